Background: an optimization exercise with open tools, aiming at small area and a short achievable clock period. Do not read the settings as production practice. RTL that was checked went through simulation tests only; none was proved equivalent to the original. The runs stand in the order in which they began. Some may have run side by side, so a run need not build on the results above it, and the first need not be the original design. Not every run is shown, and edits may drop behaviour that the tests do not exercise. The RTL of run 2 was laid out without a check of its function. Power figures rest on the tool's default switching activity, not on a simulated workload.

[flow/run.sh]
#!/bin/bash
# synth_recipe.tcl (not shown) runs the flow's synth.tcl, then flattens the netlist and writes it again
# the make line also repeats each setting of config.mk as NAME=value (left out here)
make -C /OpenROAD-flow-scripts/flow DESIGN_CONFIG=/design/flow/config.mk WORK_HOME=/design/flow/orfs CLKGATE_MAP_FILE= SYNTH_SCRIPT=/design/flow/synth_recipe.tcl finish
[flow/config.mk]
export PLATFORM = sky130hd
export DESIGN_NAME = sd_dma_sink
export DESIGN_NICKNAME = sd_dma_sink
export VERILOG_FILES = /design/flow/design.v
export SDC_FILE = /design/flow/constraint.sdc
export NUM_CORES = 4
export LEC_CHECK = 0
export CAP_MARGIN = 20
export CORE_MARGIN = 2
export CORE_UTILIZATION = 40
export SLEW_MARGIN = 20
[flow/constraint.sdc]
create_clock -name core_clock -period 5.0 [get_ports {clk}]
set_input_delay 1.0000 -clock core_clock [delete_from_list [all_inputs] [get_ports {clk}]]
set_output_delay 1.0000 -clock core_clock [all_outputs]
set_load 0.01 [all_outputs]
[flow/design.v]
module sd_dma_sink #(
   parameter int FIFO_DEPTH_LOG2  = 6,
   parameter int BLOCK_BYTES_LOG2 = 9
) (
   input  logic                     clk,
   input  logic                     reset_n,
   input  logic [31:0]              wb_adr_i,
   input  logic [31:0]              wb_dat_i,
   input  logic [3:0]               wb_sel_i,
   input  logic                     wb_we_i,
   input  logic                     wb_cyc_i,
   input  logic                     wb_stb_i,
   input  logic [2:0]               wb_cti_i,
   input  logic [1:0]               wb_bte_i,
   output logic                     wb_ack_o,
   output logic [31:0]              wb_dat_o,
   input  logic                     flush,
   output logic [7:0]               out_data,
   output logic                     out_valid,
   input  logic                     out_ready,
   output logic                     block_done,
   output logic [FIFO_DEPTH_LOG2:0] fifo_level,
   output logic                     overflow_err
);
   localparam int unsigned DEPTH = 1 << FIFO_DEPTH_LOG2;
   localparam int          LW    = FIFO_DEPTH_LOG2 + 1;
   typedef enum logic {
      S_IDLE = 1'b0,
      S_ACK  = 1'b1
   } bus_state_t;
   bus_state_t                  state;
   logic                        ack_q;
   logic                        ovf_q;
   logic [31:0]                 mem [DEPTH];
   logic [FIFO_DEPTH_LOG2-1:0]  wr_ptr;
   logic [FIFO_DEPTH_LOG2-1:0]  rd_ptr;
   logic [LW-1:0]               level;
   logic [31:0]                 word_q;
   logic [1:0]                  idx_q;
   logic                        valid_q;
   logic [BLOCK_BYTES_LOG2-1:0] byte_cnt;
   logic                        done_q;
   logic req;
   logic has_space;
   logic take_req;
   logic push;
   logic pop;
   logic accept;
   logic last_byte;
   assign req       = wb_cyc_i & wb_stb_i;
   assign has_space = (level < LW'(DEPTH));
   assign take_req  = (state == S_IDLE) & req & has_space & ~flush;
   assign push      = take_req & wb_we_i & (wb_sel_i == 4'hF);
   assign accept    = valid_q & out_ready;
   assign last_byte = accept & (idx_q == 2'd3);
   assign pop       = ~flush & (level != '0) & (~valid_q | last_byte);
   logic unused_bus;
   assign unused_bus = ^{wb_adr_i, wb_cti_i, wb_bte_i};
   always_ff @(posedge clk or negedge reset_n) begin
      if (!reset_n) begin
         state <= S_IDLE;
         ack_q <= 1'b0;
         ovf_q <= 1'b0;
      end else if (flush) begin
         state <= S_IDLE;
         ack_q <= 1'b0;
      end else begin
         case (state)
            S_IDLE: begin
               if (take_req) begin
                  state <= S_ACK;
                  ack_q <= 1'b1;
                  if (wb_we_i && (wb_sel_i != 4'hF)) begin
                     ovf_q <= 1'b1;
                  end
               end
            end
            S_ACK: begin
               state <= S_IDLE;
               ack_q <= 1'b0;
            end
            default: begin
               state <= S_IDLE;
               ack_q <= 1'b0;
            end
         endcase
      end
   end
   assign wb_ack_o = ack_q;
   assign wb_dat_o = '0;
   assign overflow_err = ovf_q;
   always_ff @(posedge clk or negedge reset_n) begin
      if (!reset_n) begin
         wr_ptr <= '0;
         rd_ptr <= '0;
         level  <= '0;
      end else if (flush) begin
         wr_ptr <= '0;
         rd_ptr <= '0;
         level  <= '0;
      end else begin
         if (push) wr_ptr <= wr_ptr + 1'b1;
         if (pop)  rd_ptr <= rd_ptr + 1'b1;
         case ({push, pop})
            2'b10:   level <= level + 1'b1;
            2'b01:   level <= level - 1'b1;
            default: level <= level;
         endcase
      end
   end
   always_ff @(posedge clk) begin
      if (push) begin
         mem[wr_ptr] <= wb_dat_i;
      end
   end
   assign fifo_level = level;
   always_ff @(posedge clk or negedge reset_n) begin
      if (!reset_n) begin
         word_q  <= '0;
         idx_q   <= '0;
         valid_q <= 1'b0;
      end else if (flush) begin
         idx_q   <= '0;
         valid_q <= 1'b0;
      end else if (pop) begin
         word_q  <= mem[rd_ptr];
         idx_q   <= '0;
         valid_q <= 1'b1;
      end else if (accept) begin
         idx_q <= idx_q + 1'b1;
         if (idx_q == 2'd3) begin
            valid_q <= 1'b0;
         end
      end
   end
   always_comb begin
      out_data = 8'h00;
      case (idx_q)
         2'd0:    out_data = word_q[7:0];
         2'd1:    out_data = word_q[15:8];
         2'd2:    out_data = word_q[23:16];
         default: out_data = word_q[31:24];
      endcase
   end
   assign out_valid = valid_q;
   always_ff @(posedge clk or negedge reset_n) begin
      if (!reset_n) begin
         byte_cnt <= '0;
         done_q   <= 1'b0;
      end else if (flush) begin
         byte_cnt <= '0;
         done_q   <= 1'b0;
      end else begin
         done_q <= accept & (byte_cnt == '1);
         if (accept) begin
            byte_cnt <= byte_cnt + 1'b1;
         end
      end
   end
   assign block_done = done_q;
endmodule
==> out/summary.txt, run 1 <==
Status - timing/DRC/antenna clean
IO Port Bufs - 61
Die area - 209000 µm²
Drt drc - 0
Post-Syn Area - 82300 µm²
# fillers - 17.0k
Crit path capture - out_data[6]
Sw Ratio - 26.1%
Static leakage - 28.5 nW
Combinational fraction of design power - 17.1%
CTS clk-pin slew, worst paths - 70 ps
Clock Sinks - 2115
Place WS - 828 ps
Routed Antenna Nets - 0
Top cells by area, synth - edfxtp_1 (75%), mux4_2 (9.1%), mux2i_1 (5.6%)
TritonCTS clock tree - done
Sequential power share - 47.1%
Synth unique cells - 60
Start point of the critical path - idx_q[1]$_DFFE_PN0P_
Post-CTS Setup Inserts - 0
Wirelength per Cell - 28.3 µm
Vias in the first global route - 40.7k
Setup TNS - 0 ps
FF+latch count, synth - 2115
Worst Hold Class - input port to async pin
Top cell type's share of synthesized area - 74.7%
P_int - 0.0313 W
First-pass GRT wire length - 290000 µm
Peak supply drop - 0.363 mV
RSZ-0062 raised after global routing - false
Layout area overhead - 14.4%
DRT Wirelength - 201000 µm
Crit Path Category - flip-flop to output port
Htree depth - 4
Req. time, crit path - 4000 ps
Initial antenna violation count - 7
Sequential area share after synthesis - 76.8%
FMAX - 224 MHz
Worst r2r src - rd_ptr[0]$_DFFE_PN0P_
CP Data Arrival Time - 3470 ps
Layout cell share with drive strength beyond 1 - 22.6%
Tcrit/Tclk final - 89.4%
Max-Cap Viols - 0
Final Slew Violations - 0
CTS Buf Count - 205
Overflow after GRT - 0
Syn. warnings - 1
Iter 0 DRT Violations - 4277
Largest net degree at the start of global routing - 68
Internal reg-to-reg setup slack - 1380 ps
Design Area, Final - 94100 µm²
Core Rows - 166
Post-DR vias/cell - 5.68
Routed via count - 40.5k
Slew margin rel. - 23.2%
EDFF count, synth - 2048
Final hold vios - 0
Net Sw Power - 0.0111 W
Power per cell area - 451 nW/µm²
Post-synth top area cell - edfxtp_1
Reg-to-reg endpoint - word_q[31]$_DFFE_PN0P_
GR Util All Layers - 19.0%
Gpl congestion - 0.825
Worst-Margin Slew - 1140 ps
Gates resized, CTS repair - 0
Die H - 458 µm
Crit Path Max Fanout - 8
Final total power - 0.0424 W
Endpoint class of the critical path - output port
Most frequent cell after synthesis - edfxtp_1
Final-report setup violation count - 0
Skew-Pair Late Insertion Delay - 840 ps
Initial Utilization - 40.2%
Final min period - 4470 ps
Drt first pass iters - 6
Clock Power Share - 35.8%
Post-Syn Area per Cell - 20.5 µm²
Hold Buf Count CTS - 0
Post-synth top cells - edfxtp_1 (2048), mux2i_1 (462), mux4_2 (332), a22oi_1 (123), buf_2 (107)
Setup ws final - 531 ps
Final-stage net count - 4346
DP Area - 87400 µm²
Clk buf depth - 3
Core area - 205000 µm²
Synthesized instance count - 4021
Clock Skews - 26.6 ps
Critical Path Source Type - flip-flop
DP Wirelength - 114000 µm
Async set or reset register ratio after synthesis - 3.17%
Hold Worst Slack - 233 ps
Root Driver - clkbuf_16
Predominant post-synthesis flop cell - edfxtp_1
Worst r2r path cells - 8
Die Width - 458 µm
Boundary Pins - 131
how the worst min path moves through the flow:
stage / start / endpoint / slack, ps
CTS: reset_n / word_q[27]$_DFFE_PN0P_ / 190
global route: reset_n / word_q[27]$_DFFE_PN0P_ / 210
finish: reset_n / word_q[1]$_DFFE_PN0P_ / 230
floorplan: word_q[3]$_DFFE_PN0P_ / word_q[3]$_DFFE_PN0P_ / 490
detailed placement: ack_q$_DFFE_PN0P_ / ack_q$_DFFE_PN0P_ / 480
global placement: ack_q$_DFFE_PN0P_ / ack_q$_DFFE_PN0P_ / 470
worst max-delay path, cell delays in order (launching register included):
cell and delay, ps:
dfrtp_1 470, inv_1 120, ha_1 620, a222oi_1 230
mux2i_1 520, clkdlybuf4s50_1 650
layout make-up:
class	instances	area [µm²]	share of cell area [%]
Antenna cell	4	10.0	0.0106
Clock buffer	265	5540	5.89
Clock inverter	117	1020	1.08
Inverter	16	60.1	0.0638
Multi-Input combinational cell	1648	18400	19.5
Sequential cell	2115	63200	67.2
Tap cell	2688	3360	3.57
Timing Repair Buffer	269	2530	2.69
stage by stage:
stage | instances | util (%)
after global placement | 6735 | 42.7
after detailed placement | 6735 | 42.7
after CTS | 7117 | 45.9
after global routing | 7120 | 46.0
final | 7122 | 46.0
after floorplan | 4052 | -
cells by family (layout without fill, tap and decap cells):
family | after synthesis | in the layout | synth area share (%)
fa+ha+maj | 11 | 11 | 0.167
flops | 2115 | 2115 | 76.8
mux | 802 | 802 | 14.8
buf+inv | 289 | 667 | 1.74
xor+xnor | 17 | 17 | 0.181
other cells | 1 | 36 | 0.00456
compound gates | 513 | 513 | 4.74
simple gates | 273 | 273 | 1.56
state kept, by name, summed over array words and instances, names as in the netlist:
register,flops
ack_q,1
byte_cnt,9
done_q,1
idx_q,2
level,7
mem,2048
ovf_q,1
rd_ptr,6
state,1
valid_q,1
word_q,32
wr_ptr,6
routing by layer:
layer  wire length, µm  up-vias  track usage [%]
li1                  -    17206                -
met1             86500    21679             26.7
met2             96000     1316             30.2
met3             14800      263             4.53
met4              4090        4             4.62
met5                20        -                0
cells in the final DEF (no fill, tap or decap), drive strengths merged, types with 53 or more instances in the layout:
cell type / instances
nor2: 103
a221oi: 58
mux4: 332
edfxtp: 2048
nand2: 68
clkbuf: 265
dfrtp: 67
a22o: 84
a21oi: 53
mux2i: 462
buf: 241
clkinv: 89
a22oi: 123
power groups by stage:
stage	logic, W	clock network (W)	registers [W]
finish	0.00725	0.0152	0.0200
global route	0.00774	0.0162	0.0200
CTS	0.00728	0.0155	0.0200
detailed placement	0.00726	0	0.0203
global placement	0.00721	0	0.0203
floorplan	0.00476	0	0.0201
==> inputs of run 2 (changes only) <==
==> flow/design.v (replaced) <==
module sd_dma_sink #(
   parameter int FIFO_DEPTH_LOG2  = 6,
   parameter int BLOCK_BYTES_LOG2 = 9
) (
   input  logic                     clk,
   input  logic                     reset_n,
   input  logic [31:0]              wb_adr_i,
   input  logic [31:0]              wb_dat_i,
   input  logic [3:0]               wb_sel_i,
   input  logic                     wb_we_i,
   input  logic                     wb_cyc_i,
   input  logic                     wb_stb_i,
   input  logic [2:0]               wb_cti_i,
   input  logic [1:0]               wb_bte_i,
   output logic                     wb_ack_o,
   output logic [31:0]              wb_dat_o,
   input  logic                     flush,
   output logic [7:0]               out_data,
   output logic                     out_valid,
   input  logic                     out_ready,
   output logic                     block_done,
   output logic [FIFO_DEPTH_LOG2:0] fifo_level,
   output logic                     overflow_err
);
   localparam int unsigned DEPTH = 1 << FIFO_DEPTH_LOG2;
   localparam int          LW    = FIFO_DEPTH_LOG2 + 1;
   localparam int          AW    = FIFO_DEPTH_LOG2;
   logic                        ack_q;      
   logic                        ovf_q;
   logic [LW-1:0]               level;
   logic [31:0]                 st_data;    
   logic                        st_we;      
   logic                        byp_q;      
   logic [AW-1:0]               wp;         
   logic [AW-1:0]               rp;         
   logic [31:0]                 mem [DEPTH];
   logic [7:0]                  out_q;      
   logic [23:0]                 rem_q;      
   logic [1:0]                  idx_q;
   logic                        valid_q;
   logic [BLOCK_BYTES_LOG2-1:0] byte_cnt;
   logic                        done_q;
   logic req, take, push, accept, last_byte, pop, load;
   logic [31:0] head;
   assign req       = wb_cyc_i & wb_stb_i;
   assign take      = ~ack_q & req & ~level[LW-1] & ~flush;
   assign push      = take & wb_we_i & (wb_sel_i == 4'hF);
   assign accept    = valid_q & out_ready;
   assign last_byte = accept & (idx_q == 2'd3);
   assign pop       = ~flush & (level != '0) & (~valid_q | last_byte);
   assign load      = (level != '0) & (~valid_q | (out_ready & (idx_q == 2'd3)));
   logic unused_bus;
   assign unused_bus = ^{wb_adr_i, wb_cti_i, wb_bte_i};
   always_ff @(posedge clk or negedge reset_n) begin
      if (!reset_n) begin
         ack_q <= 1'b0;
         ovf_q <= 1'b0;
      end else begin
         ack_q <= take;
         if (take & wb_we_i & (wb_sel_i != 4'hF)) ovf_q <= 1'b1;
      end
   end
   assign wb_ack_o     = ack_q;
   assign wb_dat_o     = '0;
   assign overflow_err = ovf_q;
   always_ff @(posedge clk or negedge reset_n) begin
      if (!reset_n) begin
         level <= '0;
         wp    <= '0;
         rp    <= '0;
         st_we <= 1'b0;
         byp_q <= 1'b0;
      end else begin
         st_we <= push;
         byp_q <= push & ((level == '0) | ((level == LW'(1)) & pop));
         if (flush) begin
            level <= '0;
            wp    <= '0;
            rp    <= '0;
         end else begin
            if (st_we) wp <= wp + 1'b1;
            if (pop)   rp <= rp + 1'b1;
            case ({push, pop})
               2'b10:   level <= level + 1'b1;
               2'b01:   level <= level - 1'b1;
               default: level <= level;
            endcase
         end
      end
   end
   always_ff @(posedge clk) begin
      st_data <= wb_dat_i;
   end
   always_ff @(posedge clk) begin
      if (st_we) mem[wp] <= st_data;
   end
   assign head = byp_q ? st_data : mem[rp];
   assign fifo_level = level;
   always_ff @(posedge clk or negedge reset_n) begin
      if (!reset_n) begin
         idx_q   <= '0;
         valid_q <= 1'b0;
      end else if (flush) begin
         idx_q   <= '0;
         valid_q <= 1'b0;
      end else if (pop) begin
         idx_q   <= '0;
         valid_q <= 1'b1;
      end else if (accept) begin
         idx_q <= idx_q + 1'b1;
         if (idx_q == 2'd3) valid_q <= 1'b0;
      end
   end
   always_ff @(posedge clk) begin
      if (load) begin
         out_q <= head[7:0];
         rem_q <= head[31:8];
      end else if (out_ready) begin
         out_q        <= rem_q[7:0];
         rem_q[15:0]  <= rem_q[23:8];
      end
   end
   assign out_data  = out_q;
   assign out_valid = valid_q;
   always_ff @(posedge clk or negedge reset_n) begin
      if (!reset_n) begin
         byte_cnt <= '0;
         done_q   <= 1'b0;
      end else if (flush) begin
         byte_cnt <= '0;
         done_q   <= 1'b0;
      end else begin
         done_q <= accept & (byte_cnt == '1);
         if (accept) byte_cnt <= byte_cnt + 1'b1;
      end
   end
   assign block_done = done_q;
endmodule
==> out/summary.txt, run 2 <==
Status - complete, but fails checks (was timing/DRC/antenna clean)
Violated checks - antenna violations
Peak supply drop - 0.369 mV (was 0.363 mV)
TritonCTS clock tree - done (unchanged)
GR Util All Layers - 20.0% (was 19.0%)
Clk buf depth - 3 (unchanged)
Critical Path Source Type - flip-flop (unchanged)
Skew-Pair Late Insertion Delay - 860 ps (was 840 ps)
Predominant post-synthesis flop cell - edfxtp_1 (unchanged)
Drt first pass iters - 6 (unchanged)
Core area - 204000 µm² (was 205000 µm²)
Async set or reset register ratio after synthesis - 1.68% (was 3.17%)
CTS clk-pin slew, worst paths - 70 ps (about the same)
Tcrit/Tclk final - 77.1% (was 89.4%)
Root Driver - clkbuf_16 (unchanged)
Slowest-stage cell, CP - dfrtp_4 (was clkdlybuf4s50_1)
Final min period - 3850 ps (was 4470 ps)
Final-stage net count - 4006 (was 4346)
Internal reg-to-reg setup slack - 1150 ps (was 1380 ps)
IO Port Bufs - 61 (unchanged)
Synthesized instance count - 3654 (was 4021)
Most frequent cell after synthesis - edfxtp_1 (unchanged)
FF+latch count, synth - 2148 (was 2115)
Start point of the critical path - rp[0]$_DFFE_PN0P_ (was idx_q[1]$_DFFE_PN0P_)
FMAX - 259 MHz (was 224 MHz)
Clock Sinks - 2148 (was 2115)
Slew margin rel. - 16.4% (was 23.2%)
Max reg flops - 2048 (unchanged)
Worst Hold Class - input port to async pin (unchanged)
Req. time, crit path - 5580 ps (was 4000 ps)
Post-synth top cells - edfxtp_1 (2080), mux4_2 (538), a22oi_1 (132), a21oi_1 (124), nor2_1 (121) (was edfxtp_1 (2048), mux2i_1 (462), mux4_2 (332), a22oi_1 (123), buf_2 (107))
Clock Skews - 74.4 ps (was 26.6 ps)
DP Wirelength - 119000 µm (was 114000 µm)
Top cells by area, synth - edfxtp_1 (76%), mux4_2 (15%), a22oi_1 (1.2%) (was edfxtp_1 (75%), mux4_2 (9.1%), mux2i_1 (5.6%))
Worst r2r path cells - 6 (was 8)
Final Slew Violations - 0 (unchanged)
RSZ-0062 raised after global routing - false (unchanged)
Post-DR vias/cell - 5.75 (was 5.68)
Crit path buffers/inverters - 2 (unchanged)
Post-Syn Area per Cell - 22.4 µm² (was 20.5 µm²)
CP Cell Sequence - buf_12 > buf_12 > mux4_2 > mux4_2 > a2111oi_0 > a21oi_1 (was inv_1 > ha_1 > a222oi_1 > mux2i_1 > clkdlybuf4s50_1)
CTS Buf Count - 209 (was 205)
Post-Syn Area - 82000 µm² (was 82300 µm²)
Wirelength per Cell - 30.7 µm (was 28.3 µm)
Layout area overhead - 14.2% (was 14.4%)
Routed Antenna Nets - 1 (was 0)
Syn. warnings - 1 (unchanged)
Design Area, Final - 93600 µm² (was 94100 µm²)
DP Area - 87100 µm² (was 87400 µm²)
CP peak stage delay - 970 ps (was 650 ps)
Worst r2r src - rp[0]$_DFFE_PN0P_ (was rd_ptr[0]$_DFFE_PN0P_)
Post-synth top area cell - edfxtp_1 (unchanged)
Overflow after GRT - 0 (unchanged)
First-pass GRT wire length - 296000 µm (was 290000 µm)
Biggest regs - mem (2048), st_data (32), rem_q (24) (was mem (2048), word_q (32), byte_cnt (9))
Die Width - 457 µm (was 458 µm)
Static leakage - 28.5 nW (about the same)
Die area - 209000 µm² (about the same)
Final-report setup violation count - 0 (unchanged)
Power per cell area - 455 nW/µm² (was 451 nW/µm²)
Worst-Margin Slew - 1220 ps (was 1140 ps)
Crit Path Category - flip-flop to flip-flop (was flip-flop to output port)
Crit Path Max Fanout - 31 (was 8)
Max-Cap Viols - 0 (unchanged)
Initial Utilization - 40.1% (was 40.2%)
Commonest non-fill, non-tap cell in the layout - edfxtp_1 (unchanged)
Largest delay share family, worst path - multiplexers (was buffers and inverters)
Most flops, register - mem (unchanged)
Final cell count without fillers - 6783 (was 7122)
Post-CTS Setup Inserts - 0 (unchanged)
Placed cell count - 6394 (was 6735)
CP Data Arrival Time - 4440 ps (was 3470 ps)
Most frequent cells in the layout - edfxtp_1 (2080), mux4_2 (538), clkbuf_16 (210) (was edfxtp_1 (2048), mux2i_1 (462), mux4_2 (332))
Htree depth - 4 (unchanged)
Gpl congestion - 0.860 (was 0.825)
Largest net degree at the start of global routing - 66 (was 68)
Reg-to-reg endpoint - rem_q[4]$_DFFE_PP_ (was word_q[31]$_DFFE_PN0P_)
Top cell type's share of synthesized area - 76.2% (was 74.7%)
Final hold vios - 0 (unchanged)
Hold Worst Slack - 291 ps (was 233 ps)
Layout cell share with drive strength beyond 1 - 27.8% (was 22.6%)
Hold Buf Count CTS - 0 (unchanged)
Final total power - 0.0426 W (was 0.0424 W)
Endpoint class of the critical path - flip-flop (was output port)
Setup TNS - 0 ps (unchanged)
Vias in the first global route - 39.7k (was 40.7k)
EDFF count, synth - 2080 (was 2048)
Synth unique cells - 57 (was 60)
Gates resized, CTS repair - 0 (unchanged)
Iter 0 DRT Violations - 4872 (was 4277)
Core Rows - 166 (unchanged)
Boundary Pins - 131 (unchanged)
Sequential area share after synthesis - 78.1% (was 76.8%)
Drt drc - 0 (unchanged)
Routed via count - 39.0k (was 40.5k)
DRT Wirelength - 209000 µm (was 201000 µm)
Die H - 457 µm (was 458 µm)
Initial antenna violation count - 11 (was 7)
[run 2: changes by cell type in the layout (fill, tap and decap cells not counted), moves of 28 or more]
cell	delta
a221oi_1	-53
mux4_2	+206
nand2_1	-31
mux2i_1	-423
a31o_2	-28
dfxtp_2	+32
clkdlybuf4s50_1	+32
dfrtp_1	-31
o21bai_1	-28
edfxtp_1	+32
a22o_1	-81
a21oi_1	+71
a211o_1	-30
[run 2: routing by layer]
layer / global-route usage [%] / part of all wire [%]
met1: 27.3 / 40
met2: 32.3 / 49
met4: 5.74 / 2.8
met5: 0 / 0.0058
met3: 4.38 / 8.1
[run 2: cell families (layout without fill, tap and decap cells)]
kind of cell               after synthesis  count (layout)  share of synthesized area (%)
muxes                                  583             583                           15.3
other                                    1              38                        0.00457
xor gates and xnor gates                24              24                          0.256
buffers and inverters                  255             659                           1.66
AOI/OAI and AO/OA                      368             368                           3.00
adders and majority gates                9               9                          0.137
DFF                                   2148            2148                           78.1
and+or+nand+nor                        266             266                           1.52
[run 2: layout make-up]
type	instances	area, µm²
timing repair buffer	261	2380
sequential	2148	64100
inverter	15	56.3
multi-input combinational	1282	17200
tap	2688	3360
clock inverter	102	901
clock buffer	281	5610
fill	16861	111000
antenna	6	15.0
[run 2: worst max-delay path by stage]
stage / end / cells past startpoint
after floorplan: mem[47][0]$_DFFE_PP_ / 4
after global placement: rem_q[4]$_DFFE_PP_ / 6
after detailed placement: rem_q[4]$_DFFE_PP_ / 6
after CTS: rem_q[4]$_DFFE_PP_ / 6
after global routing: out_q[7]$_DFFE_PP_ / 6
final: rem_q[4]$_DFFE_PP_ / 6
[run 2: report_power, final]
part           switching (W)  internal [W]
clock network        0.00680       0.00827
registers           0.000329        0.0200
logic                0.00370       0.00352
[run 2: per-stage QoR]
step / utilization, % / setup slack (ps)
finish: 45.9 / 1150
global route: 45.8 / 1060
CTS: 45.8 / 1130
detailed placement: 42.7 / 1120
global placement: 42.7 / 1130
floorplan: - / 1180
==> inputs of run 3 (changes only) <==
--- a/flow/design.v
+++ b/flow/design.v
@@ -33,4 +33,4 @@
    logic                        byp_q;      
+   logic                        byp2_q;     
    logic [AW-1:0]               wp;         
-   logic [AW-1:0]               rp;         
    logic [31:0]                 mem [DEPTH];
@@ -69,6 +69,7 @@
          wp    <= '0;
-         rp    <= '0;
          st_we <= 1'b0;
          byp_q <= 1'b0;
+         byp2_q <= 1'b0;
       end else begin
+         byp2_q <= byp_q & ~pop & ~flush;
          st_we <= push;
@@ -78,6 +79,4 @@
             wp    <= '0;
-            rp    <= '0;
-         end else begin
+            end else begin
             if (st_we) wp <= wp + 1'b1;
-            if (pop)   rp <= rp + 1'b1;
             case ({push, pop})
@@ -91,8 +90,37 @@
    always_ff @(posedge clk) begin
-      st_data <= wb_dat_i;
+      if (push) st_data <= wb_dat_i;
+   end
+   logic             ph;
+   logic [DEPTH-1:0] wrow, rsel;
+   logic [31:0]      col;
+   logic [31:0]      rd_or [DEPTH+1];
+   logic [31:0]      hd_q;      
+   logic             hd_ph;     
+   always_ff @(posedge clk or negedge reset_n) begin
+      if (!reset_n) ph <= 1'b0;
+      else          ph <= ~ph;
+   end
+   always_comb begin
+      for (int i = 0; i < DEPTH; i++) begin
+         wrow[i] = (wp == AW'(i)) & (~level[LW-1] | st_we);
+      end
+   end
+   assign col = ~{32{st_we}} | (st_data ^ {32{ph}});
+   always_ff @(posedge clk or negedge reset_n) begin
+      if (!reset_n)   rsel <= DEPTH'(1);
+      else if (flush) rsel <= DEPTH'(1);
+      else if (pop)   rsel <= {rsel[DEPTH-2:0], rsel[DEPTH-1]};
+   end
+   assign rd_or[0] = '0;
+   for (genvar i = 0; i < DEPTH; i++) begin : g_row
+      always_ff @(posedge clk) begin
+         mem[i] <= ~(({32{wrow[i]}} & col) | mem[i]);
+      end
+      assign rd_or[i+1] = rd_or[i] | (mem[i] & {32{rsel[i]}});
    end
    always_ff @(posedge clk) begin
-      if (st_we) mem[wp] <= st_data;
+      hd_q  <= rd_or[DEPTH];
+      hd_ph <= ph;
    end
-   assign head = byp_q ? st_data : mem[rp];
+   assign head = (byp_q | byp2_q) ? st_data : (hd_q ^ {32{hd_ph}});
    assign fifo_level = level;
@@ -115,8 +143,14 @@
       if (load) begin
-         out_q <= head[7:0];
          rem_q <= head[31:8];
       end else if (out_ready) begin
-         out_q        <= rem_q[7:0];
          rem_q[15:0]  <= rem_q[23:8];
       end
+   end
+   logic sel_ld, sel_sh, sel_hd;
+   assign sel_ld = load;
+   assign sel_sh = ~load & out_ready;
+   assign sel_hd = ~load & ~out_ready;
+   always_ff @(posedge clk) begin
+      out_q <= (head[7:0] & {8{sel_ld}}) | (rem_q[7:0] & {8{sel_sh}}) |
+               (out_q & {8{sel_hd}});
    end
--- a/flow/config.mk
+++ b/flow/config.mk
@@ -10,2 +10,5 @@
 export CORE_UTILIZATION = 40
+export CTS_CLUSTER_DIAMETER = 80
+export CTS_CLUSTER_SIZE = 20
+export SETUP_SLACK_MARGIN = 2.4
 export SLEW_MARGIN = 20
==> out/summary.txt, run 3 <==
Status - timing/DRC/antenna clean (was complete, but fails checks)
DP Wirelength - 194000 µm (was 119000 µm)
Boundary Pins - 131 (unchanged)
FF+latch count, synth - 2241 (was 2148)
Crit Path Max Fanout - 13 (was 31)
Simple logic cell fraction of the synthesized area - 3.62% (was 1.52%)
TritonCTS clock tree - done (unchanged)
Htree depth - 4 (unchanged)
Synthesized instance count - 6828 (was 3654)
Gpl congestion - 0.911 (was 0.860)
Initial Utilization - 40.2% (was 40.1%)
EDFF count, synth - 56 (was 2080)
GR Util All Layers - 35.9% (was 20.0%)
# fillers - 16.5k (was 16.9k)
IO Port Bufs - 61 (unchanged)
Top cell type's share of synthesized area - 57.7% (was 76.2%)
Drt drc - 0 (unchanged)
Die Width - 430 µm (was 457 µm)
Final-stage net count - 6771 (was 4006)
Sequential area share after synthesis - 63.3% (was 78.1%)
Power per cell area - 415 nW/µm² (was 455 nW/µm²)
Max reg flops - 2048 (unchanged)
Predominant post-synthesis flop cell - dfxtp_1 (was edfxtp_1)
Synth unique cells - 50 (was 57)
Final total power - 0.0338 W (was 0.0426 W)
Peak supply drop - 0.342 mV (was 0.369 mV)
Clk buf depth - 3 (unchanged)
Post-Syn Area - 72500 µm² (was 82000 µm²)
Clock Sinks - 2241 (was 2148)
Crit path capture - hd_q[3]$_DFF_P_ (was rem_q[4]$_DFFE_PP_)
Initial antenna violation count - 22 (was 11)
Core Rows - 156 (was 166)
Syn. warnings - 3 (was 1)
Final hold vios - 0 (unchanged)
Commonest non-fill, non-tap cell in the layout - a21oi_1 (was edfxtp_1)
Root Driver - clkbuf_16 (unchanged)
Top cells by area, synth - dfxtp_1 (58%), a21oi_1 (15%), a221oi_1 (6.2%) (was edfxtp_1 (76%), mux4_2 (15%), a22oi_1 (1.2%))
CP peak stage delay - 680 ps (was 970 ps)
DRT Wirelength - 345000 µm (was 209000 µm)
Iter 0 DRT Violations - 10.9k (was 4872)
Most frequent cell after synthesis - a21oi_1 (was edfxtp_1)
Layout area overhead - 12.4% (was 14.2%)
Vias in the first global route - 56.6k (was 39.7k)
FMAX - 363 MHz (was 259 MHz)
Critical Path Source Type - flip-flop (unchanged)
Largest net degree at the start of global routing - 95 (was 66)
Post-Syn Area per Cell - 10.6 µm² (was 22.4 µm²)
Async set or reset register ratio after synthesis - 4.28% (was 1.68%)
RSZ-0062 raised after global routing - true (was false)
Post-synthesis compound-gate area fraction - 27.5% (was 3.00%)
CTS clk-pin slew, worst paths - 90 ps (was 70 ps)
Slew margin rel. - 18.9% (was 16.4%)
Post-DR vias/cell - 6.94 (was 5.75)
Most frequent cells in the layout - a21oi_1 (2123), dfxtp_1 (2088), a22o_1 (512) (was edfxtp_1 (2080), mux4_2 (538), clkbuf_16 (210))
Routed Antenna Nets - 0 (was 1)
Post-synth top cells - a21oi_1 (2123), dfxtp_1 (2089), clkbuf_1 (562), a221oi_1 (512), a22o_1 (512) (was edfxtp_1 (2080), mux4_2 (538), a22oi_1 (132), a21oi_1 (124), nor2_1 (121))
Layout cell share with drive strength beyond 1 - 10.8% (was 27.8%)
Core area - 180000 µm² (was 204000 µm²)
Wirelength per Cell - 37.9 µm (was 30.7 µm)
Setup TNS - 0 ps (unchanged)
Most flops, register - mem (unchanged)
Reg-to-reg endpoint - hd_q[3]$_DFF_P_ (was rem_q[4]$_DFFE_PP_)
Tcrit/Tclk final - 55.1% (was 77.1%)
Worst r2r src - rsel[18]$_DFFE_PN0P_ (was rp[0]$_DFFE_PN0P_)
Slowest-stage cell, CP - dfrtp_4 (unchanged)
Endpoint class of the critical path - flip-flop (unchanged)
First-pass GRT wire length - 465000 µm (was 296000 µm)
CP Data Arrival Time - 3440 ps (was 4440 ps)
Worst-Margin Slew - 1220 ps (about the same)
Static leakage - 33.9 nW (was 28.5 nW)
Post-synthesis mux area share - 0.198% (was 15.3%)
Drt first pass iters - 6 (unchanged)
CP Cell Sequence - buf_4 > a22o_1 > a221oi_1 > nand4_1 > or4_1 (was buf_12 > buf_12 > mux4_2 > mux4_2 > a2111oi_0 > a21oi_1)
Start point of the critical path - rsel[18]$_DFFE_PN0P_ (was rp[0]$_DFFE_PN0P_)
Final min period - 2760 ps (was 3850 ps)
Die H - 430 µm (was 457 µm)
Final-report setup violation count - 0 (unchanged)
Biggest regs - mem (2048), rsel (64) (was mem (2048), st_data (32), rem_q (24))
Routed via count - 63.2k (was 39.0k)
Worst r2r path cells - 5 (was 6)
Skew-Pair Late Insertion Delay - 860 ps (about the same)
Main combinational cell family by area after synthesis - compound AO/OA/AOI/OAI gates (was multiplexers)
Final Slew Violations - 0 (unchanged)
Adder-cell share of the synthesized area - 0.190% (was 0.137%)
Die area - 185000 µm² (was 209000 µm²)
Post-synth top area cell - dfxtp_1 (was edfxtp_1)
Crit Path Category - flip-flop to flip-flop (unchanged)
CTS Buf Count - 133 (was 209)
Internal reg-to-reg setup slack - 2240 ps (was 1150 ps)
Worst Hold Class - input port to async pin (unchanged)
Max-Cap Viols - 0 (unchanged)
Overflow after GRT - 0 (unchanged)
XOR/XNOR share of the synthesized area - 0.954% (was 0.256%)
Req. time, crit path - 5690 ps (was 5580 ps)
Clock Skews - 43.6 ps (was 74.4 ps)
run 3: cell count changes in the layout (fill, tap and decap cells not counted), moves of 161 or more:
cell	delta
a22o_1	+509
dfxtp_1	+2088
mux4_2	-538
nand2_1	+161
edfxtp_1	-2024
a221oi_1	+497
a21oi_1	+1999
run 3: routing by layer:
metal  GRT usage, %  vias to the layer above  part of all wire [%]
li1               -                    24990                     -
met1           46.1                    31050                    36
met2           49.7                     5629                    39
met3           14.1                     1516                    16
met4           23.2                       12                   8.0
met5              0                        -                 0.057
run 3: what timing repair did:
action | CTS | global route
setup endpoints to repair | 1147 | 584
hold buffers | 0 | 0
gates resized for setup | 96 | 29
pin swaps | 27 | 12
setup buffers | 83 | 39
run 3: cell families (layout without fill, tap and decap cells):
family	Yosys count	in the layout
flops	2241	2241
compound gates	3206	3206
fa+ha+maj	11	11
buf+inv	740	598
simple gates	536	536
mux	14	14
xor+xnor	79	79
other cells	1	55
run 3: how the worst min path moves through the flow:
stage / slack [ps] / startpoint / endpoint / cells after the start
2_1_floorplan: 340 / ph$_DFF_PN0_ / hd_ph$_DFF_P_ / 0
3_3_place_gp: 400 / mem[8][11]$_DFF_P_ / mem[8][11]$_DFF_P_ / 1
3_5_place_dp: 400 / mem[54][23]$_DFF_P_ / mem[54][23]$_DFF_P_ / 1
4_1_cts: 300 / reset_n / byte_cnt[4]$_DFFE_PN0P_ / 1
5_1_grt: 370 / reset_n / byte_cnt[3]$_DFFE_PN0P_ / 1
6_report: 280 / reset_n / byte_cnt[4]$_DFFE_PN0P_ / 1
run 3: where the power goes:
part | internal, W | switching [W] | leakage [nW] | total (W)
Clock | 0.00510 | 0.00622 | 1.83 | 0.0113
Sequential | 0.0188 | 0.000581 | 19.3 | 0.0193
Combinational | 0.00112 | 0.00203 | 12.8 | 0.00315
run 3: critical path, delay by kind of cell, from the launching register on:
| kind | cells | cell delay [ps] |
|---|---|---|
| buffers and inverters | 1 | 350 |
| DFF | 1 | 680 |
| AOI/OAI and AO/OA | 2 | 600 |
| and+or+nand+nor | 2 | 950 |
run 3: metrics by stage:
step	instances	hold WS [ps]	util (%)	setup slack [ps]	area, µm²
finish	9110	276	45.2	2240	81500
global route	9087	365	45.2	2360	81500
CTS	9048	302	44.9	2400	81000
detailed placement	8793	399	42.2	1400	76100
global placement	8785	397	42.1	1410	75900
floorplan	6859	342	-	2410	72700
run 3: area by class of cell:
class | instances | area (µm²) | area share (%)
Timing Repair Buffer | 417 | 4200 | 5.15
Multi-Input combinational cell | 3878 | 24400 | 30.0
Clock buffer | 152 | 3520 | 4.31
Inverter | 9 | 57.6 | 0.0706
Antenna cell | 23 | 57.6 | 0.0706
Sequential cell | 2241 | 46100 | 56.5
Tap cell | 2370 | 2970 | 3.64
Clock inverter | 20 | 235 | 0.288
==> inputs of run 4 (changes only) <==
--- a/flow/design.v
+++ b/flow/design.v
@@ -30,3 +30,3 @@
    logic [LW-1:0]               level;
-   logic [31:0]                 st_data;    
+   logic [31:0]                 st_x;       
    logic                        st_we;      
@@ -34,3 +34,4 @@
    logic                        byp2_q;     
-   logic [AW-1:0]               wp;         
+   logic [7:0]                  wlo, whi;   
+   logic [7:0]                  whig;       
    logic [31:0]                 mem [DEPTH];
@@ -65,2 +66,17 @@
    assign overflow_err = ovf_q;
+   logic [LW-1:0] level_d;
+   logic [7:0]    whi_d;
+   always_comb begin
+      if (flush)                whi_d = 8'd1;
+      else if (st_we & wlo[7])  whi_d = {whi[6:0], whi[7]};
+      else                      whi_d = whi;
+   end
+   always_comb begin
+      if (flush) level_d = '0;
+      else case ({push, pop})
+         2'b10:   level_d = level + 1'b1;
+         2'b01:   level_d = level - 1'b1;
+         default: level_d = level;
+      endcase
+   end
    always_ff @(posedge clk or negedge reset_n) begin
@@ -68,3 +84,5 @@
          level <= '0;
-         wp    <= '0;
+         wlo   <= 8'd1;
+         whi   <= 8'd1;
+         whig  <= 8'd1;
          st_we <= 1'b0;
@@ -76,13 +94,7 @@
          byp_q <= push & ((level == '0) | ((level == LW'(1)) & pop));
-         if (flush) begin
-            level <= '0;
-            wp    <= '0;
-            end else begin
-            if (st_we) wp <= wp + 1'b1;
-            case ({push, pop})
-               2'b10:   level <= level + 1'b1;
-               2'b01:   level <= level - 1'b1;
-               default: level <= level;
-            endcase
-         end
+         level <= level_d;
+         whig  <= whi_d & {8{~level[LW-1] | flush | pop}};
+         whi   <= whi_d;
+         if (flush)      wlo <= 8'd1;
+         else if (st_we) wlo <= {wlo[6:0], wlo[7]};
       end
@@ -90,3 +102,3 @@
    always_ff @(posedge clk) begin
-      if (push) st_data <= wb_dat_i;
+      if (push) st_x <= wb_dat_i ^ {32{~ph}};
    end
@@ -97,3 +109,2 @@
    logic [31:0]      hd_q;      
-   logic             hd_ph;     
    always_ff @(posedge clk or negedge reset_n) begin
@@ -104,6 +115,6 @@
       for (int i = 0; i < DEPTH; i++) begin
-         wrow[i] = (wp == AW'(i)) & (~level[LW-1] | st_we);
+         wrow[i] = wlo[i % 8] & whig[i / 8];
       end
    end
-   assign col = ~{32{st_we}} | (st_data ^ {32{ph}});
+   assign col = ~{32{st_we}} | st_x;
    always_ff @(posedge clk or negedge reset_n) begin
@@ -122,5 +133,4 @@
       hd_q  <= rd_or[DEPTH];
-      hd_ph <= ph;
    end
-   assign head = (byp_q | byp2_q) ? st_data : (hd_q ^ {32{hd_ph}});
+   assign head = ((byp_q | byp2_q) ? st_x : hd_q) ^ {32{~byp_q ^ ph}};
    assign fifo_level = level;
==> flow/flow/run.sh (new file) <==
#!/bin/bash
set -e
cp standard.sh standard_sh_copy.log
export BUFFER_PORTS_ARGS="-buffer_cell sky130_fd_sc_hd__buf_4"
bash standard.sh > standard_flow.log 2>&1
==> flow/standard.sh (new file) <==
#!/bin/bash
# synth_recipe.tcl (not shown) runs the flow's synth.tcl, then flattens the netlist and writes it again
# the make line also repeats each setting of config.mk as NAME=value (left out here)
make -C /OpenROAD-flow-scripts/flow DESIGN_CONFIG=/design/flow/config.mk WORK_HOME=/design/flow/orfs CLKGATE_MAP_FILE= SYNTH_SCRIPT=/design/flow/synth_recipe.tcl "${@:-finish}"
--- a/flow/config.mk
+++ b/flow/config.mk
@@ -12,3 +12,3 @@
 export CTS_CLUSTER_SIZE = 20
-export SETUP_SLACK_MARGIN = 2.4
+export SETUP_SLACK_MARGIN = 2.7
 export SLEW_MARGIN = 20
removed: flow/run.sh
==> out/summary.txt, run 4 <==
Crit path buffers/inverters - 1 (unchanged)
Setup TNS - 0 ps (unchanged)
Worst r2r path cells - 3 (was 5)
IO Port Bufs - 61 (unchanged)
Predominant post-synthesis flop cell - dfxtp_1 (unchanged)
Peak supply drop - 0.281 mV (was 0.342 mV)
Slew margin rel. - 20.7% (was 18.9%)
Die H - 433 µm (was 430 µm)
Vias in the first global route - 56.1k (was 56.6k)
Final hold vios - 0 (unchanged)
CTS Buf Count - 132 (was 133)
Slowest-stage cell, CP - and2_2 (was dfrtp_4)
Iter 0 DRT Violations - 11.6k (was 10.9k)
FF+latch count, synth - 2258 (was 2241)
Net Sw Power - 0.00916 W (was 0.00883 W)
First-pass GRT wire length - 471000 µm (was 465000 µm)
Biggest regs - mem (2048), rsel (64) (unchanged)
Post-DR vias/cell - 6.93 (was 6.94)
Layout area overhead - 11.5% (was 12.4%)
EDFF count, synth - 56 (unchanged)
Reg-to-reg endpoint - mem[60][21]$_DFF_P_ (was hd_q[3]$_DFF_P_)
Synthesized instance count - 6907 (was 6828)
RSZ-0062 raised after global routing - true (unchanged)
Overflow after GRT - 0 (unchanged)
Top cells by area, synth - dfxtp_1 (57%), a21oi_1 (14%), a221oi_1 (6.1%) (was dfxtp_1 (58%), a21oi_1 (15%), a221oi_1 (6.2%))
CP Data Arrival Time - 3170 ps (was 3440 ps)
Die Width - 433 µm (was 430 µm)
P_int - 0.0259 W (was 0.0250 W)
Layout cell share with drive strength beyond 1 - 11.8% (was 10.8%)
Status - timing/DRC/antenna clean (unchanged)
Sequential power share - 59.1% (was 57.2%)
Drt first pass iters - 8 (was 6)
Post-synth top area cell - dfxtp_1 (unchanged)
Static leakage - 32.9 nW (was 33.9 nW)
CP peak stage delay - 880 ps (was 680 ps)
Synth unique cells - 48 (was 50)
Clock Sinks - 2258 (was 2241)
TritonCTS clock tree - done (unchanged)
Most frequent cells in the layout - a21oi_1 (2119), dfxtp_1 (2080), a22o_1 (512) (was a21oi_1 (2123), dfxtp_1 (2088), a22o_1 (512))
Most frequent cell after synthesis - a21oi_1 (unchanged)
Max-Cap Viols - 0 (unchanged)
Crit Path Category - flip-flop to flip-flop (unchanged)
Power per cell area - 428 nW/µm² (was 415 nW/µm²)
Htree depth - 4 (unchanged)
Drt drc - 0 (unchanged)
Core area - 183000 µm² (was 180000 µm²)
GR Util All Layers - 36.3% (was 35.9%)
Async set or reset register ratio after synthesis - 5.05% (was 4.28%)
Req. time, crit path - 5690 ps (about the same)
Initial Utilization - 40.2% (about the same)
Clock Power Share - 32.1% (was 33.5%)
Setup ws final - 2520 ps (was 2240 ps)
DRT Wirelength - 353000 µm (was 345000 µm)
Final-report setup violation count - 0 (unchanged)
Clk buf depth - 3 (unchanged)
Skew-Pair Late Insertion Delay - 860 ps (about the same)
Hold Worst Slack - 175 ps (was 276 ps)
Worst Hold Class - input port to async pin (unchanged)
Post-synth top cells - a21oi_1 (2119), dfxtp_1 (2088), a221oi_1 (512), a22o_1 (512), clkbuf_1 (494) (was a21oi_1 (2123), dfxtp_1 (2089), clkbuf_1 (562), a221oi_1 (512), a22o_1 (512))
Endpoint class of the critical path - flip-flop (unchanged)
Place WS - 1310 ps (was 1400 ps)
Die area - 187000 µm² (was 185000 µm²)
Worst-Margin Slew - 1190 ps (was 1220 ps)
Initial antenna violation count - 18 (was 22)
Routed Antenna Nets - 0 (unchanged)
Top cell type's share of synthesized area - 56.8% (was 57.7%)
Sw Ratio - 26.1% (about the same)
Boundary Pins - 131 (unchanged)
Tcrit/Tclk final - 49.7% (was 55.1%)
Most flops, register - mem (unchanged)
Final Slew Violations - 0 (unchanged)
Routed via count - 63.4k (was 63.2k)
CP Cell Sequence - and2_2 > buf_4 > a21oi_1 (was buf_4 > a22o_1 > a221oi_1 > nand4_1 > or4_1)
DP Wirelength - 184000 µm (was 194000 µm)
Wirelength per Cell - 38.6 µm (was 37.9 µm)
Post-Syn Area - 73600 µm² (was 72500 µm²)
Commonest non-fill, non-tap cell in the layout - a21oi_1 (unchanged)
Crit Path Max Fanout - 17 (was 13)
CTS clk-pin slew, worst paths - 100 ps (was 90 ps)
Cell depth of the worst setup path - 3 (was 5)
Sequential area share after synthesis - 63.0% (was 63.3%)
Clock Skews - 50.9 ps (was 43.6 ps)
Internal reg-to-reg setup slack - 2520 ps (was 2240 ps)
Post-Syn Area per Cell - 10.7 µm² (was 10.6 µm²)
FMAX - 403 MHz (was 363 MHz)
Final min period - 2480 ps (was 2760 ps)
Largest net degree at the start of global routing - 115 (was 95)
Worst r2r src - wlo[4]$_DFFE_PN0P_ (was rsel[18]$_DFFE_PN0P_)
Core Rows - 157 (was 156)
Max reg flops - 2048 (unchanged)
Gpl congestion - 0.888 (was 0.911)
Critical Path Source Type - flip-flop (unchanged)
Final-stage net count - 6717 (was 6771)
Largest delay share family, worst path - simple AND/OR/NAND/NOR gates (unchanged)
Combinational fraction of design power - 8.8% (was 9.3%)
Syn. warnings - 3 (unchanged)
Fin util - 44.9% (was 45.2%)
Root Driver - clkbuf_16 (unchanged)
==> run 4: cell types whose count changed in the layout (fill, tap and decap cells not counted), moves of 17 or more <==
cell and change:
and2_4 +26, nor2_4 -64, buf_12 -17, mux2i_1 +44, buf_4 -20, nand2b_4 +24, clkdlybuf4s50_1 -40, a221oi_2 +39
a221oi_1 -41, dlygate4sd2_1 -18, buf_6 +39, and2_2 +38, nand2_4 -18, nand2_1 -28
==> run 4: kinds of logic (layout without fill, tap and decap cells) <==
group | Yosys count | in the layout | synth area share, %
simple gates | 502 | 502 | 3.64
xor+xnor | 73 | 73 | 0.869
buf+inv | 827 | 555 | 4.67
compound gates | 3181 | 3183 | 26.9
other cells | 1 | 52 | 0.00510
fa+ha+maj | 7 | 7 | 0.119
mux | 58 | 58 | 0.793
flops | 2258 | 2258 | 63.0
==> run 4: stage by stage <==
step                      cell area, µm²  instances  power (W)
after floorplan                    73700       6938     0.0224
after global placement             75400       8809     0.0235
after detailed placement           75500       8810     0.0236
after CTS                          81300       9107     0.0347
after global routing               82000       9134     0.0359
final                              82000       9152     0.0351
==> run 4: worst max path at each step <==
stage	startpoint	to	slack, ps
6_report	wlo[4]$_DFFE_PN0P_	mem[60][21]$_DFF_P_	2520
3_5_place_dp	out_ready	rsel[23]$_DFFE_PN0P_	1310
3_3_place_gp	out_ready	rsel[35]$_DFFE_PN0P_	1360
2_1_floorplan	flush	level[3]$_DFFE_PN0P_	2410
4_1_cts	level[0]$_DFFE_PN0P_	fifo_level[0]	2580
5_1_grt	level[0]$_DFFE_PN0P_	fifo_level[0]	2600
==> run 4: power by group through the flow <==
stage / sequential, W / combinational, W / clock [W]
2_1_floorplan: 0.0207 / 0.00168 / 0
4_1_cts: 0.0207 / 0.00283 / 0.0112
6_report: 0.0207 / 0.00308 / 0.0113
3_5_place_dp: 0.0211 / 0.00255 / 0
5_1_grt: 0.0208 / 0.00324 / 0.0118
3_3_place_gp: 0.0211 / 0.00246 / 0
==> run 4: repair_timing <==
action | in CTS | in global routing
hold buffers | 0 | 0
pin swaps | 8 | 14
gates resized for setup | 226 | 87
setup endpoints to repair | 1207 | 187
cloned | 2 | 2
setup buffers | 123 | 23
==> run 4: cell type report <==
type,instances,area [µm²]
antenna,20,50.0
clock buffer,158,3520
clock inverter,14,168
fill,16707,101000
inverter,6,65.1
multi-input combinational,3855,24700
sequential,2258,46600
tap,2464,3080
timing repair buffer,376,3890
timing repair inverter,1,11.3
==> run 4: layer usage <==
| layer | wire length (µm) | global-route usage, % |
|---|---|---|
| met1 | 125000 | 46.7 |
| met2 | 138000 | 49.5 |
| met3 | 57300 | 13.0 |
| met4 | 32600 | 26.9 |
| met5 | 343 | 0.182 |
==> inputs of run 5 (changes only) <==
==> flow/run.sh (new file) <==
#!/bin/bash
# synth_recipe.tcl (not shown) runs the flow's synth.tcl, then flattens the netlist and writes it again
# the make line also repeats each setting of config.mk as NAME=value (left out here)
make -C /OpenROAD-flow-scripts/flow DESIGN_CONFIG=/design/flow/config.mk WORK_HOME=/design/flow/orfs CLKGATE_MAP_FILE= SYNTH_SCRIPT=/design/flow/synth_recipe.tcl finish
removed: flow/flow/run.sh
removed: flow/standard.sh
==> out/summary.txt, run 5 <==
GR Util All Layers - 36.8% (was 36.3%)
Area occupied by registers - 46600 µm² (about the same)
Sequential area share after synthesis - 63.0% (unchanged)
Post-synth top area cell - dfxtp_1 (unchanged)
Setup TNS - 0 ps (unchanged)
Overflow after GRT - 0 (unchanged)
FF+latch count, synth - 2258 (unchanged)
Routed Antenna Nets - 0 (unchanged)
Synth unique cells - 48 (unchanged)
Syn. warnings - 3 (unchanged)
Top cells by area, synth - dfxtp_1 (57%), a21oi_1 (14%), a221oi_1 (6.1%) (unchanged)
Crit Path Category - flip-flop to flip-flop (unchanged)
Final min period - 2460 ps (was 2480 ps)
Async set or reset register ratio after synthesis - 5.05% (unchanged)
Power per cell area - 428 nW/µm² (about the same)
CTS clk-pin slew, worst paths - 90 ps (was 100 ps)
Top cell type's share of synthesized area - 56.8% (unchanged)
Hold Worst Slack - 215 ps (was 175 ps)
IO Port Bufs - 61 (unchanged)
EDFF count, synth - 56 (unchanged)
First-pass GRT wire length - 477000 µm (was 471000 µm)
Worst r2r path cells - 3 (unchanged)
Synthesized instance count - 6907 (unchanged)
Gpl congestion - 0.912 (was 0.888)
CP Data Arrival Time - 3120 ps (was 3170 ps)
Iter 0 DRT Violations - 11.8k (was 11.6k)
Clock Sinks - 2258 (unchanged)
Post-synth top cells - a21oi_1 (2119), dfxtp_1 (2088), a221oi_1 (512), a22o_1 (512), clkbuf_1 (494) (unchanged)
Most frequent cells in the layout - a21oi_1 (2119), dfxtp_1 (2080), a22o_1 (512) (unchanged)
Placed cell count - 8805 (was 8810)
Layout area overhead - 11.1% (was 11.5%)
Most flops, register - mem (unchanged)
Boundary Pins - 131 (unchanged)
Max-Cap Viols - 0 (unchanged)
Fin util - 44.7% (was 44.9%)
FMAX - 406 MHz (was 403 MHz)
DRT Wirelength - 357000 µm (was 353000 µm)
TritonCTS clock tree - done (unchanged)
Largest net degree at the start of global routing - 115 (unchanged)
Drt first pass iters - 8 (unchanged)
Start point of the critical path - wlo[4]$_DFFE_PN0P_ (unchanged)
Final-report setup violation count - 0 (unchanged)
Slew margin rel. - 16.6% (was 20.7%)
Post-Syn Area - 73600 µm² (unchanged)
Vias in the first global route - 56.4k (was 56.1k)
Critical Path Source Type - flip-flop (unchanged)
Clock Skews - 34.9 ps (was 50.9 ps)
Die H - 433 µm (unchanged)
Final total power - 0.0350 W (was 0.0351 W)
Drt drc - 0 (unchanged)
Endpoint class of the critical path - flip-flop (unchanged)
Static leakage - 32.7 nW (was 32.9 nW)
Status - timing/DRC/antenna clean (unchanged)
Commonest non-fill, non-tap cell in the layout - a21oi_1 (unchanged)
Root Driver - clkbuf_16 (unchanged)
Peak supply drop - 0.316 mV (was 0.281 mV)
Core area - 183000 µm² (unchanged)
Final-stage net count - 6720 (was 6717)
Skew-Pair Late Insertion Delay - 830 ps (was 860 ps)
Tcrit/Tclk final - 49.3% (was 49.7%)
Die area - 187000 µm² (unchanged)
Final hold vios - 0 (unchanged)
Biggest regs - mem (2048), rsel (64) (unchanged)
Multi-input logic area - 24500 µm² (was 24700 µm²)
Htree depth - 4 (unchanged)
CTS Buf Count - 131 (was 132)
Clk buf depth - 3 (unchanged)
Predominant post-synthesis flop cell - dfxtp_1 (unchanged)
Worst Hold Class - input port to async pin (unchanged)
Worst r2r src - wlo[4]$_DFFE_PN0P_ (unchanged)
Final cell count without fillers - 9159 (was 9152)
DP Wirelength - 184000 µm (about the same)
Final Slew Violations - 0 (unchanged)
Core Rows - 157 (unchanged)
Post-DR vias/cell - 6.96 (was 6.93)
Max reg flops - 2048 (unchanged)
Die Width - 433 µm (unchanged)
Post-Syn Area per Cell - 10.7 µm² (unchanged)
Worst-Margin Slew - 1250 ps (was 1190 ps)
RSZ-0062 raised after global routing - true (unchanged)
Crit Path Max Fanout - 18 (was 17)
Wirelength per Cell - 38.9 µm (was 38.6 µm)
Most frequent cell after synthesis - a21oi_1 (unchanged)
Routed via count - 63.7k (was 63.4k)
Req. time, crit path - 5660 ps (was 5690 ps)
Layout cell share with drive strength beyond 1 - 10.7% (was 11.8%)
Initial Utilization - 40.2% (unchanged)
# fillers - 16.8k (was 16.7k)
Initial antenna violation count - 27 (was 18)
[run 5: cell counts after synthesis]
No cell type changed its count.
[run 5: path summary, 6_finish.rpt]
check                                            end  slack (ps)
worst max-delay path             mem[52][21]$_DFF_P_        2540
worst min-delay path                 st_we$_DFF_PN0_         210
worst max register to register   mem[52][21]$_DFF_P_        2540
worst min register to register   mem[61][25]$_DFF_P_         410
max in group asynchronous       rsel[22]$_DFFE_PN0P_        4100
min in group core_clock          mem[61][25]$_DFF_P_         410
[run 5: where the power goes]
group,total [W],internal (W),switching (W)
Clock,0.0112,0.00501,0.00616
Combinational,0.00308,0.00115,0.00193
Sequential,0.0207,0.0197,0.000979
Total,0.0350,0.0259,0.00907
[run 5: stage by stage]
stage	instance area (µm²)	setup slack (ps)
final	81700	2540
after global routing	81700	2610
after CTS	81200	2450
after detailed placement	75600	1400
after global placement	75500	1420
after floorplan	73700	2410
[run 5: area by class of cell]
| class | count | area share, % |
|---|---|---|
| timing repair buffer | 380 | 4.72 |
| sequential | 2258 | 57.0 |
| antenna | 31 | 0.0949 |
| tap | 2464 | 3.77 |
| multi-input combinational | 3855 | 30.0 |
| timing repair inverter | 1 | 0.0138 |
| inverter | 6 | 0.0612 |
| clock buffer | 159 | 4.33 |
| clock inverter | 5 | 0.0719 |
[run 5: cells by family after synthesis]
family / after synthesis / synth area share, %
multiplexers: 58 / 0.793
flip-flops: 2258 / 63.0
other: 1 / 0.00510
XOR/XNOR: 73 / 0.869
AND/OR/NAND/NOR: 502 / 3.64
adder cells (fa/ha/maj): 7 / 0.119
buffers and inverters: 827 / 4.67
AO/OA/AOI/OAI: 3181 / 26.9
[run 5: what timing repair did]
item / CTS / global route
setup buffers: 136 / 19
pin swaps: 6 / 12
hold buffers: 0 / 0
resized for setup: 270 / 55
gates cloned: 3 / 1
setup endpoints to repair: 883 / 1094
[run 5: critical path, stage by stage, from the launching register on]
cell and delay, ps:
dfrtp_1 570, and2_2 900, buf_4 580, a21oi_1 150
[run 5: per-layer routing]
layer	track usage, %	wire length [µm]	share of wire, %
met1	46.3	126000	35
met2	50.2	139000	39
met3	14.3	57700	16
met4	28.0	34200	9.6
met5	0.885	310	0.087
==> inputs of run 6 (changes only) <==
--- a/flow/design.v
+++ b/flow/design.v
@@ -26,6 +26,5 @@
    localparam int          LW    = FIFO_DEPTH_LOG2 + 1;
-   localparam int          AW    = FIFO_DEPTH_LOG2;
    logic                        ack_q;      
    logic                        ovf_q;
-   logic [LW-1:0]               level;
+   logic [LW-1:0]               level;      
    logic [31:0]                 st_x;       
@@ -34,5 +33,7 @@
    logic                        byp2_q;     
-   logic [7:0]                  wlo, whi;   
-   logic [7:0]                  whig;       
+   logic                        ph;         
+   logic [DEPTH-1:0]            wslot;      
+   logic [DEPTH-1:0]            rsel;       
    logic [31:0]                 mem [DEPTH];
+   logic [31:0]                 hd_q;       
    logic [7:0]                  out_q;      
@@ -66,35 +67,18 @@
    assign overflow_err = ovf_q;
-   logic [LW-1:0] level_d;
-   logic [7:0]    whi_d;
-   always_comb begin
-      if (flush)                whi_d = 8'd1;
-      else if (st_we & wlo[7])  whi_d = {whi[6:0], whi[7]};
-      else                      whi_d = whi;
-   end
-   always_comb begin
-      if (flush) level_d = '0;
-      else case ({push, pop})
-         2'b10:   level_d = level + 1'b1;
-         2'b01:   level_d = level - 1'b1;
-         default: level_d = level;
-      endcase
-   end
    always_ff @(posedge clk or negedge reset_n) begin
       if (!reset_n) begin
-         level <= '0;
-         wlo   <= 8'd1;
-         whi   <= 8'd1;
-         whig  <= 8'd1;
-         st_we <= 1'b0;
-         byp_q <= 1'b0;
+         level  <= '0;
+         st_we  <= 1'b0;
+         byp_q  <= 1'b0;
          byp2_q <= 1'b0;
       end else begin
+         st_we  <= push;
+         byp_q  <= push & ((level == '0) | ((level == LW'(1)) & pop));
          byp2_q <= byp_q & ~pop & ~flush;
-         st_we <= push;
-         byp_q <= push & ((level == '0) | ((level == LW'(1)) & pop));
-         level <= level_d;
-         whig  <= whi_d & {8{~level[LW-1] | flush | pop}};
-         whi   <= whi_d;
-         if (flush)      wlo <= 8'd1;
-         else if (st_we) wlo <= {wlo[6:0], wlo[7]};
+         if (flush) level <= '0;
+         else case ({push, pop})
+            2'b10:   level <= level + 1'b1;
+            2'b01:   level <= level - 1'b1;
+            default: level <= level;
+         endcase
       end
@@ -104,7 +88,5 @@
    end
-   logic             ph;
-   logic [DEPTH-1:0] wrow, rsel;
-   logic [31:0]      col;
-   logic [31:0]      rd_or [DEPTH+1];
-   logic [31:0]      hd_q;      
+   assign fifo_level = level;
+   logic [31:0] col;
+   logic [31:0] rd_or [DEPTH+1];
    always_ff @(posedge clk or negedge reset_n) begin
@@ -113,8 +95,8 @@
    end
-   always_comb begin
-      for (int i = 0; i < DEPTH; i++) begin
-         wrow[i] = wlo[i % 8] & whig[i / 8];
-      end
+   assign col = st_we ? st_x : {32{~level[LW-1]}};
+   always_ff @(posedge clk or negedge reset_n) begin
+      if (!reset_n)   wslot <= DEPTH'(1);
+      else if (flush) wslot <= DEPTH'(1);
+      else if (st_we) wslot <= {wslot[DEPTH-2:0], wslot[DEPTH-1]};
    end
-   assign col = ~{32{st_we}} | st_x;
    always_ff @(posedge clk or negedge reset_n) begin
@@ -127,3 +109,3 @@
       always_ff @(posedge clk) begin
-         mem[i] <= ~(({32{wrow[i]}} & col) | mem[i]);
+         mem[i] <= ~(({32{wslot[i]}} & col) | mem[i]);
       end
@@ -132,6 +114,5 @@
    always_ff @(posedge clk) begin
-      hd_q  <= rd_or[DEPTH];
+      hd_q <= rd_or[DEPTH];
    end
    assign head = ((byp_q | byp2_q) ? st_x : hd_q) ^ {32{~byp_q ^ ph}};
-   assign fifo_level = level;
    always_ff @(posedge clk or negedge reset_n) begin
@@ -155,3 +136,3 @@
       end else if (out_ready) begin
-         rem_q[15:0]  <= rem_q[23:8];
+         rem_q[15:0] <= rem_q[23:8];
       end
==> flow/flow/run.sh (new file) <==
#!/bin/bash
# The standard layout (standard.sh) with two changes:
#  - the port buffers inserted during placement are sky130_fd_sc_hd__buf_4
#    (buffer_ports otherwise picks a delay cell on this platform);
#  - clock tree synthesis without dummy loads, sink clusters of at most 20
#    flip-flops within 80 um.
set -e
export BUFFER_PORTS_ARGS="-buffer_cell sky130_fd_sc_hd__buf_4"
export CTS_ARGS="-sink_clustering_enable -repair_clock_nets -sink_clustering_size 20 -sink_clustering_max_diameter 80 -dont_use_dummy_load"
bash standard.sh > standard_flow.log 2>&1
==> flow/standard.sh (new file) <==
#!/bin/bash
# synth_recipe.tcl (not shown) runs the flow's synth.tcl, then flattens the netlist and writes it again
# the make line also repeats each setting of config.mk as NAME=value (left out here)
make -C /OpenROAD-flow-scripts/flow DESIGN_CONFIG=/design/flow/config.mk WORK_HOME=/design/flow/orfs CLKGATE_MAP_FILE= SYNTH_SCRIPT=/design/flow/synth_recipe.tcl "${@:-finish}"
removed: flow/run.sh
==> out/summary.txt, run 6 <==
Max reg flops - 2048 (unchanged)
Clk buf depth - 3 (unchanged)
Static leakage - 32.9 nW (was 32.7 nW)
Post-synth top cells - a21oi_1 (2116), dfxtp_1 (2088), a22o_1 (512), a221oi_1 (509), clkbuf_1 (348) (was a21oi_1 (2119), dfxtp_1 (2088), a221oi_1 (512), a22o_1 (512), clkbuf_1 (494))
Top cell type's share of synthesized area - 55.1% (was 56.8%)
Largest net degree at the start of global routing - 95 (was 115)
Post-Syn Area - 75900 µm² (was 73600 µm²)
Setup TNS - 0 ps (unchanged)
Post-Syn Area per Cell - 10.9 µm² (was 10.7 µm²)
Drt first pass iters - 6 (was 8)
RSZ-0062 raised after global routing - true (unchanged)
Worst-Margin Slew - 1330 ps (was 1250 ps)
Most frequent cells in the layout - a21oi_1 (2116), dfxtp_1 (2083), a22o_1 (512) (was a21oi_1 (2119), dfxtp_1 (2080), a22o_1 (512))
Post-synth top area cell - dfxtp_1 (unchanged)
Routed Antenna Nets - 0 (unchanged)
Die Width - 440 µm (was 433 µm)
Fin util - 44.6% (was 44.7%)
Max-Cap Viols - 0 (unchanged)
Syn. warnings - 3 (unchanged)
Main combinational cell family by area after synthesis - compound AO/OA/AOI/OAI gates (unchanged)
Power per cell area - 458 nW/µm² (was 428 nW/µm²)
Synth unique cells - 52 (was 48)
Skew-Pair Late Insertion Delay - 850 ps (was 830 ps)
Iter 0 DRT Violations - 12.0k (was 11.8k)
Slowest-stage cell, CP - dfrtp_4 (was and2_2)
EDFF count, synth - 56 (unchanged)
Crit Path Category - flip-flop to output port (was flip-flop to flip-flop)
Routed via count - 65.2k (was 63.7k)
Final min period - 2410 ps (was 2460 ps)
FF+latch count, synth - 2298 (was 2258)
Post-synthesis mux area share - 1.45% (was 0.793%)
Core Rows - 159 (was 157)
CP Data Arrival Time - 1410 ps (was 3120 ps)
Die area - 193000 µm² (was 187000 µm²)
Final hold vios - 0 (unchanged)
Commonest non-fill, non-tap cell in the layout - a21oi_1 (unchanged)
Critical Path Source Type - flip-flop (unchanged)
Vias in the first global route - 58.0k (was 56.4k)
Core area - 188000 µm² (was 183000 µm²)
XOR/XNOR share of the synthesized area - 0.854% (was 0.869%)
Initial antenna violation count - 27 (unchanged)
Peak supply drop - 0.417 mV (was 0.316 mV)
Slew margin rel. - 11.3% (was 16.6%)
Biggest regs - mem (2048), rsel (64), wslot (64) (was mem (2048), rsel (64))
Async set or reset register ratio after synthesis - 6.70% (was 5.05%)
DRT Wirelength - 366000 µm (was 357000 µm)
Wirelength per Cell - 39.5 µm (was 38.9 µm)
Placed cell count - 8909 (was 8805)
Synthesized instance count - 6975 (was 6907)
CP Cell Sequence - buf_6 (was and2_2 > buf_4 > a21oi_1)
Final cell count without fillers - 9265 (was 9159)
CTS Buf Count - 135 (was 131)
Endpoint class of the critical path - output port (was flip-flop)
Htree depth - 4 (unchanged)
CP peak stage delay - 480 ps (was 900 ps)
FMAX - 415 MHz (was 406 MHz)
Final-stage net count - 6842 (was 6720)
Top cells by area, synth - dfxtp_1 (55%), a21oi_1 (14%), a22o_1 (5.9%) (was dfxtp_1 (57%), a21oi_1 (14%), a221oi_1 (6.1%))
IO Port Bufs - 61 (unchanged)
Most frequent cell after synthesis - a21oi_1 (unchanged)
Clock Skews - 91.5 ps (was 34.9 ps)
Layout area overhead - 10.6% (was 11.1%)
Predominant post-synthesis flop cell - dfxtp_1 (unchanged)
Clock Sinks - 2298 (was 2258)
Req. time, crit path - 4000 ps (was 5660 ps)
Tcrit/Tclk final - 48.2% (was 49.3%)
Sequential area share after synthesis - 62.3% (was 63.0%)
GR Util All Layers - 36.1% (was 36.8%)
Post-DR vias/cell - 7.04 (was 6.96)
Status - timing/DRC/antenna clean (unchanged)
Crit path buffers/inverters - 1 (unchanged)
Boundary Pins - 131 (unchanged)
First-pass GRT wire length - 486000 µm (was 477000 µm)
Worst Hold Class - input port to async pin (unchanged)
Final total power - 0.0385 W (was 0.0350 W)
TritonCTS clock tree - done (unchanged)
Post-synthesis compound-gate area fraction - 26.4% (was 26.9%)
DP Wirelength - 190000 µm (was 184000 µm)
Gpl congestion - 0.902 (was 0.912)
Initial Utilization - 40.3% (was 40.2%)
Most flops, register - mem (unchanged)
Final Slew Violations - 0 (unchanged)
Die H - 440 µm (was 433 µm)
Simple logic cell fraction of the synthesized area - 2.90% (was 3.64%)
Largest delay share family, worst path - flip-flops (was simple AND/OR/NAND/NOR gates)
CTS clk-pin slew, worst paths - 80 ps (was 90 ps)
Layout cell share with drive strength beyond 1 - 12.9% (was 10.7%)
Drt drc - 0 (unchanged)
Root Driver - clkbuf_16 (unchanged)
Final-report setup violation count - 0 (unchanged)
Adder-cell share of the synthesized area - 0.115% (was 0.119%)
Hold Buf Count CTS - 0 (unchanged)
Crit Path Max Fanout - 2 (was 18)
Overflow after GRT - 0 (unchanged)
[run 6: cell count changes after synthesis, moves of 42 or more]
cell / previous run / this run
and2_1: 65 / 1
buf_2: 142 / 323
mux2i_1: 56 / 108
buf_6: 2 / 107
clkbuf_1: 494 / 348
buf_1: 148 / 16
dfrtp_1: 110 / 152
nor2_1: 27 / 79
[run 6: cell type report]
| type | instances | area (µm²) |
|---|---|---|
| fill | 17274 | 104000 |
| tap | 2495 | 3120 |
| inverter | 4 | 27.5 |
| sequential | 2298 | 47700 |
| multi-input combinational | 3882 | 25300 |
| antenna | 17 | 42.5 |
| timing repair buffer | 434 | 4470 |
| clock buffer | 135 | 3380 |
[run 6: worst paths after layout]
path	slack (ps)	startpoint	endpoint	cells after the start
max	2590	level[6]$_DFFE_PN0P_	fifo_level[6]	1
min in group core_clock	410	mem[35][31]$_DFF_P_	mem[35][31]$_DFF_P_	1
max reg2reg	2600	rsel[15]$_DFFE_PN0P_	hd_q[10]$_DFF_P_	5
min	330	reset_n	byte_cnt[7]$_DFFE_PN0P_	1
max in group asynchronous	3640	reset_n	rsel[19]$_DFFE_PN0P_	2
min reg2reg	410	mem[35][31]$_DFF_P_	mem[35][31]$_DFF_P_	1
[run 6: metal layers]
metal / track usage, % / share of wire [%]
met1: 45.4 / 35
met2: 50.2 / 39
met5: 0 / 0.065
met4: 25.7 / 8.9
met3: 14.3 / 17
[run 6: where the power goes]
group          internal (W)  switching [W]  total (W)  leakage (nW)
combinational       0.00173        0.00351    0.00523          11.3
sequential           0.0209        0.00140     0.0223          19.9
clock               0.00481        0.00612     0.0109          1.66
[run 6: kinds of logic after synthesis]
kind of cell / after synthesis
multiplexers: 110
adder cells (fa/ha/maj): 7
AND/OR/NAND/NOR: 438
flip-flops: 2298
XOR/XNOR: 74
other: 1
buffers and inverters: 836
AO/OA/AOI/OAI: 3211
[run 6: what timing repair did]
action                                 4_1_cts  5_1_grt
endpoints found under the hold margin        0        0
cloned                                       6       10
setup endpoints to repair                 2216      356
resized for setup                          267      109
setup buffers                              172       16
pin swaps                                   25       27
[run 6: stage by stage]
stage | setup WS, ps | hold WS (ps) | cell area [µm²]
2_1_floorplan | 2580 | 389 | 76100
3_3_place_gp | 1470 | 396 | 76800
3_5_place_dp | 1470 | 399 | 76800
4_1_cts | 2570 | 355 | 83100
5_1_grt | 2570 | 376 | 83900
6_report | 2590 | 327 | 84000
==> inputs of run 7 (changes only) <==
--- a/flow/config.mk
+++ b/flow/config.mk
@@ -12,3 +12,3 @@
 export CTS_CLUSTER_SIZE = 20
-export SETUP_SLACK_MARGIN = 2.7
+export SETUP_SLACK_MARGIN = 2.55
 export SLEW_MARGIN = 20
==> out/summary.txt, run 7 <==
Status - timing/DRC/antenna clean (unchanged)
Root Driver - clkbuf_16 (unchanged)
Crit Path Max Fanout - 21 (was 2)
First-pass GRT wire length - 485000 µm (was 486000 µm)
Largest delay share family, worst path - simple AND/OR/NAND/NOR gates (was flip-flops)
Commonest non-fill, non-tap cell in the layout - a21oi_1 (unchanged)
Most frequent cell after synthesis - a21oi_1 (unchanged)
Most flops, register - mem (unchanged)
Setup TNS - 0 ps (unchanged)
Tcrit/Tclk final - 50.3% (was 48.2%)
Clock Sinks - 2298 (unchanged)
CTS Buf Count - 133 (was 135)
Synth unique cells - 52 (unchanged)
Final min period - 2510 ps (was 2410 ps)
Reg-to-reg endpoint - hd_q[23]$_DFF_P_ (was hd_q[10]$_DFF_P_)
Slowest-stage cell, CP - dfrtp_4 (unchanged)
TritonCTS clock tree - done (unchanged)
Sequential area share after synthesis - 62.3% (unchanged)
Drt drc - 0 (unchanged)
Power per cell area - 462 nW/µm² (was 458 nW/µm²)
Place WS - 1670 ps (was 1470 ps)
GR Util All Layers - 36.2% (was 36.1%)
Post-Syn Area - 75900 µm² (unchanged)
Skew-Pair Late Insertion Delay - 860 ps (was 850 ps)
CP peak stage delay - 680 ps (was 480 ps)
Vias in the first global route - 57.2k (was 58.0k)
EDFF count, synth - 56 (unchanged)
DRT Wirelength - 365000 µm (was 366000 µm)
Layout cell share with drive strength beyond 1 - 11.1% (was 12.9%)
Static leakage - 32.3 nW (was 32.9 nW)
Routed via count - 64.9k (was 65.2k)
Worst Hold Class - input port to async pin (unchanged)
Slew margin rel. - 10.5% (was 11.3%)
IO Port Bufs - 61 (unchanged)
RSZ-0062 raised after global routing - true (unchanged)
Htree depth - 4 (unchanged)
Die area - 193000 µm² (unchanged)
Design Area, Final - 82600 µm² (was 84000 µm²)
CTS clk-pin slew, worst paths - 80 ps (about the same)
CP Cell Sequence - buf_6 > a221oi_1 > nand4_1 > or4_1 (was buf_6)
Final total power - 0.0381 W (was 0.0385 W)
Largest net degree at the start of global routing - 93 (was 95)
Core area - 188000 µm² (unchanged)
Worst r2r src - rsel[33]$_DFFE_PN0P_ (was rsel[15]$_DFFE_PN0P_)
Crit Path Category - flip-flop to flip-flop (was flip-flop to output port)
Most frequent cells in the layout - a21oi_1 (2116), dfxtp_1 (2088), a22o_1 (512) (was a21oi_1 (2116), dfxtp_1 (2083), a22o_1 (512))
Wirelength per Cell - 39.6 µm (was 39.5 µm)
Crit path buffers/inverters - 1 (unchanged)
Placed cell count - 8910 (was 8909)
Post-synth top cells - a21oi_1 (2116), dfxtp_1 (2088), a22o_1 (512), a221oi_1 (509), clkbuf_1 (348) (unchanged)
Internal reg-to-reg setup slack - 2490 ps (was 2600 ps)
Initial Utilization - 40.3% (unchanged)
Max reg flops - 2048 (unchanged)
Core Rows - 159 (unchanged)
Die H - 440 µm (unchanged)
Final Slew Violations - 0 (unchanged)
CP Data Arrival Time - 3190 ps (was 1410 ps)
Iter 0 DRT Violations - 12.3k (was 12.0k)
Routed Antenna Nets - 0 (unchanged)
Clock Skews - 74.2 ps (was 91.5 ps)
DP Area - 76900 µm² (was 76800 µm²)
Biggest regs - mem (2048), rsel (64), wslot (64) (unchanged)
Peak supply drop - 0.442 mV (was 0.417 mV)
Critical Path Source Type - flip-flop (unchanged)
Syn. warnings - 3 (unchanged)
Synthesized instance count - 6975 (unchanged)
Final cell count without fillers - 9231 (was 9265)
Die Width - 440 µm (unchanged)
Drt first pass iters - 7 (was 6)
Hold Buf Count CTS - 0 (unchanged)
Top cells by area, synth - dfxtp_1 (55%), a21oi_1 (14%), a22o_1 (5.9%) (unchanged)
Endpoint class of the critical path - flip-flop (was output port)
FF+latch count, synth - 2298 (unchanged)
DP Wirelength - 190000 µm (about the same)
Boundary Pins - 131 (unchanged)
Predominant post-synthesis flop cell - dfxtp_1 (unchanged)
Layout area overhead - 8.73% (was 10.6%)
Worst-Margin Slew - 1340 ps (was 1330 ps)
Gpl congestion - 0.895 (was 0.902)
Clk buf depth - 3 (unchanged)
Post-DR vias/cell - 7.03 (was 7.04)
Top cell type's share of synthesized area - 55.1% (unchanged)
Req. time, crit path - 5670 ps (was 4000 ps)
Async set or reset register ratio after synthesis - 6.70% (unchanged)
Overflow after GRT - 0 (unchanged)
Final-report setup violation count - 0 (unchanged)
Post-Syn Area per Cell - 10.9 µm² (unchanged)
Max-Cap Viols - 0 (unchanged)
Post-synth top area cell - dfxtp_1 (unchanged)
Worst r2r path cells - 4 (was 5)
# fillers - 17.5k (was 17.3k)
Final-stage net count - 6799 (was 6842)
FMAX - 398 MHz (was 415 MHz)
Setup ws final - 2490 ps (was 2590 ps)
Initial antenna violation count - 28 (was 27)
Final hold vios - 0 (unchanged)
## run 7: cell counts after synthesis
Identical to the previous run, type by type.
## run 7: how the worst max path moves through the flow
stage / startpoint / endpoint / slack, ps / cells after the start
floorplan: out_ready / rem_q[0]$_DFFE_PP_ / 2560 / 5
global placement: out_ready / rem_q[14]$_DFFE_PP_ / 1690 / 4
detailed placement: out_ready / rem_q[14]$_DFFE_PP_ / 1670 / 4
CTS: idx_q[0]$_DFFE_PN0P_ / level[0]$_DFFE_PN0P_ / 2390 / 8
global route: level[2]$_DFFE_PN0P_ / level[0]$_DFFE_PN0P_ / 2480 / 8
finish: rsel[33]$_DFFE_PN0P_ / hd_q[23]$_DFF_P_ / 2490 / 4
## run 7: layout make-up
cell class	instances	area, µm²	area share (%)
Clock buffer	133	3330	4.03
Inverter	4	15.0	0.0182
Timing Repair Buffer	399	3670	4.44
Antenna cell	26	65.1	0.0788
Multi-Input combinational cell	3876	24700	29.9
Tap cell	2495	3120	3.78
Sequential cell	2298	47700	57.7
## run 7: where the power goes
group	total, W	switching, W	leakage, nW	internal, W
clock network	0.0109	0.00616	1.64	0.00474
logic	0.00491	0.00339	10.8	0.00152
registers	0.0223	0.00140	19.9	0.0209
## run 7: cells by family after synthesis
logic type      after synthesis  synth area share (%)
xor+xnor                     74                 0.854
compound gates             3211                  26.4
flops                      2298                  62.3
buf+inv                     836                  5.91
fa+ha+maj                     7                 0.115
simple gates                438                  2.90
other cells                   1               0.00494
mux                         110                  1.45
## run 7: metal layers
| metal | GRT usage (%) | vias up | share of wire [%] |
|---|---|---|---|
| li1 | - | 25117 | - |
| met1 | 45.6 | 31814 | 35 |
| met2 | 49.9 | 6227 | 39 |
| met3 | 15.0 | 1750 | 17 |
| met4 | 25.0 | 26 | 9.0 |
| met5 | 0.893 | - | 0.11 |
## run 7: worst register-to-register path: cells and delay by family, from the launching register on
| family | cells | cell delay (ps) |
|---|---|---|
| buf+inv | 1 | 320 |
| compound gates | 1 | 500 |
| simple gates | 2 | 860 |
| flops | 1 | 680 |
## run 7: per-stage QoR
step	util [%]	hold slack, ps
final	43.9	251
after global placement	40.8	397
after detailed placement	40.8	399
after floorplan	-	389
after CTS	43.6	353
after global routing	43.8	348
## run 7: what timing repair did
action                                   CTS  global route
endpoints found under the setup margin  2103           213
setup buffers                            129            28
resized for setup                        145            28
gates cloned                               3             2
pin swaps                                  5             5
==> inputs of run 8 (changes only) <==
==> flow/flow/run.sh (replaced) <==
#!/bin/bash
# The standard layout (standard.sh) with two changes:
#  - the port buffers inserted during placement are sky130_fd_sc_hd__buf_4
#    (buffer_ports otherwise picks a delay cell on this platform);
#  - clock tree synthesis without dummy loads, sink clusters of at most 25
#    flip-flops within 90 um.
set -e
export BUFFER_PORTS_ARGS="-buffer_cell sky130_fd_sc_hd__buf_4"
export CTS_ARGS="-sink_clustering_enable -repair_clock_nets -sink_clustering_size 25 -sink_clustering_max_diameter 90 -dont_use_dummy_load"
bash standard.sh > standard_flow.log 2>&1
--- a/flow/config.mk
+++ b/flow/config.mk
@@ -10,5 +10,5 @@
 export CORE_UTILIZATION = 40
-export CTS_CLUSTER_DIAMETER = 80
-export CTS_CLUSTER_SIZE = 20
-export SETUP_SLACK_MARGIN = 2.55
+export CTS_CLUSTER_DIAMETER = 90
+export CTS_CLUSTER_SIZE = 25
+export SETUP_SLACK_MARGIN = 2.7
 export SLEW_MARGIN = 20
==> out/summary.txt, run 8 <==
Predominant post-synthesis flop cell - dfxtp_1 (unchanged)
Final total power - 0.0371 W (was 0.0381 W)
First-pass GRT wire length - 483000 µm (was 485000 µm)
Post-Syn Area per Cell - 10.9 µm² (unchanged)
Die area - 193000 µm² (unchanged)
Skew-Pair Late Insertion Delay - 750 ps (was 860 ps)
Clock Skews - 58.3 ps (was 74.2 ps)
Layout cell share with drive strength beyond 1 - 12.4% (was 11.1%)
Async set or reset register ratio after synthesis - 6.70% (unchanged)
Net Sw Power - 0.0107 W (was 0.0109 W)
Iter 0 DRT Violations - 11.3k (was 12.3k)
Static leakage - 32.5 nW (was 32.3 nW)
DP Wirelength - 190000 µm (about the same)
Reg-to-reg endpoint - hd_q[22]$_DFF_P_ (was hd_q[23]$_DFF_P_)
Worst Hold Class - input port to async pin (unchanged)
Initial Utilization - 40.3% (unchanged)
Vias in the first global route - 57.5k (was 57.2k)
Gpl congestion - 0.902 (was 0.895)
Power per cell area - 446 nW/µm² (was 462 nW/µm²)
Clk buf depth - 3 (unchanged)
Internal reg-to-reg setup slack - 2580 ps (was 2490 ps)
Post-Syn Area - 75900 µm² (unchanged)
Crit Path Category - flip-flop to flip-flop (unchanged)
CP Data Arrival Time - 3060 ps (was 3190 ps)
Sequential area share after synthesis - 62.3% (unchanged)
FMAX - 413 MHz (was 398 MHz)
Combinational fraction of design power - 14.2% (was 12.9%)
GR Util All Layers - 35.8% (was 36.2%)
Clock Power Share - 25.7% (was 28.6%)
Layout area overhead - 9.59% (was 8.73%)
Endpoint class of the critical path - flip-flop (unchanged)
Worst-Margin Slew - 1320 ps (was 1340 ps)
Top cells by area, synth - dfxtp_1 (55%), a21oi_1 (14%), a22o_1 (5.9%) (unchanged)
P_int - 0.0264 W (was 0.0272 W)
Die Width - 440 µm (unchanged)
Synthesized instance count - 6975 (unchanged)
CTS clk-pin slew, worst paths - 100 ps (was 80 ps)
Worst r2r path cells - 5 (was 4)
Most frequent cells in the layout - a21oi_1 (2116), dfxtp_1 (2088), a22o_1 (512) (unchanged)
Drt first pass iters - 8 (was 7)
Commonest non-fill, non-tap cell in the layout - a21oi_1 (unchanged)
Root Driver - clkbuf_16 (unchanged)
Status - timing/DRC/antenna clean (unchanged)
Core area - 188000 µm² (unchanged)
Most frequent cell after synthesis - a21oi_1 (unchanged)
Final Slew Violations - 0 (unchanged)
Final-report setup violation count - 0 (unchanged)
Setup TNS - 0 ps (unchanged)
Final min period - 2420 ps (was 2510 ps)
Critical Path Source Type - flip-flop (unchanged)
Htree depth - 3 (was 4)
CTS Buf Count - 103 (was 133)
Max-Cap Viols - 0 (unchanged)
Biggest regs - mem (2048), rsel (64), wslot (64) (unchanged)
Clock Sinks - 2298 (unchanged)
Post-synth top area cell - dfxtp_1 (unchanged)
Final hold vios - 0 (unchanged)
Hold Buf Count CTS - 0 (unchanged)
Req. time, crit path - 5640 ps (was 5670 ps)
Core Rows - 159 (unchanged)
Crit Path Max Fanout - 6 (was 21)
Largest net degree at the start of global routing - 95 (was 93)
Design Area, Final - 83200 µm² (was 82600 µm²)
Fin util - 44.2% (was 43.9%)
DP Area - 76800 µm² (was 76900 µm²)
Routed Antenna Nets - 0 (unchanged)
Post-DR vias/cell - 6.97 (was 7.03)
RSZ-0062 raised after global routing - true (unchanged)
Synth unique cells - 52 (unchanged)
Syn. warnings - 3 (unchanged)
Peak supply drop - 0.302 mV (was 0.442 mV)
Most flops, register - mem (unchanged)
Initial antenna violation count - 22 (was 28)
Die H - 440 µm (unchanged)
Top cell type's share of synthesized area - 55.1% (unchanged)
EDFF count, synth - 56 (unchanged)
Tcrit/Tclk final - 48.4% (was 50.3%)
Wirelength per Cell - 39.4 µm (was 39.6 µm)
Setup ws final - 2580 ps (was 2490 ps)
Worst r2r src - rsel[20]$_DFFE_PN0P_ (was rsel[33]$_DFFE_PN0P_)
Sequential power share - 60.1% (was 58.5%)
Place WS - 1470 ps (was 1670 ps)
TritonCTS clock tree - done (unchanged)
Slew margin rel. - 12.2% (was 10.5%)
Drt drc - 0 (unchanged)
Boundary Pins - 131 (unchanged)
Sw Ratio - 28.9% (was 28.7%)
Routed via count - 64.3k (was 64.9k)
Final-stage net count - 6808 (was 6799)
DRT Wirelength - 363000 µm (was 365000 µm)
FF+latch count, synth - 2298 (unchanged)
Max reg flops - 2048 (unchanged)
IO Port Bufs - 61 (unchanged)
Post-synth top cells - a21oi_1 (2116), dfxtp_1 (2088), a22o_1 (512), a221oi_1 (509), clkbuf_1 (348) (unchanged)
Overflow after GRT - 0 (unchanged)
==> run 8: cell count changes in the layout (fill, tap and decap cells not counted), sizes merged <==
cell,change
bufbuf,+2
nand2b,+1
clkbuf,-24
diode,-18
a21o,+4
buf,+26
==> run 8: cells by family (layout without fill, tap and decap cells) <==
kind of cell	Yosys count	after routing	synth area share [%]
adders and majority gates	7	7	0.115
and+or+nand+nor	438	440	2.90
AOI/OAI and AO/OA	3211	3218	26.4
DFF	2298	2298	62.3
other	1	40	0.00494
xor gates and xnor gates	74	74	0.854
muxes	110	110	1.45
buffers and inverters	836	540	5.91
==> run 8: per-layer routing <==
| layer | global-route usage (%) | part of all wire (%) | wire length (µm) |
|---|---|---|---|
| met1 | 45.4 | 35 | 128000 |
| met2 | 49.8 | 39 | 142000 |
| met3 | 13.6 | 16 | 59500 |
| met4 | 25.3 | 9.1 | 33200 |
| met5 | 0 | 0.040 | 147 |
==> run 8: area by class of cell <==
| type | instances | area, µm² |
|---|---|---|
| fillers | 17308 | 105000 |
| inverters | 4 | 31.3 |
| repair buffers | 433 | 4530 |
| clock buffers | 103 | 2580 |
| well taps | 2495 | 3120 |
| flip-flops and latches | 2298 | 47600 |
| multi-input cells | 3881 | 25300 |
| diodes | 8 | 20.0 |
==> run 8: worst max-delay path by stage <==
stage | from | end | cells after the start
2_1_floorplan | wb_cyc_i | level[4]$_DFFE_PN0P_ | 6
3_3_place_gp | out_ready | rsel[15]$_DFFE_PN0P_ | 7
3_5_place_dp | out_ready | rsel[61]$_DFFE_PN0P_ | 7
4_1_cts | level[6]$_DFFE_PN0P_ | fifo_level[6] | 1
5_1_grt | level[6]$_DFFE_PN0P_ | fifo_level[6] | 1
6_report | rsel[20]$_DFFE_PN0P_ | hd_q[22]$_DFF_P_ | 5
==> run 8: power by group through the flow <==
| stage | registers (W) | clock network (W) | logic (W) |
|---|---|---|---|
| floorplan | 0.0222 | 0 | 0.00302 |
| global placement | 0.0226 | 0 | 0.00409 |
| detailed placement | 0.0227 | 0 | 0.00425 |
| CTS | 0.0222 | 0.00941 | 0.00470 |
| global route | 0.0225 | 0.0100 | 0.00553 |
| finish | 0.0223 | 0.00952 | 0.00527 |
==> run 8: critical path, cell delays in order, from the launching register on <==
cell      delay [ps]
dfrtp_4          630
buf_12           180
buf_6            150
a221oi_2         280
nand4_1          330
or4_4            710
==> run 8: through the flow <==
stage	hold slack [ps]	cells
2_1_floorplan	389	7006
3_3_place_gp	396	8908
3_5_place_dp	399	8909
4_1_cts	409	9181
5_1_grt	404	9214
6_report	352	9222
==> run 8: repair_timing <==
| action | CTS | global route |
|---|---|---|
| setup endpoints to repair | 2210 | 649 |
| resized for setup | 238 | 135 |
| pin swaps | 21 | 31 |
| setup buffers | 163 | 23 |
| cloned | 6 | 10 |
==> inputs of run 9 (changes only) <==
--- a/flow/config.mk
+++ b/flow/config.mk
@@ -9,3 +9,3 @@
 export CORE_MARGIN = 2
-export CORE_UTILIZATION = 40
+export CORE_UTILIZATION = 50
 export CTS_CLUSTER_DIAMETER = 90
==> out/summary.txt, run 9 <==
EDFF count, synth - 56 (unchanged)
Worst Hold Class - input port to async pin (unchanged)
Area occupied by registers - 47600 µm² (about the same)
Commonest non-fill, non-tap cell in the layout - a21oi_1 (unchanged)
Die H - 394 µm (was 440 µm)
Max-Cap Viols - 0 (unchanged)
Worst-Margin Slew - 1300 ps (was 1320 ps)
First-pass GRT wire length - 474000 µm (was 483000 µm)
Req. time, crit path - 5620 ps (was 5640 ps)
Setup TNS - 0 ps (unchanged)
Power per cell area - 454 nW/µm² (was 446 nW/µm²)
Peak supply drop - 0.337 mV (was 0.302 mV)
Clock Sinks - 2298 (unchanged)
Static leakage - 32.2 nW (was 32.5 nW)
Die Width - 394 µm (was 440 µm)
GR Util met1 - 57.1% (was 45.4%)
Tcrit/Tclk final - 48.4% (about the same)
Top cells by area, synth - dfxtp_1 (55%), a21oi_1 (14%), a22o_1 (5.9%) (unchanged)
Final-stage net count - 6774 (was 6808)
Initial antenna violation count - 25 (was 22)
Clk buf depth - 3 (unchanged)
DP Wirelength - 187000 µm (was 190000 µm)
Die area - 155000 µm² (was 193000 µm²)
Max reg flops - 2048 (unchanged)
Hold Buf Count CTS - 0 (unchanged)
# fillers - 13.1k (was 17.3k)
GRT met3 Usage - 15.4% (was 13.6%)
Drt first pass iters - 10 (was 8)
Start point of the critical path - rsel[15]$_DFFE_PN0P_ (was rsel[20]$_DFFE_PN0P_)
Final hold vios - 0 (unchanged)
Root Driver - clkbuf_16 (unchanged)
Overflow after GRT - 0 (unchanged)
Final min period - 2420 ps (about the same)
Crit Path Category - flip-flop to flip-flop (unchanged)
Boundary Pins - 131 (unchanged)
CTS Buf Count - 102 (was 103)
Fin util - 54.0% (was 44.2%)
FMAX - 413 MHz (about the same)
Routed Antenna Nets - 0 (unchanged)
Post-synth top cells - a21oi_1 (2116), dfxtp_1 (2088), a22o_1 (512), a221oi_1 (509), clkbuf_1 (348) (unchanged)
Vias in the first global route - 56.5k (was 57.5k)
Htree depth - 3 (unchanged)
FF+latch count, synth - 2298 (unchanged)
Core Rows - 143 (was 159)
Worst r2r src - rsel[15]$_DFFE_PN0P_ (was rsel[20]$_DFFE_PN0P_)
Critical Path Source Type - flip-flop (unchanged)
Drt drc - 0 (unchanged)
Skew-Pair Late Insertion Delay - 790 ps (was 750 ps)
CP Data Arrival Time - 3040 ps (was 3060 ps)
Wirelength per Cell - 40.8 µm (was 39.4 µm)
Post-Syn Area - 75900 µm² (unchanged)
Post-synth top area cell - dfxtp_1 (unchanged)
Synth unique cells - 52 (unchanged)
Layout area overhead - 7.73% (was 9.59%)
Worst r2r path cells - 5 (unchanged)
Most frequent cell after synthesis - a21oi_1 (unchanged)
Largest net degree at the start of global routing - 82 (was 95)
Final-report setup violation count - 0 (unchanged)
IO Port Bufs - 61 (unchanged)
Clock Skews - 63.7 ps (was 58.3 ps)
Most flops, register - mem (unchanged)
Top cell type's share of synthesized area - 55.1% (unchanged)
TritonCTS clock tree - done (unchanged)
DRT Wirelength - 356000 µm (was 363000 µm)
Async set or reset register ratio after synthesis - 6.70% (unchanged)
Endpoint class of the critical path - flip-flop (unchanged)
Predominant post-synthesis flop cell - dfxtp_1 (unchanged)
Crit Path Max Fanout - 22 (was 6)
Gpl congestion - 0.896 (was 0.902)
Synthesized instance count - 6975 (unchanged)
Most Crowded Layer GR - met2 (unchanged)
Sequential area share after synthesis - 62.3% (unchanged)
Post-Syn Area per Cell - 10.9 µm² (unchanged)
Iter 0 DRT Violations - 11.9k (was 11.3k)
CTS clk-pin slew, worst paths - 100 ps (about the same)
RSZ-0062 raised after global routing - true (unchanged)
Slew margin rel. - 13.6% (was 12.2%)
Most frequent cells in the layout - a21oi_1 (2116), dfxtp_1 (2088), a22o_1 (512) (unchanged)
Multi-input logic area - 25000 µm² (was 25300 µm²)
Syn. warnings - 3 (unchanged)
Core area - 151000 µm² (was 188000 µm²)
Routed via count - 63.9k (was 64.3k)
Status - timing/DRC/antenna clean (unchanged)
GR Util All Layers - 43.7% (was 35.8%)
Biggest regs - mem (2048), rsel (64), wslot (64) (unchanged)
Initial Utilization - 50.2% (was 40.3%)
Post-DR vias/cell - 7.32 (was 6.97)
Final Slew Violations - 0 (unchanged)
Global-route track usage on met2 - 61.0% (was 49.8%)
Layout cell share with drive strength beyond 1 - 11.5% (was 12.4%)
-- run 9: cell counts after synthesis --
No cell type changed its count.
-- run 9: repair_timing --
item	in CTS	in global routing
setup endpoints to repair	2201	710
gates resized for setup	219	82
setup buffers	127	21
pin swaps	13	23
cloned	8	8
-- run 9: final cells by class --
type,count,share of cell area [%]
antenna,14,0.0428
clock buffer,102,3.12
inverter,4,0.0245
multi-input combinational,3882,30.6
sequential,2298,58.2
tap,2030,3.11
timing repair buffer,399,4.87
-- run 9: layer usage --
metal | wire length [µm] | part of all wire, %
met5 | 208 | 0.058
met4 | 31000 | 8.7
met3 | 58500 | 16
met2 | 139000 | 39
met1 | 127000 | 36
-- run 9: worst paths after layout --
check | to | slack, ps
max | hd_q[3]$_DFF_P_ | 2580
min | done_q$_DFF_PN0_ | 340
max reg2reg | hd_q[3]$_DFF_P_ | 2580
min reg2reg | mem[34][5]$_DFF_P_ | 410
max in group asynchronous | rsel[49]$_DFFE_PN0P_ | 3560
min in group core_clock | mem[34][5]$_DFF_P_ | 410
-- run 9: stage by stage --
| step | cells | power [W] | cell area, µm² | worst slack, ps | hold WS (ps) |
|---|---|---|---|---|---|
| finish | 8729 | 0.0371 | 81800 | 2580 | 342 |
| global route | 8715 | 0.0381 | 81800 | 2650 | 407 |
| CTS | 8686 | 0.0364 | 81100 | 2560 | 346 |
| detailed placement | 8449 | 0.0269 | 76300 | 1840 | 399 |
| global placement | 8449 | 0.0267 | 76300 | 1860 | 397 |
| floorplan | 7006 | 0.0253 | 76100 | 2580 | 389 |
-- run 9: kinds of logic after synthesis --
logic type | synth area share (%)
other | 0.00494
XOR/XNOR | 0.854
multiplexers | 1.45
AND/OR/NAND/NOR | 2.90
adder cells (fa/ha/maj) | 0.115
flip-flops | 62.3
buffers and inverters | 5.91
AO/OA/AOI/OAI | 26.4
-- run 9: critical path: stages (launching register included) --
cell and delay [ps]:
dfrtp_4 550, buf_8 280, a22o_1 260, a221oi_1 210, nand4_1 330, or4_4 640
-- run 9: power by group --
group / switching (W) / total [W] / internal (W)
Clock: 0.00581 / 0.00947 / 0.00365
Combinational: 0.00356 / 0.00535 / 0.00179
Sequential: 0.00139 / 0.0223 / 0.0209
==> inputs of run 10 (changes only) <==
--- a/flow/design.v
+++ b/flow/design.v
@@ -37,3 +37,4 @@
    logic [31:0]                 mem [DEPTH];
-   logic [31:0]                 hd_q;       
+   logic [31:0]                 hd_lo_q;    
+   logic [31:0]                 hd_hi_q;    
    logic [7:0]                  out_q;      
@@ -90,3 +91,4 @@
    logic [31:0] col;
-   logic [31:0] rd_or [DEPTH+1];
+   logic [31:0] rd_lo [DEPTH/2+1];
+   logic [31:0] rd_hi [DEPTH/2+1];
    always_ff @(posedge clk or negedge reset_n) begin
@@ -106,3 +108,2 @@
    end
-   assign rd_or[0] = '0;
    for (genvar i = 0; i < DEPTH; i++) begin : g_row
@@ -111,8 +112,14 @@
       end
-      assign rd_or[i+1] = rd_or[i] | (mem[i] & {32{rsel[i]}});
+   end
+   assign rd_lo[0] = '0;
+   assign rd_hi[0] = '0;
+   for (genvar i = 0; i < DEPTH/2; i++) begin : g_rd
+      assign rd_lo[i+1] = rd_lo[i] | (mem[i] & {32{rsel[i]}});
+      assign rd_hi[i+1] = rd_hi[i] | (mem[DEPTH/2+i] & {32{rsel[DEPTH/2+i]}});
    end
    always_ff @(posedge clk) begin
-      hd_q <= rd_or[DEPTH];
+      hd_lo_q <= rd_lo[DEPTH/2];
+      hd_hi_q <= rd_hi[DEPTH/2];
    end
-   assign head = ((byp_q | byp2_q) ? st_x : hd_q) ^ {32{~byp_q ^ ph}};
+   assign head = ((byp_q | byp2_q) ? st_x : (hd_lo_q | hd_hi_q)) ^ {32{~byp_q ^ ph}};
    always_ff @(posedge clk or negedge reset_n) begin
==> out/summary.txt, run 10 <==
Final-report setup violation count - 0 (unchanged)
Predominant post-synthesis flop cell - dfxtp_1 (unchanged)
Place WS - 1460 ps (was 1840 ps)
Final min period - 2370 ps (was 2420 ps)
Peak supply drop - 0.310 mV (was 0.337 mV)
Iter 0 DRT Violations - 8698 (was 11.9k)
Async set or reset register ratio after synthesis - 6.61% (was 6.70%)
Htree depth - 3 (unchanged)
Boundary Pins - 131 (unchanged)
Clock Skews - 54.3 ps (was 63.7 ps)
Die Width - 393 µm (was 394 µm)
Crit Path Category - flip-flop to flip-flop (unchanged)
Post-Syn Area per Cell - 10.4 µm² (was 10.9 µm²)
Commonest non-fill, non-tap cell in the layout - a21oi_1 (unchanged)
Post-synth top area cell - dfxtp_1 (unchanged)
Routed Antenna Nets - 0 (unchanged)
Hold Buf Count CTS - 0 (unchanged)
Drt drc - 0 (unchanged)
Status - timing/DRC/antenna clean (unchanged)
DRT Wirelength - 292000 µm (was 356000 µm)
Top cell type's share of synthesized area - 56.2% (was 55.1%)
GR Util All Layers - 36.7% (was 43.7%)
Top cells by area, synth - dfxtp_1 (56%), a21oi_1 (14%), a22oi_1 (10%) (was dfxtp_1 (55%), a21oi_1 (14%), a22o_1 (5.9%))
IO Port Bufs - 61 (unchanged)
RSZ-0062 raised after global routing - true (unchanged)
Worst r2r src - st_we$_DFF_PN0_ (was rsel[15]$_DFFE_PN0P_)
EDFF count, synth - 56 (unchanged)
Layout cell share with drive strength beyond 1 - 8.25% (was 11.5%)
Overflow after GRT - 0 (unchanged)
FF+latch count, synth - 2330 (was 2298)
Final hold vios - 0 (unchanged)
Hold Worst Slack - 315 ps (was 342 ps)
Post-Syn Area - 75500 µm² (was 75900 µm²)
Setup TNS - 0 ps (unchanged)
Vias in the first global route - 55.4k (was 56.5k)
Power per cell area - 470 nW/µm² (was 454 nW/µm²)
Sequential area share after synthesis - 63.5% (was 62.3%)
Synth unique cells - 48 (was 52)
Die area - 154000 µm² (was 155000 µm²)
TritonCTS clock tree - done (unchanged)
Most frequent cells in the layout - a21oi_1 (2144), dfxtp_1 (2115), a22oi_1 (1024) (was a21oi_1 (2116), dfxtp_1 (2088), a22o_1 (512))
Crit Path Max Fanout - 32 (was 22)
Biggest regs - mem (2048), rsel (64), wslot (64) (unchanged)
Gpl congestion - 0.841 (was 0.896)
Req. time, crit path - 5620 ps (about the same)
Slew margin rel. - 26.1% (was 13.6%)
Endpoint class of the critical path - flip-flop (unchanged)
First-pass GRT wire length - 408000 µm (was 474000 µm)
Core Rows - 142 (was 143)
Max reg flops - 2048 (unchanged)
Worst Hold Class - input port to async pin (unchanged)
Syn. warnings - 4 (was 3)
Layout area overhead - 5.84% (was 7.73%)
CP Data Arrival Time - 2980 ps (was 3040 ps)
Fin util - 53.3% (was 54.0%)
Most flops, register - mem (unchanged)
Internal reg-to-reg setup slack - 2630 ps (was 2580 ps)
DP Wirelength - 147000 µm (was 187000 µm)
Setup ws final - 2630 ps (was 2580 ps)
CTS clk-pin slew, worst paths - 100 ps (about the same)
CTS Buf Count - 103 (was 102)
Clock Sinks - 2330 (was 2298)
Largest net degree at the start of global routing - 82 (unchanged)
Initial Utilization - 50.4% (was 50.2%)
Final-stage net count - 6880 (was 6774)
Max-Cap Viols - 0 (unchanged)
Most frequent cell after synthesis - a21oi_1 (unchanged)
Antenna cells - 0 (was 14)
Wirelength per Cell - 33.2 µm (was 40.8 µm)
Tcrit/Tclk final - 47.3% (was 48.4%)
Drt first pass iters - 7 (was 10)
Core area - 150000 µm² (was 151000 µm²)
Post-DR vias/cell - 6.81 (was 7.32)
Critical Path Source Type - flip-flop (unchanged)
Worst r2r path cells - 5 (unchanged)
FMAX - 423 MHz (was 413 MHz)
Final cell count without fillers - 8807 (was 8729)
Skew-Pair Late Insertion Delay - 780 ps (was 790 ps)
Reg-to-reg endpoint - mem[24][26]$_DFF_P_ (was hd_q[3]$_DFF_P_)
Worst-Margin Slew - 1100 ps (was 1300 ps)
Final Slew Violations - 0 (unchanged)
Clk buf depth - 3 (unchanged)
Routed via count - 60.0k (was 63.9k)
Initial antenna violation count - 1 (was 25)
Die H - 393 µm (was 394 µm)
Placed cell count - 8665 (was 8449)
Static leakage - 30.7 nW (was 32.2 nW)
Post-synth top cells - a21oi_1 (2147), dfxtp_1 (2120), a22oi_1 (1024), clkbuf_1 (539), nand4_1 (259) (was a21oi_1 (2116), dfxtp_1 (2088), a22o_1 (512), a221oi_1 (509), clkbuf_1 (348))
Root Driver - clkbuf_16 (unchanged)
Synthesized instance count - 7230 (was 6975)
## run 10: changes by cell type in the layout (fill, tap and decap cells not counted), moves of 28 or more
cell and delta:
a21oi_1 +28, dfrtp_2 +48, nor2_1 +53, dfrtp_4 -47
a22o_1 -511, buf_4 -67, a22oi_1 +1024, buf_12 -30
or4_1 +43, nand4_1 +127, a221oi_1 -451, mux2i_1 -40
buf_6 -35, a221oi_2 -60
## run 10: cell type report
cell class                      instances  area (µm²)
Multi-Input combinational cell       4102       24500
Sequential cell                      2330       48200
Tap cell                             2016        2520
Fill cell                           13172       70000
Clock buffer                          103        2580
Timing Repair Buffer                  249        2160
Inverter                                7        38.8
## run 10: worst max-delay path by stage
stage / from / end / slack, ps / depth (start not counted)
detailed placement: out_ready / rem_q[10]$_DFFE_PP_ / 1460 / 5
finish: st_we$_DFF_PN0_ / mem[24][26]$_DFF_P_ / 2630 / 5
floorplan: flush / level[5]$_DFFE_PN0P_ / 2570 / 6
CTS: level[1]$_DFFE_PN0P_ / level[2]$_DFFE_PN0P_ / 2620 / 8
global route: st_we$_DFF_PN0_ / mem[18][4]$_DFF_P_ / 2640 / 5
global placement: out_ready / rem_q[11]$_DFFE_PP_ / 1510 / 5
## run 10: metal layers
metal | global-route usage (%) | vias to the layer above | part of all wire, %
met5 | 0 | - | 0
met4 | 16.4 | 0 | 5.3
met3 | 7.59 | 750 | 13
met2 | 53.5 | 4070 | 41
met1 | 52.5 | 29804 | 41
li1 | - | 25366 | -
## run 10: what timing repair did
action / in CTS / in global routing
gates cloned: 10 / 6
pin swaps: 5 / 2
setup buffers: 21 / 2
setup endpoints to repair: 2216 / 210
resized for setup: 70 / 30
## run 10: power by group
group | switching, W | internal, W
registers | 0.00128 | 0.0210
logic | 0.00412 | 0.00173
clock network | 0.00574 | 0.00369
total | 0.0111 | 0.0265
## run 10: per-stage QoR
stage          power, W  cell area [µm²]
2_1_floorplan    0.0260            75700
3_3_place_gp     0.0274            76500
3_5_place_dp     0.0277            76500
4_1_cts          0.0372            79700
5_1_grt          0.0389            79900
6_report         0.0376            79900
## run 10: cell families (layout without fill, tap and decap cells)
group                      after synthesis  after routing  synth area share, %
buffers and inverters                  842            359                 4.81
muxes                                   71             71                0.946
AOI/OAI and AO/OA                     3244           3255                 25.1
xor gates and xnor gates                75             75                0.870
and+or+nand+nor                        660            662                 4.67
other                                    1             32              0.00497
adders and majority gates                7              7                0.116
DFF                                   2330           2330                 63.5
## run 10: critical path, stage by stage, from the launching register on
cell,delay (ps)
dfrtp_4,660
nor2_4,210
buf_12,160
buf_4,370
a21o_2,650
a21oi_1,150
==> inputs of run 11 (changes only) <==
--- a/flow/config.mk
+++ b/flow/config.mk
@@ -12,3 +12,3 @@
 export CTS_CLUSTER_SIZE = 25
-export SETUP_SLACK_MARGIN = 2.7
+export SETUP_SLACK_MARGIN = 2.6
 export SLEW_MARGIN = 20
==> out/summary.txt, run 11 <==
Boundary Pins - 131 (unchanged)
Endpoint class of the critical path - flip-flop (unchanged)
CP peak stage delay - 760 ps (was 660 ps)
Layout cell share with drive strength beyond 1 - 7.81% (was 8.25%)
EDFF count, synth - 56 (unchanged)
Clock Power Share - 25.3% (was 25.1%)
Most frequent cells in the layout - a21oi_1 (2144), dfxtp_1 (2120), a22oi_1 (1024) (was a21oi_1 (2144), dfxtp_1 (2115), a22oi_1 (1024))
# fillers - 13.1k (was 13.2k)
GR Util All Layers - 36.3% (was 36.7%)
Wirelength per Cell - 33.1 µm (was 33.2 µm)
IO Port Bufs - 61 (unchanged)
Routed Antenna Nets - 0 (unchanged)
Biggest regs - mem (2048), rsel (64), wslot (64) (unchanged)
Static leakage - 30.5 nW (was 30.7 nW)
Async set or reset register ratio after synthesis - 6.61% (unchanged)
Hold Buf Count CTS - 0 (unchanged)
Final-report setup violation count - 0 (unchanged)
Syn. warnings - 4 (unchanged)
Top cell type's share of synthesized area - 56.2% (unchanged)
Slowest-stage cell, CP - dfrtp_2 (was dfrtp_4)
Skew-Pair Late Insertion Delay - 770 ps (was 780 ps)
Synth unique cells - 48 (unchanged)
Vias in the first global route - 54.2k (was 55.4k)
Combinational fraction of design power - 14.8% (was 15.6%)
Most flops, register - mem (unchanged)
Synthesized instance count - 7230 (unchanged)
Slew margin rel. - 32.7% (was 26.1%)
Reg-to-reg endpoint - hd_lo_q[23]$_DFF_P_ (was mem[24][26]$_DFF_P_)
Drt drc - 0 (unchanged)
Sequential area share after synthesis - 63.5% (unchanged)
Multi-input logic area - 24500 µm² (about the same)
Crit Path Max Fanout - 20 (was 32)
Clk buf depth - 3 (unchanged)
Root Driver - clkbuf_16 (unchanged)
Status - timing/DRC/antenna clean (unchanged)
Core area - 150000 µm² (unchanged)
Top cells by area, synth - dfxtp_1 (56%), a21oi_1 (14%), a22oi_1 (10%) (unchanged)
Sequential power share - 59.9% (was 59.4%)
Final Slew Violations - 0 (unchanged)
Worst r2r path cells - 4 (was 5)
Post-synth top area cell - dfxtp_1 (unchanged)
Fin util - 53.1% (was 53.3%)
Largest net degree at the start of global routing - 84 (was 82)
Net Sw Power - 0.0110 W (was 0.0111 W)
Crit Path Category - flip-flop to flip-flop (unchanged)
Power per cell area - 468 nW/µm² (was 470 nW/µm²)
Worst-Margin Slew - 999 ps (was 1100 ps)
Req. time, crit path - 5580 ps (was 5620 ps)
Die Width - 393 µm (unchanged)
Tcrit/Tclk final - 49.0% (was 47.3%)
Iter 0 DRT Violations - 8940 (was 8698)
Overflow after GRT - 0 (unchanged)
Htree depth - 3 (unchanged)
Gpl congestion - 0.841 (about the same)
Clock Skews - 60.8 ps (was 54.3 ps)
Peak supply drop - 0.292 mV (was 0.310 mV)
First-pass GRT wire length - 403000 µm (was 408000 µm)
RSZ-0062 raised after global routing - true (unchanged)
Post-Syn Area - 75500 µm² (unchanged)
Final-stage net count - 6859 (was 6880)
Predominant post-synthesis flop cell - dfxtp_1 (unchanged)
P_int - 0.0263 W (was 0.0265 W)
Post-Syn Area per Cell - 10.4 µm² (unchanged)
Post-synth top cells - a21oi_1 (2147), dfxtp_1 (2120), a22oi_1 (1024), clkbuf_1 (539), nand4_1 (259) (unchanged)
FMAX - 408 MHz (was 423 MHz)
Largest delay share family, worst path - simple AND/OR/NAND/NOR gates (was compound AO/OA/AOI/OAI gates)
DP Wirelength - 151000 µm (was 147000 µm)
Placed cell count - 8661 (was 8665)
Post-DR vias/cell - 6.80 (was 6.81)
Routed via count - 59.7k (was 60.0k)
Max-Cap Viols - 0 (unchanged)
Layout area overhead - 5.41% (was 5.84%)
Internal reg-to-reg setup slack - 2550 ps (was 2630 ps)
CP Cell Sequence - buf_4 > a22oi_1 > nand4_1 > or4_1 (was nor2_4 > buf_12 > buf_4 > a21o_2 > a21oi_1)
Setup TNS - 0 ps (unchanged)
Core Rows - 142 (unchanged)
TritonCTS clock tree - done (unchanged)
Crit path buffers/inverters - 1 (was 2)
Area occupied by registers - 48200 µm² (about the same)
Most frequent cell after synthesis - a21oi_1 (unchanged)
Worst r2r src - rsel[8]$_DFFE_PN0P_ (was st_we$_DFF_PN0_)
Initial antenna violation count - 1 (unchanged)
Design Area, Final - 79600 µm² (was 79900 µm²)
Sw Ratio - 29.5% (was 29.6%)
Clock Sinks - 2330 (unchanged)
CTS clk-pin slew, worst paths - 110 ps (was 100 ps)
CTS Buf Count - 103 (unchanged)
Critical Path Source Type - flip-flop (unchanged)
Final min period - 2450 ps (was 2370 ps)
DP Area - 76600 µm² (was 76500 µm²)
Worst Hold Class - input port to async pin (unchanged)
Max reg flops - 2048 (unchanged)
Final hold vios - 0 (unchanged)
DRT Wirelength - 291000 µm (was 292000 µm)
Drt first pass iters - 9 (was 7)
Final cell count without fillers - 8788 (was 8807)
Commonest non-fill, non-tap cell in the layout - a21oi_1 (unchanged)
CP Data Arrival Time - 3030 ps (was 2980 ps)
Die H - 393 µm (unchanged)
FF+latch count, synth - 2330 (unchanged)
Initial Utilization - 50.4% (unchanged)
Die area - 154000 µm² (unchanged)
## run 11: changes by cell type in the layout (fill, tap and decap cells not counted), moves of 3 or more
cell	delta
dfrtp_1	+3
a21o_2	-6
buf_16	-3
buf_6	-25
dfxtp_2	-3
dfxtp_1	+5
dfrtp_2	-5
buf_4	+10
## run 11: repair_timing
| action | in CTS | in global routing |
|---|---|---|
| pin swaps | 4 | 6 |
| cloned | 4 | 6 |
| setup buffers | 3 | 9 |
| resized for setup | 36 | 19 |
| endpoints found under the setup margin | 1366 | 892 |
## run 11: cell type report
cell class	instances	area share (%)
diodes	2	0.00629
clock buffers	103	3.24
inverters	7	0.0487
multi-input cells	4099	30.7
flip-flops and latches	2330	60.5
well taps	2016	3.17
repair buffers	231	2.33
## run 11: how the worst max path moves through the flow
stage | startpoint | end | slack (ps) | cells past startpoint
3_3_place_gp | out_ready | out_q[7]$_DFF_P_ | 1090 | 7
5_1_grt | st_we$_DFF_PN0_ | mem[51][23]$_DFF_P_ | 2580 | 4
4_1_cts | st_we$_DFF_PN0_ | mem[51][23]$_DFF_P_ | 2550 | 4
3_5_place_dp | out_ready | out_q[7]$_DFF_P_ | 1030 | 7
2_1_floorplan | flush | level[5]$_DFFE_PN0P_ | 2570 | 6
6_report | rsel[8]$_DFFE_PN0P_ | hd_lo_q[23]$_DFF_P_ | 2550 | 4
## run 11: kinds of logic after synthesis
logic type | Yosys count | synth area share, %
compound gates | 3244 | 25.1
flops | 2330 | 63.5
buf+inv | 842 | 4.81
simple gates | 660 | 4.67
xor+xnor | 75 | 0.870
mux | 71 | 0.946
fa+ha+maj | 7 | 0.116
other cells | 1 | 0.00497
## run 11: power groups by stage
| stage | logic [W] | clock network (W) | registers [W] |
|---|---|---|---|
| after global placement | 0.00475 | 0 | 0.0226 |
| final | 0.00551 | 0.00942 | 0.0223 |
| after detailed placement | 0.00497 | 0 | 0.0227 |
| after global routing | 0.00593 | 0.0101 | 0.0226 |
| after floorplan | 0.00371 | 0 | 0.0223 |
| after CTS | 0.00519 | 0.00943 | 0.0223 |
## run 11: worst reg2reg max path: stages, from the launching register on
cell and delay [ps]:
dfrtp_2 760, buf_4 440, a22oi_1 250, nand4_1 200, or4_1 650
## run 11: metrics by stage
| step | power (W) | hold slack, ps | setup slack, ps |
|---|---|---|---|
| 2_1_floorplan | 0.0260 | 389 | 2570 |
| 3_3_place_gp | 0.0274 | 397 | 1090 |
| 3_5_place_dp | 0.0277 | 400 | 1030 |
| 4_1_cts | 0.0369 | 330 | 2550 |
| 5_1_grt | 0.0386 | 370 | 2580 |
| 6_report | 0.0373 | 307 | 2550 |
## run 11: layer usage
layer	share of wire [%]	vias to the layer above	wire (µm)	GRT usage (%)
met1	41	29629	119000	52.8
met4	5.0	2	14500	14.5
li1	-	25360	-	-
met3	13	743	36600	7.40
met5	0.047	-	136	0.638
met2	41	4002	120000	52.6
==> inputs of run 12 (changes only) <==
--- a/flow/design.v
+++ b/flow/design.v
@@ -97,3 +97,7 @@
    end
-   assign col = st_we ? st_x : {32{~level[LW-1]}};
+   always_ff @(posedge clk or negedge reset_n) begin
+      if (!reset_n) col <= '1;
+      else          col <= push ? (wb_dat_i ^ {32{~ph}})
+                                : {32{~level[LW-1] | pop | flush}};
+   end
    always_ff @(posedge clk or negedge reset_n) begin
--- a/flow/config.mk
+++ b/flow/config.mk
@@ -12,3 +12,3 @@
 export CTS_CLUSTER_SIZE = 25
-export SETUP_SLACK_MARGIN = 2.6
+export SETUP_SLACK_MARGIN = 2.7
 export SLEW_MARGIN = 20
==> out/summary.txt, run 12 <==
Htree depth - 3 (unchanged)
Slowest-stage cell, CP - dfrtp_2 (unchanged)
Final-stage net count - 6923 (was 6859)
Final min period - 2350 ps (was 2450 ps)
Hold Worst Slack - 273 ps (was 307 ps)
Post-synthesis mux area share - 0.899% (was 0.946%)
Routed via count - 59.7k (about the same)
Main combinational cell family by area after synthesis - compound AO/OA/AOI/OAI gates (unchanged)
Post-synthesis compound-gate area fraction - 24.6% (was 25.1%)
Setup TNS - 0 ps (unchanged)
Post-synth top area cell - dfxtp_1 (unchanged)
Post-synth top cells - a21oi_1 (2149), dfxtp_1 (2120), a22oi_1 (1024), clkbuf_1 (691), nand4_1 (261) (was a21oi_1 (2147), dfxtp_1 (2120), a22oi_1 (1024), clkbuf_1 (539), nand4_1 (259))
Slew margin rel. - 26.3% (was 32.7%)
Max-Cap Viols - 0 (unchanged)
Layout cell share with drive strength beyond 1 - 7.77% (was 7.81%)
Drt first pass iters - 6 (was 9)
Initial antenna violation count - 0 (was 1)
CTS Buf Count - 104 (was 103)
Die area - 155000 µm² (was 154000 µm²)
CP peak stage delay - 690 ps (was 760 ps)
Vias in the first global route - 55.7k (was 54.2k)
Sequential area share after synthesis - 64.2% (was 63.5%)
Async set or reset register ratio after synthesis - 7.87% (was 6.61%)
CP Data Arrival Time - 2910 ps (was 3030 ps)
DP Wirelength - 147000 µm (was 151000 µm)
Routed Antenna Nets - 0 (unchanged)
Root Driver - clkbuf_16 (unchanged)
Post-Syn Area - 76000 µm² (was 75500 µm²)
Top cells by area, synth - dfxtp_1 (56%), a21oi_1 (14%), a22oi_1 (10%) (unchanged)
Syn. warnings - 4 (unchanged)
Final Slew Violations - 0 (unchanged)
Commonest non-fill, non-tap cell in the layout - a21oi_1 (unchanged)
Post-DR vias/cell - 6.73 (was 6.80)
Top cell type's share of synthesized area - 55.8% (was 56.2%)
Layout area overhead - 5.84% (was 5.41%)
Clock Skews - 43.4 ps (was 60.8 ps)
Simple logic cell fraction of the synthesized area - 4.90% (was 4.67%)
Boundary Pins - 131 (unchanged)
Endpoint class of the critical path - flip-flop (unchanged)
Synthesized instance count - 7295 (was 7230)
Core Rows - 143 (was 142)
Peak supply drop - 0.364 mV (was 0.292 mV)
Crit Path Max Fanout - 19 (was 20)
RSZ-0062 raised after global routing - true (unchanged)
Adder-cell share of the synthesized area - 0.115% (was 0.116%)
Power per cell area - 445 nW/µm² (was 468 nW/µm²)
Critical Path Source Type - flip-flop (unchanged)
Status - timing/DRC/antenna clean (unchanged)
Most frequent cells in the layout - a21oi_1 (2149), dfxtp_1 (2117), a22oi_1 (1024) (was a21oi_1 (2144), dfxtp_1 (2120), a22oi_1 (1024))
Max reg flops - 2048 (unchanged)
Final hold vios - 0 (unchanged)
Drt drc - 0 (unchanged)
Req. time, crit path - 5560 ps (was 5580 ps)
Skew-Pair Late Insertion Delay - 770 ps (about the same)
Worst Hold Class - input port to async pin (unchanged)
Static leakage - 30.8 nW (was 30.5 nW)
EDFF count, synth - 56 (unchanged)
First-pass GRT wire length - 404000 µm (was 403000 µm)
XOR/XNOR share of the synthesized area - 0.876% (was 0.870%)
CTS clk-pin slew, worst paths - 100 ps (was 110 ps)
Predominant post-synthesis flop cell - dfxtp_1 (unchanged)
Biggest regs - mem (2048), rsel (64), wslot (64) (unchanged)
Largest net degree at the start of global routing - 103 (was 84)
Tcrit/Tclk final - 47.0% (was 49.0%)
Core area - 151000 µm² (was 150000 µm²)
Overflow after GRT - 0 (unchanged)
FMAX - 426 MHz (was 408 MHz)
Clock Sinks - 2362 (was 2330)
Crit Path Category - flip-flop to flip-flop (unchanged)
Wirelength per Cell - 32.2 µm (was 33.1 µm)
CP Cell Sequence - buf_4 > a22oi_1 > nand4_1 > or4_1 (unchanged)
Worst-Margin Slew - 1100 ps (was 999 ps)
TritonCTS clock tree - done (unchanged)
Post-Syn Area per Cell - 10.4 µm² (about the same)
Synth unique cells - 46 (was 48)
Die H - 394 µm (was 393 µm)
IO Port Bufs - 61 (unchanged)
Iter 0 DRT Violations - 8695 (was 8940)
Most flops, register - mem (unchanged)
Die Width - 394 µm (was 393 µm)
DRT Wirelength - 286000 µm (was 291000 µm)
Gpl congestion - 0.829 (was 0.841)
Most frequent cell after synthesis - a21oi_1 (unchanged)
Worst r2r path cells - 4 (unchanged)
Initial Utilization - 50.2% (was 50.4%)
GR Util All Layers - 35.5% (was 36.3%)
Final-report setup violation count - 0 (unchanged)
Clk buf depth - 3 (unchanged)
FF+latch count, synth - 2362 (was 2330)
Hold Buf Count CTS - 0 (unchanged)
==> run 12: cell count changes after synthesis, moves of 4 or more <==
cell      change
nand2_1      +65
buf_2       -244
nor2_1        -6
buf_1        +97
dfstp_2      +32
clkbuf_1    +152
a21o_1       -31
o21ai_0       +4
==> run 12: where the power goes <==
group | internal [W] | total [W] | leakage [nW] | switching [W]
clock | 0.00372 | 0.00952 | 1.28 | 0.00580
sequential | 0.0212 | 0.0227 | 20.5 | 0.00153
combinational | 0.00139 | 0.00353 | 8.98 | 0.00215
==> run 12: final timing paths <==
path / slack, ps / endpoint / startpoint
worst min-delay path: 270 / byte_cnt[4]$_DFFE_PN0P_ / reset_n
max in group asynchronous: 3570 / wslot[49]$_DFFE_PN0P_ / reset_n
worst max register to register: 2650 / hd_lo_q[3]$_DFF_P_ / rsel[3]$_DFFE_PN0P_
worst max-delay path: 2650 / hd_lo_q[3]$_DFF_P_ / rsel[3]$_DFFE_PN0P_
min in group core_clock: 410 / mem[62][25]$_DFF_P_ / mem[62][25]$_DFF_P_
worst min register to register: 410 / mem[62][25]$_DFF_P_ / mem[62][25]$_DFF_P_
==> run 12: cells by family (layout without fill, tap and decap cells) <==
| logic type | Yosys count | in the layout |
|---|---|---|
| muxes | 68 | 68 |
| adders and majority gates | 7 | 7 |
| DFF | 2362 | 2362 |
| buffers and inverters | 841 | 348 |
| xor gates and xnor gates | 76 | 76 |
| and+or+nand+nor | 721 | 722 |
| AOI/OAI and AO/OA | 3219 | 3219 |
| other | 1 | 33 |
==> run 12: area by class of cell <==
type,count,area (µm²)
Tap cell,2030,2540
Timing Repair inverter,2,17.5
Antenna cell,1,2.50
Sequential cell,2362,49100
Timing Repair Buffer,236,2060
Fill cell,13207,70900
Clock buffer,104,2600
Inverter,6,35.0
Multi-Input combinational cell,4124,24100
==> run 12: per-layer routing <==
| layer | global-route usage, % | up-vias | share of wire [%] |
|---|---|---|---|
| li1 | - | 25456 | - |
| met1 | 50.4 | 29591 | 41 |
| met2 | 53.5 | 3869 | 43 |
| met3 | 5.75 | 772 | 11 |
| met4 | 15.2 | 0 | 5.2 |
| met5 | 0 | - | 0 |
==> run 12: repair_timing <==
item                                    4_1_cts  5_1_grt
pin swaps                                     1        2
gates resized for setup                      40       17
setup buffers                                19        2
endpoints found under the setup margin      201      180
cloned                                        4        2
==> run 12: critical path, delay by kind of cell (launching register included) <==
kind	cells	cell delay [ps]
buf+inv	1	390
compound gates	1	230
simple gates	2	840
flops	1	690
==> run 12: through the flow <==
stage	instance area (µm²)	setup WS [ps]	instances	utilization, %	power [W]
after global routing	80400	2640	8864	53.1	0.0370
after floorplan	76200	2590	7326	-	0.0247
after detailed placement	77300	1600	8733	51.1	0.0261
final	80400	2650	8865	53.1	0.0358
after CTS	80300	2630	8860	53.0	0.0355
after global placement	77200	1640	8727	51.0	0.0259
==> inputs of run 13 (changes only) <==
--- a/flow/config.mk
+++ b/flow/config.mk
@@ -9,3 +9,3 @@
 export CORE_MARGIN = 2
-export CORE_UTILIZATION = 50
+export CORE_UTILIZATION = 60
 export CTS_CLUSTER_DIAMETER = 90
==> out/summary.txt, run 13 <==
Static leakage - 30.7 nW (was 30.8 nW)
Biggest regs - mem (2048), rsel (64), wslot (64) (unchanged)
Clock Sinks - 2362 (unchanged)
Async set or reset register ratio after synthesis - 7.87% (unchanged)
Core area - 126000 µm² (was 151000 µm²)
FF+latch count, synth - 2362 (unchanged)
Drt drc - 0 (unchanged)
Wl on met1 - 111000 µm (was 117000 µm)
Synth unique cells - 46 (unchanged)
Initial Utilization - 60.4% (was 50.2%)
Routed Antenna Nets - 0 (unchanged)
Layout area overhead - 4.90% (was 5.84%)
Fin util - 63.4% (was 53.1%)
Worst-Margin Slew - 1310 ps (was 1100 ps)
Most flops, register - mem (unchanged)
Critical Path Source Type - flip-flop (unchanged)
Final total power - 0.0355 W (was 0.0358 W)
FMAX - 427 MHz (was 426 MHz)
Largest delay share family, worst path - flip-flops (was simple AND/OR/NAND/NOR gates)
Initial antenna violation count - 1 (was 0)
Place WS - 1500 ps (was 1600 ps)
Setup TNS - 0 ps (unchanged)
Synthesized instance count - 7295 (unchanged)
DP Wirelength - 143000 µm (was 147000 µm)
Crit path buffers/inverters - 1 (unchanged)
Htree depth - 3 (unchanged)
Overflow after GRT - 0 (unchanged)
Commonest non-fill, non-tap cell in the layout - a21oi_1 (unchanged)
Final hold vios - 0 (unchanged)
Tcrit/Tclk final - 46.8% (was 47.0%)
Crit Path Category - flip-flop to output port (was flip-flop to flip-flop)
Sequential area share after synthesis - 64.2% (unchanged)
Final min period - 2340 ps (was 2350 ps)
CP Cell Sequence - buf_6 (was buf_4 > a22oi_1 > nand4_1 > or4_1)
Post-DR vias/cell - 7.08 (was 6.73)
Post-synth top area cell - dfxtp_1 (unchanged)
Endpoint class of the critical path - output port (was flip-flop)
Slowest-stage cell, CP - dfrtp_2 (unchanged)
Top cell type's share of synthesized area - 55.8% (unchanged)
TritonCTS clock tree - done (unchanged)
Most frequent cells in the layout - a21oi_1 (2149), dfxtp_1 (2115), a22oi_1 (1024) (was a21oi_1 (2149), dfxtp_1 (2117), a22oi_1 (1024))
Max reg flops - 2048 (unchanged)
Vias in the first global route - 55.1k (was 55.7k)
DRT Wirelength - 275000 µm (was 286000 µm)
Hold Worst Slack - 328 ps (was 273 ps)
Final Slew Violations - 0 (unchanged)
Status - timing/DRC/antenna clean (unchanged)
RSZ-0062 raised after global routing - true (unchanged)
Crit Path Max Fanout - 4 (was 19)
CP peak stage delay - 470 ps (was 690 ps)
Die Width - 360 µm (was 394 µm)
Max-Cap Viols - 0 (unchanged)
Post-synth top cells - a21oi_1 (2149), dfxtp_1 (2120), a22oi_1 (1024), clkbuf_1 (691), nand4_1 (261) (unchanged)
Final-stage net count - 6919 (was 6923)
Final-report setup violation count - 0 (unchanged)
Clk buf depth - 3 (unchanged)
Worst Hold Class - input port to async pin (unchanged)
Slew margin rel. - 12.7% (was 26.3%)
Boundary Pins - 131 (unchanged)
Top cells by area, synth - dfxtp_1 (56%), a21oi_1 (14%), a22oi_1 (10%) (unchanged)
Routed via count - 60.0k (was 59.7k)
Iter 0 DRT Violations - 9224 (was 8695)
CTS Buf Count - 104 (unchanged)
Most frequent cell after synthesis - a21oi_1 (unchanged)
Drt first pass iters - 6 (unchanged)
Skew-Pair Late Insertion Delay - 770 ps (about the same)
First-pass GRT wire length - 391000 µm (was 404000 µm)
Gpl congestion - 0.830 (was 0.829)
Peak supply drop - 0.439 mV (was 0.364 mV)
Setup ws final - 2660 ps (was 2650 ps)
Power per cell area - 445 nW/µm² (about the same)
WL met3 - 35600 µm (was 32800 µm)
Layout cell share with drive strength beyond 1 - 7.76% (was 7.77%)
Clock Skews - 37.0 ps (was 43.4 ps)
Met2 WL - 115000 µm (was 122000 µm)
EDFF count, synth - 56 (unchanged)
Predominant post-synthesis flop cell - dfxtp_1 (unchanged)
Core Rows - 130 (was 143)
Syn. warnings - 4 (unchanged)
Root Driver - clkbuf_16 (unchanged)
Largest net degree at the start of global routing - 97 (was 103)
Top layer in use - met5 (was met4)
Antenna cells - 0 (was 1)
Wirelength per Cell - 32.5 µm (was 32.2 µm)
CTS clk-pin slew, worst paths - 100 ps (about the same)
Post-Syn Area - 76000 µm² (unchanged)
CP Data Arrival Time - 1340 ps (was 2910 ps)
Die area - 130000 µm² (was 155000 µm²)
Post-Syn Area per Cell - 10.4 µm² (unchanged)
IO Port Bufs - 61 (unchanged)
GR Util All Layers - 41.1% (was 35.5%)
Req. time, crit path - 4000 ps (was 5560 ps)
Die H - 360 µm (was 394 µm)
run 13: cell counts after synthesis:
Identical to the previous run, type by type.
run 13: where the power goes:
| group | internal [W] | switching, W |
|---|---|---|
| Clock | 0.00372 | 0.00572 |
| Sequential | 0.0212 | 0.00152 |
| Combinational | 0.00130 | 0.00201 |
| Total | 0.0262 | 0.00925 |
run 13: cell families (layout without fill, tap and decap cells):
logic type | after synthesis | count (layout) | synth area share [%]
fa+ha+maj | 7 | 7 | 0.115
flops | 2362 | 2362 | 64.2
other cells | 1 | 32 | 0.00493
simple gates | 721 | 721 | 4.90
compound gates | 3219 | 3219 | 24.6
xor+xnor | 76 | 76 | 0.876
buf+inv | 841 | 345 | 4.33
mux | 68 | 68 | 0.899
run 13: metal layers:
metal / vias to the layer above / track usage (%)
met1: 29588 / 59.8
met4: 2 / 16.9
met3: 808 / 8.07
met2: 4182 / 60.1
li1: 25466 / -
met5: - / 0
run 13: layout make-up:
type | instances | area, µm²
clock buffer | 104 | 2600
multi-input combinational | 4123 | 24100
timing repair buffer | 235 | 1900
tap | 1650 | 2060
inverter | 6 | 27.5
sequential | 2362 | 49100
fill | 10096 | 46000
run 13: path summary, 6_finish.rpt:
path                                           start  slack [ps]                     to  cells after the start
worst max-delay path            level[1]$_DFFE_PN0P_        2660          fifo_level[1]                      1
worst min-delay path                         reset_n         330  wslot[34]$_DFFE_PN0P_                      1
worst max register to register  rsel[20]$_DFFE_PN0P_        2670     hd_lo_q[4]$_DFF_P_                      4
worst min register to register   mem[54][21]$_DFF_P_         410    mem[54][21]$_DFF_P_                      1
max in group asynchronous                    reset_n        3560        st_we$_DFF_PN0_                      2
min in group core_clock          mem[54][21]$_DFF_P_         410    mem[54][21]$_DFF_P_                      1
run 13: stage by stage:
step | cells | cell area (µm²)
6_report | 8480 | 79700
5_1_grt | 8480 | 79700
4_1_cts | 8471 | 79500
3_5_place_dp | 8354 | 76800
3_3_place_gp | 8354 | 76700
2_1_floorplan | 7326 | 76200
run 13: repair_timing:
action	CTS	global route
gates resized for setup	30	12
setup buffers	13	8
pin swaps	1	2
endpoints found under the setup margin	175	109
hold buffers	0	0
cloned	0	1
==> inputs of run 14 (changes only) <==
--- a/flow/config.mk
+++ b/flow/config.mk
@@ -9,6 +9,6 @@
 export CORE_MARGIN = 2
-export CORE_UTILIZATION = 60
+export CORE_UTILIZATION = 70
 export CTS_CLUSTER_DIAMETER = 90
 export CTS_CLUSTER_SIZE = 25
-export SETUP_SLACK_MARGIN = 2.7
+export SETUP_SLACK_MARGIN = 2.8
 export SLEW_MARGIN = 20
==> out/summary.txt, run 14 <==
Post-Syn Area per Cell - 10.4 µm² (unchanged)
Largest net degree at the start of global routing - 100 (was 97)
Most flops, register - mem (unchanged)
Biggest regs - mem (2048), rsel (64), wslot (64) (unchanged)
GR Util All Layers - 46.6% (was 41.1%)
Async set or reset register ratio after synthesis - 7.87% (unchanged)
Vias in the first global route - 56.9k (was 55.1k)
Routed via count - 61.8k (was 60.0k)
Final-stage net count - 6945 (was 6919)
Worst r2r src - level[5]$_DFFE_PN0P_ (was rsel[20]$_DFFE_PN0P_)
IO Port Bufs - 61 (unchanged)
Predominant post-synthesis flop cell - dfxtp_1 (unchanged)
Final cell count without fillers - 8262 (was 8480)
Htree depth - 3 (unchanged)
CTS Buf Count - 104 (unchanged)
Endpoint class of the critical path - output port (unchanged)
DP Area - 76400 µm² (was 76800 µm²)
CP peak stage delay - 450 ps (was 470 ps)
Final Slew Violations - 0 (unchanged)
Crit path buffers/inverters - 1 (unchanged)
Die H - 334 µm (was 360 µm)
Top cells by area, synth - dfxtp_1 (56%), a21oi_1 (14%), a22oi_1 (10%) (unchanged)
Worst r2r path cells - 8 (was 4)
Most frequent cells in the layout - a21oi_1 (2141), dfxtp_1 (2112), a22oi_1 (1024) (was a21oi_1 (2149), dfxtp_1 (2115), a22oi_1 (1024))
Cell depth of the worst setup path - 1 (unchanged)
Wirelength per Cell - 32.8 µm (was 32.5 µm)
Gpl congestion - 0.852 (was 0.830)
Syn. warnings - 4 (unchanged)
First-pass GRT wire length - 382000 µm (was 391000 µm)
# fillers - 7451 (was 10.1k)
Synthesized instance count - 7295 (unchanged)
Core area - 107000 µm² (was 126000 µm²)
Layout area overhead - 5.55% (was 4.90%)
Start point of the critical path - valid_q$_DFFE_PN0P_ (was level[1]$_DFFE_PN0P_)
Placed cell count - 8097 (was 8354)
Overflow after GRT - 0 (unchanged)
Worst Hold Class - input port to async pin (unchanged)
Final hold vios - 0 (unchanged)
Slowest-stage cell, CP - dfrtp_1 (was dfrtp_2)
Boundary Pins - 131 (unchanged)
Static leakage - 31.0 nW (was 30.7 nW)
Post-synth top area cell - dfxtp_1 (unchanged)
Die Width - 334 µm (was 360 µm)
TritonCTS clock tree - done (unchanged)
Most frequent cell after synthesis - a21oi_1 (unchanged)
Drt first pass iters - 7 (was 6)
Tcrit/Tclk final - 46.3% (was 46.8%)
Post-synth top cells - a21oi_1 (2149), dfxtp_1 (2120), a22oi_1 (1024), clkbuf_1 (691), nand4_1 (261) (unchanged)
FMAX - 432 MHz (was 427 MHz)
Peak supply drop - 0.343 mV (was 0.439 mV)
Final min period - 2320 ps (was 2340 ps)
Crit Path Max Fanout - 4 (unchanged)
Die area - 111000 µm² (was 130000 µm²)
Initial antenna violation count - 1 (unchanged)
Slew margin rel. - 12.1% (was 12.7%)
RSZ-0062 raised after global routing - true (unchanged)
Clock Sinks - 2362 (unchanged)
Root Driver - clkbuf_16 (unchanged)
Post-DR vias/cell - 7.47 (was 7.08)
Sequential area share after synthesis - 64.2% (unchanged)
DRT Wirelength - 271000 µm (was 275000 µm)
Layout cell share with drive strength beyond 1 - 8.42% (was 7.76%)
CP Data Arrival Time - 1320 ps (was 1340 ps)
Core Rows - 120 (was 130)
Power per cell area - 455 nW/µm² (was 445 nW/µm²)
Routed Antenna Nets - 0 (unchanged)
Most Crowded Layer GR - met2 (unchanged)
Global-route track usage on met2 - 66.6% (was 60.1%)
Synth unique cells - 46 (unchanged)
Critical Path Source Type - flip-flop (unchanged)
DP Wirelength - 139000 µm (was 143000 µm)
GR Util met1 - 65.3% (was 59.8%)
Drt drc - 0 (unchanged)
CP Cell Sequence - buf_6 (unchanged)
Final total power - 0.0365 W (was 0.0355 W)
Design Area, Final - 80200 µm² (was 79700 µm²)
Req. time, crit path - 4000 ps (about the same)
Final-report setup violation count - 0 (unchanged)
Clk buf depth - 3 (unchanged)
Commonest non-fill, non-tap cell in the layout - a21oi_1 (unchanged)
Post-Syn Area - 76000 µm² (unchanged)
FF+latch count, synth - 2362 (unchanged)
Iter 0 DRT Violations - 10.5k (was 9224)
Setup TNS - 0 ps (unchanged)
Skew-Pair Late Insertion Delay - 760 ps (was 770 ps)
EDFF count, synth - 56 (unchanged)
Clock Skews - 40.4 ps (was 37.0 ps)
Top cell type's share of synthesized area - 55.8% (unchanged)
Largest delay share family, worst path - flip-flops (unchanged)
CTS clk-pin slew, worst paths - 100 ps (about the same)
Worst-Margin Slew - 1320 ps (was 1310 ps)
Crit Path Category - flip-flop to output port (unchanged)
GRT met3 Usage - 13.0% (was 8.07%)
Max reg flops - 2048 (unchanged)
Initial Utilization - 70.8% (was 60.4%)
Max-Cap Viols - 0 (unchanged)
Status - timing/DRC/antenna clean (unchanged)
[run 14: cell count changes in the layout (fill, tap and decap cells not counted), moves of 7 or more]
cell / change
dfrtp_2: -15
buf_6: +28
buf_4: -26
a211oi_2: +8
dfrtp_4: +13
a21oi_2: +7
dfstp_2: -12
a211oi_1: -8
a21oi_1: -8
dfstp_4: +12
[run 14: stage by stage]
step                      util [%]  worst slack [ps]  hold slack (ps)
after floorplan                  -              2590              389
after global placement        71.1              1570              397
after detailed placement      71.2              1540              400
after CTS                     74.0              2680              408
after global routing          74.7              2630              417
final                         74.7              2680              380
[run 14: area by class of cell]
cell class | count | area (µm²) | area share [%]
flip-flops and latches | 2362 | 49100 | 61.3
repair buffers | 256 | 2450 | 3.05
multi-input cells | 4126 | 24200 | 30.2
inverters | 6 | 35.0 | 0.0437
diodes | 3 | 7.51 | 0.00936
repair inverters | 2 | 20.0 | 0.0250
clock buffers | 104 | 2600 | 3.24
well taps | 1403 | 1760 | 2.19
[run 14: cell families after synthesis]
group,share of synthesized area (%)
mux,0.899
fa+ha+maj,0.115
flops,64.2
buf+inv,4.33
other cells,0.00493
simple gates,4.90
xor+xnor,0.876
compound gates,24.6
[run 14: routing by layer]
| metal | up-vias | part of all wire (%) |
|---|---|---|
| li1 | 25481 | - |
| met1 | 29773 | 36 |
| met2 | 5357 | 41 |
| met3 | 1147 | 17 |
| met4 | 0 | 6.4 |
| met5 | - | 0 |
[run 14: worst paths after layout]
kind                       slack (ps)                   end
max in group asynchronous        3460  rsel[56]$_DFFE_PN0P_
setup / recovery                 2680             out_valid
setup reg to reg                 2700  level[2]$_DFFE_PN0P_
min in group core_clock           410   mem[50][29]$_DFF_P_
hold reg to reg                   410   mem[50][29]$_DFF_P_
hold / removal                    380          ph$_DFF_PN0_
[run 14: report_power, final]
group | internal (W) | switching, W | total (W) | leakage (nW)
Clock | 0.00372 | 0.00566 | 0.00938 | 1.28
Sequential | 0.0212 | 0.00164 | 0.0229 | 20.5
Combinational | 0.00184 | 0.00244 | 0.00429 | 9.19
[run 14: timing repair]
action	in CTS	in global routing
hold buffers	0	0
resized for setup	55	68
endpoints found under the setup margin	215	174
cloned	3	18
pin swaps	1	14
setup buffers	24	12
==> inputs of run 15 (changes only) <==
--- a/flow/config.mk
+++ b/flow/config.mk
@@ -9,6 +9,6 @@
 export CORE_MARGIN = 2
-export CORE_UTILIZATION = 70
+export CORE_UTILIZATION = 60
 export CTS_CLUSTER_DIAMETER = 90
 export CTS_CLUSTER_SIZE = 25
-export SETUP_SLACK_MARGIN = 2.8
+export SETUP_SLACK_MARGIN = 2.85
 export SLEW_MARGIN = 20
==> out/summary.txt, run 15 <==
DP Wirelength - 145000 µm (was 139000 µm)
Place WS - 1520 ps (was 1540 ps)
Gpl congestion - 0.837 (was 0.852)
GR Util met1 - 60.8% (was 65.3%)
FMAX - 426 MHz (was 432 MHz)
Biggest regs - mem (2048), rsel (64), wslot (64) (unchanged)
Post-synth top cells - a21oi_1 (2149), dfxtp_1 (2120), a22oi_1 (1024), clkbuf_1 (691), nand4_1 (261) (unchanged)
Static leakage - 31.2 nW (was 31.0 nW)
Layout cell share with drive strength beyond 1 - 8.89% (was 8.42%)
Drt first pass iters - 6 (was 7)
Most Crowded Layer GR - met1 (was met2)
CTS Buf Count - 104 (unchanged)
Routed Antenna Nets - 0 (unchanged)
Final min period - 2350 ps (was 2320 ps)
Start point of the critical path - level[4]$_DFFE_PN0P_ (was valid_q$_DFFE_PN0P_)
Most flops, register - mem (unchanged)
Root Driver - clkbuf_16 (unchanged)
TritonCTS clock tree - done (unchanged)
Power per cell area - 451 nW/µm² (was 455 nW/µm²)
Die H - 360 µm (was 334 µm)
Worst r2r src - level[2]$_DFFE_PN0P_ (was level[5]$_DFFE_PN0P_)
Worst Hold Class - input port to async pin (unchanged)
Sw Ratio - 26.8% (was 26.7%)
Reg-to-reg endpoint - rem_q[10]$_DFFE_PP_ (was level[2]$_DFFE_PN0P_)
Combinational fraction of design power - 11.8% (was 11.7%)
Vias in the first global route - 54.9k (was 56.9k)
Final-stage net count - 6981 (was 6945)
Synth unique cells - 46 (unchanged)
Commonest non-fill, non-tap cell in the layout - a21oi_1 (unchanged)
GRT met3 Usage - 9.23% (was 13.0%)
Endpoint class of the critical path - output port (unchanged)
Syn. warnings - 4 (unchanged)
First-pass GRT wire length - 395000 µm (was 382000 µm)
Die area - 130000 µm² (was 111000 µm²)
Internal reg-to-reg setup slack - 2700 ps (about the same)
Final hold vios - 0 (unchanged)
Post-DR vias/cell - 7.11 (was 7.47)
Status - timing/DRC/antenna clean (unchanged)
Htree depth - 3 (unchanged)
Clock Power Share - 25.9% (was 25.7%)
Post-synth top area cell - dfxtp_1 (unchanged)
Iter 0 DRT Violations - 9659 (was 10.5k)
EDFF count, synth - 56 (unchanged)
Die Width - 360 µm (was 334 µm)
CTS clk-pin slew, worst paths - 100 ps (about the same)
Skew-Pair Late Insertion Delay - 770 ps (was 760 ps)
Wirelength per Cell - 33.4 µm (was 32.8 µm)
Initial antenna violation count - 3 (was 1)
Worst r2r path cells - 8 (unchanged)
DRT Wirelength - 286000 µm (was 271000 µm)
Placed cell count - 8355 (was 8097)
Layout area overhead - 6.62% (was 5.55%)
Sequential area share after synthesis - 64.2% (unchanged)
IO Port Bufs - 61 (unchanged)
P_int - 0.0267 W (was 0.0268 W)
Crit Path Category - flip-flop to output port (unchanged)
Crit Path Max Fanout - 4 (unchanged)
Async set or reset register ratio after synthesis - 7.87% (unchanged)
Largest delay share family, worst path - flip-flops (unchanged)
Final total power - 0.0365 W (about the same)
GR Util All Layers - 41.7% (was 46.6%)
Post-Syn Area - 76000 µm² (unchanged)
Slowest-stage cell, CP - dfrtp_2 (was dfrtp_1)
Max-Cap Viols - 0 (unchanged)
Top cell type's share of synthesized area - 55.8% (unchanged)
Crit path buffers/inverters - 1 (unchanged)
Worst-Margin Slew - 1090 ps (was 1320 ps)
Critical Path Source Type - flip-flop (unchanged)
Core Rows - 130 (was 120)
Net Sw Power - 0.00978 W (was 0.00974 W)
Drt drc - 0 (unchanged)
Predominant post-synthesis flop cell - dfxtp_1 (unchanged)
Max reg flops - 2048 (unchanged)
Clock Sinks - 2362 (unchanged)
Overflow after GRT - 0 (unchanged)
CP peak stage delay - 450 ps (about the same)
Synthesized instance count - 7295 (unchanged)
Most frequent cell after synthesis - a21oi_1 (unchanged)
Setup TNS - 0 ps (unchanged)
Global-route track usage on met2 - 60.4% (was 66.6%)
Top cells by area, synth - dfxtp_1 (56%), a21oi_1 (14%), a22oi_1 (10%) (unchanged)
Peak supply drop - 0.404 mV (was 0.343 mV)
CP Data Arrival Time - 1350 ps (was 1320 ps)
FF+latch count, synth - 2362 (unchanged)
Sequential power share - 62.2% (was 62.6%)
Boundary Pins - 131 (unchanged)
Final cell count without fillers - 8543 (was 8262)
Largest net degree at the start of global routing - 110 (was 100)
Req. time, crit path - 4000 ps (about the same)
Routed via count - 60.8k (was 61.8k)
CP Cell Sequence - buf_6 (unchanged)
Post-Syn Area per Cell - 10.4 µm² (unchanged)
Clock Skews - 51.0 ps (was 40.4 ps)
Tcrit/Tclk final - 46.9% (was 46.3%)
Clk buf depth - 3 (unchanged)
Initial Utilization - 60.4% (was 70.8%)
RSZ-0062 raised after global routing - true (unchanged)
Slew margin rel. - 27.0% (was 12.1%)
Final Slew Violations - 0 (unchanged)
Setup ws final - 2650 ps (was 2680 ps)
Core area - 126000 µm² (was 107000 µm²)
Final-report setup violation count - 0 (unchanged)
Most frequent cells in the layout - a21oi_1 (2147), dfxtp_1 (2112), a22oi_1 (1023) (was a21oi_1 (2141), dfxtp_1 (2112), a22oi_1 (1024))
run 15: cell counts after synthesis:
Identical to the previous run, type by type.
run 15: per-layer routing:
layer,vias to the layer above,wire length (µm),part of all wire [%]
li1,25601,-,-
met1,30143,114000,40
met2,4280,119000,42
met3,732,39900,14
met4,4,13400,4.7
met5,-,23,0.0081
run 15: how the worst max path moves through the flow:
| stage | slack [ps] | to | depth (start not counted) |
|---|---|---|---|
| 6_report | 2650 | fifo_level[4] | 1 |
| 5_1_grt | 2630 | fifo_level[1] | 1 |
| 4_1_cts | 2630 | fifo_level[4] | 1 |
| 3_5_place_dp | 1520 | st_x[29]$_DFFE_PP_ | 4 |
| 3_3_place_gp | 1520 | level[4]$_DFFE_PN0P_ | 7 |
| 2_1_floorplan | 2590 | level[2]$_DFFE_PN0P_ | 6 |
run 15: kinds of logic after synthesis:
family	count (synthesis)	share of synthesized area (%)
XOR/XNOR	76	0.876
AND/OR/NAND/NOR	721	4.90
adder cells (fa/ha/maj)	7	0.115
buffers and inverters	841	4.33
AO/OA/AOI/OAI	3219	24.6
other	1	0.00493
multiplexers	68	0.899
flip-flops	2362	64.2
run 15: power by group through the flow:
stage / clock, W / combinational, W / sequential [W]
finish: 0.00948 / 0.00432 / 0.0227
detailed placement: 0 / 0.00299 / 0.0231
CTS: 0.00945 / 0.00334 / 0.0227
global route: 0.0101 / 0.00458 / 0.0229
floorplan: 0 / 0.00231 / 0.0224
global placement: 0 / 0.00283 / 0.0230
run 15: area by class of cell:
| class | instances | area (µm²) |
|---|---|---|
| antenna | 1 | 2.50 |
| clock buffer | 104 | 2600 |
| fill | 9952 | 44700 |
| inverter | 6 | 53.8 |
| multi-input combinational | 4127 | 24200 |
| sequential | 2362 | 49100 |
| tap | 1650 | 2060 |
| timing repair buffer | 291 | 2960 |
| timing repair inverter | 2 | 25.0 |
run 15: repair_timing:
action | in CTS | in global routing
setup endpoints to repair | 250 | 188
gates cloned | 2 | 18
hold buffers | 0 | 0
gates resized for setup | 117 | 61
setup buffers | 30 | 33
pin swaps | 2 | 5
run 15: metrics by stage:
step | cell area, µm² | util [%] | hold WS, ps
after floorplan | 76200 | - | 389
after global placement | 76700 | 61.0 | 397
after detailed placement | 76800 | 61.1 | 400
after CTS | 80200 | 63.8 | 412
after global routing | 81000 | 64.4 | 417
final | 81000 | 64.5 | 410
==> inputs of run 16 (changes only) <==
--- a/flow/config.mk
+++ b/flow/config.mk
@@ -9,6 +9,6 @@
 export CORE_MARGIN = 2
-export CORE_UTILIZATION = 60
+export CORE_UTILIZATION = 65
 export CTS_CLUSTER_DIAMETER = 90
 export CTS_CLUSTER_SIZE = 25
-export SETUP_SLACK_MARGIN = 2.85
+export SETUP_SLACK_MARGIN = 2.7
 export SLEW_MARGIN = 20
==> out/summary.txt, run 16 <==
Iter 0 DRT Violations - 9466 (was 9659)
Req. time, crit path - 5580 ps (was 4000 ps)
Max reg flops - 2048 (unchanged)
Setup ws final - 2660 ps (was 2650 ps)
Final hold vios - 0 (unchanged)
Gpl congestion - 0.839 (was 0.837)
Post-Syn Area per Cell - 10.4 µm² (unchanged)
Clock Skews - 53.0 ps (was 51.0 ps)
Net Sw Power - 0.00922 W (was 0.00978 W)
Most flops, register - mem (unchanged)
Largest net degree at the start of global routing - 102 (was 110)
Reg-to-reg endpoint - hd_hi_q[26]$_DFF_P_ (was rem_q[10]$_DFFE_PP_)
Worst-Margin Slew - 1330 ps (was 1090 ps)
Async set or reset register ratio after synthesis - 7.87% (unchanged)
Post-Syn Area - 76000 µm² (unchanged)
CTS clk-pin slew, worst paths - 100 ps (about the same)
Worst r2r src - rsel[46]$_DFFE_PN0P_ (was level[2]$_DFFE_PN0P_)
Top cell type's share of synthesized area - 55.8% (unchanged)
Worst Hold Class - input port to async pin (unchanged)
IO Port Bufs - 61 (unchanged)
Layout area overhead - 4.67% (was 6.62%)
Design Area, Final - 79600 µm² (was 81000 µm²)
Die area - 120000 µm² (was 130000 µm²)
Crit Path Max Fanout - 21 (was 4)
Skew-Pair Late Insertion Delay - 760 ps (was 770 ps)
Htree depth - 3 (unchanged)
Drt first pass iters - 8 (was 6)
Crit path capture - hd_hi_q[26]$_DFF_P_ (was fifo_level[4])
EDFF count, synth - 56 (unchanged)
Top cells by area, synth - dfxtp_1 (56%), a21oi_1 (14%), a22oi_1 (10%) (unchanged)
Sequential power share - 64.3% (was 62.2%)
Root Driver - clkbuf_16 (unchanged)
Critical Path Source Type - flip-flop (unchanged)
Post-synth top area cell - dfxtp_1 (unchanged)
DRT Wirelength - 270000 µm (was 286000 µm)
FF+latch count, synth - 2362 (unchanged)
Clock Power Share - 26.6% (was 25.9%)
CTS Buf Count - 104 (unchanged)
Crit Path Category - flip-flop to flip-flop (was flip-flop to output port)
Routed via count - 60.1k (was 60.8k)
DP Area - 76500 µm² (was 76800 µm²)
Sw Ratio - 26.1% (was 26.8%)
CP Data Arrival Time - 2920 ps (was 1350 ps)
Final Slew Violations - 0 (unchanged)
Routed Antenna Nets - 0 (unchanged)
Core area - 116000 µm² (was 126000 µm²)
Max-Cap Viols - 0 (unchanged)
FMAX - 427 MHz (was 426 MHz)
P_int - 0.0262 W (was 0.0267 W)
Boundary Pins - 131 (unchanged)
Final-report setup violation count - 0 (unchanged)
TritonCTS clock tree - done (unchanged)
Final min period - 2340 ps (was 2350 ps)
Static leakage - 30.7 nW (was 31.2 nW)
Syn. warnings - 4 (unchanged)
Peak supply drop - 0.402 mV (was 0.404 mV)
Vias in the first global route - 55.9k (was 54.9k)
Post-synth top cells - a21oi_1 (2149), dfxtp_1 (2120), a22oi_1 (1024), clkbuf_1 (691), nand4_1 (261) (unchanged)
Die Width - 346 µm (was 360 µm)
Die H - 346 µm (was 360 µm)
Sequential area share after synthesis - 64.2% (unchanged)
Layout cell share with drive strength beyond 1 - 7.57% (was 8.89%)
Clk buf depth - 3 (unchanged)
Slew margin rel. - 11.1% (was 27.0%)
Synthesized instance count - 7295 (unchanged)
DP Wirelength - 140000 µm (was 145000 µm)
Final-stage net count - 6909 (was 6981)
Internal reg-to-reg setup slack - 2660 ps (was 2700 ps)
Tcrit/Tclk final - 46.8% (was 46.9%)
Start point of the critical path - rsel[46]$_DFFE_PN0P_ (was level[4]$_DFFE_PN0P_)
Synth unique cells - 46 (unchanged)
Core Rows - 125 (was 130)
Most frequent cell after synthesis - a21oi_1 (unchanged)
Post-DR vias/cell - 7.20 (was 7.11)
Status - timing/DRC/antenna clean (unchanged)
Clock Sinks - 2362 (unchanged)
Commonest non-fill, non-tap cell in the layout - a21oi_1 (unchanged)
RSZ-0062 raised after global routing - true (unchanged)
Worst r2r path cells - 4 (was 8)
GR Util All Layers - 43.7% (was 41.7%)
Biggest regs - mem (2048), rsel (64), wslot (64) (unchanged)
Predominant post-synthesis flop cell - dfxtp_1 (unchanged)
Combinational fraction of design power - 9.1% (was 11.8%)
Place WS - 1510 ps (was 1520 ps)
Initial Utilization - 65.5% (was 60.4%)
Power per cell area - 445 nW/µm² (was 451 nW/µm²)
Hold Buf Count CTS - 0 (unchanged)
Initial antenna violation count - 2 (was 3)
Endpoint class of the critical path - flip-flop (was output port)
Most frequent cells in the layout - a21oi_1 (2148), dfxtp_1 (2118), a22oi_1 (1024) (was a21oi_1 (2147), dfxtp_1 (2112), a22oi_1 (1023))
Overflow after GRT - 0 (unchanged)
First-pass GRT wire length - 385000 µm (was 395000 µm)
Wirelength per Cell - 32.4 µm (was 33.4 µm)
Setup TNS - 0 ps (unchanged)
Drt drc - 0 (unchanged)
==> run 16: cell types whose count changed in the layout (fill, tap and decap cells not counted), sizes merged <==
| cell | delta |
|---|---|
| a31o | -1 |
| buf | -61 |
| clkbuf | -7 |
| nand2b | -1 |
| or2 | -1 |
| or4 | -1 |
==> run 16: cell families (layout without fill, tap and decap cells) <==
kind of cell    after synthesis  after routing  synth area share (%)
xor+xnor                     76             76                 0.876
other cells                   1             33               0.00493
mux                          68             68                 0.899
compound gates             3219           3219                  24.6
buf+inv                     841            335                  4.33
fa+ha+maj                     7              7                 0.115
flops                      2362           2362                  64.2
simple gates                721            721                  4.90
==> run 16: final cells by class <==
cell class              instances  area (µm²)
multi-input cells            4123       24100
diodes                          1        2.50
repair inverters                2        20.0
flip-flops and latches       2362       49100
fillers                      8755       36500
clock buffers                 104        2600
repair buffers                223        1810
inverters                       6        35.0
well taps                    1524        1910
==> run 16: worst min-delay path by stage <==
stage                        startpoint  slack [ps]               endpoint  cells after the start
floorplan           mem[10][13]$_DFF_P_         390    mem[10][13]$_DFF_P_                      1
global placement     mem[61][3]$_DFF_P_         400     mem[61][3]$_DFF_P_                      1
detailed placement  mem[52][18]$_DFF_P_         400    mem[52][18]$_DFF_P_                      1
CTS                             reset_n         370  wslot[58]$_DFFE_PN0P_                      1
global route                    reset_n         400  wslot[58]$_DFFE_PN0P_                      1
finish                          reset_n         350  wslot[58]$_DFFE_PN0P_                      1
==> run 16: power groups by stage <==
stage                     logic [W]  registers, W  clock network, W
after floorplan             0.00230        0.0224                 0
after global placement      0.00276        0.0230                 0
after detailed placement    0.00290        0.0231                 0
after CTS                   0.00309        0.0227           0.00940
after global routing        0.00352        0.0230            0.0100
final                       0.00322        0.0228           0.00940
==> run 16: critical path, cell delays in order (launching register included) <==
cell     delay (ps)
dfrtp_2         670
buf_4           420
a22oi_1         240
nand4_1         130
or4_1           690
==> run 16: per-stage QoR <==
stage               hold slack (ps)  utilization [%]  total power, W  cells
detailed placement              400             65.9          0.0260   8218
floorplan                       389                -          0.0247   7326
global placement                397             65.9          0.0258   8217
global route                    400             68.5          0.0365   8344
CTS                             372             68.4          0.0352   8338
finish                          346             68.5          0.0354   8345
==> run 16: repair_timing <==
item | in CTS | in global routing
setup buffers | 14 | 5
gates resized for setup | 28 | 12
setup endpoints to repair | 199 | 134
cloned | 2 | 0
pin swaps | 1 | 1
==> run 16: routing by layer <==
layer | share of wire, % | routed length (µm) | up-vias | track usage (%)
met5 | 0.0044 | 12 | - | 0
met4 | 6.1 | 16400 | 2 | 20.5
met3 | 15 | 39600 | 917 | 10.2
met2 | 41 | 110000 | 4436 | 62.8
met1 | 38 | 104000 | 29325 | 62.6
li1 | - | - | 25435 | -
==> inputs of run 17 (changes only) <==
--- a/flow/config.mk
+++ b/flow/config.mk
@@ -14 +14,2 @@
 export SLEW_MARGIN = 20
+export TNS_END_PERCENT = 20
==> out/summary.txt, run 17 <==
Wirelength per Cell - 32.6 µm (was 32.4 µm)
Overflow after GRT - 0 (unchanged)
Critical Path Source Type - flip-flop (unchanged)
Top cells by area, synth - dfxtp_1 (56%), a21oi_1 (14%), a22oi_1 (10%) (unchanged)
Static leakage - 30.6 nW (was 30.7 nW)
Routed via count - 60.3k (was 60.1k)
Endpoint class of the critical path - flip-flop (unchanged)
CTS clk-pin slew, worst paths - 100 ps (about the same)
Simple logic cell fraction of the synthesized area - 4.90% (unchanged)
Clock Power Share - 26.5% (was 26.6%)
Syn. warnings - 4 (unchanged)
Max-Cap Viols - 0 (unchanged)
Final Slew Violations - 0 (unchanged)
Adder-cell share of the synthesized area - 0.115% (unchanged)
Drt first pass iters - 6 (was 8)
Post-Syn Area per Cell - 10.4 µm² (unchanged)
Most frequent cells in the layout - a21oi_1 (2149), dfxtp_1 (2120), a22oi_1 (1024) (was a21oi_1 (2148), dfxtp_1 (2118), a22oi_1 (1024))
Initial antenna violation count - 1 (was 2)
DP Wirelength - 141000 µm (was 140000 µm)
RSZ-0062 raised after global routing - true (unchanged)
Post-Syn Area - 76000 µm² (unchanged)
IO Port Bufs - 61 (unchanged)
DP Area - 76500 µm² (unchanged)
DRT Wirelength - 271000 µm (was 270000 µm)
Sequential power share - 64.3% (about the same)
Combinational fraction of design power - 9.2% (was 9.1%)
Power per cell area - 447 nW/µm² (was 445 nW/µm²)
Most flops, register - mem (unchanged)
Vias in the first global route - 55.9k (about the same)
Htree depth - 3 (unchanged)
Root Driver - clkbuf_16 (unchanged)
Main combinational cell family by area after synthesis - compound AO/OA/AOI/OAI gates (unchanged)
Setup TNS - 0 ps (unchanged)
Worst Hold Class - input port to async pin (unchanged)
Crit Path Category - flip-flop to flip-flop (unchanged)
Final hold vios - 0 (unchanged)
Worst-Margin Slew - 1320 ps (was 1330 ps)
Final-report setup violation count - 0 (unchanged)
First-pass GRT wire length - 387000 µm (was 385000 µm)
Sequential area share after synthesis - 64.2% (unchanged)
Antenna cells - 0 (was 1)
Design Area, Final - 79500 µm² (was 79600 µm²)
Post-DR vias/cell - 7.23 (was 7.20)
Layout cell share with drive strength beyond 1 - 7.44% (was 7.57%)
P_int - 0.0262 W (about the same)
XOR/XNOR share of the synthesized area - 0.876% (unchanged)
Iter 0 DRT Violations - 9593 (was 9466)
Biggest regs - mem (2048), rsel (64), wslot (64) (unchanged)
Req. time, crit path - 5550 ps (was 5580 ps)
Final-stage net count - 6904 (was 6909)
Crit Path Max Fanout - 20 (was 21)
Post-synth top cells - a21oi_1 (2149), dfxtp_1 (2120), a22oi_1 (1024), clkbuf_1 (691), nand4_1 (261) (unchanged)
GR Util All Layers - 43.9% (was 43.7%)
Layout area overhead - 4.56% (was 4.67%)
Routed Antenna Nets - 0 (unchanged)
Synth unique cells - 46 (unchanged)
Largest net degree at the start of global routing - 107 (was 102)
CP Data Arrival Time - 2980 ps (was 2920 ps)
Post-synth top area cell - dfxtp_1 (unchanged)
Synthesized instance count - 7295 (unchanged)
Internal reg-to-reg setup slack - 2570 ps (was 2660 ps)
Commonest non-fill, non-tap cell in the layout - a21oi_1 (unchanged)
Post-synthesis mux area share - 0.899% (unchanged)
Max reg flops - 2048 (unchanged)
TritonCTS clock tree - done (unchanged)
Peak supply drop - 0.342 mV (was 0.402 mV)
Final min period - 2430 ps (was 2340 ps)
Predominant post-synthesis flop cell - dfxtp_1 (unchanged)
Boundary Pins - 131 (unchanged)
Slew margin rel. - 11.8% (was 11.1%)
Gpl congestion - 0.849 (was 0.839)
Status - timing/DRC/antenna clean (unchanged)
Core Rows - 125 (unchanged)
Clock Sinks - 2362 (unchanged)
Die Width - 346 µm (unchanged)
EDFF count, synth - 56 (unchanged)
Tcrit/Tclk final - 48.6% (was 46.8%)
Clock Skews - 44.1 ps (was 53.0 ps)
Async set or reset register ratio after synthesis - 7.87% (unchanged)
FF+latch count, synth - 2362 (unchanged)
Net Sw Power - 0.00935 W (was 0.00922 W)
Drt drc - 0 (unchanged)
Skew-Pair Late Insertion Delay - 750 ps (was 760 ps)
Die H - 346 µm (unchanged)
Top cell type's share of synthesized area - 55.8% (unchanged)
Initial Utilization - 65.5% (unchanged)
Worst r2r path cells - 4 (unchanged)
Post-synthesis compound-gate area fraction - 24.6% (unchanged)
Die area - 120000 µm² (unchanged)
Most frequent cell after synthesis - a21oi_1 (unchanged)
FMAX - 412 MHz (was 427 MHz)
Sw Ratio - 26.3% (was 26.1%)
Core area - 116000 µm² (unchanged)
Clk buf depth - 3 (unchanged)
CTS Buf Count - 104 (unchanged)
[run 17: repair_timing]
| action | CTS | global route |
|---|---|---|
| resized for setup | 8 | 22 |
| setup buffers | 3 | 9 |
| gates cloned | 2 | 2 |
| setup endpoints to repair | 193 | 193 |
| endpoints found under the hold margin | 0 | 0 |
| hold buffers | 0 | 0 |
| pin swaps | 1 | 1 |
[run 17: cells by family (layout without fill, tap and decap cells)]
kind of cell | after synthesis | in the layout
compound gates | 3219 | 3219
flops | 2362 | 2362
buf+inv | 841 | 330
simple gates | 721 | 721
xor+xnor | 76 | 76
mux | 68 | 68
fa+ha+maj | 7 | 7
other cells | 1 | 32
[run 17: final cells by class]
class | count | area, µm²
Sequential cell | 2362 | 49100
Fill cell | 8918 | 36600
Multi-Input combinational cell | 4123 | 24100
Clock buffer | 104 | 2600
Tap cell | 1524 | 1910
Timing Repair Buffer | 218 | 1770
Inverter | 6 | 35.0
Timing Repair inverter | 2 | 17.5
[run 17: worst paths after layout]
kind | from | end
min reg2reg | mem[54][20]$_DFF_P_ | mem[54][20]$_DFF_P_
max | rsel[18]$_DFFE_PN0P_ | hd_lo_q[8]$_DFF_P_
min | reset_n | byte_cnt[3]$_DFFE_PN0P_
max reg2reg | rsel[18]$_DFFE_PN0P_ | hd_lo_q[8]$_DFF_P_
min in group core_clock | mem[54][20]$_DFF_P_ | mem[54][20]$_DFF_P_
max in group asynchronous | reset_n | st_we$_DFF_PN0_
[run 17: through the flow]
step / utilization, % / worst slack (ps) / hold slack [ps] / instances / total power [W]
2_1_floorplan: - / 2590 / 389 / 7326 / 0.0247
3_3_place_gp: 65.9 / 1570 / 397 / 8217 / 0.0258
3_5_place_dp: 65.9 / 1550 / 400 / 8218 / 0.0260
4_1_cts: 68.3 / 2510 / 304 / 8327 / 0.0351
5_1_grt: 68.5 / 2550 / 326 / 8339 / 0.0366
6_report: 68.5 / 2570 / 280 / 8339 / 0.0355
[run 17: worst max-delay path, cell delays in order, from the launching register on]
cell,delay [ps]
dfrtp_2,760
buf_4,430
a22oi_1,210
nand4_1,130
or4_1,700
[run 17: per-layer routing]
layer / wire, µm / GRT usage, % / share of wire [%]
met2: 113000 / 64.0 / 41
met5: 13 / 0 / 0.0048
met3: 38600 / 9.89 / 14
met1: 104000 / 62.5 / 38
met4: 16100 / 20.4 / 5.9
[run 17: power by group through the flow]
stage / registers (W) / clock network, W / logic (W)
3_5_place_dp: 0.0232 / 0 / 0.00285
6_report: 0.0228 / 0.00942 / 0.00326
2_1_floorplan: 0.0224 / 0 / 0.00229
4_1_cts: 0.0228 / 0.00940 / 0.00298
3_3_place_gp: 0.0231 / 0 / 0.00270
5_1_grt: 0.0231 / 0.0100 / 0.00354
==> inputs of run 18 (changes only) <==
--- a/flow/design.v
+++ b/flow/design.v
@@ -36,2 +36,3 @@
    logic [DEPTH-1:0]            rsel;       
+   logic                        rs_q;       
    logic [31:0]                 mem [DEPTH];
@@ -103,14 +104,18 @@
    always_ff @(posedge clk or negedge reset_n) begin
-      if (!reset_n)   wslot <= DEPTH'(1);
-      else if (flush) wslot <= DEPTH'(1);
-      else if (st_we) wslot <= {wslot[DEPTH-2:0], wslot[DEPTH-1]};
+      if (!reset_n) rs_q <= 1'b1;
+      else          rs_q <= 1'b0;
    end
-   always_ff @(posedge clk or negedge reset_n) begin
-      if (!reset_n)   rsel <= DEPTH'(1);
-      else if (flush) rsel <= DEPTH'(1);
-      else if (pop)   rsel <= {rsel[DEPTH-2:0], rsel[DEPTH-1]};
+   always_ff @(posedge clk) begin
+      if (flush | rs_q) wslot <= DEPTH'(1);
+      else if (st_we)   wslot <= {wslot[DEPTH-2:0], wslot[DEPTH-1]};
    end
+   always_ff @(posedge clk) begin
+      if (flush | rs_q) rsel <= DEPTH'(1);
+      else if (pop)     rsel <= {rsel[DEPTH-2:0], rsel[DEPTH-1]};
+   end
+   logic [DEPTH-1:0] wrow;
+   assign wrow = wslot | {{(DEPTH-1){1'b0}}, rs_q};
    for (genvar i = 0; i < DEPTH; i++) begin : g_row
       always_ff @(posedge clk) begin
-         mem[i] <= ~(({32{wslot[i]}} & col) | mem[i]);
+         mem[i] <= ~(({32{wrow[i]}} & col) | mem[i]);
       end
--- a/flow/config.mk
+++ b/flow/config.mk
@@ -14,2 +14 @@
 export SLEW_MARGIN = 20
-export TNS_END_PERCENT = 20
==> out/summary.txt, run 18 <==
CTS clk-pin slew, worst paths - 100 ps (about the same)
Critical Path Source Type - flip-flop (unchanged)
Hold Worst Slack - 355 ps (was 280 ps)
Clock Skews - 39.7 ps (was 44.1 ps)
Async set or reset register ratio after synthesis - 2.50% (was 7.87%)
GR Util All Layers - 44.4% (was 43.9%)
Drt first pass iters - 9 (was 6)
Final-report setup violation count - 0 (unchanged)
Wirelength per Cell - 32.6 µm (about the same)
Post-synth top cells - dfxtp_1 (2248), a21oi_1 (2151), a22oi_1 (1024), clkbuf_1 (748), nand4_1 (263) (was a21oi_1 (2149), dfxtp_1 (2120), a22oi_1 (1024), clkbuf_1 (691), nand4_1 (261))
EDFF count, synth - 56 (unchanged)
Drt drc - 0 (unchanged)
# fillers - 8628 (was 8918)
Synthesized instance count - 7297 (was 7295)
Crit Path Max Fanout - 4 (was 20)
Final Slew Violations - 0 (unchanged)
Endpoint class of the critical path - output port (was flip-flop)
Crit path buffers/inverters - 1 (unchanged)
Final min period - 2330 ps (was 2430 ps)
Req. time, crit path - 4000 ps (was 5550 ps)
RSZ-0062 raised after global routing - true (unchanged)
Predominant post-synthesis flop cell - dfxtp_1 (unchanged)
TritonCTS clock tree - done (unchanged)
Die H - 345 µm (was 346 µm)
Iter 0 DRT Violations - 9023 (was 9593)
Slowest-stage cell, CP - dfrtp_2 (unchanged)
Final cell count without fillers - 8336 (was 8339)
Final hold vios - 0 (unchanged)
Largest delay share family, worst path - flip-flops (was simple AND/OR/NAND/NOR gates)
Setup TNS - 0 ps (unchanged)
Multi-input logic area - 24100 µm² (about the same)
Routed via count - 60.4k (was 60.3k)
Fin util - 68.8% (was 68.5%)
Htree depth - 3 (unchanged)
FMAX - 429 MHz (was 412 MHz)
Slew margin rel. - 30.0% (was 11.8%)
Post-DR vias/cell - 7.25 (was 7.23)
Top cells by area, synth - dfxtp_1 (60%), a21oi_1 (14%), a22oi_1 (10%) (was dfxtp_1 (56%), a21oi_1 (14%), a22oi_1 (10%))
Vias in the first global route - 55.7k (was 55.9k)
Final-stage net count - 6912 (was 6904)
Top cell type's share of synthesized area - 59.7% (was 55.8%)
CP Cell Sequence - buf_6 (was buf_4 > a22oi_1 > nand4_1 > or4_1)
Boundary Pins - 131 (unchanged)
DRT Wirelength - 272000 µm (was 271000 µm)
Core Rows - 124 (was 125)
Post-Syn Area - 75400 µm² (was 76000 µm²)
Layout cell share with drive strength beyond 1 - 7.59% (was 7.44%)
Gpl congestion - 0.856 (was 0.849)
Setup ws final - 2670 ps (was 2570 ps)
FF+latch count, synth - 2363 (was 2362)
Overflow after GRT - 0 (unchanged)
Hold Buf Count CTS - 0 (unchanged)
Static leakage - 30.1 nW (was 30.6 nW)
Core area - 115000 µm² (was 116000 µm²)
Most flops, register - mem (unchanged)
Routed Antenna Nets - 0 (unchanged)
Status - timing/DRC/antenna clean (unchanged)
Power per cell area - 428 nW/µm² (was 447 nW/µm²)
IO Port Bufs - 61 (unchanged)
Clk buf depth - 3 (unchanged)
Crit Path Category - flip-flop to output port (was flip-flop to flip-flop)
Most frequent cells in the layout - a21oi_1 (2150), dfxtp_1 (2121), a22oi_1 (1024) (was a21oi_1 (2149), dfxtp_1 (2120), a22oi_1 (1024))
Post-Syn Area per Cell - 10.3 µm² (was 10.4 µm²)
CP peak stage delay - 450 ps (was 760 ps)
Most frequent cell after synthesis - dfxtp_1 (was a21oi_1)
Clock Sinks - 2363 (was 2362)
Die Width - 345 µm (was 346 µm)
Layout area overhead - 4.63% (was 4.56%)
Internal reg-to-reg setup slack - 2720 ps (was 2570 ps)
CP Data Arrival Time - 1330 ps (was 2980 ps)
Largest net degree at the start of global routing - 98 (was 107)
Area occupied by registers - 48400 µm² (was 49100 µm²)
Skew-Pair Late Insertion Delay - 750 ps (about the same)
Worst-Margin Slew - 1050 ps (was 1320 ps)
Syn. warnings - 4 (unchanged)
Biggest regs - mem (2048), rsel (64), wslot (64) (unchanged)
Tcrit/Tclk final - 46.6% (was 48.6%)
Root Driver - clkbuf_16 (unchanged)
Initial Utilization - 65.8% (was 65.5%)
CTS Buf Count - 104 (unchanged)
Sequential area share after synthesis - 63.9% (was 64.2%)
Worst Hold Class - input port to async pin (unchanged)
Max-Cap Viols - 0 (unchanged)
Initial antenna violation count - 4 (was 1)
First-pass GRT wire length - 384000 µm (was 387000 µm)
Max reg flops - 2048 (unchanged)
Placed cell count - 8217 (was 8218)
DP Wirelength - 146000 µm (was 141000 µm)
Peak supply drop - 0.384 mV (was 0.342 mV)
Die area - 119000 µm² (was 120000 µm²)
Place WS - 2070 ps (was 1550 ps)
Post-synth top area cell - dfxtp_1 (unchanged)
Commonest non-fill, non-tap cell in the layout - a21oi_1 (unchanged)
Synth unique cells - 49 (was 46)
run 18: cell families after synthesis:
kind of cell	Yosys count	share of synthesized area (%)
mux	68	0.906
flops	2363	63.9
buf+inv	840	4.38
simple gates	724	4.99
xor+xnor	74	0.859
compound gates	3220	24.8
other cells	1	0.00497
fa+ha+maj	7	0.116
run 18: metal layers:
metal  track usage, %  part of all wire [%]  vias to the layer above
li1                 -                     -                    25430
met1             58.9                    37                    29355
met2             68.1                    43                     4424
met3             9.99                    13                     1230
met4             23.9                   7.0                        2
met5                0                0.0044                        -
run 18: final timing paths:
| check | start | endpoint | cells after the start |
|---|---|---|---|
| max reg2reg | rsel[39]$_SDFFE_PP0P_ | hd_hi_q[10]$_DFF_P_ | 4 |
| max in group asynchronous | reset_n | st_we$_DFF_PN0_ | 1 |
| min in group core_clock | mem[24][4]$_DFF_P_ | mem[24][4]$_DFF_P_ | 1 |
| min reg2reg | mem[24][4]$_DFF_P_ | mem[24][4]$_DFF_P_ | 1 |
| max | level[0]$_DFFE_PN0P_ | fifo_level[0] | 1 |
| min | reset_n | ovf_q$_DFFE_PN0P_ | 1 |
run 18: what timing repair did:
action	4_1_cts	5_1_grt
pin swaps	1	0
endpoints found under the setup margin	92	116
gates resized for setup	15	10
setup buffers	12	2
run 18: final cells by class:
cell class | count | area share, %
Sequential cell | 2363 | 61.4
Multi-Input combinational cell | 4126 | 30.5
Clock buffer | 104 | 3.30
Tap cell | 1512 | 2.40
Timing Repair Buffer | 225 | 2.31
Inverter | 5 | 0.0666
Antenna cell | 1 | 0.00317
run 18: power by group:
part           internal (W)  switching [W]
registers            0.0206        0.00118
clock network       0.00372        0.00569
logic              0.000931        0.00164
run 18: per-stage QoR:
step | instance area (µm²) | total power, W
after floorplan | 75600 | 0.0235
after global placement | 75900 | 0.0243
after detailed placement | 76100 | 0.0245
after CTS | 78800 | 0.0335
after global routing | 78900 | 0.0347
final | 78900 | 0.0338
==> inputs of run 19 (changes only) <==
--- a/flow/config.mk
+++ b/flow/config.mk
@@ -9,3 +9,3 @@
 export CORE_MARGIN = 2
-export CORE_UTILIZATION = 65
+export CORE_UTILIZATION = 60
 export CTS_CLUSTER_DIAMETER = 90
==> out/summary.txt, run 19 <==
Status - timing/DRC/antenna clean (unchanged)
CTS Buf Count - 104 (unchanged)
Clock Power Share - 28.0% (was 27.9%)
Die H - 359 µm (was 345 µm)
DP Wirelength - 148000 µm (was 146000 µm)
Largest delay share family, worst path - flip-flops (unchanged)
Post-synth top cells - dfxtp_1 (2248), a21oi_1 (2151), a22oi_1 (1024), clkbuf_1 (748), nand4_1 (263) (unchanged)
CP peak stage delay - 450 ps (about the same)
Initial antenna violation count - 10 (was 4)
Htree depth - 3 (unchanged)
Biggest regs - mem (2048), rsel (64), wslot (64) (unchanged)
Overflow after GRT - 0 (unchanged)
Slew margin rel. - 29.3% (was 30.0%)
Crit Path Max Fanout - 4 (unchanged)
Iter 0 DRT Violations - 9132 (was 9023)
Clk buf depth - 3 (unchanged)
Sw Ratio - 25.3% (was 25.2%)
Crit path buffers/inverters - 1 (unchanged)
Final-stage net count - 6903 (was 6912)
Max-Cap Viols - 0 (unchanged)
Die area - 129000 µm² (was 119000 µm²)
Largest net degree at the start of global routing - 98 (unchanged)
CTS clk-pin slew, worst paths - 100 ps (about the same)
Top cells by area, synth - dfxtp_1 (60%), a21oi_1 (14%), a22oi_1 (10%) (unchanged)
Routed Antenna Nets - 0 (unchanged)
Global-route track usage on met2 - 65.6% (was 68.1%)
First-pass GRT wire length - 390000 µm (was 384000 µm)
Core Rows - 130 (was 124)
Clock Skews - 39.4 ps (was 39.7 ps)
Routed via count - 59.9k (was 60.4k)
FMAX - 429 MHz (about the same)
Final hold vios - 0 (unchanged)
Post-Syn Area per Cell - 10.3 µm² (unchanged)
Synth unique cells - 49 (unchanged)
Core area - 125000 µm² (was 115000 µm²)
Wirelength per Cell - 32.8 µm (was 32.6 µm)
Peak supply drop - 0.339 mV (was 0.384 mV)
EDFF count, synth - 56 (unchanged)
Hold Worst Slack - 333 ps (was 355 ps)
Post-synth top area cell - dfxtp_1 (unchanged)
Design Area, Final - 79100 µm² (was 78900 µm²)
Gpl congestion - 0.843 (was 0.856)
FF+latch count, synth - 2363 (unchanged)
GRT met3 Usage - 7.56% (was 9.99%)
Post-Syn Area - 75400 µm² (unchanged)
GR Util met1 - 56.8% (was 58.9%)
Max reg flops - 2048 (unchanged)
Req. time, crit path - 4000 ps (about the same)
P_int - 0.0253 W (was 0.0252 W)
CP Cell Sequence - buf_6 (unchanged)
Final Slew Violations - 0 (unchanged)
# fillers - 10.2k (was 8628)
Most Crowded Layer GR - met2 (unchanged)
Net Sw Power - 0.00857 W (was 0.00851 W)
DP Area - 76200 µm² (was 76100 µm²)
DRT Wirelength - 278000 µm (was 272000 µm)
Post-DR vias/cell - 7.08 (was 7.25)
Slowest-stage cell, CP - dfrtp_2 (unchanged)
Final min period - 2330 ps (about the same)
Power per cell area - 428 nW/µm² (about the same)
Most frequent cells in the layout - a21oi_1 (2150), dfxtp_1 (2117), a22oi_1 (1024) (was a21oi_1 (2150), dfxtp_1 (2121), a22oi_1 (1024))
GR Util All Layers - 41.9% (was 44.4%)
Crit Path Category - flip-flop to output port (unchanged)
Drt first pass iters - 6 (was 9)
Top cell type's share of synthesized area - 59.7% (unchanged)
Setup TNS - 0 ps (unchanged)
Async set or reset register ratio after synthesis - 2.50% (unchanged)
Vias in the first global route - 54.5k (was 55.7k)
Layout area overhead - 4.83% (was 4.63%)
Static leakage - 30.0 nW (was 30.1 nW)
Sequential power share - 64.8% (was 64.5%)
Syn. warnings - 4 (unchanged)
Skew-Pair Late Insertion Delay - 780 ps (was 750 ps)
Endpoint class of the critical path - output port (unchanged)
Sequential area share after synthesis - 63.9% (unchanged)
Layout cell share with drive strength beyond 1 - 7.54% (was 7.59%)
IO Port Bufs - 61 (unchanged)
Multi-input logic area - 24100 µm² (unchanged)
CP Data Arrival Time - 1330 ps (about the same)
Commonest non-fill, non-tap cell in the layout - a21oi_1 (unchanged)
TritonCTS clock tree - done (unchanged)
Clock Sinks - 2363 (unchanged)
Initial Utilization - 60.2% (was 65.8%)
Predominant post-synthesis flop cell - dfxtp_1 (unchanged)
Combinational fraction of design power - 7.2% (was 7.6%)
Boundary Pins - 131 (unchanged)
Critical Path Source Type - flip-flop (unchanged)
Synthesized instance count - 7297 (unchanged)
Worst-Margin Slew - 1060 ps (was 1050 ps)
Final-report setup violation count - 0 (unchanged)
Die Width - 359 µm (was 345 µm)
Drt drc - 0 (unchanged)
Most frequent cell after synthesis - dfxtp_1 (unchanged)
RSZ-0062 raised after global routing - true (unchanged)
Most flops, register - mem (unchanged)
Root Driver - clkbuf_16 (unchanged)
Worst Hold Class - input port to async pin (unchanged)
Tcrit/Tclk final - 46.7% (was 46.6%)
Area occupied by registers - 48500 µm² (was 48400 µm²)
[run 19: cell counts after synthesis]
Identical to the previous run, type by type.
[run 19: timing repair]
action                                  in CTS  in global routing
hold buffers                                 0                  0
endpoints found under the setup margin     114                 52
pin swaps                                    0                  1
setup buffers                               11                  5
gates resized for setup                     29                  5
gates cloned                                 0                  0
[run 19: final timing paths]
check                                       from              endpoint  slack, ps  cells after the start
hold reg to reg               mem[20][1]$_DFF_P_    mem[20][1]$_DFF_P_        410                      1
max in group asynchronous                reset_n       st_we$_DFF_PN0_       4010                      1
setup / recovery            level[1]$_DFFE_PN0P_         fifo_level[1]       2670                      1
setup reg to reg           rsel[34]$_SDFFE_PP0P_   hd_hi_q[27]$_DFF_P_       2680                      4
hold / removal                           reset_n  level[3]$_DFFE_PN0P_        330                      1
min in group core_clock       mem[20][1]$_DFF_P_    mem[20][1]$_DFF_P_        410                      1
[run 19: power by group through the flow]
stage                     registers, W  clock network, W  logic [W]
after floorplan                 0.0216                 0    0.00190
after global placement          0.0223                 0    0.00208
after detailed placement        0.0223                 0    0.00224
after CTS                       0.0219           0.00948    0.00235
after global routing            0.0221            0.0101    0.00268
final                           0.0219           0.00948    0.00242
[run 19: kinds of logic after synthesis]
logic type               synth area share (%)
AO/OA/AOI/OAI                            24.8
multiplexers                            0.906
AND/OR/NAND/NOR                          4.99
other                                 0.00497
XOR/XNOR                                0.859
flip-flops                               63.9
adder cells (fa/ha/maj)                 0.116
buffers and inverters                    4.38
[run 19: cell type report]
cell class | count | area share (%)
multi-input cells | 4126 | 30.5
flip-flops and latches | 2363 | 61.3
diodes | 3 | 0.00949
clock buffers | 104 | 3.29
inverters | 5 | 0.0538
repair buffers | 216 | 2.24
well taps | 1650 | 2.61
[run 19: routing by layer]
layer	vias up	routed length (µm)
met5	-	12
met4	2	16100
met3	977	32900
met2	4052	122000
met1	29475	107000
li1	25441	-
[run 19: through the flow]
| step | cells | util [%] | power [W] | setup slack, ps |
|---|---|---|---|---|
| global placement | 8338 | 60.7 | 0.0244 | 1890 |
| detailed placement | 8343 | 60.8 | 0.0245 | 1880 |
| floorplan | 7329 | - | 0.0235 | 2620 |
| finish | 8467 | 63.1 | 0.0338 | 2670 |
| CTS | 8458 | 63.0 | 0.0337 | 2640 |
| global route | 8464 | 63.1 | 0.0349 | 2630 |
==> inputs of run 20 (changes only) <==
--- a/flow/config.mk
+++ b/flow/config.mk
@@ -9,3 +9,3 @@
 export CORE_MARGIN = 2
-export CORE_UTILIZATION = 60
+export CORE_UTILIZATION = 70
 export CTS_CLUSTER_DIAMETER = 90
==> out/summary.txt, run 20 <==
Post-DR vias/cell - 7.42 (was 7.08)
Final hold vios - 0 (unchanged)
Final Slew Violations - 0 (unchanged)
Clock Sinks - 2363 (unchanged)
Final min period - 2330 ps (about the same)
Synth unique cells - 49 (unchanged)
Worst-Margin Slew - 1000 ps (was 1060 ps)
Root Driver - clkbuf_16 (unchanged)
Internal reg-to-reg setup slack - 2680 ps (about the same)
RSZ-0062 raised after global routing - true (unchanged)
GR Util All Layers - 46.7% (was 41.9%)
Overflow after GRT - 0 (unchanged)
Drt drc - 0 (unchanged)
CTS clk-pin slew, worst paths - 100 ps (about the same)
Tcrit/Tclk final - 46.6% (was 46.7%)
Top cells by area, synth - dfxtp_1 (60%), a21oi_1 (14%), a22oi_1 (10%) (unchanged)
Vias in the first global route - 56.6k (was 54.5k)
IO Port Bufs - 61 (unchanged)
Clk buf depth - 3 (unchanged)
Worst Hold Class - input port to async pin (unchanged)
Met2 WL - 112000 µm (was 122000 µm)
Predominant post-synthesis flop cell - dfxtp_1 (unchanged)
Final-stage net count - 6903 (unchanged)
Clock Skews - 39.5 ps (was 39.4 ps)
Synthesized instance count - 7297 (unchanged)
First-pass GRT wire length - 381000 µm (was 390000 µm)
Peak supply drop - 0.337 mV (was 0.339 mV)
Core Rows - 120 (was 130)
Post-Syn Area - 75400 µm² (unchanged)
Most flops, register - mem (unchanged)
Most frequent cell after synthesis - dfxtp_1 (unchanged)
Final-report setup violation count - 0 (unchanged)
Crit Path Category - flip-flop to output port (unchanged)
CP Data Arrival Time - 1330 ps (about the same)
Wirelength per Cell - 32.5 µm (was 32.8 µm)
Gpl congestion - 0.869 (was 0.843)
Endpoint class of the critical path - output port (unchanged)
WL met3 - 39900 µm (was 32900 µm)
Top layer in use - met5 (unchanged)
Drt first pass iters - 6 (unchanged)
Most frequent cells in the layout - a21oi_1 (2150), dfxtp_1 (2121), a22oi_1 (1024) (was a21oi_1 (2150), dfxtp_1 (2117), a22oi_1 (1024))
P_int - 0.0252 W (was 0.0253 W)
Largest net degree at the start of global routing - 98 (unchanged)
Layout area overhead - 4.32% (was 4.83%)
Place WS - 1800 ps (was 1880 ps)
Antenna cells - 0 (was 3)
Die Width - 332 µm (was 359 µm)
Final total power - 0.0337 W (was 0.0338 W)
Setup ws final - 2670 ps (about the same)
Crit path buffers/inverters - 1 (unchanged)
Slowest-stage cell, CP - dfrtp_2 (unchanged)
CTS Buf Count - 104 (unchanged)
Initial antenna violation count - 5 (was 10)
Max reg flops - 2048 (unchanged)
Sequential area share after synthesis - 63.9% (unchanged)
Setup TNS - 0 ps (unchanged)
Boundary Pins - 131 (unchanged)
Critical Path Source Type - flip-flop (unchanged)
Static leakage - 30.0 nW (about the same)
Core area - 107000 µm² (was 125000 µm²)
CP Cell Sequence - buf_6 (unchanged)
Post-synth top cells - dfxtp_1 (2248), a21oi_1 (2151), a22oi_1 (1024), clkbuf_1 (748), nand4_1 (263) (unchanged)
TritonCTS clock tree - done (unchanged)
Commonest non-fill, non-tap cell in the layout - a21oi_1 (unchanged)
Routed Antenna Nets - 0 (unchanged)
FMAX - 429 MHz (about the same)
DP Wirelength - 146000 µm (was 148000 µm)
Largest delay share family, worst path - flip-flops (unchanged)
Net Sw Power - 0.00848 W (was 0.00857 W)
Wl on met1 - 93300 µm (was 107000 µm)
Sw Ratio - 25.1% (was 25.3%)
Iter 0 DRT Violations - 9371 (was 9132)
Clock Power Share - 27.8% (was 28.0%)
FF+latch count, synth - 2363 (unchanged)
Status - timing/DRC/antenna clean (unchanged)
Die H - 332 µm (was 359 µm)
Post-synth top area cell - dfxtp_1 (unchanged)
Slew margin rel. - 33.0% (was 29.3%)
Skew-Pair Late Insertion Delay - 750 ps (was 780 ps)
Async set or reset register ratio after synthesis - 2.50% (unchanged)
Biggest regs - mem (2048), rsel (64), wslot (64) (unchanged)
Initial Utilization - 70.6% (was 60.2%)
Routed via count - 61.0k (was 59.9k)
Htree depth - 3 (unchanged)
Max-Cap Viols - 0 (unchanged)
DRT Wirelength - 267000 µm (was 278000 µm)
CP peak stage delay - 450 ps (about the same)
Top cell type's share of synthesized area - 59.7% (unchanged)
Req. time, crit path - 4000 ps (about the same)
Syn. warnings - 4 (unchanged)
Power per cell area - 428 nW/µm² (about the same)
Combinational fraction of design power - 7.3% (was 7.2%)
Crit Path Max Fanout - 4 (unchanged)
Die area - 110000 µm² (was 129000 µm²)
Post-Syn Area per Cell - 10.3 µm² (unchanged)
EDFF count, synth - 56 (unchanged)
Layout cell share with drive strength beyond 1 - 7.47% (was 7.54%)
Placed cell count - 8098 (was 8343)
Final cell count without fillers - 8217 (was 8467)
Sequential power share - 65.0% (was 64.8%)
[run 20: changes by cell type in the layout (fill, tap and decap cells not counted), sizes merged]
| cell | change |
|---|---|
| clkbuf | +1 |
| diode | -3 |
| inv | -2 |
| buf | -1 |
| clkinv | +2 |
[run 20: power groups by stage]
stage	logic, W	registers [W]	clock network (W)
floorplan	0.00190	0.0216	0
global placement	0.00211	0.0222	0
detailed placement	0.00224	0.0223	0
CTS	0.00235	0.0218	0.00929
global route	0.00268	0.0221	0.00992
finish	0.00245	0.0219	0.00936
[run 20: cell type report]
| type | instances | area [µm²] |
|---|---|---|
| Multi-Input combinational cell | 4126 | 24100 |
| Sequential cell | 2363 | 48500 |
| Timing Repair Buffer | 216 | 1710 |
| Fill cell | 7585 | 28200 |
| Tap cell | 1403 | 1760 |
| Inverter | 5 | 43.8 |
| Clock buffer | 104 | 2600 |
[run 20: cell families (layout without fill, tap and decap cells)]
kind of cell,Yosys count,count (layout),share of synthesized area (%)
multiplexers,68,68,0.906
buffers and inverters,840,325,4.38
flip-flops,2363,2363,63.9
AND/OR/NAND/NOR,724,724,4.99
XOR/XNOR,74,74,0.859
AO/OA/AOI/OAI,3220,3220,24.8
adder cells (fa/ha/maj),7,7,0.116
other,1,33,0.00497
[run 20: worst paths after layout]
kind | endpoint | cells past startpoint | start
hold reg to reg | mem[24][6]$_DFF_P_ | 1 | mem[24][6]$_DFF_P_
max in group asynchronous | st_we$_DFF_PN0_ | 1 | reset_n
setup / recovery | fifo_level[0] | 1 | level[0]$_DFFE_PN0P_
min in group core_clock | mem[24][6]$_DFF_P_ | 1 | mem[24][6]$_DFF_P_
setup reg to reg | level[4]$_DFFE_PN0P_ | 8 | level[3]$_DFFE_PN0P_
hold / removal | ack_q$_DFF_PN0_ | 1 | reset_n
[run 20: timing repair]
action | 4_1_cts | 5_1_grt
hold buffers | 0 | 0
pin swaps | 0 | 1
setup buffers | 9 | 5
gates resized for setup | 18 | 4
setup endpoints to repair | 126 | 90
[run 20: metrics by stage]
step                hold slack [ps]  utilization, %  cell area (µm²)
floorplan                       389               -            75600
global placement                397            70.9            75800
detailed placement              400            70.9            75800
CTS                             358            73.5            78500
global route                    389            73.6            78700
finish                          341            73.6            78700
[run 20: metal layers]
layer	vias up	global-route usage (%)
met5	-	0
met2	4903	70.5
met4	2	28.9
met3	1410	12.2
met1	29257	60.4
li1	25406	-
==> inputs of run 21 (changes only) <==
--- a/flow/config.mk
+++ b/flow/config.mk
@@ -9,6 +9,6 @@
 export CORE_MARGIN = 2
-export CORE_UTILIZATION = 70
+export CORE_UTILIZATION = 65
 export CTS_CLUSTER_DIAMETER = 90
 export CTS_CLUSTER_SIZE = 25
-export SETUP_SLACK_MARGIN = 2.7
+export SETUP_SLACK_MARGIN = 2.75
 export SLEW_MARGIN = 20
==> out/summary.txt, run 21 <==
Synthesized instance count - 7297 (unchanged)
Final hold vios - 0 (unchanged)
CTS clk-pin slew, worst paths - 100 ps (about the same)
GR Util All Layers - 44.6% (was 46.7%)
Worst Hold Class - input port to async pin (unchanged)
Status - timing/DRC/antenna clean (unchanged)
Crit path buffers/inverters - 1 (unchanged)
Crit Path Max Fanout - 5 (was 4)
Die Width - 345 µm (was 332 µm)
Top cell type's share of synthesized area - 59.7% (unchanged)
Place WS - 1980 ps (was 1800 ps)
Async set or reset register ratio after synthesis - 2.50% (unchanged)
IO Port Bufs - 61 (unchanged)
Peak supply drop - 0.430 mV (was 0.337 mV)
Setup TNS - 0 ps (unchanged)
FMAX - 432 MHz (was 429 MHz)
Cell depth of the worst setup path - 1 (unchanged)
Clock Sinks - 2363 (unchanged)
Net Sw Power - 0.00854 W (was 0.00848 W)
Post-synth top area cell - dfxtp_1 (unchanged)
Final-stage net count - 6910 (was 6903)
Top cells by area, synth - dfxtp_1 (60%), a21oi_1 (14%), a22oi_1 (10%) (unchanged)
Slowest-stage cell, CP - dfrtp_2 (unchanged)
Setup ws final - 2680 ps (was 2670 ps)
Routed via count - 60.5k (was 61.0k)
CP Cell Sequence - buf_6 (unchanged)
FF+latch count, synth - 2363 (unchanged)
Overflow after GRT - 0 (unchanged)
Initial Utilization - 65.8% (was 70.6%)
Largest delay share family, worst path - flip-flops (unchanged)
Boundary Pins - 131 (unchanged)
Post-synth top cells - dfxtp_1 (2248), a21oi_1 (2151), a22oi_1 (1024), clkbuf_1 (748), nand4_1 (263) (unchanged)
Clk buf depth - 3 (unchanged)
Final Slew Violations - 0 (unchanged)
EDFF count, synth - 56 (unchanged)
Post-Syn Area per Cell - 10.3 µm² (unchanged)
Req. time, crit path - 4000 ps (about the same)
GRT met3 Usage - 10.9% (was 12.2%)
Post-Syn Area - 75400 µm² (unchanged)
Worst-Margin Slew - 1050 ps (was 1000 ps)
GR Util met1 - 59.3% (was 60.4%)
Die H - 345 µm (was 332 µm)
Routed Antenna Nets - 0 (unchanged)
Most frequent cell after synthesis - dfxtp_1 (unchanged)
Fin util - 68.8% (was 73.6%)
Final-report setup violation count - 0 (unchanged)
Critical Path Source Type - flip-flop (unchanged)
Sequential area share after synthesis - 63.9% (unchanged)
Most frequent cells in the layout - a21oi_1 (2150), dfxtp_1 (2117), a22oi_1 (1024) (was a21oi_1 (2150), dfxtp_1 (2121), a22oi_1 (1024))
First-pass GRT wire length - 386000 µm (was 381000 µm)
Root Driver - clkbuf_16 (unchanged)
Gpl congestion - 0.862 (was 0.869)
Max-Cap Viols - 0 (unchanged)
CP peak stage delay - 460 ps (was 450 ps)
Endpoint class of the critical path - output port (unchanged)
Die area - 119000 µm² (was 110000 µm²)
Htree depth - 3 (unchanged)
Clock Skews - 33.6 ps (was 39.5 ps)
RSZ-0062 raised after global routing - true (unchanged)
Drt drc - 0 (unchanged)
Sw Ratio - 25.3% (was 25.1%)
Final min period - 2320 ps (was 2330 ps)
Worst r2r path cells - 4 (was 8)
Core area - 115000 µm² (was 107000 µm²)
Most flops, register - mem (unchanged)
Max reg flops - 2048 (unchanged)
Global-route track usage on met2 - 67.8% (was 70.5%)
Syn. warnings - 4 (unchanged)
Largest net degree at the start of global routing - 98 (unchanged)
Core Rows - 124 (was 120)
Combinational fraction of design power - 7.6% (was 7.3%)
Slew margin rel. - 29.4% (was 33.0%)
Initial antenna violation count - 6 (was 5)
DRT Wirelength - 273000 µm (was 267000 µm)
Predominant post-synthesis flop cell - dfxtp_1 (unchanged)
TritonCTS clock tree - done (unchanged)
CTS Buf Count - 104 (unchanged)
Post-DR vias/cell - 7.26 (was 7.42)
Layout area overhead - 4.65% (was 4.32%)
Static leakage - 30.1 nW (was 30.0 nW)
DP Wirelength - 145000 µm (was 146000 µm)
Crit Path Category - flip-flop to output port (unchanged)
Iter 0 DRT Violations - 8688 (was 9371)
Wirelength per Cell - 32.7 µm (was 32.5 µm)
Tcrit/Tclk final - 46.3% (was 46.6%)
P_int - 0.0253 W (was 0.0252 W)
Drt first pass iters - 7 (was 6)
Clock Power Share - 27.9% (was 27.8%)
Vias in the first global route - 55.7k (was 56.6k)
Skew-Pair Late Insertion Delay - 750 ps (about the same)
Biggest regs - mem (2048), rsel (64), wslot (64) (unchanged)
Synth unique cells - 49 (unchanged)
Power per cell area - 428 nW/µm² (about the same)
Most Crowded Layer GR - met2 (unchanged)
CP Data Arrival Time - 1320 ps (was 1330 ps)
Sequential power share - 64.5% (was 65.0%)
Layout cell share with drive strength beyond 1 - 7.64% (was 7.47%)
Commonest non-fill, non-tap cell in the layout - a21oi_1 (unchanged)
[run 21: area by class of cell]
class | count | area (µm²)
Fill cell | 8651 | 35700
Sequential cell | 2363 | 48500
Clock buffer | 104 | 2600
Multi-Input combinational cell | 4126 | 24100
Antenna cell | 1 | 2.50
Timing Repair Buffer | 222 | 1800
Tap cell | 1512 | 1890
Inverter | 5 | 57.6
Timing Repair inverter | 1 | 8.76
[run 21: worst register-to-register path, delay by kind of cell, from the launching register on]
family                 cells  cell delay (ps)
and+or+nand+nor            2              850
DFF                        1              610
buffers and inverters      1              410
AOI/OAI and AO/OA          1              240
[run 21: metal layers]
metal | vias up | part of all wire, %
met3 | 1198 | 14
met5 | - | 0.015
met4 | 6 | 6.9
met2 | 4391 | 42
met1 | 29468 | 37
li1 | 25404 | -
[run 21: cell families after synthesis]
kind of cell               after synthesis  share of synthesized area (%)
other                                    1                        0.00497
buffers and inverters                  840                           4.38
AOI/OAI and AO/OA                     3220                           24.8
adders and majority gates                7                          0.116
DFF                                   2363                           63.9
muxes                                   68                          0.906
and+or+nand+nor                        724                           4.99
xor gates and xnor gates                74                          0.859
[run 21: worst paths after layout]
| kind | slack (ps) | startpoint | end |
|---|---|---|---|
| min in group core_clock | 410 | mem[3][1]$_DFF_P_ | mem[3][1]$_DFF_P_ |
| worst min-delay path | 350 | reset_n | level[5]$_DFFE_PN0P_ |
| max in group asynchronous | 3990 | reset_n | st_we$_DFF_PN0_ |
| worst min register to register | 410 | mem[3][1]$_DFF_P_ | mem[3][1]$_DFF_P_ |
| worst max-delay path | 2680 | level[1]$_DFFE_PN0P_ | fifo_level[1] |
| worst max register to register | 2730 | rsel[13]$_SDFFE_PP0P_ | hd_lo_q[1]$_DFF_P_ |
[run 21: power groups by stage]
stage / Clock (W) / Sequential, W / Combinational, W
4_1_cts: 0.00938 / 0.0218 / 0.00246
3_5_place_dp: 0 / 0.0222 / 0.00234
3_3_place_gp: 0 / 0.0222 / 0.00218
6_report: 0.00942 / 0.0218 / 0.00259
2_1_floorplan: 0 / 0.0216 / 0.00190
5_1_grt: 0.00999 / 0.0220 / 0.00281
[run 21: per-stage QoR]
stage / hold WS (ps) / std cells / instance area [µm²] / power, W
after CTS: 370 / 8329 / 78800 / 0.0336
after global placement: 397 / 8208 / 75900 / 0.0243
after detailed placement: 400 / 8212 / 76000 / 0.0245
final: 354 / 8334 / 78900 / 0.0338
after floorplan: 389 / 7329 / 75600 / 0.0235
after global routing: 396 / 8333 / 78900 / 0.0348
[run 21: repair_timing]
action	in CTS	in global routing
hold buffers	0	0
endpoints found under the setup margin	125	106
gates resized for setup	26	11
setup buffers	13	2
cloned	0	1
pin swaps	0	2

==> port drivers added, routing unchanged <==
How much do the figures lean on ideal ports? The routed layouts below were timed once more, with nothing changed but the port constraints.
Step 1 sets driving cells, clkbuf_16 on the clock port and buf_2 on the other inputs (assumed; they add their load-dependent delay and slew).
Step 2 moves the port delays by t, midway between the first and last clock arrival at a register: inputs arrive t later, outputs are due t later. That takes back most of the time a late clock gives input paths.
a / b / c = no drivers / after step 1 / after step 2; a / b = the first two.
| run | t (ns) | setup slack, ns | hold WS [ns] | worst setup path after step 2 |
|---|---|---|---|---|
| run 1 | 0.905 | 0.531 / 0.450 / 0.819 | 0.233 / 0.237 / 0.486 | input to register |
| run 2 | 0.910 | 1.145 / 1.145 / 1.145 | 0.291 / 0.230 / 0.474 | register to register |
| run 3 | 0.914 | 2.243 / 2.243 / 1.698 | 0.276 / 0.220 / 0.408 | input to register |
| run 4 | 0.918 | 2.517 / 2.517 / 2.211 | 0.175 / 0.114 / 0.408 | input to register |
| run 5 | 0.899 | 2.536 / 2.534 / 1.887 | 0.215 / 0.154 / 0.408 | input to register |
| run 6 | 0.898 | 2.590 / 2.497 / 1.952 | 0.327 / 0.272 / 0.408 | input to register |
| run 7 | 0.911 | 2.487 / 2.470 / 2.015 | 0.251 / 0.205 / 0.410 | input to register |
| run 8 | 0.826 | 2.579 / 2.533 / 1.981 | 0.352 / 0.305 / 0.406 | input to register |
| run 9 | 0.842 | 2.581 / 2.581 / 2.144 | 0.342 / 0.301 / 0.410 | input to register |
| run 10 | 0.845 | 2.633 / 2.573 / 2.018 | 0.315 / 0.287 / 0.402 | input to register |
| run 11 | 0.832 | 2.552 / 2.552 / 2.029 | 0.307 / 0.254 / 0.410 | input to register |
| run 12 | 0.836 | 2.651 / 2.590 / 1.947 | 0.273 / 0.268 / 0.408 | input to register |
| run 13 | 0.840 | 2.658 / 2.572 / 2.021 | 0.328 / 0.288 / 0.406 | input to register |
| run 14 | 0.816 | 2.683 / 2.602 / 2.006 | 0.380 / 0.348 / 0.408 | input to register |
| run 15 | 0.830 | 2.654 / 2.572 / 2.048 | 0.410 / 0.386 / 0.410 | input to register |
| run 16 | 0.809 | 2.661 / 2.606 / 2.021 | 0.346 / 0.303 / 0.406 | input to register |
| run 17 | 0.812 | 2.572 / 2.559 / 2.003 | 0.280 / 0.247 / 0.407 | input to register |
| run 18 | 0.809 | 2.669 / 2.589 / 2.245 | 0.355 / 0.302 / 0.405 | input to register |
| run 19 | 0.847 | 2.667 / 2.583 / 2.014 | 0.333 / 0.275 / 0.406 | input to register |
| run 20 | 0.803 | 2.669 / 2.595 / 2.212 | 0.341 / 0.291 / 0.409 | input to register |
| run 21 | 0.810 | 2.684 / 2.604 / 2.162 | 0.354 / 0.297 / 0.407 | input to register |
The setup slack of run 12, which loses most, moves by -0.061 ns with the drivers and by -0.704 ns with both steps.
